This design comes from an exercise in tuning for small area and a short achievable clock period on the open sky130 flow, not from production work. In this exercise RTL edits were held to simulation tests only and were not proved equivalent to the original. Order is by start time. A run may have started before the one above it ended, and the first run may already hold edits. Some runs may be left out. An edit can pass the tests and still lose a function that they never use. Power figures rest on the tool's default switching activity, not on a simulated workload.

==> flow/design.v <==
`timescale 1ns / 1ps
package dq_pkg;
  localparam int DEPTH_DEF      = 16;
  localparam int DATA_WIDTH_DEF = 32;
  localparam int CNT_W_DEF      = $clog2(DEPTH_DEF + 1);
  typedef enum logic [1:0] {
    MODE_PUSH_FRONT = 2'd0,
    MODE_PUSH_REAR  = 2'd1,
    MODE_POP_FRONT  = 2'd2,
    MODE_POP_REAR   = 2'd3
  } mode_t;
  typedef enum logic [1:0] {
    ST_OK    = 2'd0,
    ST_UNDER = 2'd1,
    ST_OVER  = 2'd2
  } status_t;
  typedef enum logic [2:0] {
    OP_HOLD       = 3'd0,
    OP_PUSH_FRONT = 3'd1,
    OP_PUSH_REAR  = 3'd2,
    OP_POP_FRONT  = 3'd3,
    OP_POP_REAR   = 3'd4
  } cell_op_t;
endpackage
`timescale 1ns / 1ps
module dq_cell #(
  parameter int DATA_WIDTH = dq_pkg::DATA_WIDTH_DEF
) (
  input  logic                  clk,
  input  logic                  rst,
  input  dq_pkg::cell_op_t      op,
  input  logic [DATA_WIDTH-1:0] push_word,
  input  logic [DATA_WIDTH-1:0] left_data,
  input  logic                  left_valid,
  input  logic [DATA_WIDTH-1:0] right_data,
  input  logic                  right_valid,
  output logic [DATA_WIDTH-1:0] data,
  output logic                  valid,
  output logic [DATA_WIDTH-1:0] tap
);
  logic [DATA_WIDTH-1:0] data_next;
  logic                  valid_next;
  always_comb begin
    data_next  = data;
    valid_next = valid;
    case (op)
      dq_pkg::OP_HOLD: begin
      end
      dq_pkg::OP_PUSH_FRONT: begin
        data_next  = left_data;
        valid_next = left_valid;
      end
      dq_pkg::OP_POP_FRONT: begin
        data_next  = right_data;
        valid_next = right_valid;
      end
      dq_pkg::OP_PUSH_REAR: begin
        if (!valid && left_valid) begin
          data_next  = push_word;
          valid_next = 1'b1;
        end
      end
      dq_pkg::OP_POP_REAR: begin
        if (valid && !right_valid) begin
          valid_next = 1'b0;
        end
      end
      default: begin
      end
    endcase
  end
  always_ff @(posedge clk) begin
    if (rst) begin
      valid <= 1'b0;
    end else begin
      valid <= valid_next;
    end
  end
  always_ff @(posedge clk) begin
    data <= data_next;
  end
  assign tap = (valid && !right_valid) ? data : '0;
endmodule
`timescale 1ns / 1ps
module double_ended_queue #(
  parameter int DEPTH      = dq_pkg::DEPTH_DEF,
  parameter int DATA_WIDTH = dq_pkg::DATA_WIDTH_DEF,
  parameter int CNT_W      = $clog2(DEPTH + 1)
) (
  input  logic                  clk,
  input  logic                  rst,
  input  logic                  req_valid,
  output logic                  req_ready,
  input  logic [1:0]            req_mode,
  input  logic [DATA_WIDTH-1:0] req_item_value,
  output logic                  rsp_valid,
  input  logic                  rsp_ready,
  output logic [DATA_WIDTH-1:0] rsp_popped_value,
  output logic [1:0]            rsp_status,
  output logic [CNT_W-1:0]      rsp_occupancy
);
  localparam logic [CNT_W-1:0] FULL_CNT = CNT_W'(DEPTH);
  logic [DEPTH*DATA_WIDTH-1:0] cell_data;
  logic [DEPTH-1:0]            cell_valid;
  logic [DEPTH*DATA_WIDTH-1:0] cell_tap;
  logic [DATA_WIDTH-1:0]       rear_word;
  logic [CNT_W-1:0]      count;
  logic [CNT_W-1:0]      count_next;
  logic                  fire;
  logic                  full;
  logic                  empty;
  dq_pkg::cell_op_t              op;
  logic [1:0]            mode;
  logic [DATA_WIDTH-1:0] popped_value_next;
  logic [1:0]            status_next;
  assign req_ready = !rsp_valid || rsp_ready;
  assign fire      = req_valid && req_ready;
  assign mode      = req_mode;
  assign full      = (count == FULL_CNT);
  assign empty     = (count == '0);
  always_comb begin
    rear_word = '0;
    for (int i = 0; i < DEPTH; i++) begin
      rear_word = rear_word | cell_tap[i*DATA_WIDTH +: DATA_WIDTH];
    end
  end
  always_comb begin
    op                = dq_pkg::OP_HOLD;
    count_next        = count;
    popped_value_next = '0;
    status_next       = dq_pkg::ST_OK;
    case (mode)
      dq_pkg::MODE_PUSH_FRONT, dq_pkg::MODE_PUSH_REAR: begin
        if (full) begin
          status_next = dq_pkg::ST_OVER;
        end else begin
          op         = (mode == dq_pkg::MODE_PUSH_FRONT) ? dq_pkg::OP_PUSH_FRONT : dq_pkg::OP_PUSH_REAR;
          count_next = count + 1'b1;
        end
      end
      dq_pkg::MODE_POP_FRONT, dq_pkg::MODE_POP_REAR: begin
        if (empty) begin
          status_next       = dq_pkg::ST_UNDER;
          popped_value_next = '1;
        end else if (mode == dq_pkg::MODE_POP_FRONT) begin
          op                = dq_pkg::OP_POP_FRONT;
          popped_value_next = cell_data[0 +: DATA_WIDTH];
          count_next        = count - 1'b1;
        end else begin
          op                = dq_pkg::OP_POP_REAR;
          popped_value_next = rear_word;
          count_next        = count - 1'b1;
        end
      end
      default: begin
      end
    endcase
    if (!fire) begin
      op = dq_pkg::OP_HOLD;
    end
  end
  for (genvar i = 0; i < DEPTH; i++) begin : g_cell
    logic [DATA_WIDTH-1:0] left_data;
    logic                  left_valid;
    logic [DATA_WIDTH-1:0] right_data;
    logic                  right_valid;
    if (i == 0) begin : g_first
      assign left_data  = req_item_value;
      assign left_valid = 1'b1;
    end else begin : g_inner_left
      assign left_data  = cell_data[(i-1)*DATA_WIDTH +: DATA_WIDTH];
      assign left_valid = cell_valid[i-1];
    end
    if (i == DEPTH - 1) begin : g_last
      assign right_data  = '0;
      assign right_valid = 1'b0;
    end else begin : g_inner_right
      assign right_data  = cell_data[(i+1)*DATA_WIDTH +: DATA_WIDTH];
      assign right_valid = cell_valid[i+1];
    end
    dq_cell #(
      .DATA_WIDTH (DATA_WIDTH)
    ) u_cell (
      .clk         (clk),
      .rst         (rst),
      .op          (op),
      .push_word   (req_item_value),
      .left_data   (left_data),
      .left_valid  (left_valid),
      .right_data  (right_data),
      .right_valid (right_valid),
      .data        (cell_data[i*DATA_WIDTH +: DATA_WIDTH]),
      .valid       (cell_valid[i]),
      .tap         (cell_tap[i*DATA_WIDTH +: DATA_WIDTH])
    );
  end
  always_ff @(posedge clk) begin
    if (rst) begin
      count     <= '0;
      rsp_valid <= 1'b0;
    end else begin
      if (fire) begin
        count     <= count_next;
        rsp_valid <= 1'b1;
      end else if (rsp_ready) begin
        rsp_valid <= 1'b0;
      end
    end
  end
  always_ff @(posedge clk) begin
    if (fire) begin
      rsp_popped_value <= popped_value_next;
      rsp_status       <= status_next;
      rsp_occupancy    <= count_next;
    end
  end
endmodule
==> flow/run.sh <==
#!/bin/bash
# synth_recipe.tcl (not shown) runs the flow's synth.tcl, then flattens the netlist and writes it again
# the make line also repeats each setting of config.mk as NAME=value (left out here)
make -C /OpenROAD-flow-scripts/flow DESIGN_CONFIG=/design/flow/config.mk WORK_HOME=/design/flow/orfs CLKGATE_MAP_FILE= SYNTH_SCRIPT=/design/flow/synth_recipe.tcl finish
==> flow/config.mk <==
export PLATFORM = sky130hd
export DESIGN_NAME = double_ended_queue
export DESIGN_NICKNAME = double_ended_queue
export VERILOG_FILES = /design/flow/design.v
export SDC_FILE = /design/flow/constraint.sdc
export NUM_CORES = 4
export LEC_CHECK = 0
export CAP_MARGIN = 20
export CORE_MARGIN = 2
export CORE_UTILIZATION = 40
export PLACE_DENSITY = 0.6
export SLEW_MARGIN = 20
==> flow/constraint.sdc <==
create_clock -name core_clock -period 3.5 [get_ports {clk}]
set_input_delay 0.7000 -clock core_clock [delete_from_list [all_inputs] [get_ports {clk}]]
set_output_delay 0.7000 -clock core_clock [all_outputs]
set_load 0.01 [all_outputs]
==> results.yml, run 1 <==
route:
  wirelength_um: 92600
  vias: 21300
  dr.pass1.iters: 9
  dr_wl_met3_um: 10500
  drc_errors: 0
  drtIter0Drc: 3582
  viasPerCell: 7.30
  routedWlPerCell_um: 31.8
  top_layer: "met4"
  antenna_left: 0
  met2_length_um: 41600
  wl_met1_um: 37000
setup_path:
  startpoint: "count[0]"
  critical_path_class: "flop to flop"
  cp.arrival_ns: 3.44
  cpMaxStageDelayCell: "a21oi_4"
  path_max_fanout: 16
  endpoint_kind: "flop"
  r2r-start: "count[0]"
  crit_end: "g_cell[4].u_cell.data[8]"
  r2r_slack_ns: 0.35
  worstRegToRegCells: 8
  cp.depth: 8
  startpoint_type: "flop"
  critPathTopFamily: "compound AO/OA/AOI/OAI gates"
  rr_endpoint: "g_cell[4].u_cell.data[8]"
  crit_required_ns: 3.80
  path_cells: "inv_1, ha_1, nor3b_4, a2111o_2, nor2_8, buf_12, a21oi_4, buf_4"
  slowest_delay_ns: 0.55
  path_buf_inv: 3
synthesis:
  synth-compound-area-share: 0.275
  yosys-top-cells-count: "551 x edfxtp_1, 448 x a221o_1, 169 x a22oi_1"
  synth-seq-cells: 573
  synthMuxAreaShare: 0.0130
  synth_flop_cell: "edfxtp_1"
  synth-xor-area-share: 0.00158
  synth_fp_nets: 2015
  synth-edff-count: 551
  ys_top_cells_by_area: "edfxtp_1 60%, a221o_1 16%, a22oi_1 4.6%, clkbuf_1 1.7%, dfxtp_1 1.6%"
  synth_warnings: 2
  synthCells: 1975
  synth_top_area_share: 0.599
  syn_area_um2: 27600
  synth_seq_area_share: 0.615
  yosys.area.top_type: "edfxtp_1"
  async_reset_ff_frac: 0
  synth.avg_cell_area_um2: 14.0
  ys_types: 49
  synthSimpleGateAreaFrac: 0.0463
  synth_most_common_cell: "edfxtp_1"
  synth-adder-area-share: 0.000905
  synth_comb_area_leader: "compound AO/OA/AOI/OAI gates"
timing:
  fin_setup_tns_ns: 0
  period_share: 0.899
  hold_viol_final: 0
  maxSlewViolCount: 0
  skew_ns: 0.0234
  min_period_ns: 3.15
  setup_viol: 0
  max_slew_margin: 0.388
  rsz0062_at_grt: "no"
  max_freq_ghz: 0.318
  worst_pin_slew_ns: 0.918
floorplan:
  initial_core_util: 0.404
  coreArea_um2: 68500
  rows: 96
  io_pins: 79
  die_w_um: 267
  fp.dieArea_um2: 71200
  fp.dieH_um: 267
clock_tree:
  cts_setup_buffers: 0
  cts_buffers: 66
  clkSinkCount: 573
  ctsLongestPathBuffers: 3
  cts_tree: "built"
  cts-resized-gates: 0
  ctsHoldBuffers: 0
  h-tree-depth: 3
  clkTransAtPathRegs_ns: 0.06
  clock_latency_ns: 0.61
  ctsRootBufferMaster: "clkbuf_16"
cells_and_area:
  ff_latch_area_um2: 17000
  stdcell_count: 2915
  drive_above_1_share: 0.149
  post-route-util: 0.467
  multi_input_area_um2: 9580
  postLayoutCellArea_um2: 32000
  nFillCells: 6017
  nets: 2025
  syn2layout_area_growth_pct: 15.6
pwr:
  p_total_mw: 19.5
  p_per_area_nw_per_um2: 609
  irDropWorstVdd_mv: 0.267
  p_leak_nw: 10.6
place:
  dp.final_hpwl_um: 53500
  port_buffers: 78
  post-place-cells: 2799
  place_area_um2: 29900
  place.gp.congestion: 0.837
status:
  status: "finished clean"
min_path:
  min_path_type: "flop to flop"
global_route:
  grt_overflow: 0
  grt_pass1_wl_um: 135000
  grtUsageTotal: 0.255
  grt_antenna_before_repair: 0
  grt_pass1_vias: 20100
  grt_start_max_net_pins: 196
flow_run:
  maxCapViolations: 0
state kept, by name, indices dropped and copies added (netlist names):
register	cells
g_cell.u_cell.data	512
rsp_popped_value	32
g_cell.u_cell.valid	16
count	5
rsp_occupancy	5
rsp_status	2
rsp_valid	1
logic make-up (layout without fill, tap and decap cells):
family | after synthesis | in the layout
and+or+nand+nor | 232 | 232
xor gates and xnor gates | 5 | 5
muxes | 32 | 32
AOI/OAI and AO/OA | 856 | 856
DFF | 573 | 573
adders and majority gates | 2 | 2
buffers and inverters | 275 | 332
other | 0 | 1
power by group:
| group | total (mW) | internal [mW] | switching (mW) |
|---|---|---|---|
| Clock | 6.91 | 4.06 | 2.85 |
| Combinational | 3.51 | 1.48 | 2.03 |
| Sequential | 9.04 | 8.50 | 0.547 |
| Total | 19.5 | 14.0 | 5.43 |
placed cells by master (no fill, tap or decap), types with 8 or more instances in the layout:
cell,Yosys,layout
nand3_1,26,25
dfxtp_1,22,21
a22o_1,45,45
a211oi_1,8,8
inv_1,19,18
nor2_1,46,35
and2_1,34,34
mux2_2,32,32
clkdlybuf4s50_1,0,77
clkbuf_1,127,13
a221oi_1,48,48
o221a_2,21,21
nand4_1,42,42
nor2b_4,0,15
o21ai_0,19,19
a21oi_1,45,39
buf_12,0,36
a21o_1,33,33
nor2_4,0,11
a22oi_1,169,169
buf_4,16,84
edfxtp_1,551,551
nand2b_1,11,11
nand2_1,13,12
clkinv_1,0,15
clkbuf_16,0,67
nor3_1,24,24
a221o_1,448,448
worst min path at each step:
| stage | startpoint | to | slack, ns | depth (start not counted) |
|---|---|---|---|---|
| global route | g_cell[0].u_cell.valid | g_cell[0].u_cell.valid | 0.60 | 2 |
| finish | g_cell[0].u_cell.valid | g_cell[0].u_cell.valid | 0.52 | 2 |
| CTS | g_cell[0].u_cell.valid | g_cell[0].u_cell.valid | 0.52 | 2 |
| global placement | g_cell[0].u_cell.valid | g_cell[0].u_cell.valid | 0.50 | 2 |
| detailed placement | g_cell[0].u_cell.valid | g_cell[0].u_cell.valid | 0.52 | 2 |
| floorplan | g_cell[0].u_cell.valid | g_cell[0].u_cell.valid | 0.48 | 2 |
metrics by stage:
stage	hold WS (ns)	setup WS (ns)
floorplan	0.476	0.0149
global placement	0.503	0.160
detailed placement	0.515	0.153
CTS	0.524	0.409
global route	0.596	0.252
finish	0.521	0.353
routing by layer:
| layer | up-vias | global-route usage |
|---|---|---|
| met3 | 250 | 0.0454 |
| met4 | 0 | 0.101 |
| met2 | 1599 | 0.387 |
| met1 | 10800 | 0.362 |
| li1 | 8668 | - |
| met5 | - | 0 |
cell type report:
class | count | share of cell area
sequential | 573 | 0.531
multi-input combinational | 1127 | 0.300
timing repair buffer | 198 | 0.0665
clock buffer | 82 | 0.0548
tap | 882 | 0.0345
clock inverter | 33 | 0.0105
inverter | 19 | 0.00223
antenna | 1 | 0.0000783
worst min-delay path, stage by stage (launching register included):
cell and delay, ns:
dfxtp_1 0.32, inv_1 0.07, a221oi_1 0.07
==> inputs of run 2 (changes only) <==
==> flow/design.v (replaced) <==
`timescale 1ns / 1ps
package dq_pkg;
  localparam int DEPTH_DEF      = 16;
  localparam int DATA_WIDTH_DEF = 32;
  localparam int CNT_W_DEF      = $clog2(DEPTH_DEF + 1);
endpackage
`timescale 1ns / 1ps
module double_ended_queue #(
  parameter int DEPTH      = dq_pkg::DEPTH_DEF,
  parameter int DATA_WIDTH = dq_pkg::DATA_WIDTH_DEF,
  parameter int CNT_W      = $clog2(DEPTH + 1)
) (
  input  logic                  clk,
  input  logic                  rst,
  input  logic                  req_valid,
  output logic                  req_ready,
  input  logic [1:0]            req_mode,
  input  logic [DATA_WIDTH-1:0] req_item_value,
  output logic                  rsp_valid,
  input  logic                  rsp_ready,
  output logic [DATA_WIDTH-1:0] rsp_popped_value,
  output logic [1:0]            rsp_status,
  output logic [CNT_W-1:0]      rsp_occupancy
);
  localparam logic [CNT_W-1:0] FULL_CNT = CNT_W'(DEPTH);
  logic [DATA_WIDTH-1:0] mem [DEPTH];
  logic [DEPTH-1:0]      head;      
  logic [DEPTH-1:0]      tail;      
  logic [DEPTH-1:0]      head_m1;   
  logic [DEPTH-1:0]      tail_m1;   
  logic [CNT_W-1:0]      count;
  logic fire, full, empty, push, pop, do_push, do_pop;
  logic [DEPTH-1:0]      rd_sel;
  logic [DATA_WIDTH-1:0] rd_word;
  assign req_ready     = !rsp_valid || rsp_ready;
  assign fire          = req_valid && req_ready;
  assign full          = (count == FULL_CNT);
  assign empty         = (count == '0);
  assign push          = !req_mode[1];
  assign pop           = req_mode[1];
  assign do_push       = fire && push && !full;
  assign do_pop        = fire && pop && !empty;
  assign rsp_occupancy = count;
  assign head_m1 = {head[0], head[DEPTH-1:1]};
  assign tail_m1 = {tail[0], tail[DEPTH-1:1]};
  assign rd_sel = req_mode[0] ? tail_m1 : head;
  always_comb begin
    rd_word = '0;
    for (int i = 0; i < DEPTH; i++) begin
      rd_word = rd_word | ({DATA_WIDTH{rd_sel[i]}} & mem[i]);
    end
  end
  for (genvar i = 0; i < DEPTH; i++) begin : g_word
    logic we;
    assign we = do_push && (req_mode[0] ? tail[i] : head_m1[i]);
    always_ff @(posedge clk) begin
      if (we) mem[i] <= req_item_value;
    end
  end
  always_ff @(posedge clk) begin
    if (rst) begin
      head      <= DEPTH'(1);
      tail      <= DEPTH'(1);
      count     <= '0;
      rsp_valid <= 1'b0;
    end else begin
      if (do_push) begin
        if (req_mode[0]) tail <= {tail[DEPTH-2:0], tail[DEPTH-1]};
        else             head <= head_m1;
        count <= count + 1'b1;
      end
      if (do_pop) begin
        if (req_mode[0]) tail <= tail_m1;
        else             head <= {head[DEPTH-2:0], head[DEPTH-1]};
        count <= count - 1'b1;
      end
      if (fire)           rsp_valid <= 1'b1;
      else if (rsp_ready) rsp_valid <= 1'b0;
    end
  end
  always_ff @(posedge clk) begin
    if (fire) begin
      rsp_popped_value <= pop ? (empty ? '1 : rd_word) : '0;
      rsp_status       <= (push && full) ? 2'd2 : ((pop && empty) ? 2'd1 : 2'd0);
    end
  end
endmodule
==> run 2 against run 1 <==
Synthesized area is 21% lower. Critical path depth is 2 higher. Register-to-register slack better by 0.47 ns. Critical endpoint is now count[4]. Hold slack worse by 0.018 ns. Final cell count is 29% lower. Synthesized cell count is 39% lower. Non-clock buffer count is 71 lower. Still clean on timing, DRC and antenna. Global-route usage is 5.0 points lower.
==> results.yml, run 2 <==
status:
  status: "finished clean"
route:
  drtIter0Drc: 1334
  drc_errors: 0
  viasPerCell: 5.99
  antenna_left: 0
  vias: 12300
  wirelength_um: 57300
  dr.pass1.iters: 6
  routedWlPerCell_um: 27.8
timing:
  skew_ns: 0.0207
  min_period_ns: 2.67
  maxSlewViolCount: 0
  rsz0062_at_grt: "no"
  finalWorstSetupSlack_ns: 0.828
  fin_setup_tns_ns: 0
  period_share: 0.763
  worst_pin_slew_ns: 1.11
  hold_viol_final: 0
  max_slew_margin: 0.258
  max_freq_ghz: 0.374
  setup_viol: 0
cells_and_area:
  largest_reg_flops: 512
  post-route-util: 0.474
  multi_input_area_um2: 4330
  nets: 1363
  final_common_cell: "edfxtp_1"
  ff_latch_area_um2: 17200
  syn2layout_area_growth_pct: 16.9
  drive_above_1_share: 0.145
  top_register: "mem"
  final_cell_mix: "546 x edfxtp_1, 117 x a22o_1, 91 x a221oi_1, 77 x clkdlybuf4s50_1, 57 x clkbuf_16"
  nFillCells: 4426
  top_regs: "mem (512), rsp_popped_value (32), head (15)"
min_path:
  min_path_type: "flop to flop"
  whs_path_depth: 2
global_route:
  grt_overflow: 0
  grtUsageMet2: 0.342
  grt_pass1_wl_um: 84000
  grtUsageTotal: 0.204
  grtUsageMet1: 0.279
  grt_pass1_vias: 12100
  grt_util_met3: 0.0286
  top_usage_layer: "met2"
  grt_start_max_net_pins: 38
  grt_antenna_before_repair: 3
clock_tree:
  h-tree-depth: 2
  clkTransAtPathRegs_ns: 0.06
  ctsLongestPathBuffers: 3
  clkSinkCount: 584
  ctsHoldBuffers: 0
  cts_buffers: 57
  cts_tree: "built"
  cts-resized-gates: 0
  cts_setup_buffers: 0
  clock_latency_ns: 0.61
  ctsRootBufferMaster: "clkbuf_16"
pwr:
  power.switching_mw: 3.73
  clkPwrFrac: 0.384
  p_per_area_nw_per_um2: 613
  p_leak_nw: 8.08
  pwr-share-seq: 0.510
  cell_internal_pwr_mw: 11.9
  comb_power_share: 0.106
  irDropWorstVdd_mv: 0.362
  switching_share: 0.238
flow_run:
  maxCapViolations: 0
synthesis:
  async_reset_ff_frac: 0
  yosys-top-cells-count: "546 x edfxtp_1, 118 x a22o_1, 91 x a221oi_1"
  synth-seq-cells: 584
  ys_types: 53
  synth.avg_cell_area_um2: 18.1
  synth_most_common_cell: "edfxtp_1"
  synthCells: 1208
  synth_top_area_share: 0.750
  yosys.area.top_type: "edfxtp_1"
  ys_top_cells_by_area: "edfxtp_1 75%, a22o_1 4.7%, a221oi_1 3.6%, dfxtp_1 3.5%, a22oi_1 1.5%"
  synth_seq_area_share: 0.785
  synth_flop_cell: "edfxtp_1"
  synth_fp_nets: 1250
  synth_warnings: 2
  synth-edff-count: 546
  syn_area_um2: 21900
setup_path:
  rr_endpoint: "count[4]"
  crit_required_ns: 4.00
  critical_path_class: "flop to flop"
  startpoint_type: "flop"
  r2r_slack_ns: 0.83
  worstRegToRegCells: 10
  cp.arrival_ns: 3.17
  r2r-start: "count[0]"
  endpoint_kind: "flop"
  path_max_fanout: 6
floorplan:
  fp.dieH_um: 238
  initial_core_util: 0.405
  coreArea_um2: 53900
  io_pins: 79
  fp.dieArea_um2: 56500
  die_w_um: 238
  rows: 85
place:
  dp.final_hpwl_um: 28800
  place_ws_ns: 0.200
  place.gp.congestion: 0.758
  port_buffers: 78
-- run 2: per-layer routing --
metal  up-vias  part of all wire
met5         -           0.00044
met4         4             0.020
met3        72             0.071
met2       496              0.49
met1      6471              0.42
li1       5304                 -
-- run 2: area by class of cell --
class,count,area share
Sequential cell,584,0.671
Multi-Input combinational cell,540,0.170
Clock buffer,75,0.0585
Timing Repair Buffer,127,0.0521
Tap cell,696,0.0341
Clock inverter,28,0.0126
Inverter,11,0.00176
Antenna cell,1,0.0000979
-- run 2: power by group through the flow --
stage	Clock (mW)	Sequential, mW	Combinational (mW)
after detailed placement	0	8.14	1.66
final	6.02	7.99	1.66
after floorplan	0	8.12	0.944
after CTS	6.09	7.99	1.67
after global routing	6.35	8.01	1.78
after global placement	0	8.13	1.65
-- run 2: critical path: stages (launching register included) --
cell,delay (ns)
dfxtp_1,0.39
nor4_4,0.42
a21oi_2,0.12
nand2_1,0.11
inv_1,0.08
ha_1,0.32
nor2b_1,0.14
o21ai_0,0.36
and4_1,0.24
o21ai_0,0.08
a221oi_1,0.30
-- run 2: cell families (layout without fill, tap and decap cells) --
kind of cell | Yosys count | count (layout) | share of synthesized area
DFF | 584 | 584 | 0.785
xor gates and xnor gates | 4 | 4 | 0.00160
other | 0 | 1 | 0
buffers and inverters | 84 | 241 | 0.0226
AOI/OAI and AO/OA | 354 | 354 | 0.139
adders and majority gates | 4 | 4 | 0.00263
and+or+nand+nor | 150 | 150 | 0.0341
muxes | 28 | 28 | 0.0152
-- run 2: worst max-delay path by stage --
stage / start / to / slack (ns) / depth (start not counted)
after CTS: count[0] / count[4] / 0.84 / 10
after global routing: rsp_ready / count[4] / 0.48 / 12
final: count[0] / count[4] / 0.83 / 10
after floorplan: rsp_ready / count[4] / 0.06 / 11
after global placement: rsp_ready / count[4] / 0.25 / 12
after detailed placement: rsp_ready / count[4] / 0.20 / 12
-- run 2: per-stage QoR --
stage                     hold slack [ns]  instances  total power [mW]  cell area (um2)
after global routing                0.523       2062              16.1            25600
final                               0.503       2062              15.7            25600
after floorplan                     0.478       1208              9.07            21900
after global placement              0.488       1958              9.78            23700
after detailed placement            0.491       1958              9.80            23700
after CTS                           0.500       2061              15.7            25600
==> inputs of run 3 (changes only) <==
--- a/flow/design.v
+++ b/flow/design.v
@@ -22,25 +22,29 @@
   output logic [1:0]            rsp_status,
   output logic [CNT_W-1:0]      rsp_occupancy
 );
-  localparam logic [CNT_W-1:0] FULL_CNT = CNT_W'(DEPTH);
   logic [DATA_WIDTH-1:0] mem [DEPTH];
   logic [DEPTH-1:0]      head;      
   logic [DEPTH-1:0]      tail;      
   logic [DEPTH-1:0]      head_m1;   
   logic [DEPTH-1:0]      tail_m1;   
   logic [CNT_W-1:0]      count;
-  logic fire, full, empty, push, pop, do_push, do_pop;
+  logic                  empty;
+  logic fire, full, push, pop, do_push, do_pop;
+  logic [CNT_W-1:0]      count_inc, count_dec;
+  logic                  at_one;
   logic [DEPTH-1:0]      rd_sel;
   logic [DATA_WIDTH-1:0] rd_word;
   assign req_ready     = !rsp_valid || rsp_ready;
   assign fire          = req_valid && req_ready;
-  assign full          = (count == FULL_CNT);
-  assign empty         = (count == '0);
+  assign full          = count[CNT_W-1];
   assign push          = !req_mode[1];
   assign pop           = req_mode[1];
   assign do_push       = fire && push && !full;
   assign do_pop        = fire && pop && !empty;
   assign rsp_occupancy = count;
+  assign count_inc = count + 1'b1;
+  assign count_dec = count - 1'b1;
+  assign at_one    = (count == CNT_W'(1));
   assign head_m1 = {head[0], head[DEPTH-1:1]};
   assign tail_m1 = {tail[0], tail[DEPTH-1:1]};
   assign rd_sel = req_mode[0] ? tail_m1 : head;
@@ -62,17 +66,20 @@
       head      <= DEPTH'(1);
       tail      <= DEPTH'(1);
       count     <= '0;
+      empty     <= 1'b1;
       rsp_valid <= 1'b0;
     end else begin
       if (do_push) begin
         if (req_mode[0]) tail <= {tail[DEPTH-2:0], tail[DEPTH-1]};
         else             head <= head_m1;
-        count <= count + 1'b1;
+        count <= count_inc;
+        empty <= 1'b0;
       end
       if (do_pop) begin
         if (req_mode[0]) tail <= tail_m1;
         else             head <= {head[DEPTH-2:0], head[DEPTH-1]};
-        count <= count - 1'b1;
+        count <= count_dec;
+        empty <= at_one;
       end
       if (fire)           rsp_valid <= 1'b1;
       else if (rsp_ready) rsp_valid <= 1'b0;
--- a/flow/config.mk
+++ b/flow/config.mk
@@ -7,6 +7,7 @@
 export LEC_CHECK = 0
 export CAP_MARGIN = 20
 export CORE_MARGIN = 2
-export CORE_UTILIZATION = 40
-export PLACE_DENSITY = 0.6
+export CORE_UTILIZATION = 60
+export PLACE_DENSITY = 0.7
+export SETUP_SLACK_MARGIN = 1.5
 export SLEW_MARGIN = 20
==> run 3 against run 2 <==
Still clean. Combinational power is 54% lower. Sequential cell count up 1. First-iteration DRC count grew 46%. Die area decreased by 33%. Global-route usage grew 11 points. Final cell count shrank 10%. Design area rose by 0.99%. Clock power fell by 4.5%. Power shrank 8.6%. Sequential power fell by 2%. Critical endpoint is now rsp_popped_value[11]. Largest cell class unchanged. Largest power group unchanged.
==> results.yml, run 3 <==
cells_and_area:
  multi_input_area_um2: 4650
  drive_above_1_share: 0.180
  post-route-util: 0.726
  postLayoutCellArea_um2: 25800
  nFillCells: 2191
  nets: 1387
  syn2layout_area_growth_pct: 19.0
  largest_reg_flops: 512
  final_common_cell: "edfxtp_1"
  top_regs: "mem (512), rsp_popped_value (32), head (15)"
  top_register: "mem"
  final_cell_mix: "546 x edfxtp_1, 143 x a22oi_1, 58 x clkbuf_16, 46 x a22o_1, 37 x buf_4"
  ff_latch_area_um2: 17200
place:
  place_area_um2: 23400
  port_buffers: 78
  place.gp.congestion: 0.773
  dp.final_hpwl_um: 26200
timing:
  max_freq_ghz: 0.490
  worst_pin_slew_ns: 0.941
  setup_viol: 0
  min_period_ns: 2.04
  max_slew_margin: 0.371
  hold_viol_final: 0
  maxSlewViolCount: 0
  skew_ns: 0.0171
  rsz0062_at_grt: "yes"
  fin_setup_tns_ns: 0
  period_share: 0.583
  hold_ws_ns: 0.445
global_route:
  grt_pass1_wl_um: 85600
  grt_start_max_net_pins: 35
  grt_pass1_vias: 12700
  grtUsageTotal: 0.317
  grt_overflow: 0
  grt_antenna_before_repair: 3
setup_path:
  cp.arrival_ns: 2.38
  endpoint_kind: "flop"
  slowest_delay_ns: 0.39
  critical_path_class: "input port to flop"
  startpoint_type: "input port"
  critPathTopFamily: "compound AO/OA/AOI/OAI gates"
  path_max_fanout: 32
  crit_required_ns: 3.84
  path_buf_inv: 3
  cpMaxStageDelayCell: "a222oi_1"
  path_cells: "buf_16, buf_12, mux2_2, buf_12, a222oi_1, nand4_1, o21a_1"
  path_common_cell: "buf_12"
synthesis:
  async_reset_ff_frac: 0
  synthCells: 1208
  synth-edff-count: 546
  syn_area_um2: 21700
  synth_flop_cell: "edfxtp_1"
  ys_types: 43
  synth_most_common_cell: "edfxtp_1"
  synth_warnings: 2
  synth.avg_cell_area_um2: 17.9
  yosys.area.top_type: "edfxtp_1"
  yosys-top-cells-count: "546 x edfxtp_1, 145 x a22oi_1, 49 x nor2_1"
  synth_fp_nets: 1249
  synth_top_area_share: 0.756
  ys_top_cells_by_area: "edfxtp_1 76%, a22oi_1 5.0%, dfxtp_1 3.6%, a22o_1 1.9%, a221oi_2 1.7%"
  synth-seq-cells: 585
  synth_seq_area_share: 0.792
clock_tree:
  clkSinkCount: 585
  ctsLongestPathBuffers: 3
  clkTransAtPathRegs_ns: 0.06
  cts_tree: "built"
  ctsHoldBuffers: 0
  ctsRootBufferMaster: "clkbuf_16"
  h-tree-depth: 2
  cts_buffers: 55
  clock_latency_ns: 0.60
pwr:
  switching_share: 0.213
  p_per_area_nw_per_um2: 555
  p_leak_nw: 8.33
  cell_internal_pwr_mw: 11.3
  pwr-share-seq: 0.545
  comb_power_share: 0.054
  p_total_mw: 14.3
  irDropWorstVdd_mv: 0.554
  power.switching_mw: 3.04
  clkPwrFrac: 0.402
floorplan:
  initial_core_util: 0.610
  fp.dieH_um: 194
  die_w_um: 194
  rows: 69
  fp.dieArea_um2: 37700
  coreArea_um2: 35600
  io_pins: 79
route:
  routedWlPerCell_um: 33.0
  viasPerCell: 6.93
  drtIter0Drc: 1948
  dr.pass1.iters: 8
  antenna_left: 0
  wirelength_um: 61300
  vias: 12900
  drc_errors: 0
status:
  status: "finished clean"
flow_run:
  maxCapViolations: 0
min_path:
  min_path_type: "input port to flop"
run 3: cell families after synthesis:
logic type,Yosys count,share of synthesized area
muxes,41,0.0208
DFF,585,0.792
xor gates and xnor gates,2,0.000808
adders and majority gates,3,0.00173
buffers and inverters,84,0.0187
and+or+nand+nor,139,0.0318
AOI/OAI and AO/OA,354,0.134
run 3: worst min-delay path, cell delays in order:
cell,delay [ns]
clkbuf_16,0.15
a22oi_1,0.07
nor2_1,0.07
run 3: final cells by class:
type	instances	area share
Clock inverter	34	0.0109
Sequential cell	585	0.666
Inverter	4	0.000582
Clock buffer	68	0.0552
Tap cell	461	0.0224
Timing Repair Buffer	147	0.0639
Antenna cell	3	0.000291
Multi-Input combinational cell	553	0.180
run 3: power by group through the flow:
stage                     clock network, mW  logic, mW  registers [mW]
after floorplan                           0      0.356            7.93
after global routing                   6.02      0.811            7.80
after detailed placement                  0      0.680            7.93
final                                  5.75      0.771            7.80
after global placement                    0      0.663            7.93
after CTS                              5.75      0.728            7.80
run 3: routing by layer:
layer / global-route usage / vias up / routed length, um
li1: - / 5356 / -
met1: 0.433 / 6471 / 22900
met2: 0.505 / 871 / 28800
met3: 0.0668 / 158 / 7150
met4: 0.125 / 2 / 2380
met5: 0 / - / 13
run 3: worst paths after layout:
check / depth (start not counted) / start / end / slack (ns)
setup / recovery: 7 / req_mode[0] / rsp_popped_value[11] / 1.46
hold / removal: 3 / req_mode[0] / flop / 0.44
setup reg to reg: 5 / flop / rsp_popped_value[11] / 1.54
hold reg to reg: 1 / count[3] / empty / 0.48
run 3: what timing repair did:
action                                  4_1_cts  5_1_grt
gates cloned                                  8        9
setup buffers                                15       11
resized for setup                            96       39
pin swaps                                     5        5
endpoints found under the setup margin      492      146
run 3: metrics by stage:
step	worst slack, ns	instances
floorplan	1.22	1208
global placement	0.465	1707
detailed placement	0.409	1707
CTS	1.23	1832
global route	1.48	1853
finish	1.46	1855
==> inputs of run 4 (changes only) <==
--- a/flow/config.mk
+++ b/flow/config.mk
@@ -7,7 +7,6 @@
 export LEC_CHECK = 0
 export CAP_MARGIN = 20
 export CORE_MARGIN = 2
-export CORE_UTILIZATION = 60
-export PLACE_DENSITY = 0.7
-export SETUP_SLACK_MARGIN = 1.5
+export CORE_UTILIZATION = 40
+export PLACE_DENSITY = 0.6
 export SLEW_MARGIN = 20
==> run 4 against run 3 <==
Routed wire length shrank 7.6%. Utilization decreased by 25 points. Synthesized area stayed put. Clock power is 2% higher. Non-clock buffer count decreased by 19. Critical path type is now input port to primary output. Sequential power barely moved. Count of clock-buffer cells in the layout rose by 6. Sequential cell count stayed put. Sequential share of layout area up 0.95 points. Still clean on timing, DRC and antenna. Via count fell by 5.5%. Synthesized cell count is the same.
==> results.yml, run 4 <==
route:
  vias: 12200
  drc_errors: 0
  viasPerCell: 5.92
  top_layer: "met4"
  wl_met1_um: 24200
  wirelength_um: 56600
  dr.pass1.iters: 5
  drtIter0Drc: 1498
  routedWlPerCell_um: 27.6
  dr_wl_met3_um: 3910
  met2_length_um: 27200
  antenna_left: 0
clock_tree:
  cts-resized-gates: 0
  clkSinkCount: 585
  ctsHoldBuffers: 0
  cts_buffers: 58
  cts_tree: "built"
  clkTransAtPathRegs_ns: 0.06
  cts_setup_buffers: 0
  ctsLongestPathBuffers: 3
  ctsRootBufferMaster: "clkbuf_16"
  h-tree-depth: 2
  clock_latency_ns: 0.62
place:
  place_ws_ns: 0.433
  place.gp.congestion: 0.787
  dp.final_hpwl_um: 28900
  port_buffers: 78
  place_area_um2: 23700
setup_path:
  slowest_delay_ns: 0.58
  path_cells: "clkdlybuf4s50_1, nand2b_1, clkdlybuf4s50_1"
  cpMaxStageDelayCell: "clkdlybuf4s50_1"
  path_common_cell: "clkdlybuf4s50_1"
  cp.arrival_ns: 1.95
  critical_path_class: "input port to primary output"
  path_max_fanout: 7
  r2r_slack_ns: 1.21
  startpoint_type: "input port"
  crit_required_ns: 2.80
  startpoint: "rsp_ready"
  endpoint_kind: "primary output"
  r2r-start: "tail[0]"
timing:
  max_freq_ghz: 0.377
  finalWorstSetupSlack_ns: 0.848
  period_share: 0.758
  skew_ns: 0.0195
  maxSlewViolCount: 0
  hold_viol_final: 0
  setup_viol: 0
  min_period_ns: 2.65
  worst_pin_slew_ns: 0.977
  max_slew_margin: 0.348
  rsz0062_at_grt: "no"
global_route:
  grt_start_max_net_pins: 35
  grt_overflow: 0
  grt_pass1_vias: 12000
  grt_antenna_before_repair: 0
  grtUsageTotal: 0.201
  grt_pass1_wl_um: 82700
cells_and_area:
  largest_reg_flops: 512
  postLayoutCellArea_um2: 25400
  final_common_cell: "edfxtp_1"
  final_cell_mix: "546 x edfxtp_1, 145 x a22oi_1, 76 x clkdlybuf4s50_1, 59 x clkbuf_16, 46 x a22o_1"
  antenna-diode-count: 0
  syn2layout_area_growth_pct: 17.2
  top_register: "mem"
  post-route-util: 0.473
  nets: 1357
  top_regs: "mem (512), rsp_popped_value (32), head (15)"
  drive_above_1_share: 0.139
synthesis:
  synth_most_common_cell: "edfxtp_1"
  synth_warnings: 2
  synth_top_area_share: 0.756
  ys_top_cells_by_area: "edfxtp_1 76%, a22oi_1 5.0%, dfxtp_1 3.6%, a22o_1 1.9%, a221oi_2 1.7%"
  synth_seq_area_share: 0.792
  async_reset_ff_frac: 0
  synthCells: 1208
  syn_area_um2: 21700
  synth-seq-cells: 585
  synth-edff-count: 546
  synth.avg_cell_area_um2: 17.9
  yosys-top-cells-count: "546 x edfxtp_1, 145 x a22oi_1, 49 x nor2_1"
  yosys.area.top_type: "edfxtp_1"
  ys_types: 43
  synth_fp_nets: 1249
  synth_flop_cell: "edfxtp_1"
pwr:
  p_leak_nw: 7.95
  irDropWorstVdd_mv: 0.385
  p_per_area_nw_per_um2: 564
min_path:
  min_path_type: "input port to flop"
  hold_path.startpoint: "req_mode[1]"
status:
  status: "finished clean"
floorplan:
  rows: 85
  coreArea_um2: 53700
  io_pins: 79
  die_w_um: 237
  fp.dieArea_um2: 56100
  initial_core_util: 0.404
  fp.dieH_um: 237
flow_run:
  maxCapViolations: 0
-- run 4: where the power goes --
group          internal (mW)  switching, mW
combinational          0.258          0.436
clock                   3.30           2.54
sequential              7.74         0.0493
total                   11.3           3.03
-- run 4: layout make-up --
class | instances | area [um2]
clock buffers | 74 | 1530
clock inverters | 26 | 223
fillers | 4470 | 28300
inverters | 4 | 15.0
multi-input cells | 539 | 4240
flip-flops and latches | 585 | 17200
well taps | 696 | 871
repair buffers | 128 | 1360
-- run 4: logic make-up after synthesis --
kind of cell               share of synthesized area
muxes                                         0.0208
xor gates and xnor gates                    0.000808
and+or+nand+nor                               0.0318
buffers and inverters                         0.0187
DFF                                            0.792
adders and majority gates                    0.00173
AOI/OAI and AO/OA                              0.134
-- run 4: worst paths after layout --
kind                               end  cells after the start
setup / recovery             req_ready                      3
hold / removal           rsp_status[1]                      2
setup reg to reg  rsp_popped_value[30]                      5
hold reg to reg                head[4]                      2
-- run 4: critical path: cells and delay by family --
| family | cells | cell delay [ns] |
|---|---|---|
| buffers and inverters | 2 | 1.03 |
| AND/OR/NAND/NOR | 1 | 0.22 |
-- run 4: per-stage QoR --
step	TNS, ns	total power, mW	hold slack (ns)	std cells
floorplan	-0.519	8.25	0.485	1208
global placement	0	8.62	0.532	1952
detailed placement	0	8.63	0.544	1952
CTS	0	14.4	0.422	2052
global route	0	14.7	0.438	2052
finish	0	14.3	0.439	2052
-- run 4: routing by layer --
layer  track usage  up-vias
met4        0.0585        0
met5             0        -
li1              -     5262
met3        0.0249       84
met1         0.284     6289
met2         0.329      519
==> inputs of run 5 (changes only) <==
==> flow/flow/run.sh (new file) <==
#!/bin/bash
# the standard layout with three changes: sizing may swap a cell for one of
# another footprint (so slow port buffers can become fast ones), the clock
# tree clusters up to 24 flip-flops per leaf buffer, and it adds no dummy
# loads. every tool's output stays in the orfs/logs folder; make's own
# output goes to standard.log.
set -euo pipefail
CTS="-sink_clustering_enable -repair_clock_nets -buf_list sky130_fd_sc_hd__clkbuf_16"
CTS="$CTS -sink_clustering_size 24 -sink_clustering_max_diameter 80 -dont_use_dummy_load"
bash standard.sh MATCH_CELL_FOOTPRINT=0 "CTS_ARGS=$CTS" finish > standard.log 2>&1
==> flow/standard.sh (new file) <==
#!/bin/bash
# synth_recipe.tcl (not shown) runs the flow's synth.tcl, then flattens the netlist and writes it again
# the make line also repeats each setting of config.mk as NAME=value (left out here)
make -C /OpenROAD-flow-scripts/flow DESIGN_CONFIG=/design/flow/config.mk WORK_HOME=/design/flow/orfs CLKGATE_MAP_FILE= SYNTH_SCRIPT=/design/flow/synth_recipe.tcl "${@:-finish}"
--- a/flow/config.mk
+++ b/flow/config.mk
@@ -7,6 +7,7 @@
 export LEC_CHECK = 0
 export CAP_MARGIN = 20
 export CORE_MARGIN = 2
-export CORE_UTILIZATION = 40
-export PLACE_DENSITY = 0.6
+export CORE_UTILIZATION = 55
+export PLACE_DENSITY = 0.65
+export SETUP_SLACK_MARGIN = 2.0
 export SLEW_MARGIN = 20
removed: flow/run.sh
==> run 5 against run 4 <==
Non-clock buffer count up 143. Sequential cell count stayed put. Global-route usage rose by 17 points. Largest power group unchanged. Register-to-register slack improved by 0.32 ns. Power down 14%.
==> results.yml, run 5 <==
route:
  met2_length_um: 34500
  antenna_left: 0
  dr.pass1.iters: 6
  top_layer: "met5"
  routedWlPerCell_um: 39.5
  viasPerCell: 7.33
  drtIter0Drc: 2401
  wl_met1_um: 25900
  drc_errors: 0
  wirelength_um: 77900
  vias: 14500
  dr_wl_met3_um: 11600
clock_tree:
  ctsHoldBuffers: 0
  clkTransAtPathRegs_ns: 0.10
  ctsRootBufferMaster: "clkbuf_16"
  ctsLongestPathBuffers: 3
  cts_buffers: 28
  clkSinkCount: 585
  clock_latency_ns: 0.61
  cts_tree: "built"
  h-tree-depth: 1
timing:
  maxSlewViolCount: 0
  max_freq_ghz: 0.486
  max_slew_margin: 0.528
  min_period_ns: 2.06
  period_share: 0.587
  worst_pin_slew_ns: 0.709
  setup_viol: 0
  skew_ns: 0.0343
  fin_setup_tns_ns: 0
  hold_viol_final: 0
  rsz0062_at_grt: "yes"
cells_and_area:
  top_regs: "mem (512), rsp_popped_value (32), head (15)"
  syn2layout_area_growth_pct: 27.3
  nets: 1496
  top_register: "mem"
  postLayoutCellArea_um2: 27600
  final_cell_mix: "546 x edfxtp_1, 125 x a22oi_1, 67 x buf_12, 65 x clkbuf_16, 49 x buf_4"
  final_common_cell: "edfxtp_1"
  drive_above_1_share: 0.302
  stdcell_count: 1972
  largest_reg_flops: 512
  nFillCells: 2354
synthesis:
  synth_fp_nets: 1249
  synth_warnings: 2
  synth_most_common_cell: "edfxtp_1"
  synth_top_area_share: 0.756
  syn_area_um2: 21700
  yosys.area.top_type: "edfxtp_1"
  synth-seq-cells: 585
  synth_flop_cell: "edfxtp_1"
  ys_top_cells_by_area: "edfxtp_1 76%, a22oi_1 5.0%, dfxtp_1 3.6%, a22o_1 1.9%, a221oi_2 1.7%"
  synth.avg_cell_area_um2: 17.9
  async_reset_ff_frac: 0
  ys_types: 43
  yosys-top-cells-count: "546 x edfxtp_1, 145 x a22oi_1, 49 x nor2_1"
  synth_seq_area_share: 0.792
  synthCells: 1208
  synth-edff-count: 546
floorplan:
  fp.dieArea_um2: 41000
  coreArea_um2: 38700
  rows: 72
  fp.dieH_um: 203
  initial_core_util: 0.560
  io_pins: 79
  die_w_um: 203
setup_path:
  endpoint_kind: "flop"
  critPathTopFamily: "compound AO/OA/AOI/OAI gates"
  cp.arrival_ns: 2.42
  rr_endpoint: "rsp_popped_value[2]"
  slowest_delay_ns: 0.42
  startpoint_type: "input port"
  worstRegToRegCells: 5
  path_buf_inv: 4
  critical_path_class: "input port to flop"
  path_cells: "buf_16, buf_12, buf_8, mux2_4, buf_6, a222oi_1, nand4_1, o21a_1"
  cpMaxStageDelayCell: "a222oi_1"
  crit_required_ns: 3.86
  path_max_fanout: 8
  r2r_slack_ns: 1.53
pwr:
  p_per_area_nw_per_um2: 445
  p_leak_nw: 8.98
  p_total_mw: 12.3
  irDropWorstVdd_mv: 0.400
place:
  place_area_um2: 23400
  dp.final_hpwl_um: 26000
  post-place-cells: 1758
  port_buffers: 78
  place.gp.congestion: 0.771
min_path:
  min_path_type: "flop to flop"
  whs_path_depth: 2
  whs_endpoint: "head[2]"
  hold_path.startpoint: "head[1]"
global_route:
  grt_start_max_net_pins: 35
  grt_pass1_wl_um: 104000
  grt_antenna_before_repair: 2
  grtUsageTotal: 0.371
  grt_overflow: 0
  grt_pass1_vias: 13400
status:
  status: "finished clean"
flow_run:
  maxCapViolations: 0
-- run 5: cell types whose count changed in the layout (fill, tap and decap cells not counted), moves of 20 or more --
| cell | previous run | this run |
|---|---|---|
| buf_12 | 17 | 67 |
| clkdlybuf4s50_1 | 76 | 32 |
| buf_6 | 0 | 36 |
| clkbuf_2 | 0 | 35 |
| dfxtp_1 | 38 | 12 |
| a22oi_1 | 145 | 125 |
| a22oi_2 | 0 | 20 |
-- run 5: per-stage QoR --
stage | util | worst slack [ns] | hold WS (ns)
finish | 0.712 | 1.44 | 0.567
CTS | 0.695 | 1.59 | 0.544
global route | 0.712 | 1.46 | 0.571
detailed placement | 0.603 | 0.480 | 0.523
global placement | 0.603 | 0.498 | 0.524
floorplan | - | 1.25 | 0.485
-- run 5: area by class of cell --
type / instances / area (um2) / area share
Timing Repair Buffer: 271 / 3750 / 0.136
Multi-Input combinational cell: 565 / 5240 / 0.190
Sequential cell: 585 / 17200 / 0.625
Antenna cell: 1 / 2.50 / 0.0000907
Inverter: 4 / 15.0 / 0.000544
Clock buffer: 28 / 701 / 0.0254
Tap cell: 518 / 648 / 0.0235
-- run 5: how the worst max path moves through the flow --
stage	startpoint	end	slack, ns	depth (start not counted)
floorplan	req_mode[1]	mem[0][0]	1.25	6
finish	req_mode[0]	rsp_popped_value[2]	1.44	8
global placement	req_mode[0]	rsp_popped_value[14]	0.50	6
global route	req_mode[0]	rsp_popped_value[2]	1.46	8
CTS	rsp_popped_value[10]	rsp_popped_value[10]	1.59	1
detailed placement	req_mode[0]	rsp_popped_value[18]	0.48	6
-- run 5: metal layers --
layer / vias up / track usage
met5: - / 0
met2: 1340 / 0.565
met3: 350 / 0.114
met1: 7206 / 0.485
li1: 5558 / -
met4: 4 / 0.196
-- run 5: cells by family after synthesis --
kind of cell	synth area share
fa+ha+maj	0.00173
xor+xnor	0.000808
buf+inv	0.0187
simple gates	0.0318
flops	0.792
mux	0.0208
compound gates	0.134
-- run 5: tightest hold or removal path, cell delays in order, from the launching register on --
cell and delay, ns:
dfxtp_1 0.36, nor2_1 0.12, a211oi_1 0.06
-- run 5: what timing repair did --
item,4_1_cts,5_1_grt
resized for setup,285,71
pin swaps,91,47
setup buffers,85,19
cloned,72,9
endpoints found under the setup margin,657,623
-- run 5: where the power goes --
group / switching, mW / internal [mW] / leakage, nW
clock: 2.09 / 1.43 / 0.345
sequential: 0.0643 / 7.73 / 5.27
combinational: 0.572 / 0.392 / 3.36
total: 2.72 / 9.55 / 8.98
==> inputs of run 6 (changes only) <==
--- a/flow/config.mk
+++ b/flow/config.mk
@@ -9,5 +9,5 @@
 export CORE_MARGIN = 2
 export CORE_UTILIZATION = 55
 export PLACE_DENSITY = 0.65
-export SETUP_SLACK_MARGIN = 2.0
+export SETUP_SLACK_MARGIN = 1.7
 export SLEW_MARGIN = 20
==> run 6 against run 5 <==
Still clean on timing, DRC and antenna. First-iteration DRC count down 25%. Hold slack worse by 0.086 ns. Sequential power about the same. Global-route usage down 5.9 points. Sequential cell count unchanged. Critical path type is now flop to flop. Largest cell class unchanged.
==> results.yml, run 6 <==
status:
  status: "finished clean"
route:
  antenna_left: 0
  viasPerCell: 6.88
  dr.pass1.iters: 6
  vias: 13000
  drc_errors: 0
  wirelength_um: 63700
  drtIter0Drc: 1800
  routedWlPerCell_um: 33.7
setup_path:
  path_max_fanout: 8
  critical_path_class: "flop to flop"
  r2r_slack_ns: 1.54
  path_cells: "mux2_4, buf_8, a22o_1, a221oi_2, nand4_1, o21a_1"
  r2r-start: "head[14]"
  startpoint_type: "flop"
  crit_required_ns: 3.86
  endpoint_kind: "flop"
  cp.arrival_ns: 2.31
  path_buf_inv: 1
  cpMaxStageDelayCell: "dfxtp_4"
  critPathTopFamily: "compound AO/OA/AOI/OAI gates"
  rr_endpoint: "rsp_popped_value[10]"
  slowest_delay_ns: 0.37
  worstRegToRegCells: 6
clock_tree:
  ctsLongestPathBuffers: 3
  clkSinkCount: 585
  h-tree-depth: 1
  cts_tree: "built"
  ctsRootBufferMaster: "clkbuf_16"
  clock_latency_ns: 0.59
  clkTransAtPathRegs_ns: 0.10
  cts_buffers: 28
cells_and_area:
  drive_above_1_share: 0.228
  post-route-util: 0.657
  top_register: "mem"
  top_regs: "mem (512), rsp_popped_value (32), head (15)"
  final_common_cell: "edfxtp_1"
  final_cell_mix: "546 x edfxtp_1, 141 x a22oi_1, 69 x buf_4, 46 x a22o_1"
  stdcell_count: 1887
  nets: 1410
  postLayoutCellArea_um2: 25400
  largest_reg_flops: 512
  syn2layout_area_growth_pct: 17.3
global_route:
  grt_pass1_vias: 12700
  grt_start_max_net_pins: 40
  grt_pass1_wl_um: 90600
  grtUsageTotal: 0.313
  grt_antenna_before_repair: 3
  grt_overflow: 0
pwr:
  irDropWorstVdd_mv: 0.389
  p_leak_nw: 8.16
  p_total_mw: 12.0
  p_per_area_nw_per_um2: 472
synthesis:
  synth_top_area_share: 0.756
  async_reset_ff_frac: 0
  syn_area_um2: 21700
  ys_types: 43
  synthCells: 1208
  synth_flop_cell: "edfxtp_1"
  synth_warnings: 2
  synth-seq-cells: 585
  synth_seq_area_share: 0.792
  synth_most_common_cell: "edfxtp_1"
  synth_fp_nets: 1249
  synth.avg_cell_area_um2: 17.9
  synth-edff-count: 546
  ys_top_cells_by_area: "edfxtp_1 76%, a22oi_1 5.0%, dfxtp_1 3.6%, a22o_1 1.9%, a221oi_2 1.7%"
  yosys-top-cells-count: "546 x edfxtp_1, 145 x a22oi_1, 49 x nor2_1"
  yosys.area.top_type: "edfxtp_1"
timing:
  skew_ns: 0.0360
  finalWorstSetupSlack_ns: 1.54
  hold_viol_final: 0
  hold_ws_ns: 0.480
  worst_pin_slew_ns: 0.783
  min_period_ns: 1.96
  maxSlewViolCount: 0
  setup_viol: 0
  rsz0062_at_grt: "yes"
  max_slew_margin: 0.478
  max_freq_ghz: 0.511
  fin_setup_tns_ns: 0
  period_share: 0.559
floorplan:
  rows: 72
  die_w_um: 203
  initial_core_util: 0.560
  fp.dieH_um: 203
  io_pins: 79
  fp.dieArea_um2: 41000
  coreArea_um2: 38700
place:
  dp.final_hpwl_um: 26700
  place_area_um2: 23400
  place.gp.congestion: 0.761
  post-place-cells: 1763
  port_buffers: 78
  place_ws_ns: 0.314
min_path:
  whs_endpoint: "tail[15]"
  min_path_type: "input port to flop"
  hold_path.startpoint: "req_mode[0]"
  whs_path_depth: 3
flow_run:
  maxCapViolations: 0
[run 6: cell counts after synthesis]
No cell type changed its count.
[run 6: cell families after synthesis]
family / after synthesis / synth area share
muxes: 41 / 0.0208
adders and majority gates: 3 / 0.00173
AOI/OAI and AO/OA: 354 / 0.134
and+or+nand+nor: 139 / 0.0318
DFF: 585 / 0.792
buffers and inverters: 84 / 0.0187
xor gates and xnor gates: 2 / 0.000808
[run 6: power by group]
group          internal, mW  leakage, nW  switching [mW]  total [mW]
clock                  1.43        0.345            1.99        3.42
sequential             7.72         5.28          0.0496        7.77
combinational         0.321         2.54           0.506       0.827
total                  9.47         8.16            2.55        12.0
[run 6: routing by layer]
metal / GRT usage / wire length [um] / part of all wire
met5: 0 / 17 / 0.00027
met1: 0.438 / 23600 / 0.37
met4: 0.113 / 2540 / 0.040
met2: 0.499 / 30000 / 0.47
met3: 0.0560 / 7440 / 0.12
[run 6: worst max-delay path by stage]
stage	cells past startpoint	to	startpoint
finish	6	rsp_popped_value[10]	head[14]
global placement	6	rsp_popped_value[26]	req_mode[0]
CTS	6	rsp_popped_value[17]	head[14]
global route	6	rsp_popped_value[10]	head[14]
floorplan	6	mem[0][0]	req_mode[1]
detailed placement	6	rsp_popped_value[5]	req_mode[0]
[run 6: final cells by class]
type | count | area [um2]
inverters | 4 | 15.0
well taps | 518 | 648
repair buffers | 190 | 1950
diodes | 2 | 5.00
flip-flops and latches | 585 | 17300
fillers | 2634 | 13300
multi-input cells | 560 | 4860
clock buffers | 28 | 701
[run 6: what timing repair did]
| item | 4_1_cts | 5_1_grt |
|---|---|---|
| gates cloned | 24 | 2 |
| hold buffers | 0 | 0 |
| setup buffers | 61 | 7 |
| gates resized for setup | 182 | 21 |
| endpoints found under the setup margin | 655 | 126 |
| pin swaps | 40 | 26 |
[run 6: tightest hold or removal path, cell delays in order]
cell	delay [ns]
clkbuf_16	0.14
buf_12	0.11
a221oi_1	0.07
==> inputs of run 7 (changes only) <==
--- a/flow/config.mk
+++ b/flow/config.mk
@@ -11,3 +11,4 @@
 export PLACE_DENSITY = 0.65
 export SETUP_SLACK_MARGIN = 1.7
 export SLEW_MARGIN = 20
+export TNS_END_PERCENT = 0
==> run 7 against run 6 <==
Still clean. Design area decreased by 1.9%. Maximum frequency shrank 0.56%. Clock power barely moved. Combinational power decreased by 5.8%. Critical path depth increased by 2. Synthesized cell count is the same. Utilization shrank 1.2 points. Routed wire length is 5.6% lower. Final cell count fell by 2.8%. Sequential power barely moved. Clock skew fell by 0.025 ns. Critical path type is now input port to flop. Highest routed layer is now met4.
==> results.yml, run 7 <==
pwr:
  irDropWorstVdd_mv: 0.474
  cell_internal_pwr_mw: 9.46
  p_leak_nw: 8.19
  switching_share: 0.212
  power.switching_mw: 2.54
  pwr-share-seq: 0.648
  comb_power_share: 0.065
  clkPwrFrac: 0.287
  p_per_area_nw_per_um2: 481
cells_and_area:
  final_cell_mix: "546 x edfxtp_1, 145 x a22oi_1, 46 x a22o_1, 40 x dlymetal6s2s_1, 38 x buf_4"
  post-route-util: 0.644
  syn2layout_area_growth_pct: 15.1
  drive_above_1_share: 0.151
  top_register: "mem"
  final_common_cell: "edfxtp_1"
  top_regs: "mem (512), rsp_popped_value (32), head (15)"
  nets: 1359
  largest_reg_flops: 512
  nFillCells: 2727
timing:
  max_slew_margin: 0.547
  maxSlewViolCount: 0
  rsz0062_at_grt: "yes"
  min_period_ns: 1.97
  hold_viol_final: 0
  max_freq_ghz: 0.508
  skew_ns: 0.0107
  setup_viol: 0
  fin_setup_tns_ns: 0
  period_share: 0.562
  worst_pin_slew_ns: 0.679
clock_tree:
  ctsHoldBuffers: 0
  clkTransAtPathRegs_ns: 0.09
  ctsRootBufferMaster: "clkbuf_16"
  clkSinkCount: 585
  h-tree-depth: 1
  cts_tree: "built"
  ctsLongestPathBuffers: 3
  clock_latency_ns: 0.59
  cts_buffers: 28
setup_path:
  cpMaxStageDelayCell: "mux2_4"
  critPathTopFamily: "compound AO/OA/AOI/OAI gates"
  path_buf_inv: 3
  crit_required_ns: 3.84
  path_cells: "buf_16, buf_8, mux2_4, buf_12, a22o_1, a221oi_2, nand4_1, o21a_1"
  r2r-start: "head[14]"
  critical_path_class: "input port to flop"
  startpoint_type: "input port"
  endpoint_kind: "flop"
  cp.arrival_ns: 2.31
  path_max_fanout: 16
  slowest_delay_ns: 0.36
  startpoint: "req_mode[0]"
global_route:
  grtUsageTotal: 0.283
  grt_antenna_before_repair: 1
  grt_overflow: 0
  grt_start_max_net_pins: 40
  grt_pass1_wl_um: 82700
  grt_util_met3: 0.0393
  top_usage_layer: "met2"
  grtUsageMet1: 0.408
  grt_pass1_vias: 11700
  grtUsageMet2: 0.457
synthesis:
  yosys.area.top_type: "edfxtp_1"
  synth.avg_cell_area_um2: 17.9
  ys_top_cells_by_area: "edfxtp_1 76%, a22oi_1 5.0%, dfxtp_1 3.6%, a22o_1 1.9%, a221oi_2 1.7%"
  synth-edff-count: 546
  synth_fp_nets: 1249
  synth-seq-cells: 585
  synth_flop_cell: "edfxtp_1"
  yosys-top-cells-count: "546 x edfxtp_1, 145 x a22oi_1, 49 x nor2_1"
  synth_most_common_cell: "edfxtp_1"
  synth_seq_area_share: 0.792
  synth_warnings: 2
  syn_area_um2: 21700
  synthCells: 1208
  ys_types: 43
  async_reset_ff_frac: 0
  synth_top_area_share: 0.756
min_path:
  min_path_type: "flop to flop"
  hold_path.startpoint: "count[4]"
flow_run:
  maxCapViolations: 0
route:
  drc_errors: 0
  dr.pass1.iters: 6
  vias: 12400
  antenna_left: 0
  drtIter0Drc: 1755
  wirelength_um: 60100
  routedWlPerCell_um: 32.8
  viasPerCell: 6.77
floorplan:
  fp.dieArea_um2: 41000
  coreArea_um2: 38700
  die_w_um: 203
  initial_core_util: 0.560
  rows: 72
  fp.dieH_um: 203
  io_pins: 79
place:
  place.gp.congestion: 0.735
  port_buffers: 78
  dp.final_hpwl_um: 25800
status:
  status: "finished clean"
[run 7: changes by cell type in the layout (fill, tap and decap cells not counted), sizes merged, moves of 8 or more]
cell          before  now
buf              115   72
clkbuf            68   32
dlymetal6s2s       2   40
mux2              33   25
[run 7: worst reg2reg max path, cell delays in order (launching register included)]
cell and delay [ns]:
dfxtp_1 0.37, mux2_4 0.35, buf_12 0.18, a22o_1 0.30, a221oi_2 0.18, nand4_1 0.12, o21a_1 0.20
[run 7: final cells by class]
type	instances	area [um2]	area share
Tap cell	518	648	0.0260
Antenna cell	1	2.50	0.000100
Multi-Input combinational cell	549	4560	0.182
Sequential cell	585	17200	0.689
Inverter	4	15.0	0.000601
Timing Repair Buffer	150	1840	0.0738
Clock buffer	28	701	0.0281
[run 7: worst paths after layout]
| path | slack, ns | depth (start not counted) | end |
|---|---|---|---|
| worst min register to register | 0.51 | 1 | count[4] |
| worst max register to register | 1.56 | 6 | rsp_popped_value[17] |
| worst max-delay path | 1.53 | 8 | rsp_popped_value[17] |
| worst min-delay path | 0.51 | 1 | count[4] |
[run 7: what timing repair did]
item                                    4_1_cts  5_1_grt
resized for setup                            88       28
gates cloned                                  7        6
endpoints found under the setup margin      621      596
pin swaps                                     2        5
hold endpoints to repair                      0        0
setup buffers                                10       19
[run 7: layer usage]
layer,share of wire,vias up
li1,-,5240
met1,0.39,6379
met2,0.48,681
met3,0.095,116
met4,0.031,0
met5,0,-
[run 7: power by group through the flow]
stage / clock [mW] / combinational (mW) / sequential (mW)
final: 3.45 / 0.779 / 7.78
after global routing: 3.71 / 0.823 / 7.79
after CTS: 3.46 / 0.727 / 7.78
after detailed placement: 0 / 0.678 / 7.93
after global placement: 0 / 0.663 / 7.93
after floorplan: 0 / 0.341 / 7.93
[run 7: stage by stage]
step / area, um2 / setup WS [ns] / hold slack, ns / std cells / total power, mW
after floorplan: 21900 / 1.25 / 0.485 / 1208 / 8.27
after global placement: 23400 / 0.503 / 0.515 / 1764 / 8.59
after detailed placement: 23400 / 0.436 / 0.526 / 1764 / 8.61
after CTS: 24600 / 1.52 / 0.494 / 1809 / 12.0
after global routing: 25000 / 1.50 / 0.539 / 1835 / 12.3
final: 25000 / 1.53 / 0.508 / 1835 / 12.0
[run 7: cell families (layout without fill, tap and decap cells)]
logic type | after synthesis | count (layout) | share of synthesized area
AO/OA/AOI/OAI | 354 | 354 | 0.134
AND/OR/NAND/NOR | 139 | 139 | 0.0318
adder cells (fa/ha/maj) | 3 | 3 | 0.00173
multiplexers | 41 | 51 | 0.0208
flip-flops | 585 | 585 | 0.792
XOR/XNOR | 2 | 2 | 0.000808
buffers and inverters | 84 | 182 | 0.0187
other | 0 | 1 | 0
==> inputs of run 8 (changes only) <==
--- a/flow/config.mk
+++ b/flow/config.mk
@@ -9,6 +9,6 @@
 export CORE_MARGIN = 2
 export CORE_UTILIZATION = 55
 export PLACE_DENSITY = 0.65
-export SETUP_SLACK_MARGIN = 1.7
+export SETUP_SLACK_MARGIN = 1.85
 export SLEW_MARGIN = 20
 export TNS_END_PERCENT = 0
==> run 8 against run 7 <==
Count of clock-buffer cells in the layout stayed put. Via count rose by 1.1%. Global-route usage rose by 1.6 points. Combinational power increased by 0.9%. Design area is 0.24% higher. Non-clock buffer count is 4 higher. Critical endpoint is now rsp_popped_value[31].
==> results.yml, run 8 <==
status:
  status: "finished clean"
timing:
  worst_pin_slew_ns: 0.683
  maxSlewViolCount: 0
  hold_viol_final: 0
  max_slew_margin: 0.545
  skew_ns: 0.0123
  setup_viol: 0
  min_period_ns: 1.94
  period_share: 0.555
  hold_ws_ns: 0.457
  max_freq_ghz: 0.515
  fin_setup_tns_ns: 0
  rsz0062_at_grt: "yes"
floorplan:
  coreArea_um2: 38700
  io_pins: 79
  die_w_um: 203
  rows: 72
  initial_core_util: 0.560
  fp.dieArea_um2: 41000
  fp.dieH_um: 203
pwr:
  pwr-share-seq: 0.648
  p_leak_nw: 8.19
  irDropWorstVdd_mv: 0.475
  comb_power_share: 0.065
  cell_internal_pwr_mw: 9.47
  clkPwrFrac: 0.287
  p_per_area_nw_per_um2: 480
  switching_share: 0.212
  power.switching_mw: 2.55
clock_tree:
  cts_tree: "built"
  clock_latency_ns: 0.59
  cts_buffers: 28
  ctsHoldBuffers: 0
  clkSinkCount: 585
  ctsRootBufferMaster: "clkbuf_16"
  ctsLongestPathBuffers: 3
  h-tree-depth: 1
  clkTransAtPathRegs_ns: 0.09
synthesis:
  async_reset_ff_frac: 0
  ys_types: 43
  synth_seq_area_share: 0.792
  synth-compound-area-share: 0.134
  synth_most_common_cell: "edfxtp_1"
  synthMuxAreaShare: 0.0208
  synth-edff-count: 546
  synth_comb_area_leader: "compound AO/OA/AOI/OAI gates"
  synth_fp_nets: 1249
  synth_top_area_share: 0.756
  synth_warnings: 2
  yosys-top-cells-count: "546 x edfxtp_1, 145 x a22oi_1, 49 x nor2_1"
  synth-seq-cells: 585
  synth.avg_cell_area_um2: 17.9
  synth-xor-area-share: 0.000808
  syn_area_um2: 21700
  yosys.area.top_type: "edfxtp_1"
  synthCells: 1208
  synth-adder-area-share: 0.00173
  ys_top_cells_by_area: "edfxtp_1 76%, a22oi_1 5.0%, dfxtp_1 3.6%, a22o_1 1.9%, a221oi_2 1.7%"
  synth_flop_cell: "edfxtp_1"
  synthSimpleGateAreaFrac: 0.0318
setup_path:
  worstRegToRegCells: 5
  cp.arrival_ns: 2.30
  path_cells: "buf_16, buf_6, buf_4, mux2_4, a221oi_2, nand4_1, o21a_1"
  critical_path_class: "input port to flop"
  endpoint_kind: "flop"
  crit_required_ns: 3.86
  slowest_delay_ns: 0.54
  startpoint_type: "input port"
  cpMaxStageDelayCell: "mux2_4"
  path_max_fanout: 32
global_route:
  grt_antenna_before_repair: 1
  grt_overflow: 0
  grt_start_max_net_pins: 40
  grt_pass1_wl_um: 86300
  grtUsageTotal: 0.299
  grt_pass1_vias: 12000
route:
  dr_wl_met3_um: 5870
  drtIter0Drc: 1732
  drc_errors: 0
  routedWlPerCell_um: 33.2
  viasPerCell: 6.82
  wl_met1_um: 23700
  dr.pass1.iters: 6
  vias: 12600
  met2_length_um: 29600
  antenna_left: 0
  wirelength_um: 61200
  top_layer: "met4"
cells_and_area:
  nets: 1366
  nFillCells: 2737
  stdcell_count: 1842
  final_common_cell: "edfxtp_1"
  top_register: "mem"
  largest_reg_flops: 512
  syn2layout_area_growth_pct: 15.4
  drive_above_1_share: 0.163
  final_cell_mix: "546 x edfxtp_1, 145 x a22oi_1, 46 x a22o_1, 40 x buf_4, 35 x a21oi_1"
  top_regs: "mem (512), rsp_popped_value (32), head (15)"
  postLayoutCellArea_um2: 25000
min_path:
  min_path_type: "input port to flop"
  whs_path_depth: 3
place:
  port_buffers: 78
  place.gp.congestion: 0.735
  place_area_um2: 23400
  dp.final_hpwl_um: 25800
  post-place-cells: 1764
flow_run:
  maxCapViolations: 0
## run 8: cell counts after synthesis
No cell type changed its count.
## run 8: timing repair
item                       CTS  global route
setup endpoints to repair  657           192
hold endpoints to repair     0             0
pin swaps                    3            11
cloned                      16             2
resized for setup          119            11
setup buffers               22             9
## run 8: worst max-delay path, delay by kind of cell
kind | cells | cell delay (ns)
multiplexers | 1 | 0.54
AO/OA/AOI/OAI | 2 | 0.52
AND/OR/NAND/NOR | 1 | 0.13
buffers and inverters | 3 | 0.39
## run 8: kinds of logic after synthesis
family	after synthesis
adder cells (fa/ha/maj)	3
multiplexers	41
AO/OA/AOI/OAI	354
flip-flops	585
AND/OR/NAND/NOR	139
buffers and inverters	84
XOR/XNOR	2
## run 8: cell type report
| type | instances | area, um2 | area share |
|---|---|---|---|
| diodes | 1 | 2.50 | 0.000100 |
| clock buffers | 28 | 701 | 0.0280 |
| inverters | 4 | 15.0 | 0.000600 |
| multi-input cells | 552 | 4620 | 0.184 |
| flip-flops and latches | 585 | 17200 | 0.687 |
| well taps | 518 | 648 | 0.0259 |
| repair buffers | 154 | 1840 | 0.0736 |
## run 8: power by group through the flow
stage          logic, mW  registers, mW  clock network, mW
3_5_place_dp       0.678           7.93                  0
3_3_place_gp       0.663           7.93                  0
6_report           0.786           7.78               3.45
2_1_floorplan      0.341           7.93                  0
5_1_grt            0.831           7.79               3.70
4_1_cts            0.763           7.78               3.46
## run 8: routing by layer
metal / track usage / up-vias
li1: - / 5248
met1: 0.422 / 6478
met2: 0.488 / 710
met3: 0.0440 / 120
met4: 0.0920 / 0
met5: 0 / -
## run 8: metrics by stage
step	setup slack, ns	utilization	total power [mW]
after global placement	0.503	0.604	8.59
after global routing	1.52	0.646	12.3
final	1.56	0.646	12.0
after CTS	1.59	0.642	12.0
after floorplan	1.25	-	8.27
after detailed placement	0.436	0.604	8.61
## run 8: path summary, 6_finish.rpt
| path | start | endpoint | slack, ns |
|---|---|---|---|
| max | req_mode[0] | rsp_popped_value[31] | 1.56 |
| min | req_mode[0] | flop | 0.46 |
| max reg2reg | head[8] | rsp_popped_value[17] | 1.58 |
| min reg2reg | count[3] | empty | 0.50 |
==> inputs of run 9 (changes only) <==
--- a/flow/design.v
+++ b/flow/design.v
@@ -47,7 +47,7 @@
   assign at_one    = (count == CNT_W'(1));
   assign head_m1 = {head[0], head[DEPTH-1:1]};
   assign tail_m1 = {tail[0], tail[DEPTH-1:1]};
-  assign rd_sel = req_mode[0] ? tail_m1 : head;
+  assign rd_sel = (pop && !empty) ? (req_mode[0] ? tail_m1 : head) : '0;
   always_comb begin
     rd_word = '0;
     for (int i = 0; i < DEPTH; i++) begin
@@ -87,7 +87,7 @@
   end
   always_ff @(posedge clk) begin
     if (fire) begin
-      rsp_popped_value <= pop ? (empty ? '1 : rd_word) : '0;
+      rsp_popped_value <= rd_word | {DATA_WIDTH{pop && empty}};
       rsp_status       <= (push && full) ? 2'd2 : ((pop && empty) ? 2'd1 : 2'd0);
     end
   end
==> run 9 against run 8 <==
Via count rose by 3.4%. Clock skew is 0.0039 ns higher. Synthesized area rose by 0.36%. Maximum frequency is 7.7% lower. Sequential cell count stayed put. Routed wire length is 2.7% lower. Critical path depth up 1. Die area increased by 0.36%. Largest cell class unchanged.
==> results.yml, run 9 <==
synthesis:
  synth.avg_cell_area_um2: 16.8
  async_reset_ff_frac: 0
  yosys-top-cells-count: "546 x edfxtp_1, 193 x a22oi_1, 68 x nand2_1"
  synth_top_area_share: 0.753
  synth_warnings: 2
  synth-seq-cells: 585
  synth_most_common_cell: "edfxtp_1"
  yosys.area.top_type: "edfxtp_1"
  syn_area_um2: 21800
  synthCells: 1296
  ys_types: 45
  synth_seq_area_share: 0.789
  synth_fp_nets: 1337
  synth-edff-count: 546
  ys_top_cells_by_area: "edfxtp_1 75%, a22oi_1 6.7%, dfxtp_1 3.6%, mux2i_1 1.8%, nand2_1 1.2%"
  synth_flop_cell: "edfxtp_1"
timing:
  max_slew_margin: 0.252
  rsz0062_at_grt: "yes"
  maxSlewViolCount: 0
  max_freq_ghz: 0.475
  hold_ws_ns: 0.501
  skew_ns: 0.0162
  worst_pin_slew_ns: 1.12
  setup_viol: 0
  hold_viol_final: 0
  fin_setup_tns_ns: 0
  period_share: 0.601
  min_period_ns: 2.10
place:
  place.gp.congestion: 0.811
  port_buffers: 78
  dp.final_hpwl_um: 29400
route:
  drtIter0Drc: 1597
  routedWlPerCell_um: 30.6
  drc_errors: 0
  vias: 13000
  antenna_left: 0
  viasPerCell: 6.66
  dr.pass1.iters: 6
  wirelength_um: 59600
cells_and_area:
  drive_above_1_share: 0.150
  largest_reg_flops: 512
  syn2layout_area_growth_pct: 16.8
  top_register: "mem"
  multi_input_area_um2: 4700
  nFillCells: 2659
  ff_latch_area_um2: 17200
  top_regs: "mem (512), rsp_popped_value (32), head (15)"
  final_cell_mix: "546 x edfxtp_1, 180 x a22oi_1, 67 x nand2_1, 56 x buf_4, 41 x dlymetal6s2s_1"
  final_common_cell: "edfxtp_1"
  nets: 1473
clock_tree:
  cts_tree: "built"
  ctsRootBufferMaster: "clkbuf_16"
  clkTransAtPathRegs_ns: 0.09
  ctsLongestPathBuffers: 3
  cts_buffers: 28
  h-tree-depth: 1
  clock_latency_ns: 0.58
  clkSinkCount: 585
setup_path:
  critical_path_class: "input port to flop"
  critPathTopFamily: "compound AO/OA/AOI/OAI gates"
  crit_required_ns: 3.82
  startpoint_type: "input port"
  path_max_fanout: 19
  path_cells: "buf_16, buf_4, mux2_4, and2_1, buf_6, a22oi_1, nand4_1, a2111o_1"
  slowest_delay_ns: 0.38
  path_buf_inv: 3
  r2r_slack_ns: 1.41
  cpMaxStageDelayCell: "a2111o_1"
  cp.arrival_ns: 2.43
  endpoint_kind: "flop"
global_route:
  grt_pass1_vias: 12300
  grt_pass1_wl_um: 85600
  grt_start_max_net_pins: 35
  grt_overflow: 0
  grtUsageTotal: 0.290
  grt_antenna_before_repair: 2
pwr:
  pwr-share-seq: 0.653
  power.switching_mw: 2.51
  clkPwrFrac: 0.283
  cell_internal_pwr_mw: 9.51
  switching_share: 0.209
  irDropWorstVdd_mv: 0.404
  p_leak_nw: 8.52
  comb_power_share: 0.064
  p_per_area_nw_per_um2: 473
floorplan:
  fp.dieArea_um2: 41200
  rows: 72
  initial_core_util: 0.560
  coreArea_um2: 38800
  fp.dieH_um: 203
  io_pins: 79
  die_w_um: 203
status:
  status: "finished clean"
min_path:
  min_path_type: "input port to flop"
flow_run:
  maxCapViolations: 0
[run 9: final cells by class]
class                           count  area share
Antenna cell                        1   0.0000985
Clock buffer                       28      0.0276
Inverter                            5    0.000739
Multi-Input combinational cell    636       0.185
Sequential cell                   585       0.677
Tap cell                          518      0.0255
Timing Repair Buffer              176      0.0845
[run 9: cell families (layout without fill, tap and decap cells)]
| group | count (synthesis) | count (layout) | share of synthesized area |
|---|---|---|---|
| DFF | 585 | 585 | 0.789 |
| AOI/OAI and AO/OA | 338 | 338 | 0.115 |
| and+or+nand+nor | 234 | 246 | 0.0509 |
| buffers and inverters | 87 | 209 | 0.0191 |
| muxes | 46 | 46 | 0.0223 |
| adders and majority gates | 3 | 3 | 0.00173 |
| xor gates and xnor gates | 3 | 3 | 0.00121 |
| other | 0 | 1 | 0 |
[run 9: path summary, 6_finish.rpt]
kind / start / endpoint / cells past startpoint
max: req_mode[0] / rsp_popped_value[10] / 8
min: req_mode[0] / flop / 3
min reg2reg: count[4] / count[4] / 1
max reg2reg: head[15] / rsp_popped_value[9] / 6
[run 9: timing repair]
item | in CTS | in global routing
hold buffers | 0 | 0
gates resized for setup | 114 | 3
pin swaps | 13 | 3
gates cloned | 16 | 1
setup buffers | 32 | 6
endpoints found under the hold margin | 0 | 0
setup endpoints to repair | 657 | 657
[run 9: metrics by stage]
step	worst slack (ns)	total power, mW	cell area, um2	utilization	instances
3_3_place_gp	0.270	8.67	23600	0.608	1861
4_1_cts	1.43	12.0	25300	0.652	1941
5_1_grt	1.34	12.3	25400	0.654	1949
2_1_floorplan	1.14	8.31	22000	-	1296
6_report	1.40	12.0	25400	0.654	1949
3_5_place_dp	0.168	8.68	23700	0.611	1865
[run 9: worst reg2reg max path, delay by kind of cell (launching register included)]
family | cells | cell delay (ns)
buffers and inverters | 1 | 0.20
flip-flops | 1 | 0.37
AND/OR/NAND/NOR | 3 | 0.71
multiplexers | 1 | 0.33
AO/OA/AOI/OAI | 1 | 0.25
[run 9: routing by layer]
| layer | vias to the layer above | track usage | wire [um] |
|---|---|---|---|
| met5 | - | 0 | 0 |
| met4 | 0 | 0.0873 | 1870 |
| met3 | 112 | 0.0478 | 6100 |
| met2 | 734 | 0.462 | 28000 |
| met1 | 6645 | 0.416 | 23600 |
| li1 | 5496 | - | - |
[run 9: power by group through the flow]
stage          Clock (mW)  Sequential [mW]  Combinational (mW)
2_1_floorplan           0             8.01               0.305
3_3_place_gp            0             8.00               0.663
3_5_place_dp            0             8.01               0.678
4_1_cts              3.43             7.85               0.757
5_1_grt              3.67             7.86               0.813
6_report             3.40             7.85               0.766
==> inputs of run 10 (changes only) <==
--- a/flow/design.v
+++ b/flow/design.v
@@ -47,7 +47,7 @@
   assign at_one    = (count == CNT_W'(1));
   assign head_m1 = {head[0], head[DEPTH-1:1]};
   assign tail_m1 = {tail[0], tail[DEPTH-1:1]};
-  assign rd_sel = (pop && !empty) ? (req_mode[0] ? tail_m1 : head) : '0;
+  assign rd_sel = req_mode[0] ? tail_m1 : head;
   always_comb begin
     rd_word = '0;
     for (int i = 0; i < DEPTH; i++) begin
@@ -87,7 +87,7 @@
   end
   always_ff @(posedge clk) begin
     if (fire) begin
-      rsp_popped_value <= rd_word | {DATA_WIDTH{pop && empty}};
+      rsp_popped_value <= pop ? (empty ? '1 : rd_word) : '0;
       rsp_status       <= (push && full) ? 2'd2 : ((pop && empty) ? 2'd1 : 2'd0);
     end
   end
--- a/flow/config.mk
+++ b/flow/config.mk
@@ -7,8 +7,8 @@
 export LEC_CHECK = 0
 export CAP_MARGIN = 20
 export CORE_MARGIN = 2
-export CORE_UTILIZATION = 55
-export PLACE_DENSITY = 0.65
+export CORE_UTILIZATION = 62
+export PLACE_DENSITY = 0.72
 export SETUP_SLACK_MARGIN = 1.85
 export SLEW_MARGIN = 20
 export TNS_END_PERCENT = 0
==> run 10 against run 9 <==
Final cell count down 8.6%. Maximum frequency increased by 7.9%. Clock power about the same. Design area is 1.9% lower. Clock skew increased by 0.0098 ns. First-iteration DRC count is 38% higher. Largest cell class unchanged. Highest routed layer unchanged.
==> results.yml, run 10 <==
timing:
  skew_ns: 0.0261
  worst_pin_slew_ns: 1.07
  max_freq_ghz: 0.513
  min_period_ns: 1.95
  maxSlewViolCount: 0
  setup_viol: 0
  period_share: 0.557
  hold_viol_final: 0
  fin_setup_tns_ns: 0
  rsz0062_at_grt: "yes"
  max_slew_margin: 0.285
setup_path:
  critical_path_class: "flop to flop"
  cp.arrival_ns: 2.28
  rr_endpoint: "rsp_popped_value[28]"
  critPathTopFamily: "compound AO/OA/AOI/OAI gates"
  path_cells: "mux2_8, a22o_1, a221oi_2, nand4_1, o21a_1"
  path_buf_inv: 0
  slowest_delay_ns: 0.47
  cpMaxStageDelayCell: "dfxtp_1"
  path_max_fanout: 7
  startpoint_type: "flop"
  crit_required_ns: 3.83
  r2r_slack_ns: 1.55
  endpoint_kind: "flop"
  worstRegToRegCells: 5
global_route:
  grt_overflow: 0
  grt_start_max_net_pins: 35
  grt_antenna_before_repair: 0
  grt_pass1_vias: 12200
  grt_pass1_wl_um: 84900
  grtUsageTotal: 0.332
synthesis:
  async_reset_ff_frac: 0
  synth_seq_area_share: 0.792
  syn_area_um2: 21700
  synth_top_area_share: 0.756
  yosys.area.top_type: "edfxtp_1"
  yosys-top-cells-count: "546 x edfxtp_1, 145 x a22oi_1, 49 x nor2_1"
  synthCells: 1208
  synth-seq-cells: 585
  synth.avg_cell_area_um2: 17.9
  synth_most_common_cell: "edfxtp_1"
  ys_top_cells_by_area: "edfxtp_1 76%, a22oi_1 5.0%, dfxtp_1 3.6%, a22o_1 1.9%, a221oi_2 1.7%"
  synth-edff-count: 546
  synth_fp_nets: 1249
  synth_flop_cell: "edfxtp_1"
  ys_types: 43
  synth_warnings: 2
cells_and_area:
  nets: 1368
  drive_above_1_share: 0.163
  multi_input_area_um2: 4650
  final_cell_mix: "546 x edfxtp_1, 144 x a22oi_1, 47 x buf_4, 46 x a22o_1, 38 x dlymetal6s2s_1"
  largest_reg_flops: 512
  post-route-util: 0.723
  top_register: "mem"
  ff_latch_area_um2: 17200
  top_regs: "mem (512), rsp_popped_value (32), head (15)"
  nFillCells: 2094
  final_common_cell: "edfxtp_1"
  syn2layout_area_growth_pct: 15.0
route:
  vias: 12800
  antenna_left: 0
  routedWlPerCell_um: 34.0
  viasPerCell: 7.18
  drtIter0Drc: 2199
  dr.pass1.iters: 7
  wirelength_um: 60600
  drc_errors: 0
status:
  status: "finished clean"
clock_tree:
  cts_tree: "built"
  ctsLongestPathBuffers: 3
  clkSinkCount: 585
  ctsRootBufferMaster: "clkbuf_16"
  h-tree-depth: 1
  ctsHoldBuffers: 0
  clkTransAtPathRegs_ns: 0.10
  clock_latency_ns: 0.58
  cts_buffers: 28
pwr:
  p_per_area_nw_per_um2: 479
  switching_share: 0.209
  comb_power_share: 0.064
  pwr-share-seq: 0.652
  cell_internal_pwr_mw: 9.45
  power.switching_mw: 2.49
  p_leak_nw: 8.22
  clkPwrFrac: 0.284
  irDropWorstVdd_mv: 0.500
flow_run:
  maxCapViolations: 0
place:
  dp.final_hpwl_um: 26500
  place.gp.congestion: 0.777
  port_buffers: 78
floorplan:
  die_w_um: 191
  rows: 68
  initial_core_util: 0.629
  fp.dieArea_um2: 36500
  coreArea_um2: 34500
  fp.dieH_um: 191
  io_pins: 79
min_path:
  whs_path_depth: 3
  whs_endpoint: "rsp_valid"
  min_path_type: "input port to flop"
  hold_path.startpoint: "rsp_ready"
## run 10: cell count changes after synthesis, sizes merged, moves of 28 or more
cell / change
or3: -29
o21a: +33
a221oi: +28
nand2: -63
a22oi: -51
a22o: +42
## run 10: cell families after synthesis
group,count (synthesis),synth area share
flops,585,0.792
compound gates,354,0.134
simple gates,139,0.0318
buf+inv,84,0.0187
mux,41,0.0208
fa+ha+maj,3,0.00173
xor+xnor,2,0.000808
## run 10: worst max path at each step
stage / to / from / cells after the start
after CTS: rsp_popped_value[11] / rsp_popped_value[11] / 1
after detailed placement: rsp_popped_value[10] / req_mode[0] / 6
after global placement: rsp_popped_value[5] / req_mode[0] / 5
final: rsp_popped_value[28] / flop / 5
after floorplan: mem[0][0] / req_mode[1] / 6
after global routing: rsp_popped_value[8] / flop / 5
## run 10: power by group through the flow
stage	Clock, mW	Combinational (mW)	Sequential (mW)
2_1_floorplan	0	0.341	7.93
5_1_grt	3.62	0.808	7.79
6_report	3.39	0.767	7.78
3_3_place_gp	0	0.657	7.93
4_1_cts	3.41	0.734	7.78
3_5_place_dp	0	0.673	7.93
## run 10: cell type report
| type | instances | share of cell area |
|---|---|---|
| Clock buffer | 28 | 0.0281 |
| Multi-Input combinational cell | 554 | 0.186 |
| Inverter | 4 | 0.000602 |
| Tap cell | 455 | 0.0228 |
| Sequential cell | 585 | 0.690 |
| Antenna cell | 1 | 0.000100 |
| Timing Repair Buffer | 154 | 0.0717 |
## run 10: metrics by stage
| step | setup slack (ns) | cell area [um2] | power, mW | hold WS [ns] | std cells |
|---|---|---|---|---|---|
| finish | 1.55 | 24900 | 11.9 | 0.473 | 1781 |
| global route | 1.53 | 24900 | 12.2 | 0.497 | 1780 |
| CTS | 1.58 | 24700 | 11.9 | 0.461 | 1764 |
| detailed placement | 0.324 | 23300 | 8.60 | 0.543 | 1705 |
| global placement | 0.393 | 23300 | 8.58 | 0.534 | 1705 |
| floorplan | 1.25 | 21900 | 8.27 | 0.485 | 1208 |
## run 10: metal layers
layer / share of wire / global-route usage / vias to the layer above
li1: - / - / 5258
met1: 0.35 / 0.470 / 6369
met2: 0.47 / 0.525 / 1001
met3: 0.14 / 0.0657 / 163
met4: 0.043 / 0.109 / 0
met5: 0 / 0 / -
## run 10: timing repair
action / 4_1_cts / 5_1_grt
gates resized for setup: 107 / 12
endpoints found under the setup margin: 657 / 619
pin swaps: 1 / 4
setup buffers: 16 / 13
gates cloned: 15 / 3
## run 10: worst min-delay path, stage by stage
cell and delay [ns]:
dlymetal6s2s_1 0.08, nand2b_4 0.16, a21oi_1 0.07
==> inputs of run 11 (changes only) <==
--- a/flow/design.v
+++ b/flow/design.v
@@ -23,8 +23,11 @@
   output logic [CNT_W-1:0]      rsp_occupancy
 );
   logic [DATA_WIDTH-1:0] mem [DEPTH];
+  localparam int PTR_W = $clog2(DEPTH);
+  logic [PTR_W-1:0]      head_ptr;  
+  logic [PTR_W-1:0]      tail_ptr;  
   logic [DEPTH-1:0]      head;      
-  logic [DEPTH-1:0]      tail;      
+  logic [DEPTH-1:0]      tail;
   logic [DEPTH-1:0]      head_m1;   
   logic [DEPTH-1:0]      tail_m1;   
   logic [CNT_W-1:0]      count;
@@ -45,6 +48,12 @@
   assign count_inc = count + 1'b1;
   assign count_dec = count - 1'b1;
   assign at_one    = (count == CNT_W'(1));
+  always_comb begin
+    for (int i = 0; i < DEPTH; i++) begin
+      head[i] = (head_ptr == PTR_W'(i));
+      tail[i] = (tail_ptr == PTR_W'(i));
+    end
+  end
   assign head_m1 = {head[0], head[DEPTH-1:1]};
   assign tail_m1 = {tail[0], tail[DEPTH-1:1]};
   assign rd_sel = req_mode[0] ? tail_m1 : head;
@@ -63,21 +72,21 @@
   end
   always_ff @(posedge clk) begin
     if (rst) begin
-      head      <= DEPTH'(1);
-      tail      <= DEPTH'(1);
+      head_ptr  <= '0;
+      tail_ptr  <= '0;
       count     <= '0;
       empty     <= 1'b1;
       rsp_valid <= 1'b0;
     end else begin
       if (do_push) begin
-        if (req_mode[0]) tail <= {tail[DEPTH-2:0], tail[DEPTH-1]};
-        else             head <= head_m1;
+        if (req_mode[0]) tail_ptr <= tail_ptr + 1'b1;
+        else             head_ptr <= head_ptr - 1'b1;
         count <= count_inc;
         empty <= 1'b0;
       end
       if (do_pop) begin
-        if (req_mode[0]) tail <= tail_m1;
-        else             head <= {head[DEPTH-2:0], head[DEPTH-1]};
+        if (req_mode[0]) tail_ptr <= tail_ptr - 1'b1;
+        else             head_ptr <= head_ptr + 1'b1;
         count <= count_dec;
         empty <= at_one;
       end
--- a/flow/config.mk
+++ b/flow/config.mk
@@ -7,8 +7,8 @@
 export LEC_CHECK = 0
 export CAP_MARGIN = 20
 export CORE_MARGIN = 2
-export CORE_UTILIZATION = 62
-export PLACE_DENSITY = 0.72
+export CORE_UTILIZATION = 55
+export PLACE_DENSITY = 0.65
 export SETUP_SLACK_MARGIN = 1.85
 export SLEW_MARGIN = 20
 export TNS_END_PERCENT = 0
==> run 11 against run 10 <==
Final cell count increased by 5.6%. Synthesized area decreased by 2.4%. Hold slack improved by 0.031 ns. Critical path depth increased by 3. Routed wire length decreased by 5.7%. Register-to-register slack got worse by 0.29 ns. Count of clock-buffer cells in the layout unchanged. Clock skew increased by 0.024 ns.
==> results.yml, run 11 <==
clock_tree:
  cts_tree: "built"
  ctsLongestPathBuffers: 3
  clock_latency_ns: 0.60
  ctsRootBufferMaster: "clkbuf_16"
  cts_buffers: 28
  clkSinkCount: 561
  h-tree-depth: 1
  clkTransAtPathRegs_ns: 0.10
setup_path:
  startpoint: "head_ptr[1]"
  crit_end: "rsp_popped_value[3]"
  startpoint_type: "flop"
  slowest_delay_ns: 0.38
  r2r-start: "head_ptr[1]"
  endpoint_kind: "flop"
  cp.arrival_ns: 2.57
  cpMaxStageDelayCell: "dfxtp_4"
  path_max_fanout: 23
  rr_endpoint: "rsp_popped_value[3]"
  crit_required_ns: 3.82
  critical_path_class: "flop to flop"
  path_cells: "buf_4, ha_4, nor4bb_1, or2_1, buf_8, a22o_1, a221oi_2, a41oi_1"
  worstRegToRegCells: 8
  r2r_slack_ns: 1.26
synthesis:
  async_reset_ff_frac: 0
  syn_area_um2: 21200
  ys_top_cells_by_area: "edfxtp_1 78%, a22o_1 3.5%, o21ai_0 2.6%, a222oi_1 1.5%, dfxtp_1 1.4%"
  synth_seq_area_share: 0.789
  synth_top_area_share: 0.775
  yosys-top-cells-count: "546 x edfxtp_1, 110 x o21ai_0, 84 x a22o_1"
  synthCells: 1229
  yosys.area.top_type: "edfxtp_1"
  synth-seq-cells: 561
  synth_fp_nets: 1280
  synth_warnings: 2
  synth-edff-count: 546
  ys_types: 49
  synth.avg_cell_area_um2: 17.2
  synth_flop_cell: "edfxtp_1"
  synth_most_common_cell: "edfxtp_1"
cells_and_area:
  top_register: "mem"
  largest_reg_flops: 512
  nFillCells: 2610
  final_cell_mix: "546 x edfxtp_1, 110 x o21ai_0, 84 x a22o_1, 77 x buf_4, 46 x clkdlybuf4s50_1"
  final_common_cell: "edfxtp_1"
  post-route-util: 0.660
  nets: 1423
  drive_above_1_share: 0.184
  syn2layout_area_growth_pct: 17.8
  stdcell_count: 1881
  antenna-diode-count: 0
  top_regs: "mem (512), rsp_popped_value (32), count (5)"
floorplan:
  die_w_um: 200
  initial_core_util: 0.560
  rows: 71
  fp.dieArea_um2: 40000
  io_pins: 79
  coreArea_um2: 37800
  fp.dieH_um: 200
flow_run:
  maxCapViolations: 0
place:
  post-place-cells: 1813
  dp.final_hpwl_um: 31100
  port_buffers: 78
  place.gp.congestion: 0.790
pwr:
  p_per_area_nw_per_um2: 470
  irDropWorstVdd_mv: 0.407
  p_leak_nw: 8.14
route:
  antenna_left: 0
  drtIter0Drc: 1427
  vias: 12700
  drc_errors: 0
  wirelength_um: 57200
  viasPerCell: 6.78
  routedWlPerCell_um: 30.4
  dr.pass1.iters: 5
global_route:
  grt_pass1_vias: 12700
  grt_pass1_wl_um: 83800
  grt_antenna_before_repair: 1
  grtUsageTotal: 0.284
  grt_start_max_net_pins: 36
  grt_overflow: 0
timing:
  hold_viol_final: 0
  worst_pin_slew_ns: 0.654
  maxSlewViolCount: 0
  min_period_ns: 2.24
  setup_viol: 0
  max_slew_margin: 0.563
  rsz0062_at_grt: "yes"
  skew_ns: 0.0501
  hold_ws_ns: 0.505
  max_freq_ghz: 0.446
  period_share: 0.641
min_path:
  min_path_type: "flop to flop"
status:
  status: "finished clean"
run 11: cell count changes after synthesis, moves of 30 or more:
| cell | before | now |
|---|---|---|
| a22oi_1 | 145 | 21 |
| o21ai_0 | 2 | 110 |
| a22o_1 | 46 | 84 |
| nand3_1 | 35 | 3 |
| a41oi_1 | 0 | 30 |
run 11: report_power, final:
| part | total (mW) | internal, mW | switching (mW) |
|---|---|---|---|
| Combinational | 0.847 | 0.347 | 0.500 |
| Clock | 3.36 | 1.42 | 1.94 |
| Sequential | 7.50 | 7.45 | 0.0503 |
| Total | 11.7 | 9.22 | 2.49 |
run 11: how the worst min path moves through the flow:
stage,startpoint,endpoint,slack [ns],cells after the start
floorplan,count[4],count[4],0.50,1
global placement,tail_ptr[1],tail_ptr[1],0.54,2
detailed placement,count[3],empty,0.55,1
CTS,count[4],count[4],0.51,1
global route,count[4],count[4],0.52,1
finish,count[4],count[4],0.50,1
run 11: repair_timing:
action	in CTS	in global routing
endpoints found under the setup margin	633	633
cloned	4	1
setup buffers	29	6
resized for setup	144	10
hold buffers	0	0
pin swaps	27	6
run 11: area by class of cell:
type,count,area (um2),area share
Sequential cell,561,16700,0.672
Multi-Input combinational cell,572,4570,0.184
Inverter,10,45.0,0.00181
Tap cell,511,639,0.0257
Timing Repair Buffer,199,2220,0.0891
Clock buffer,28,701,0.0281
run 11: kinds of logic after synthesis:
logic type	synth area share
muxes	0.00101
xor gates and xnor gates	0.00331
adders and majority gates	0.00769
AOI/OAI and AO/OA	0.125
DFF	0.789
and+or+nand+nor	0.0522
buffers and inverters	0.0212
run 11: worst max-delay path, delay by kind of cell (launching register included):
family                     cells  cell delay (ns)
DFF                            1             0.38
buffers and inverters          2             0.35
and+or+nand+nor                2             0.42
AOI/OAI and AO/OA              3             0.68
adders and majority gates      1             0.17
run 11: per-stage QoR:
stage	setup slack [ns]	instance area, um2	setup TNS, ns	power [mW]
floorplan	1.11	21300	0	7.98
CTS	1.31	24800	0	11.7
global route	1.20	24900	0	12.0
finish	1.26	24900	0	11.7
detailed placement	-0.119	23200	-0.119	8.39
global placement	-0.0425	23200	-0.0425	8.38
run 11: per-layer routing:
metal / global-route usage / vias up / routed length [um]
met5: 0 / - / 0
met4: 0.0941 / 0 / 1810
met3: 0.0386 / 116 / 4760
met2: 0.461 / 639 / 27200
met1: 0.403 / 6635 / 23300
li1: - / 5359 / -
==> inputs of run 12 (changes only) <==
--- a/flow/design.v
+++ b/flow/design.v
@@ -23,11 +23,8 @@
   output logic [CNT_W-1:0]      rsp_occupancy
 );
   logic [DATA_WIDTH-1:0] mem [DEPTH];
-  localparam int PTR_W = $clog2(DEPTH);
-  logic [PTR_W-1:0]      head_ptr;  
-  logic [PTR_W-1:0]      tail_ptr;  
   logic [DEPTH-1:0]      head;      
-  logic [DEPTH-1:0]      tail;
+  logic [DEPTH-1:0]      tail;      
   logic [DEPTH-1:0]      head_m1;   
   logic [DEPTH-1:0]      tail_m1;   
   logic [CNT_W-1:0]      count;
@@ -48,12 +45,6 @@
   assign count_inc = count + 1'b1;
   assign count_dec = count - 1'b1;
   assign at_one    = (count == CNT_W'(1));
-  always_comb begin
-    for (int i = 0; i < DEPTH; i++) begin
-      head[i] = (head_ptr == PTR_W'(i));
-      tail[i] = (tail_ptr == PTR_W'(i));
-    end
-  end
   assign head_m1 = {head[0], head[DEPTH-1:1]};
   assign tail_m1 = {tail[0], tail[DEPTH-1:1]};
   assign rd_sel = req_mode[0] ? tail_m1 : head;
@@ -72,21 +63,21 @@
   end
   always_ff @(posedge clk) begin
     if (rst) begin
-      head_ptr  <= '0;
-      tail_ptr  <= '0;
+      head      <= DEPTH'(1);
+      tail      <= DEPTH'(1);
       count     <= '0;
       empty     <= 1'b1;
       rsp_valid <= 1'b0;
     end else begin
       if (do_push) begin
-        if (req_mode[0]) tail_ptr <= tail_ptr + 1'b1;
-        else             head_ptr <= head_ptr - 1'b1;
+        if (req_mode[0]) tail <= {tail[DEPTH-2:0], tail[DEPTH-1]};
+        else             head <= head_m1;
         count <= count_inc;
         empty <= 1'b0;
       end
       if (do_pop) begin
-        if (req_mode[0]) tail_ptr <= tail_ptr - 1'b1;
-        else             head_ptr <= head_ptr + 1'b1;
+        if (req_mode[0]) tail <= tail_m1;
+        else             head <= {head[DEPTH-2:0], head[DEPTH-1]};
         count <= count_dec;
         empty <= at_one;
       end
--- a/flow/config.mk
+++ b/flow/config.mk
@@ -7,8 +7,8 @@
 export LEC_CHECK = 0
 export CAP_MARGIN = 20
 export CORE_MARGIN = 2
-export CORE_UTILIZATION = 55
-export PLACE_DENSITY = 0.65
-export SETUP_SLACK_MARGIN = 1.85
+export CORE_UTILIZATION = 62
+export PLACE_DENSITY = 0.72
+export SETUP_SLACK_MARGIN = 1.95
 export SLEW_MARGIN = 20
 export TNS_END_PERCENT = 0
==> run 12 against run 11 <==
Still clean. Sequential cell count is 24 higher. Critical path depth shrank 3. Power up 2.0%. Design area hardly changed. Combinational power decreased by 9.4%.
==> results.yml, run 12 <==
synthesis:
  synth.avg_cell_area_um2: 17.9
  yosys.area.top_type: "edfxtp_1"
  async_reset_ff_frac: 0
  synth_seq_area_share: 0.792
  yosys-top-cells-count: "546 x edfxtp_1, 145 x a22oi_1, 49 x nor2_1"
  synth_top_area_share: 0.756
  synth-seq-cells: 585
  syn_area_um2: 21700
  synth-edff-count: 546
  synthCells: 1208
  synth_warnings: 2
  ys_top_cells_by_area: "edfxtp_1 76%, a22oi_1 5.0%, dfxtp_1 3.6%, a22o_1 1.9%, a221oi_2 1.7%"
  synth_fp_nets: 1249
  ys_types: 43
  synth_flop_cell: "edfxtp_1"
  synth_most_common_cell: "edfxtp_1"
pwr:
  power.switching_mw: 2.49
  switching_share: 0.209
  p_per_area_nw_per_um2: 479
  irDropWorstVdd_mv: 0.500
  clkPwrFrac: 0.284
  comb_power_share: 0.064
  cell_internal_pwr_mw: 9.45
  pwr-share-seq: 0.652
  p_leak_nw: 8.22
setup_path:
  cp.arrival_ns: 2.28
  startpoint_type: "flop"
  cpMaxStageDelayCell: "dfxtp_1"
  worstRegToRegCells: 5
  critPathTopFamily: "compound AO/OA/AOI/OAI gates"
  slowest_delay_ns: 0.47
  endpoint_kind: "flop"
  path_buf_inv: 0
  critical_path_class: "flop to flop"
  cp.depth: 5
  crit_required_ns: 3.83
  path_cells: "mux2_8, a22o_1, a221oi_2, nand4_1, o21a_1"
  path_max_fanout: 7
timing:
  setup_viol: 0
  max_slew_margin: 0.285
  rsz0062_at_grt: "yes"
  min_period_ns: 1.95
  worst_pin_slew_ns: 1.07
  hold_viol_final: 0
  fin_setup_tns_ns: 0
  skew_ns: 0.0261
  finalWorstSetupSlack_ns: 1.55
  maxSlewViolCount: 0
  period_share: 0.557
  max_freq_ghz: 0.513
place:
  place.gp.congestion: 0.777
  place_ws_ns: 0.324
  dp.final_hpwl_um: 26500
  port_buffers: 78
cells_and_area:
  nets: 1368
  top_regs: "mem (512), rsp_popped_value (32), head (15)"
  final_common_cell: "edfxtp_1"
  drive_above_1_share: 0.163
  final_cell_mix: "546 x edfxtp_1, 144 x a22oi_1, 47 x buf_4, 46 x a22o_1, 38 x dlymetal6s2s_1"
  syn2layout_area_growth_pct: 15.0
  top_register: "mem"
  largest_reg_flops: 512
flow_run:
  maxCapViolations: 0
clock_tree:
  clkSinkCount: 585
  h-tree-depth: 1
  cts_buffers: 28
  cts_tree: "built"
  ctsLongestPathBuffers: 3
  clkTransAtPathRegs_ns: 0.10
  ctsRootBufferMaster: "clkbuf_16"
  clock_latency_ns: 0.58
  ctsHoldBuffers: 0
route:
  viasPerCell: 7.18
  vias: 12800
  dr.pass1.iters: 7
  routedWlPerCell_um: 34.0
  wirelength_um: 60600
  drtIter0Drc: 2199
  drc_errors: 0
  antenna_left: 0
global_route:
  grt_pass1_vias: 12200
  grt_start_max_net_pins: 35
  grt_pass1_wl_um: 84900
  grtUsageTotal: 0.332
  grt_overflow: 0
  grt_antenna_before_repair: 0
min_path:
  whs_path_depth: 3
  min_path_type: "input port to flop"
floorplan:
  coreArea_um2: 34500
  io_pins: 79
  die_w_um: 191
  fp.dieArea_um2: 36500
  fp.dieH_um: 191
  rows: 68
  initial_core_util: 0.629
status:
  status: "finished clean"
run 12: cell count changes in the layout (fill, tap and decap cells not counted), moves of 25 or more:
cell     before  now
a22o_1       84   46
a22oi_1      21  144
a41oi_1      27    0
buf_4        77   47
mux2i_1       1   26
nand3_1       1   33
o21a_1        7   33
o21ai_0     110    2
run 12: layer usage:
| layer | vias to the layer above | GRT usage | part of all wire |
|---|---|---|---|
| met2 | 1001 | 0.525 | 0.47 |
| li1 | 5258 | - | - |
| met3 | 163 | 0.0657 | 0.14 |
| met5 | - | 0 | 0 |
| met4 | 0 | 0.109 | 0.043 |
| met1 | 6369 | 0.470 | 0.35 |
run 12: final timing paths:
check	endpoint	from	slack [ns]
worst max-delay path	rsp_popped_value[28]	flop	1.55
worst min-delay path	rsp_valid	rsp_ready	0.47
worst max register to register	rsp_popped_value[28]	flop	1.55
worst min register to register	count[4]	count[4]	0.51
run 12: cells by family (layout without fill, tap and decap cells):
| group | Yosys count | count (layout) | share of synthesized area |
|---|---|---|---|
| compound gates | 354 | 354 | 0.134 |
| xor+xnor | 2 | 2 | 0.000808 |
| fa+ha+maj | 3 | 3 | 0.00173 |
| buf+inv | 84 | 186 | 0.0187 |
| flops | 585 | 585 | 0.792 |
| mux | 41 | 56 | 0.0208 |
| other cells | 0 | 1 | 0 |
| simple gates | 139 | 139 | 0.0318 |
run 12: layout make-up:
class	count	area, um2
sequential	585	17200
timing repair buffer	154	1790
clock buffer	28	701
tap	455	569
antenna	1	2.50
inverter	4	15.0
fill	2094	9530
multi-input combinational	554	4650
run 12: stage by stage:
step                      total power [mW]  hold slack, ns  instances  utilization  cell area [um2]
after floorplan                       8.27           0.485       1208            -            21900
after global placement                8.58           0.534       1705        0.677            23300
after detailed placement              8.60           0.543       1705        0.677            23300
after CTS                             11.9           0.461       1764        0.717            24700
after global routing                  12.2           0.497       1780        0.723            24900
final                                 11.9           0.473       1781        0.723            24900
run 12: power by group through the flow:
| stage | clock, mW | sequential, mW | combinational [mW] |
|---|---|---|---|
| 2_1_floorplan | 0 | 7.93 | 0.341 |
| 3_3_place_gp | 0 | 7.93 | 0.657 |
| 3_5_place_dp | 0 | 7.93 | 0.673 |
| 4_1_cts | 3.41 | 7.78 | 0.734 |
| 5_1_grt | 3.62 | 7.79 | 0.808 |
| 6_report | 3.39 | 7.78 | 0.767 |
run 12: timing repair:
item / in CTS / in global routing
cloned: 15 / 3
endpoints found under the setup margin: 657 / 641
pin swaps: 1 / 4
gates resized for setup: 107 / 12
setup buffers: 16 / 13
run 12: tightest hold or removal path, stage by stage:
cell and delay (ns):
dlymetal6s2s_1 0.08, nand2b_4 0.16, a21oi_1 0.07
==> inputs of run 13 (changes only) <==
==> flow/flow/run.sh (replaced) <==
#!/bin/bash
# the standard layout with four changes: the port buffers are plain buf_2
# cells (not delay cells), sizing may swap a cell for one of another
# footprint, the clock tree clusters up to 24 flip-flops per leaf buffer,
# and it adds no dummy loads. every tool's output stays in the orfs/logs
# folder; make's own output goes to standard.log.
set -euo pipefail
CTS="-sink_clustering_enable -repair_clock_nets -buf_list sky130_fd_sc_hd__clkbuf_16"
CTS="$CTS -sink_clustering_size 24 -sink_clustering_max_diameter 80 -dont_use_dummy_load"
bash standard.sh MATCH_CELL_FOOTPRINT=0 "CTS_ARGS=$CTS" \
  "BUFFER_PORTS_ARGS=-buffer_cell sky130_fd_sc_hd__buf_2" finish > standard.log 2>&1
--- a/flow/config.mk
+++ b/flow/config.mk
@@ -9,6 +9,6 @@
 export CORE_MARGIN = 2
 export CORE_UTILIZATION = 62
 export PLACE_DENSITY = 0.72
-export SETUP_SLACK_MARGIN = 1.95
+export SETUP_SLACK_MARGIN = 1.85
 export SLEW_MARGIN = 20
 export TNS_END_PERCENT = 0
==> run 13 against run 12 <==
Sequential cell count stayed put. Maximum frequency is 0.23% higher. Utilization is 0.85 points lower. Hold slack worse by 0.075 ns. Sequential power hardly changed. Worst setup slack better by 0.0045 ns. Routed wire length is 0.34% lower. Synthesized cell count stayed put. Clock skew is 0.012 ns higher. Still clean on timing, DRC and antenna. First-iteration DRC count is 7.4% lower. Via count is 1.5% higher. Final cell count is 0.95% higher.
==> results.yml, run 13 <==
synthesis:
  synth_flop_cell: "edfxtp_1"
  synth_top_area_share: 0.756
  synth_seq_area_share: 0.792
  synth_most_common_cell: "edfxtp_1"
  synth_fp_nets: 1249
  yosys.area.top_type: "edfxtp_1"
  ys_types: 43
  syn_area_um2: 21700
  yosys-top-cells-count: "546 x edfxtp_1, 145 x a22oi_1, 49 x nor2_1"
  ys_top_cells_by_area: "edfxtp_1 76%, a22oi_1 5.0%, dfxtp_1 3.6%, a22o_1 1.9%, a221oi_2 1.7%"
  synth-edff-count: 546
  synth-seq-cells: 585
  async_reset_ff_frac: 0
  synth_warnings: 2
  synthCells: 1208
  synth.avg_cell_area_um2: 17.9
setup_path:
  rr_endpoint: "rsp_popped_value[10]"
  crit_required_ns: 3.84
  cp.arrival_ns: 2.29
  startpoint_type: "input port"
  path_max_fanout: 12
  r2r_slack_ns: 1.57
  critical_path_class: "input port to flop"
  endpoint_kind: "flop"
  worstRegToRegCells: 5
global_route:
  grtUsageTotal: 0.334
  grt_pass1_wl_um: 85600
  grt_overflow: 0
  grt_antenna_before_repair: 2
  grt_pass1_vias: 12300
  grt_start_max_net_pins: 40
route:
  drtIter0Drc: 2037
  routedWlPerCell_um: 33.6
  drc_errors: 0
  viasPerCell: 7.22
  antenna_left: 0
  wirelength_um: 60400
  dr.pass1.iters: 8
  vias: 13000
pwr:
  p_leak_nw: 7.92
  cell_internal_pwr_mw: 9.43
  switching_share: 0.212
  clkPwrFrac: 0.286
  comb_power_share: 0.063
  pwr-share-seq: 0.651
  power.switching_mw: 2.53
  p_per_area_nw_per_um2: 486
  irDropWorstVdd_mv: 0.576
floorplan:
  fp.dieH_um: 191
  io_pins: 79
  rows: 68
  coreArea_um2: 34500
  die_w_um: 191
  initial_core_util: 0.629
  fp.dieArea_um2: 36500
cells_and_area:
  final_common_cell: "edfxtp_1"
  nFillCells: 2122
  largest_reg_flops: 512
  syn2layout_area_growth_pct: 13.6
  ff_latch_area_um2: 17200
  drive_above_1_share: 0.227
  final_cell_mix: "546 x edfxtp_1, 145 x a22oi_1, 77 x buf_2, 60 x buf_4, 45 x a22o_1"
  multi_input_area_um2: 4720
  top_register: "mem"
  nets: 1385
  top_regs: "mem (512), rsp_popped_value (32), head (15)"
min_path:
  min_path_type: "input port to flop"
  whs_endpoint: "tail[15]"
  hold_path.startpoint: "req_mode[0]"
  whs_path_depth: 2
clock_tree:
  ctsHoldBuffers: 0
  h-tree-depth: 1
  clock_latency_ns: 0.59
  cts_tree: "built"
  clkSinkCount: 585
  clkTransAtPathRegs_ns: 0.10
  ctsRootBufferMaster: "clkbuf_16"
  cts_buffers: 28
  ctsLongestPathBuffers: 3
flow_run:
  maxCapViolations: 0
timing:
  fin_setup_tns_ns: 0
  rsz0062_at_grt: "yes"
  worst_pin_slew_ns: 0.752
  min_period_ns: 1.95
  max_slew_margin: 0.499
  finalWorstSetupSlack_ns: 1.55
  skew_ns: 0.0386
  max_freq_ghz: 0.514
  maxSlewViolCount: 0
  hold_viol_final: 0
  setup_viol: 0
  period_share: 0.556
place:
  dp.final_hpwl_um: 26600
  place_ws_ns: 0.312
  port_buffers: 78
  place.gp.congestion: 0.774
status:
  status: "finished clean"
run 13: kinds of logic (layout without fill, tap and decap cells):
group                    Yosys count  in the layout  share of synthesized area
XOR/XNOR                           2              2                   0.000808
AND/OR/NAND/NOR                  139            139                     0.0318
adder cells (fa/ha/maj)            3              3                    0.00173
other                              0              1                          0
multiplexers                      41             59                     0.0208
flip-flops                       585            585                      0.792
AO/OA/AOI/OAI                    354            354                      0.134
buffers and inverters             84            200                     0.0187
run 13: what timing repair did:
action	in CTS	in global routing
resized for setup	61	11
setup buffers	31	12
gates cloned	20	2
pin swaps	8	7
endpoints found under the setup margin	621	450
run 13: routing by layer:
| metal | up-vias | wire [um] | share of wire | global-route usage |
|---|---|---|---|---|
| met5 | - | 0 | 0 | 0 |
| met4 | 0 | 2810 | 0.046 | 0.139 |
| met3 | 169 | 6990 | 0.12 | 0.0593 |
| met2 | 982 | 28500 | 0.47 | 0.531 |
| met1 | 6524 | 22100 | 0.37 | 0.463 |
| li1 | 5305 | - | - | - |
run 13: power groups by stage:
stage / clock, mW / combinational, mW / sequential (mW)
finish: 3.42 / 0.757 / 7.78
CTS: 3.43 / 0.725 / 7.78
detailed placement: 0 / 0.616 / 7.93
floorplan: 0 / 0.341 / 7.93
global placement: 0 / 0.601 / 7.93
global route: 3.67 / 0.794 / 7.79
run 13: cell type report:
cell class	instances	area share
tap	455	0.0231
multi-input combinational	557	0.191
inverter	4	0.000609
antenna	1	0.000102
clock buffer	28	0.0284
timing repair buffer	168	0.0578
sequential	585	0.699
run 13: worst max-delay path, cell delays in order:
cell and delay, ns:
buf_16 0.15, buf_12 0.15, mux2_8 0.44, a22o_1 0.25
a221oi_2 0.17, nand4_1 0.19, o21a_1 0.23
run 13: per-stage QoR:
step / util / instance area [um2] / hold slack, ns / std cells / power, mW
2_1_floorplan: - / 21900 / 0.485 / 1208 / 8.27
5_1_grt: 0.715 / 24600 / 0.396 / 1798 / 12.2
6_report: 0.715 / 24600 / 0.399 / 1798 / 12.0
3_5_place_dp: 0.663 / 22900 / 0.535 / 1704 / 8.54
4_1_cts: 0.708 / 24400 / 0.388 / 1783 / 11.9
3_3_place_gp: 0.663 / 22900 / 0.524 / 1704 / 8.53
run 13: worst max-delay path by stage:
stage / startpoint / slack (ns) / end / cells after the start
floorplan: req_mode[1] / 1.25 / mem[0][0] / 6
global placement: req_mode[0] / 0.37 / rsp_popped_value[16] / 6
detailed placement: req_mode[0] / 0.31 / rsp_popped_value[16] / 6
CTS: rsp_popped_value[1] / 1.59 / rsp_popped_value[1] / 1
global route: tail[15] / 1.52 / rsp_popped_value[10] / 5
finish: req_mode[0] / 1.55 / rsp_popped_value[16] / 7
==> inputs of run 14 (changes only) <==
--- a/flow/config.mk
+++ b/flow/config.mk
@@ -7,8 +7,8 @@
 export LEC_CHECK = 0
 export CAP_MARGIN = 20
 export CORE_MARGIN = 2
-export CORE_UTILIZATION = 62
-export PLACE_DENSITY = 0.72
+export CORE_UTILIZATION = 68
+export PLACE_DENSITY = 0.78
 export SETUP_SLACK_MARGIN = 1.85
 export SLEW_MARGIN = 20
 export TNS_END_PERCENT = 0
==> run 14 against run 13 <==
Critical path type unchanged. Die area shrank 8.6%. Via count increased by 2.8%. Combinational power down 0.8%. Hold slack improved by 0.028 ns. Clock skew grew 0.018 ns. Design area shrank 0.42%. Still clean. Utilization grew 6.4 points. First-iteration DRC count is 27% higher. Worst setup slack worse by 0.016 ns. Final cell count down 3.3%.
==> results.yml, run 14 <==
setup_path:
  cpMaxStageDelayCell: "mux2_4"
  critical_path_class: "input port to flop"
  startpoint: "req_mode[0]"
  cp.arrival_ns: 2.28
  slowest_delay_ns: 0.41
  crit_required_ns: 3.82
  critPathTopFamily: "compound AO/OA/AOI/OAI gates"
  startpoint_type: "input port"
  path_cells: "buf_16, buf_12, buf_4, mux2_4, a222oi_1, nand4_1, o21a_1"
  path_buf_inv: 3
  path_max_fanout: 8
  endpoint_kind: "flop"
synthesis:
  synthCells: 1208
  synth-edff-count: 546
  synth.avg_cell_area_um2: 17.9
  ys_top_cells_by_area: "edfxtp_1 76%, a22oi_1 5.0%, dfxtp_1 3.6%, a22o_1 1.9%, a221oi_2 1.7%"
  synth_seq_area_share: 0.792
  async_reset_ff_frac: 0
  yosys.area.top_type: "edfxtp_1"
  synth-seq-cells: 585
  synth_warnings: 2
  synth_most_common_cell: "edfxtp_1"
  yosys-top-cells-count: "546 x edfxtp_1, 145 x a22oi_1, 49 x nor2_1"
  synth_fp_nets: 1249
  synth_top_area_share: 0.756
  syn_area_um2: 21700
  synth_flop_cell: "edfxtp_1"
  ys_types: 43
pwr:
  cell_internal_pwr_mw: 9.43
  power.switching_mw: 2.52
  irDropWorstVdd_mv: 0.410
  switching_share: 0.211
  clkPwrFrac: 0.285
  comb_power_share: 0.063
  p_leak_nw: 7.89
  p_per_area_nw_per_um2: 487
  pwr-share-seq: 0.652
timing:
  hold_ws_ns: 0.427
  min_period_ns: 1.96
  hold_viol_final: 0
  skew_ns: 0.0561
  fin_setup_tns_ns: 0
  rsz0062_at_grt: "yes"
  period_share: 0.560
  max_freq_ghz: 0.510
  maxSlewViolCount: 0
  setup_viol: 0
  max_slew_margin: 0.432
  worst_pin_slew_ns: 0.851
clock_tree:
  cts_tree: "built"
  ctsLongestPathBuffers: 3
  clkSinkCount: 585
  h-tree-depth: 1
  clock_latency_ns: 0.60
  ctsRootBufferMaster: "clkbuf_16"
  cts_buffers: 28
  clkTransAtPathRegs_ns: 0.09
cells_and_area:
  nets: 1379
  ff_latch_area_um2: 17200
  multi_input_area_um2: 4650
  antenna-diode-count: 0
  top_register: "mem"
  final_cell_mix: "546 x edfxtp_1, 145 x a22oi_1, 77 x buf_2, 56 x buf_4, 46 x a22o_1"
  final_common_cell: "edfxtp_1"
  largest_reg_flops: 512
  syn2layout_area_growth_pct: 13.2
  nFillCells: 1663
  drive_above_1_share: 0.218
  top_regs: "mem (512), rsp_popped_value (32), head (15)"
floorplan:
  initial_core_util: 0.689
  die_w_um: 183
  coreArea_um2: 31500
  fp.dieH_um: 183
  rows: 65
  io_pins: 79
  fp.dieArea_um2: 33300
global_route:
  grtUsageTotal: 0.367
  grt_overflow: 0
  grt_antenna_before_repair: 4
  grt_start_max_net_pins: 40
  grt_pass1_vias: 12800
  grt_pass1_wl_um: 86100
route:
  vias: 13300
  antenna_left: 0
  drtIter0Drc: 2590
  wirelength_um: 61600
  routedWlPerCell_um: 35.4
  drc_errors: 0
  viasPerCell: 7.67
  dr.pass1.iters: 9
place:
  place.gp.congestion: 0.810
  port_buffers: 78
  dp.final_hpwl_um: 25900
flow_run:
  maxCapViolations: 0
min_path:
  min_path_type: "input port to flop"
  hold_path.startpoint: "req_valid"
status:
  status: "finished clean"
## run 14: cell counts after synthesis
Identical to the previous run, type by type.
## run 14: repair_timing
| action | CTS | global route |
|---|---|---|
| pin swaps | 11 | 8 |
| hold buffers | 0 | 0 |
| resized for setup | 55 | 14 |
| setup buffers | 21 | 18 |
| setup endpoints to repair | 650 | 551 |
| gates cloned | 16 | 3 |
## run 14: area by class of cell
class / instances / area share
Clock buffer: 28 / 0.0286
Inverter: 4 / 0.000612
Multi-Input combinational cell: 553 / 0.190
Sequential cell: 585 / 0.701
Tap cell: 402 / 0.0205
Timing Repair Buffer: 166 / 0.0598
## run 14: per-layer routing
layer	wire length, um	GRT usage	up-vias
li1	-	-	5281
met1	20500	0.506	6554
met2	28500	0.575	1260
met3	9710	0.0856	238
met4	2950	0.156	4
met5	27	0	-
## run 14: final timing paths
path                                              to  slack (ns)  cells after the start
worst max-delay path            rsp_popped_value[26]        1.54                      7
worst min-delay path                       rsp_valid        0.43                      3
worst max register to register  rsp_popped_value[15]        1.56                      5
worst min register to register              count[4]        0.54                      1
## run 14: per-stage QoR
step | util | setup slack (ns) | area, um2 | cells | power, mW
floorplan | - | 1.25 | 21900 | 1208 | 8.27
global placement | 0.725 | 0.288 | 22800 | 1652 | 8.52
detailed placement | 0.725 | 0.228 | 22800 | 1652 | 8.54
CTS | 0.771 | 1.57 | 24300 | 1717 | 11.9
global route | 0.779 | 1.51 | 24500 | 1738 | 12.2
finish | 0.779 | 1.54 | 24500 | 1738 | 11.9
## run 14: power by group through the flow
stage                     combinational (mW)  sequential, mW  clock (mW)
after floorplan                        0.341            7.93           0
after global placement                 0.596            7.93           0
after detailed placement               0.618            7.93           0
after CTS                              0.703            7.78        3.38
after global routing                   0.785            7.79        3.60
final                                  0.751            7.78        3.41
## run 14: cells by family (layout without fill, tap and decap cells)
group,count (synthesis),after routing,share of synthesized area
XOR/XNOR,2,2,0.000808
flip-flops,585,585,0.792
AO/OA/AOI/OAI,354,354,0.134
buffers and inverters,84,198,0.0187
multiplexers,41,55,0.0208
AND/OR/NAND/NOR,139,139,0.0318
adder cells (fa/ha/maj),3,3,0.00173
## run 14: worst register-to-register path, cell delays in order, from the launching register on
cell      delay (ns)
dfxtp_1         0.43
mux2_8          0.39
a22o_1          0.27
a221oi_1        0.29
nand4_1         0.14
o21a_1          0.19
==> inputs of run 15 (changes only) <==
--- a/flow/design.v
+++ b/flow/design.v
@@ -85,10 +85,12 @@
       else if (rsp_ready) rsp_valid <= 1'b0;
     end
   end
+  logic [DATA_WIDTH-1:0] popped_value_next;
+  logic [1:0]            status_next;
+  assign popped_value_next = pop ? (empty ? '1 : rd_word) : '0;
+  assign status_next       = (push && full) ? 2'd2 : ((pop && empty) ? 2'd1 : 2'd0);
   always_ff @(posedge clk) begin
-    if (fire) begin
-      rsp_popped_value <= pop ? (empty ? '1 : rd_word) : '0;
-      rsp_status       <= (push && full) ? 2'd2 : ((pop && empty) ? 2'd1 : 2'd0);
-    end
+    rsp_popped_value <= fire ? popped_value_next : (rsp_popped_value & {DATA_WIDTH{rsp_valid}});
+    rsp_status       <= fire ? status_next : (rsp_status & {2{rsp_valid}});
   end
 endmodule
--- a/flow/config.mk
+++ b/flow/config.mk
@@ -7,8 +7,8 @@
 export LEC_CHECK = 0
 export CAP_MARGIN = 20
 export CORE_MARGIN = 2
-export CORE_UTILIZATION = 68
-export PLACE_DENSITY = 0.78
+export CORE_UTILIZATION = 62
+export PLACE_DENSITY = 0.72
 export SETUP_SLACK_MARGIN = 1.85
 export SLEW_MARGIN = 20
 export TNS_END_PERCENT = 0
==> run 15 against run 14 <==
Worst setup slack better by 0.043 ns. Sequential cell count unchanged. Register-to-register slack better by 0.02 ns. Power increased by 3.0%. Combinational power up 42%. Critical path depth down 2. Global-route usage is 5.3 points lower. Synthesized cell count grew 6.4%. Die area up 9.0%. Critical path type is now flop to flop. Critical endpoint is now rsp_popped_value[8]. Largest cell class unchanged. Highest routed layer unchanged.
==> results.yml, run 15 <==
synthesis:
  synth_most_common_cell: "edfxtp_1"
  synth_fp_nets: 1326
  synth-seq-cells: 585
  synth_warnings: 2
  synthCells: 1285
  yosys-top-cells-count: "512 x edfxtp_1, 168 x a22oi_1, 73 x dfxtp_1"
  ys_top_cells_by_area: "edfxtp_1 71%, dfxtp_1 6.8%, a22oi_1 5.8%, a22o_1 1.8%, a221oi_1 1.6%"
  syn_area_um2: 21600
  synth-edff-count: 512
  ys_types: 39
  synth.avg_cell_area_um2: 16.8
  synth_seq_area_share: 0.780
  async_reset_ff_frac: 0
  synth_flop_cell: "edfxtp_1"
  synth_top_area_share: 0.712
  yosys.area.top_type: "edfxtp_1"
route:
  vias: 13300
  wl_met1_um: 22700
  dr_wl_met3_um: 7540
  wirelength_um: 61000
  top_layer: "met5"
  viasPerCell: 7.16
  drtIter0Drc: 1827
  met2_length_um: 28100
  dr.pass1.iters: 5
  routedWlPerCell_um: 32.8
  drc_errors: 0
  antenna_left: 0
setup_path:
  endpoint_kind: "flop"
  critical_path_class: "flop to flop"
  cpMaxStageDelayCell: "dfxtp_1"
  crit_required_ns: 3.94
  path_cells: "mux2_8, buf_4, a221oi_1, nand4_1, a2bb2oi_1"
  cp.arrival_ns: 2.36
  startpoint_type: "flop"
  path_max_fanout: 8
  slowest_delay_ns: 0.50
timing:
  min_period_ns: 1.92
  rsz0062_at_grt: "yes"
  setup_viol: 0
  max_freq_ghz: 0.521
  maxSlewViolCount: 0
  worst_pin_slew_ns: 0.803
  fin_setup_tns_ns: 0
  max_slew_margin: 0.465
  hold_viol_final: 0
  skew_ns: 0.0528
  period_share: 0.548
  finalWorstSetupSlack_ns: 1.58
pwr:
  switching_share: 0.225
  clkPwrFrac: 0.277
  power.switching_mw: 2.77
  comb_power_share: 0.087
  pwr-share-seq: 0.635
  irDropWorstVdd_mv: 0.527
  cell_internal_pwr_mw: 9.54
  p_leak_nw: 7.94
  p_per_area_nw_per_um2: 504
flow_run:
  maxCapViolations: 0
cells_and_area:
  top_regs: "mem (512), rsp_popped_value (32), head (15)"
  top_register: "mem"
  nFillCells: 2151
  antenna-diode-count: 0
  largest_reg_flops: 512
  final_cell_mix: "512 x edfxtp_1, 168 x a22oi_1, 76 x buf_2, 66 x nand2_1, 61 x dfxtp_1"
  postLayoutCellArea_um2: 24400
  final_common_cell: "edfxtp_1"
  drive_above_1_share: 0.186
  nets: 1444
  syn2layout_area_growth_pct: 13.3
clock_tree:
  ctsLongestPathBuffers: 3
  ctsHoldBuffers: 0
  cts_buffers: 28
  clkSinkCount: 585
  clkTransAtPathRegs_ns: 0.09
  cts_tree: "built"
  ctsRootBufferMaster: "clkbuf_16"
  clock_latency_ns: 0.61
  h-tree-depth: 1
floorplan:
  die_w_um: 191
  rows: 68
  coreArea_um2: 34400
  io_pins: 79
  fp.dieArea_um2: 36300
  initial_core_util: 0.628
  fp.dieH_um: 191
global_route:
  grt_pass1_vias: 12000
  grt_pass1_wl_um: 80600
  grt_overflow: 0
  grt_start_max_net_pins: 39
  grt_antenna_before_repair: 2
  grtUsageTotal: 0.314
place:
  place_ws_ns: 0.554
  port_buffers: 78
  dp.final_hpwl_um: 27200
  place.gp.congestion: 0.800
  place_area_um2: 22600
status:
  status: "finished clean"
min_path:
  min_path_type: "input port to flop"
[run 15: changes by cell type in the layout (fill, tap and decap cells not counted), moves of 14 or more]
cell and change:
nand4b_1 +14, o21a_1 -33, a2bb2oi_1 +22, dfxtp_1 +36, a221oi_2 -16, a211oi_1 +14
a22oi_1 +23, edfxtp_1 -34, nand3_1 -32, a221oi_1 +27, nand4_1 +19, nand2_1 +63
a222oi_1 -32
[run 15: critical path: cells and delay by family, from the launching register on]
kind	cells	cell delay (ns)
flops	1	0.50
mux	1	0.46
compound gates	2	0.48
buf+inv	1	0.20
simple gates	1	0.15
[run 15: per-stage QoR]
step	std cells	power, mW	hold WS [ns]	util
floorplan	1285	8.47	0.483	-
global placement	1774	8.82	0.431	0.658
detailed placement	1774	8.84	0.439	0.658
CTS	1816	12.2	0.444	0.688
global route	1856	12.6	0.466	0.711
finish	1856	12.3	0.456	0.711
[run 15: final cells by class]
class | count | area, um2 | area share
flip-flops and latches | 585 | 16900 | 0.690
multi-input cells | 625 | 4900 | 0.200
repair buffers | 156 | 1390 | 0.0569
clock buffers | 28 | 701 | 0.0287
well taps | 455 | 569 | 0.0233
inverters | 7 | 26.3 | 0.00108
[run 15: cells by family (layout without fill, tap and decap cells)]
group / count (synthesis) / after routing / synth area share
buffers and inverters: 89 / 191 / 0.0206
AO/OA/AOI/OAI: 351 / 351 / 0.126
AND/OR/NAND/NOR: 211 / 211 / 0.0482
XOR/XNOR: 3 / 3 / 0.00122
multiplexers: 43 / 57 / 0.0221
flip-flops: 585 / 585 / 0.780
adder cells (fa/ha/maj): 3 / 3 / 0.00174
[run 15: power by group through the flow]
stage / logic, mW / clock network, mW / registers (mW)
after global placement: 0.876 / 0 / 7.94
after CTS: 0.948 / 3.40 / 7.80
after detailed placement: 0.894 / 0 / 7.95
after floorplan: 0.522 / 0 / 7.94
final: 1.07 / 3.41 / 7.82
after global routing: 1.12 / 3.62 / 7.83
[run 15: per-layer routing]
layer  track usage  vias up
met4         0.113        2
li1              -     5470
met5             0        -
met2         0.492      932
met1         0.449     6721
met3        0.0570      171
[run 15: worst paths after layout]
| kind | start | depth (start not counted) | slack (ns) | endpoint |
|---|---|---|---|---|
| setup reg to reg | flop | 5 | 1.58 | rsp_popped_value[8] |
| hold / removal | req_valid | 3 | 0.46 | rsp_valid |
| setup / recovery | flop | 5 | 1.58 | rsp_popped_value[8] |
| hold reg to reg | rsp_status[1] | 2 | 0.46 | rsp_status[1] |
[run 15: repair_timing]
| item | CTS | global route |
|---|---|---|
| resized for setup | 31 | 66 |
| gates cloned | 5 | 13 |
| setup buffers | 9 | 27 |
| pin swaps | 3 | 3 |
| endpoints found under the setup margin | 618 | 601 |
==> inputs of run 16 (changes only) <==
--- a/flow/config.mk
+++ b/flow/config.mk
@@ -9,6 +9,6 @@
 export CORE_MARGIN = 2
 export CORE_UTILIZATION = 62
 export PLACE_DENSITY = 0.72
-export SETUP_SLACK_MARGIN = 1.85
+export SETUP_SLACK_MARGIN = 1.75
 export SLEW_MARGIN = 20
 export TNS_END_PERCENT = 0
==> run 16 against run 15 <==
Sequential cell count stayed put. Routed wire length decreased by 1.9%. Largest power group unchanged. Still clean on timing, DRC and antenna. Combinational power about the same.
==> results.yml, run 16 <==
status:
  status: "finished clean"
cells_and_area:
  top_regs: "mem (512), rsp_popped_value (32), head (15)"
  final_common_cell: "edfxtp_1"
  syn2layout_area_growth_pct: 12.3
  nets: 1433
  top_register: "mem"
  post-route-util: 0.705
  drive_above_1_share: 0.170
  postLayoutCellArea_um2: 24200
  final_cell_mix: "512 x edfxtp_1, 168 x a22oi_1, 77 x buf_2, 70 x dfxtp_1, 66 x nand2_1"
  largest_reg_flops: 512
floorplan:
  initial_core_util: 0.628
  coreArea_um2: 34400
  fp.dieH_um: 191
  rows: 68
  fp.dieArea_um2: 36300
  die_w_um: 191
  io_pins: 79
synthesis:
  synth_seq_area_share: 0.780
  synth_fp_nets: 1326
  synth_flop_cell: "edfxtp_1"
  async_reset_ff_frac: 0
  yosys-top-cells-count: "512 x edfxtp_1, 168 x a22oi_1, 73 x dfxtp_1"
  synth-xor-area-share: 0.00122
  synth-compound-area-share: 0.126
  synth-adder-area-share: 0.00174
  synthSimpleGateAreaFrac: 0.0482
  synth.avg_cell_area_um2: 16.8
  syn_area_um2: 21600
  synth_warnings: 2
  synth_most_common_cell: "edfxtp_1"
  ys_top_cells_by_area: "edfxtp_1 71%, dfxtp_1 6.8%, a22oi_1 5.8%, a22o_1 1.8%, a221oi_1 1.6%"
  synth-edff-count: 512
  synth_top_area_share: 0.712
  synth-seq-cells: 585
  synthMuxAreaShare: 0.0221
  yosys.area.top_type: "edfxtp_1"
  synthCells: 1285
  synth_comb_area_leader: "compound AO/OA/AOI/OAI gates"
  ys_types: 39
global_route:
  grt_pass1_wl_um: 80600
  grt_pass1_vias: 12000
  grt_antenna_before_repair: 2
  grtUsageTotal: 0.314
  grt_overflow: 0
  grt_start_max_net_pins: 39
route:
  vias: 13100
  drc_errors: 0
  viasPerCell: 7.11
  wirelength_um: 59800
  antenna_left: 0
  dr.pass1.iters: 7
  routedWlPerCell_um: 32.4
  drtIter0Drc: 2018
timing:
  period_share: 0.559
  min_period_ns: 1.96
  fin_setup_tns_ns: 0
  skew_ns: 0.0590
  worst_pin_slew_ns: 0.764
  finalWorstSetupSlack_ns: 1.54
  maxSlewViolCount: 0
  hold_ws_ns: 0.458
  max_freq_ghz: 0.511
  hold_viol_final: 0
  setup_viol: 0
  max_slew_margin: 0.491
  rsz0062_at_grt: "yes"
setup_path:
  cp.arrival_ns: 2.40
  path_max_fanout: 20
  critical_path_class: "input port to flop"
  startpoint_type: "input port"
  crit_required_ns: 3.94
  endpoint_kind: "flop"
  slowest_delay_ns: 0.47
  cpMaxStageDelayCell: "mux2_8"
  critPathTopFamily: "compound AO/OA/AOI/OAI gates"
  path_cells: "buf_16, buf_12, mux2_8, a22o_1, a221oi_1, nand4_1, a2bb2oi_1"
  path_buf_inv: 2
clock_tree:
  ctsLongestPathBuffers: 3
  clkSinkCount: 585
  ctsRootBufferMaster: "clkbuf_16"
  cts_tree: "built"
  cts_buffers: 28
  h-tree-depth: 1
  clock_latency_ns: 0.61
  clkTransAtPathRegs_ns: 0.10
pwr:
  p_leak_nw: 7.84
  clkPwrFrac: 0.278
  comb_power_share: 0.085
  switching_share: 0.223
  irDropWorstVdd_mv: 0.525
  p_per_area_nw_per_um2: 506
  pwr-share-seq: 0.637
  power.switching_mw: 2.74
  cell_internal_pwr_mw: 9.52
min_path:
  min_path_type: "flop to flop"
flow_run:
  maxCapViolations: 0
place:
  place_ws_ns: 0.554
  place_area_um2: 22600
  place.gp.congestion: 0.800
  port_buffers: 78
  dp.final_hpwl_um: 27200
[run 16: area by class of cell]
cell class	count	area [um2]
fill	2195	10100
timing repair buffer	147	1270
multi-input combinational	623	4820
inverter	7	26.3
tap	455	569
sequential	585	16800
antenna	1	2.50
clock buffer	28	701
[run 16: power by group through the flow]
stage | Combinational (mW) | Sequential, mW | Clock [mW]
after floorplan | 0.522 | 7.94 | 0
after global placement | 0.876 | 7.94 | 0
after detailed placement | 0.894 | 7.95 | 0
after CTS | 0.948 | 7.80 | 3.40
after global routing | 1.09 | 7.82 | 3.62
final | 1.04 | 7.81 | 3.40
[run 16: routing by layer]
layer	share of wire	wire length, um	GRT usage
met1	0.37	22300	0.449
met4	0.041	2440	0.113
met3	0.12	7160	0.0570
met5	0.00049	29	0
met2	0.47	27800	0.492
[run 16: cell families (layout without fill, tap and decap cells)]
family / count (synthesis) / after routing
flip-flops: 585 / 585
AO/OA/AOI/OAI: 351 / 351
AND/OR/NAND/NOR: 211 / 211
buffers and inverters: 89 / 182
multiplexers: 43 / 55
adder cells (fa/ha/maj): 3 / 3
XOR/XNOR: 3 / 3
other: 0 / 1
[run 16: worst paths after layout]
| check | start | end | slack [ns] | depth (start not counted) |
|---|---|---|---|---|
| worst max register to register | flop | rsp_popped_value[8] | 1.58 | 5 |
| worst min register to register | rsp_status[1] | rsp_status[1] | 0.46 | 2 |
| worst min-delay path | rsp_status[1] | rsp_status[1] | 0.46 | 2 |
| worst max-delay path | req_mode[0] | rsp_popped_value[8] | 1.54 | 7 |
[run 16: repair_timing]
action / in CTS / in global routing
endpoints found under the setup margin: 588 / 531
pin swaps: 3 / 3
setup buffers: 9 / 19
hold buffers: 0 / 0
resized for setup: 31 / 47
gates cloned: 5 / 10
[run 16: metrics by stage]
stage	total power, mW	instances
6_report	12.3	1846
5_1_grt	12.5	1845
4_1_cts	12.2	1816
3_5_place_dp	8.84	1774
3_3_place_gp	8.82	1774
2_1_floorplan	8.47	1285
[run 16: worst min-delay path, stage by stage, from the launching register on]
cell and delay, ns:
dfxtp_1 0.33, nand2_1 0.04, o21ai_0 0.05
==> inputs of run 17 (changes only) <==
--- a/flow/config.mk
+++ b/flow/config.mk
@@ -9,6 +9,6 @@
 export CORE_MARGIN = 2
 export CORE_UTILIZATION = 62
 export PLACE_DENSITY = 0.72
-export SETUP_SLACK_MARGIN = 1.75
+export SETUP_SLACK_MARGIN = 1.85
 export SLEW_MARGIN = 20
-export TNS_END_PERCENT = 0
+export TNS_END_PERCENT = 10
==> run 17 against run 16 <==
Still clean. Design area rose by 6.0%. Synthesized cell count did not move. Final cell count rose by 4.4%. Count of clock-buffer cells in the layout did not move. Utilization rose by 4.2 points. Register-to-register slack got worse by 0.08 ns. Clock skew fell by 0.017 ns. Combinational power rose by 25%. Clock power barely moved. Power rose by 2.5%. First-iteration DRC count rose by 6.3%. Die area did not move. Critical path type is now flop to flop. Largest cell class unchanged. Largest power group unchanged. Highest routed layer unchanged.
==> results.yml, run 17 <==
clock_tree:
  cts_tree: "built"
  clock_latency_ns: 0.60
  h-tree-depth: 1
  ctsHoldBuffers: 0
  cts_buffers: 28
  clkSinkCount: 585
  ctsRootBufferMaster: "clkbuf_16"
  ctsLongestPathBuffers: 3
  clkTransAtPathRegs_ns: 0.10
place:
  place_area_um2: 22600
  port_buffers: 78
  dp.final_hpwl_um: 27200
  place.gp.congestion: 0.800
timing:
  period_share: 0.571
  skew_ns: 0.0422
  min_period_ns: 2.00
  setup_viol: 0
  max_freq_ghz: 0.500
  hold_viol_final: 0
  worst_pin_slew_ns: 0.905
  max_slew_margin: 0.397
  fin_setup_tns_ns: 0
  rsz0062_at_grt: "yes"
  hold_ws_ns: 0.473
  maxSlewViolCount: 0
flow_run:
  maxCapViolations: 0
floorplan:
  coreArea_um2: 34400
  initial_core_util: 0.628
  fp.dieArea_um2: 36300
  io_pins: 79
  fp.dieH_um: 191
  rows: 68
  die_w_um: 191
pwr:
  irDropWorstVdd_mv: 0.510
  p_leak_nw: 8.49
  p_per_area_nw_per_um2: 490
synthesis:
  yosys-top-cells-count: "512 x edfxtp_1, 168 x a22oi_1, 73 x dfxtp_1"
  ys_types: 39
  async_reset_ff_frac: 0
  synthCells: 1285
  synth_most_common_cell: "edfxtp_1"
  synth_warnings: 2
  synth_seq_area_share: 0.780
  ys_top_cells_by_area: "edfxtp_1 71%, dfxtp_1 6.8%, a22oi_1 5.8%, a22o_1 1.8%, a221oi_1 1.6%"
  synth_fp_nets: 1326
  yosys.area.top_type: "edfxtp_1"
  synth-seq-cells: 585
  synth_top_area_share: 0.712
  synth-edff-count: 512
  syn_area_um2: 21600
  synth_flop_cell: "edfxtp_1"
  synth.avg_cell_area_um2: 16.8
cells_and_area:
  nets: 1515
  top_regs: "mem (512), rsp_popped_value (32), head (15)"
  antenna-diode-count: 0
  top_register: "mem"
  final_common_cell: "edfxtp_1"
  ff_latch_area_um2: 16900
  syn2layout_area_growth_pct: 18.9
  postLayoutCellArea_um2: 25700
  multi_input_area_um2: 5320
  largest_reg_flops: 512
  drive_above_1_share: 0.273
  final_cell_mix: "512 x edfxtp_1, 163 x a22oi_1, 79 x buf_4, 65 x nand2_1, 63 x buf_2"
  post-route-util: 0.747
  nFillCells: 1974
status:
  status: "finished clean"
global_route:
  grt_start_max_net_pins: 39
  grt_antenna_before_repair: 1
  grt_pass1_wl_um: 94700
  grtUsageTotal: 0.377
  grt_overflow: 0
  grt_pass1_vias: 13300
route:
  routedWlPerCell_um: 36.2
  drc_errors: 0
  drtIter0Drc: 2146
  antenna_left: 0
  wirelength_um: 69700
  viasPerCell: 7.47
  dr.pass1.iters: 8
  vias: 14400
min_path:
  min_path_type: "input port to flop"
  whs_path_depth: 1
setup_path:
  path_max_fanout: 8
  crit_required_ns: 3.94
  cp.arrival_ns: 2.44
  endpoint_kind: "flop"
  startpoint_type: "flop"
  worstRegToRegCells: 5
  critical_path_class: "flop to flop"
-- run 17: critical path, cell delays in order (launching register included) --
cell	delay [ns]
dfxtp_2	0.43
mux2_8	0.40
a22o_1	0.28
a221oi_2	0.35
nand4_1	0.22
a2bb2oi_1	0.20
-- run 17: power by group --
group | total, mW | switching [mW] | internal, mW | leakage, nW
Clock | 3.43 | 2.01 | 1.43 | 0.345
Sequential | 7.84 | 0.123 | 7.71 | 5.24
Combinational | 1.30 | 0.784 | 0.513 | 2.90
-- run 17: cells by family after synthesis --
kind of cell	after synthesis	synth area share
xor+xnor	3	0.00122
compound gates	351	0.126
flops	585	0.780
simple gates	211	0.0482
buf+inv	89	0.0206
mux	43	0.0221
fa+ha+maj	3	0.00174
-- run 17: final timing paths --
kind | startpoint | end | slack [ns]
setup reg to reg | flop | rsp_popped_value[29] | 1.50
setup / recovery | flop | rsp_popped_value[29] | 1.50
hold / removal | req_item_value[12] | mem[5][12] | 0.47
hold reg to reg | rsp_status[1] | rsp_status[1] | 0.48
-- run 17: cell type report --
type                    instances  share of cell area
repair buffers                215              0.0833
well taps                     455              0.0222
multi-input cells             637               0.207
inverters                       7             0.00102
flip-flops and latches        585               0.659
clock buffers                  28              0.0273
-- run 17: metal layers --
| metal | up-vias | routed length (um) | GRT usage |
|---|---|---|---|
| met5 | - | 14 | 0 |
| met4 | 2 | 4600 | 0.189 |
| met3 | 307 | 10700 | 0.108 |
| met2 | 1302 | 30600 | 0.565 |
| met1 | 7136 | 23900 | 0.513 |
| li1 | 5642 | - | - |
-- run 17: metrics by stage --
step	instances	setup slack, ns	power [mW]
after floorplan	1285	1.18	8.47
after global placement	1774	0.584	8.82
after detailed placement	1774	0.554	8.84
after CTS	1898	1.53	12.4
after global routing	1927	1.58	12.8
final	1927	1.50	12.6
-- run 17: repair_timing --
action,in CTS,in global routing
gates cloned,31,5
gates resized for setup,116,91
setup buffers,65,24
pin swaps,31,22
setup endpoints to repair,618,511
==> inputs of run 18 (changes only) <==
--- a/flow/design.v
+++ b/flow/design.v
@@ -47,7 +47,10 @@
   assign at_one    = (count == CNT_W'(1));
   assign head_m1 = {head[0], head[DEPTH-1:1]};
   assign tail_m1 = {tail[0], tail[DEPTH-1:1]};
-  assign rd_sel = req_mode[0] ? tail_m1 : head;
+  logic pop_front_rd, pop_rear_rd;
+  assign pop_front_rd = pop && !req_mode[0] && !empty;
+  assign pop_rear_rd  = pop &&  req_mode[0] && !empty;
+  assign rd_sel = ({DEPTH{pop_rear_rd}} & tail_m1) | ({DEPTH{pop_front_rd}} & head);
   always_comb begin
     rd_word = '0;
     for (int i = 0; i < DEPTH; i++) begin
@@ -87,7 +90,7 @@
   end
   logic [DATA_WIDTH-1:0] popped_value_next;
   logic [1:0]            status_next;
-  assign popped_value_next = pop ? (empty ? '1 : rd_word) : '0;
+  assign popped_value_next = rd_word | {DATA_WIDTH{pop && empty}};
   assign status_next       = (push && full) ? 2'd2 : ((pop && empty) ? 2'd1 : 2'd0);
   always_ff @(posedge clk) begin
     rsp_popped_value <= fire ? popped_value_next : (rsp_popped_value & {DATA_WIDTH{rsp_valid}});
--- a/flow/config.mk
+++ b/flow/config.mk
@@ -11,4 +11,4 @@
 export PLACE_DENSITY = 0.72
 export SETUP_SLACK_MARGIN = 1.85
 export SLEW_MARGIN = 20
-export TNS_END_PERCENT = 10
+export TNS_END_PERCENT = 0
==> run 18 against run 17 <==
Still clean. Sequential share of layout area increased by 2.3 points. Utilization is 3.5 points lower. Worst setup slack got worse by 0.0042 ns. Final cell count shrank 1.1%. Sequential cell count unchanged. Register-to-register slack about the same. Non-clock buffer count shrank 44. Via count shrank 5.9%. Routed wire length down 11%. Maximum frequency is 0.21% lower. Critical endpoint is now rsp_popped_value[23]. Largest cell class unchanged. Largest power group unchanged. Highest routed layer unchanged.
==> results.yml, run 18 <==
status:
  status: "finished clean"
route:
  viasPerCell: 7.10
  vias: 13500
  drtIter0Drc: 2051
  wirelength_um: 61900
  dr.pass1.iters: 5
  antenna_left: 0
  drc_errors: 0
  routedWlPerCell_um: 32.5
synthesis:
  async_reset_ff_frac: 0
  synth_fp_nets: 1380
  yosys.area.top_type: "edfxtp_1"
  yosys-top-cells-count: "512 x edfxtp_1, 168 x a22oi_1, 101 x and3_1"
  synth_comb_area_leader: "compound AO/OA/AOI/OAI gates"
  ys_top_cells_by_area: "edfxtp_1 70%, dfxtp_1 6.6%, a22oi_1 5.7%, and3_1 2.9%, a21oi_1 1.9%"
  synth.avg_cell_area_um2: 16.4
  synth-xor-area-share: 0.00159
  synth-seq-cells: 585
  syn_area_um2: 22000
  ys_types: 52
  synth_warnings: 2
  synth_most_common_cell: "edfxtp_1"
  synth-compound-area-share: 0.129
  synth_flop_cell: "edfxtp_1"
  synthSimpleGateAreaFrac: 0.0542
  synthCells: 1339
  synth_seq_area_share: 0.765
  synth_top_area_share: 0.699
  synthMuxAreaShare: 0.0241
  synth-edff-count: 512
  synth-adder-area-share: 0.00171
global_route:
  grtUsageTotal: 0.336
  grt_antenna_before_repair: 2
  grt_overflow: 0
  grt_start_max_net_pins: 40
  grt_pass1_wl_um: 87100
  grt_pass1_vias: 12800
setup_path:
  critical_path_class: "flop to flop"
  path_max_fanout: 14
  cp.arrival_ns: 2.52
  endpoint_kind: "flop"
  startpoint_type: "flop"
  crit_required_ns: 4.01
cells_and_area:
  antenna-diode-count: 0
  post-route-util: 0.712
  nets: 1494
  top_regs: "mem (512), rsp_popped_value (32), head (15)"
  top_register: "mem"
  final_cell_mix: "512 x edfxtp_1, 168 x a22oi_1, 100 x and3_1, 84 x a21oi_1, 77 x buf_2"
  syn2layout_area_growth_pct: 12.3
  nFillCells: 2240
  final_common_cell: "edfxtp_1"
  largest_reg_flops: 512
  drive_above_1_share: 0.194
clock_tree:
  cts_tree: "built"
  h-tree-depth: 1
  ctsLongestPathBuffers: 3
  cts_buffers: 28
  clock_latency_ns: 0.59
  clkTransAtPathRegs_ns: 0.09
  clkSinkCount: 585
  ctsRootBufferMaster: "clkbuf_16"
floorplan:
  initial_core_util: 0.634
  coreArea_um2: 34700
  fp.dieH_um: 192
  rows: 68
  fp.dieArea_um2: 37000
  die_w_um: 192
  io_pins: 79
place:
  port_buffers: 78
  place_ws_ns: 0.438
  dp.final_hpwl_um: 31000
  place.gp.congestion: 0.843
timing:
  hold_viol_final: 0
  fin_setup_tns_ns: 0
  rsz0062_at_grt: "yes"
  max_slew_margin: 0.309
  max_freq_ghz: 0.499
  maxSlewViolCount: 0
  skew_ns: 0.0148
  period_share: 0.572
  setup_viol: 0
  finalWorstSetupSlack_ns: 1.50
  worst_pin_slew_ns: 1.03
  min_period_ns: 2.00
pwr:
  clkPwrFrac: 0.290
  cell_internal_pwr_mw: 9.29
  power.switching_mw: 2.42
  p_leak_nw: 8.24
  switching_share: 0.207
  pwr-share-seq: 0.660
  irDropWorstVdd_mv: 0.421
  comb_power_share: 0.050
  p_per_area_nw_per_um2: 474
min_path:
  min_path_type: "input port to flop"
flow_run:
  maxCapViolations: 0
[run 18: cell count changes in the layout (fill, tap and decap cells not counted), moves of 16 or more]
cell       previous run  this run
mux2_4               27        11
nand2_1              65         9
a221oi_2             29         2
a31oi_1               1        29
dfxtp_2              28         5
buf_4                79        53
a21oi_1              32        84
buf_6                31        10
and3_1                1       100
nand4_1              51         3
a2bb2oi_1            22         1
dfxtp_1              32        66
[run 18: worst paths after layout]
kind / startpoint / to / slack [ns] / depth (start not counted)
max: empty / rsp_popped_value[23] / 1.50 / 6
min: req_valid / rsp_valid / 0.46 / 3
min reg2reg: rsp_status[0] / rsp_status[0] / 0.49 / 2
max reg2reg: empty / rsp_popped_value[23] / 1.50 / 6
[run 18: worst max-delay path, cell delays in order (launching register included)]
cell     delay, ns
dfxtp_4       0.38
buf_12        0.14
nor2b_4       0.28
and2_2        0.62
a22oi_1       0.18
and4_1        0.19
a31oi_1       0.15
[run 18: repair_timing]
action | CTS | global route
pin swaps | 11 | 4
setup endpoints to repair | 625 | 623
setup buffers | 27 | 6
hold buffers | 0 | 0
gates resized for setup | 67 | 18
cloned | 8 | 1
[run 18: through the flow]
step | hold WS, ns | cell area (um2) | std cells | total power [mW]
final | 0.463 | 24700 | 1906 | 11.7
after global routing | 0.481 | 24700 | 1906 | 12.0
after CTS | 0.432 | 24600 | 1899 | 11.7
after detailed placement | 0.464 | 23300 | 1836 | 8.39
after global placement | 0.473 | 23300 | 1836 | 8.38
after floorplan | 0.483 | 22200 | 1339 | 8.13
[run 18: routing by layer]
metal | vias up | global-route usage | routed length [um] | share of wire
met5 | - | 0 | 23 | 0.00037
met4 | 4 | 0.127 | 2640 | 0.043
met3 | 162 | 0.0611 | 7410 | 0.12
met2 | 948 | 0.531 | 28900 | 0.47
met1 | 6799 | 0.473 | 23000 | 0.37
li1 | 5621 | - | - | -
[run 18: logic make-up (layout without fill, tap and decap cells)]
logic type               count (synthesis)  count (layout)
XOR/XNOR                                 4               4
multiplexers                            47              47
AO/OA/AOI/OAI                          390             390
buffers and inverters                  102             208
adder cells (fa/ha/maj)                  3               3
flip-flops                             585             585
AND/OR/NAND/NOR                        208             214
[run 18: power by group through the flow]
| stage | sequential, mW | clock [mW] | combinational [mW] |
|---|---|---|---|
| 2_1_floorplan | 7.89 | 0 | 0.242 |
| 3_3_place_gp | 7.88 | 0 | 0.499 |
| 3_5_place_dp | 7.88 | 0 | 0.511 |
| 4_1_cts | 7.72 | 3.40 | 0.561 |
| 5_1_grt | 7.73 | 3.63 | 0.613 |
| 6_report | 7.73 | 3.40 | 0.581 |
[run 18: cell type report]
cell class                      instances  area (um2)  area share
Sequential cell                       585       16800       0.682
Multi-Input combinational cell        658        5020       0.203
Timing Repair Buffer                  171        1530      0.0621
Clock buffer                           28         701      0.0284
Tap cell                              455         569      0.0230
Inverter                                9        33.8     0.00137
==> inputs of run 19 (changes only) <==
--- a/flow/design.v
+++ b/flow/design.v
@@ -47,10 +47,7 @@
   assign at_one    = (count == CNT_W'(1));
   assign head_m1 = {head[0], head[DEPTH-1:1]};
   assign tail_m1 = {tail[0], tail[DEPTH-1:1]};
-  logic pop_front_rd, pop_rear_rd;
-  assign pop_front_rd = pop && !req_mode[0] && !empty;
-  assign pop_rear_rd  = pop &&  req_mode[0] && !empty;
-  assign rd_sel = ({DEPTH{pop_rear_rd}} & tail_m1) | ({DEPTH{pop_front_rd}} & head);
+  assign rd_sel = req_mode[0] ? tail_m1 : head;
   always_comb begin
     rd_word = '0;
     for (int i = 0; i < DEPTH; i++) begin
@@ -90,7 +87,7 @@
   end
   logic [DATA_WIDTH-1:0] popped_value_next;
   logic [1:0]            status_next;
-  assign popped_value_next = rd_word | {DATA_WIDTH{pop && empty}};
+  assign popped_value_next = pop ? (empty ? '1 : rd_word) : '0;
   assign status_next       = (push && full) ? 2'd2 : ((pop && empty) ? 2'd1 : 2'd0);
   always_ff @(posedge clk) begin
     rsp_popped_value <= fire ? popped_value_next : (rsp_popped_value & {DATA_WIDTH{rsp_valid}});
--- a/flow/config.mk
+++ b/flow/config.mk
@@ -5,10 +5,10 @@
 export SDC_FILE = /design/flow/constraint.sdc
 export NUM_CORES = 4
 export LEC_CHECK = 0
-export CAP_MARGIN = 20
+export CAP_MARGIN = 5
 export CORE_MARGIN = 2
 export CORE_UTILIZATION = 62
 export PLACE_DENSITY = 0.72
 export SETUP_SLACK_MARGIN = 1.85
-export SLEW_MARGIN = 20
+export SLEW_MARGIN = 5
 export TNS_END_PERCENT = 0
==> run 19 against run 18 <==
Still clean on timing, DRC and antenna. Critical endpoint is now rsp_popped_value[8]. Synthesized area fell by 1.9%. Global-route usage fell by 2.2 points. Sequential cell count did not move. Final cell count fell by 2.6%. Sequential share of layout area rose by 0.76 points. First-iteration DRC count fell by 11%. Synthesized cell count fell by 4.0%.
==> results.yml, run 19 <==
status:
  status: "finished clean"
synthesis:
  yosys-top-cells-count: "512 x edfxtp_1, 168 x a22oi_1, 73 x dfxtp_1"
  ys_top_cells_by_area: "edfxtp_1 71%, dfxtp_1 6.8%, a22oi_1 5.8%, a22o_1 1.8%, a221oi_1 1.6%"
  synth_most_common_cell: "edfxtp_1"
  synth-seq-cells: 585
  synth_fp_nets: 1326
  ys_types: 39
  synth-edff-count: 512
  synth_flop_cell: "edfxtp_1"
  synth_top_area_share: 0.712
  async_reset_ff_frac: 0
  synthCells: 1285
  synth_warnings: 2
  synth_seq_area_share: 0.780
  synth.avg_cell_area_um2: 16.8
  syn_area_um2: 21600
  yosys.area.top_type: "edfxtp_1"
pwr:
  power.switching_mw: 2.77
  comb_power_share: 0.087
  p_leak_nw: 7.94
  p_per_area_nw_per_um2: 504
  switching_share: 0.225
  clkPwrFrac: 0.277
  pwr-share-seq: 0.635
  cell_internal_pwr_mw: 9.54
  irDropWorstVdd_mv: 0.527
floorplan:
  coreArea_um2: 34400
  fp.dieArea_um2: 36300
  initial_core_util: 0.628
  die_w_um: 191
  rows: 68
  io_pins: 79
  fp.dieH_um: 191
global_route:
  grt_antenna_before_repair: 2
  grt_start_max_net_pins: 39
  grt_overflow: 0
  grt_pass1_wl_um: 80600
  grtUsageTotal: 0.314
  grt_pass1_vias: 12000
route:
  antenna_left: 0
  drc_errors: 0
  wirelength_um: 61000
  drtIter0Drc: 1827
  viasPerCell: 7.16
  vias: 13300
  dr.pass1.iters: 5
  routedWlPerCell_um: 32.8
timing:
  skew_ns: 0.0528
  max_freq_ghz: 0.521
  max_slew_margin: 0.465
  rsz0062_at_grt: "yes"
  maxSlewViolCount: 0
  worst_pin_slew_ns: 0.803
  fin_setup_tns_ns: 0
  min_period_ns: 1.92
  period_share: 0.548
  setup_viol: 0
  hold_viol_final: 0
setup_path:
  startpoint_type: "flop"
  cpMaxStageDelayCell: "dfxtp_1"
  cp.arrival_ns: 2.36
  endpoint_kind: "flop"
  path_max_fanout: 8
  crit_required_ns: 3.94
  path_buf_inv: 1
  critical_path_class: "flop to flop"
  critPathTopFamily: "flip-flops"
  path_cells: "mux2_8, buf_4, a221oi_1, nand4_1, a2bb2oi_1"
  r2r_slack_ns: 1.58
  slowest_delay_ns: 0.50
cells_and_area:
  antenna-diode-count: 0
  stdcell_count: 1856
  final_cell_mix: "512 x edfxtp_1, 168 x a22oi_1, 76 x buf_2, 66 x nand2_1, 61 x dfxtp_1"
  final_common_cell: "edfxtp_1"
  post-route-util: 0.711
  top_regs: "mem (512), rsp_popped_value (32), head (15)"
  drive_above_1_share: 0.186
  top_register: "mem"
  largest_reg_flops: 512
  syn2layout_area_growth_pct: 13.3
  nets: 1444
clock_tree:
  clock_latency_ns: 0.61
  ctsLongestPathBuffers: 3
  ctsRootBufferMaster: "clkbuf_16"
  h-tree-depth: 1
  clkSinkCount: 585
  cts_buffers: 28
  cts_tree: "built"
  clkTransAtPathRegs_ns: 0.09
place:
  post-place-cells: 1774
  place.gp.congestion: 0.800
  dp.final_hpwl_um: 27200
  port_buffers: 78
min_path:
  min_path_type: "input port to flop"
flow_run:
  maxCapViolations: 0
run 19: changes by cell type in the layout (fill, tap and decap cells not counted), sizes merged, moves of 16 or more:
cell and change:
a2bb2oi +22, a2111oi -19, a21oi -52, a31oi -28
nand4 +48, buf -16, and3 -99, a221oi +40
and2 -19, nand2 +59, mux2 +16
run 19: cell families after synthesis:
family                   Yosys count  synth area share
XOR/XNOR                           3           0.00122
flip-flops                       585             0.780
adder cells (fa/ha/maj)            3           0.00174
multiplexers                      43            0.0221
AO/OA/AOI/OAI                    351             0.126
buffers and inverters             89            0.0206
AND/OR/NAND/NOR                  211            0.0482
run 19: final cells by class:
cell class | count | area (um2)
fillers | 2151 | 9930
clock buffers | 28 | 701
repair buffers | 156 | 1390
multi-input cells | 625 | 4900
inverters | 7 | 26.3
flip-flops and latches | 585 | 16900
well taps | 455 | 569
run 19: path summary, 6_finish.rpt:
check	from	end	cells past startpoint
max reg2reg	flop	rsp_popped_value[8]	5
min reg2reg	rsp_status[1]	rsp_status[1]	2
max	flop	rsp_popped_value[8]	5
min	req_valid	rsp_valid	3
run 19: repair_timing:
item	4_1_cts	5_1_grt
cloned	5	13
hold buffers	0	0
resized for setup	31	66
setup endpoints to repair	618	601
setup buffers	9	27
pin swaps	3	3
run 19: power groups by stage:
stage	combinational [mW]	clock (mW)	sequential (mW)
floorplan	0.522	0	7.94
detailed placement	0.894	0	7.95
finish	1.07	3.41	7.82
global route	1.12	3.62	7.83
CTS	0.948	3.40	7.80
global placement	0.876	0	7.94
run 19: per-stage QoR:
stage / total power, mW / worst slack, ns / area [um2] / hold WS [ns]
detailed placement: 8.84 / 0.554 / 22600 / 0.439
global placement: 8.82 / 0.584 / 22600 / 0.431
CTS: 12.2 / 1.50 / 23700 / 0.444
global route: 12.6 / 1.55 / 24400 / 0.466
floorplan: 8.47 / 1.18 / 21700 / 0.483
finish: 12.3 / 1.58 / 24400 / 0.456
run 19: layer usage:
layer,up-vias,routed length [um],track usage
met4,2,2610,0.113
li1,5470,-,-
met1,6721,22700,0.449
met3,171,7540,0.0570
met2,932,28100,0.492
met5,-,13,0
run 19: worst min-delay path: stages:
cell and delay [ns]:
buf_2 0.17, inv_1 0.07, a21oi_1 0.05
==> inputs of run 20 (changes only) <==
--- a/flow/config.mk
+++ b/flow/config.mk
@@ -5,10 +5,10 @@
 export SDC_FILE = /design/flow/constraint.sdc
 export NUM_CORES = 4
 export LEC_CHECK = 0
-export CAP_MARGIN = 5
+export CAP_MARGIN = 10
 export CORE_MARGIN = 2
 export CORE_UTILIZATION = 62
 export PLACE_DENSITY = 0.72
 export SETUP_SLACK_MARGIN = 1.85
-export SLEW_MARGIN = 5
+export SLEW_MARGIN = 10
 export TNS_END_PERCENT = 0
==> run 20 against run 19 <==
Synthesized cell count is the same. Global-route usage unchanged. Count of clock-buffer cells in the layout stayed put. Clock power about the same.
==> results.yml, run 20 <==
route:
  drc_errors: 0
  routedWlPerCell_um: 32.8
  vias: 13300
  dr.pass1.iters: 5
  viasPerCell: 7.16
  antenna_left: 0
  wirelength_um: 61000
  drtIter0Drc: 1827
timing:
  setup_viol: 0
  hold_ws_ns: 0.456
  max_slew_margin: 0.465
  min_period_ns: 1.92
  maxSlewViolCount: 0
  max_freq_ghz: 0.521
  worst_pin_slew_ns: 0.803
  fin_setup_tns_ns: 0
  rsz0062_at_grt: "yes"
  skew_ns: 0.0528
  hold_viol_final: 0
  period_share: 0.548
status:
  status: "finished clean"
setup_path:
  critical_path_class: "flop to flop"
  startpoint_type: "flop"
  cp.arrival_ns: 2.36
  endpoint_kind: "flop"
  crit_required_ns: 3.94
  r2r_slack_ns: 1.58
  path_max_fanout: 8
cells_and_area:
  largest_reg_flops: 512
  final_common_cell: "edfxtp_1"
  syn2layout_area_growth_pct: 13.3
  antenna-diode-count: 0
  top_register: "mem"
  top_regs: "mem (512), rsp_popped_value (32), head (15)"
  nFillCells: 2151
  final_cell_mix: "512 x edfxtp_1, 168 x a22oi_1, 76 x buf_2, 66 x nand2_1, 61 x dfxtp_1"
  nets: 1444
  post-route-util: 0.711
  drive_above_1_share: 0.186
global_route:
  grtUsageTotal: 0.314
  grt_overflow: 0
  grt_start_max_net_pins: 39
  grt_pass1_wl_um: 80600
  grt_pass1_vias: 12000
  grt_antenna_before_repair: 2
synthesis:
  synth-adder-area-share: 0.00174
  syn_area_um2: 21600
  synth-seq-cells: 585
  synth_fp_nets: 1326
  ys_types: 39
  synth_seq_area_share: 0.780
  synth_flop_cell: "edfxtp_1"
  synthCells: 1285
  yosys.area.top_type: "edfxtp_1"
  synth_comb_area_leader: "compound AO/OA/AOI/OAI gates"
  synthSimpleGateAreaFrac: 0.0482
  synth.avg_cell_area_um2: 16.8
  synth-xor-area-share: 0.00122
  synthMuxAreaShare: 0.0221
  synth-compound-area-share: 0.126
  yosys-top-cells-count: "512 x edfxtp_1, 168 x a22oi_1, 73 x dfxtp_1"
  synth_most_common_cell: "edfxtp_1"
  async_reset_ff_frac: 0
  synth_warnings: 2
  ys_top_cells_by_area: "edfxtp_1 71%, dfxtp_1 6.8%, a22oi_1 5.8%, a22o_1 1.8%, a221oi_1 1.6%"
  synth-edff-count: 512
  synth_top_area_share: 0.712
floorplan:
  coreArea_um2: 34400
  rows: 68
  io_pins: 79
  die_w_um: 191
  initial_core_util: 0.628
  fp.dieArea_um2: 36300
  fp.dieH_um: 191
place:
  place.gp.congestion: 0.800
  dp.final_hpwl_um: 27200
  port_buffers: 78
clock_tree:
  clkSinkCount: 585
  h-tree-depth: 1
  cts_buffers: 28
  clkTransAtPathRegs_ns: 0.09
  cts_tree: "built"
  clock_latency_ns: 0.61
  ctsLongestPathBuffers: 3
  ctsRootBufferMaster: "clkbuf_16"
pwr:
  p_per_area_nw_per_um2: 504
  irDropWorstVdd_mv: 0.527
  p_leak_nw: 7.94
min_path:
  min_path_type: "input port to flop"
  hold_path.startpoint: "req_valid"
flow_run:
  maxCapViolations: 0
[run 20: cell counts after synthesis]
Identical to the previous run, type by type.
[run 20: final timing paths]
path / end / cells past startpoint
min reg2reg: rsp_status[1] / 2
max reg2reg: rsp_popped_value[8] / 5
min: rsp_valid / 3
max: rsp_popped_value[8] / 5
[run 20: kinds of logic after synthesis]
group	Yosys count
compound gates	351
xor+xnor	3
fa+ha+maj	3
buf+inv	89
flops	585
mux	43
simple gates	211
[run 20: routing by layer]
layer,track usage,wire [um],vias to the layer above
met5,0,13,-
met1,0.449,22700,6721
met2,0.492,28100,932
li1,-,-,5470
met3,0.0570,7540,171
met4,0.113,2610,2
[run 20: cell type report]
type	instances	area [um2]	area share
clock buffer	28	701	0.0287
inverter	7	26.3	0.00108
multi-input combinational	625	4900	0.200
sequential	585	16900	0.690
tap	455	569	0.0233
timing repair buffer	156	1390	0.0569
[run 20: report_power, final]
part	total, mW	internal, mW	switching (mW)	leakage [nW]
logic	1.07	0.401	0.672	2.37
clock network	3.41	1.42	1.99	0.345
registers	7.82	7.71	0.104	5.23
total	12.3	9.54	2.77	7.94
[run 20: timing repair]
item / 4_1_cts / 5_1_grt
pin swaps: 3 / 3
gates cloned: 5 / 13
endpoints found under the hold margin: 0 / 0
setup buffers: 9 / 27
endpoints found under the setup margin: 618 / 601
hold buffers: 0 / 0
resized for setup: 31 / 66
[run 20: critical path, stage by stage, from the launching register on]
cell and delay [ns]:
dfxtp_1 0.50, mux2_8 0.46, buf_4 0.20, a221oi_1 0.32, nand4_1 0.15, a2bb2oi_1 0.16
[run 20: per-stage QoR]
stage | power, mW | instance area (um2) | worst slack (ns) | cells
after floorplan | 8.47 | 21700 | 1.18 | 1285
after global placement | 8.82 | 22600 | 0.584 | 1774
after detailed placement | 8.84 | 22600 | 0.554 | 1774
after CTS | 12.2 | 23700 | 1.50 | 1816
after global routing | 12.6 | 24400 | 1.55 | 1856
final | 12.3 | 24400 | 1.58 | 1856

-- static timing again, ports no longer ideal --
The flow's constraints put no driver on any port. The routed layouts listed below were extracted and timed again, unchanged, in two steps.
Step 1 sets driving cells, clkbuf_16 on the clock port and buf_2 on the other inputs (assumed; they add their load-dependent delay and slew).
Step 2 moves the port delays by t, midway between the first and last clock arrival at a register: inputs arrive t later, outputs are due t later. That takes back most of the time a late clock gives input paths.
a / b / c = no drivers / after step 1 / after step 2; a / b = the first two.
run	shift t [ns]	slack for setup (ns)	latest minus earliest clock arrival (ns)
run 1	0.659	0.353 / 0.353 / 0.095	0.026 / 0.026
run 2	0.657	0.828 / 0.828 / 0.207	0.022 / 0.022
run 3	0.645	1.460 / 1.355 / 0.709	0.019 / 0.019
run 4	0.666	0.848 / 0.812 / 0.356	0.020 / 0.020
run 5	0.651	1.444 / 1.404 / 0.753	0.042 / 0.042
run 6	0.631	1.544 / 1.432 / 0.801	0.037 / 0.036
run 7	0.641	1.533 / 1.441 / 0.799	0.013 / 0.013
run 8	0.641	1.558 / 1.431 / 0.790	0.016 / 0.016
run 9	0.625	1.396 / 1.307 / 0.682	0.017 / 0.017
run 10	0.626	1.550 / 1.432 / 0.806	0.032 / 0.032
run 11	0.633	1.256 / 1.256 / 0.716	0.053 / 0.053
run 12	0.626	1.550 / 1.432 / 0.806	0.032 / 0.032
run 13	0.625	1.554 / 1.446 / 0.821	0.039 / 0.039
run 14	0.629	1.539 / 1.425 / 0.795	0.056 / 0.057
run 15	0.631	1.582 / 1.536 / 0.906	0.054 / 0.053
run 16	0.629	1.542 / 1.510 / 0.881	0.059 / 0.059
run 17	0.626	1.501 / 1.398 / 0.772	0.042 / 0.042
run 18	0.630	1.497 / 1.497 / 0.876	0.017 / 0.016
run 19	0.631	1.582 / 1.536 / 0.906	0.054 / 0.053
run 20	0.631	1.582 / 1.536 / 0.906	0.054 / 0.053
After both steps every run listed still meets setup and hold. For run 8, which loses most, drivers alone change the setup slack by -0.127 ns; drivers and shift together by -0.768 ns.
